Background: an optimization exercise with open tools, aiming at a short achievable clock period and few clock cycles. Do not read the settings as production practice. Function was checked by simulation only, so behaviour that the tests miss may differ from the original. Runs are listed by start time; runs that overlapped did not see each other's results, and the first one shown may already differ from the original design. Not every run is shown, and edits may drop behaviour that the tests do not exercise. Power figures rest on the tool's default switching activity, not on a simulated workload.

### flow/design.v
`default_nettype none
`default_nettype wire
`default_nettype none
package lc4_isa_pkg;
   typedef enum logic [3:0] {
      OP_BR    = 4'b0000,
      OP_ARITH = 4'b0001,
      OP_AND   = 4'b0101,
      OP_LDR   = 4'b0110,
      OP_STR   = 4'b0111,
      OP_CONST = 4'b1001
   } opcode_e;
   localparam logic [2:0] SUBOP_ADD = 3'b000;
   localparam logic [2:0] SUBOP_SUB = 3'b010;
   localparam logic [2:0] SUBOP_AND = 3'b000;
   typedef struct packed {
      logic n;
      logic z;
      logic p;
   } nzp_t;
   typedef struct packed {
      opcode_e    opcode;
      logic [2:0] rd;
      logic [2:0] rs;
      logic [2:0] subop;
      logic [2:0] rt;
   } r_form_t;
   typedef struct packed {
      opcode_e    opcode;
      logic [2:0] rd;       
      logic [2:0] rs;
      logic [5:0] imm6;     
   } i_form_t;
   typedef struct packed {
      opcode_e    opcode;
      nzp_t       nzp;      
      logic [8:0] imm9;
   } b_form_t;
   typedef union packed {
      r_form_t r_form;
      i_form_t i_form;
      b_form_t b_form;
   } insn_u;
endpackage
`default_nettype wire
`default_nettype none
package lc4_pipe_pkg;
   localparam int RSEL_W = $clog2(8);
   typedef logic [RSEL_W-1:0] rsel_t;
   typedef enum logic [2:0] {
      ALU_ADD,
      ALU_SUB,
      ALU_AND,
      ALU_ADDI,
      ALU_CONST,
      ALU_MEMADDR,       
      ALU_BRTARGET       
   } alu_op_e;
   typedef struct packed {
      rsel_t   rs_sel;
      logic    rs_re;
      rsel_t   rt_sel;
      logic    rt_re;
      rsel_t   wsel;
      logic    regfile_we;
      logic    nzp_we;
      logic    is_load;
      logic    is_store;
      logic    is_branch;
      alu_op_e alu_op;
   } ctrl_t;
   typedef logic [1:0] stall_t;
endpackage
`default_nettype wire
`default_nettype none
module lc4_decoder (
   input  lc4_isa_pkg::insn_u i_insn,
   output lc4_pipe_pkg::ctrl_t o_ctrl
);
   always_comb begin
      o_ctrl = '0;    
      case (i_insn.r_form.opcode)
         lc4_isa_pkg::OP_BR: begin
            o_ctrl.is_branch = |i_insn.b_form.nzp;    
            o_ctrl.alu_op    = lc4_pipe_pkg::ALU_BRTARGET;
         end
         lc4_isa_pkg::OP_ARITH: begin
            if (i_insn.i_form.imm6[5]) begin
               o_ctrl.rs_sel     = i_insn.i_form.rs;
               o_ctrl.rs_re      = 1'b1;
               o_ctrl.wsel       = i_insn.i_form.rd;
               o_ctrl.regfile_we = 1'b1;
               o_ctrl.nzp_we     = 1'b1;
               o_ctrl.alu_op     = lc4_pipe_pkg::ALU_ADDI;
            end else if (i_insn.r_form.subop == lc4_isa_pkg::SUBOP_ADD ||
                         i_insn.r_form.subop == lc4_isa_pkg::SUBOP_SUB) begin
               o_ctrl.rs_sel     = i_insn.r_form.rs;
               o_ctrl.rs_re      = 1'b1;
               o_ctrl.rt_sel     = i_insn.r_form.rt;
               o_ctrl.rt_re      = 1'b1;
               o_ctrl.wsel       = i_insn.r_form.rd;
               o_ctrl.regfile_we = 1'b1;
               o_ctrl.nzp_we     = 1'b1;
               o_ctrl.alu_op     = (i_insn.r_form.subop == lc4_isa_pkg::SUBOP_SUB) ? lc4_pipe_pkg::ALU_SUB : lc4_pipe_pkg::ALU_ADD;
            end
         end
         lc4_isa_pkg::OP_AND: begin
            if (i_insn.r_form.subop == lc4_isa_pkg::SUBOP_AND) begin
               o_ctrl.rs_sel     = i_insn.r_form.rs;
               o_ctrl.rs_re      = 1'b1;
               o_ctrl.rt_sel     = i_insn.r_form.rt;
               o_ctrl.rt_re      = 1'b1;
               o_ctrl.wsel       = i_insn.r_form.rd;
               o_ctrl.regfile_we = 1'b1;
               o_ctrl.nzp_we     = 1'b1;
               o_ctrl.alu_op     = lc4_pipe_pkg::ALU_AND;
            end
         end
         lc4_isa_pkg::OP_LDR: begin
            o_ctrl.rs_sel     = i_insn.i_form.rs;
            o_ctrl.rs_re      = 1'b1;
            o_ctrl.wsel       = i_insn.i_form.rd;
            o_ctrl.regfile_we = 1'b1;    
            o_ctrl.is_load    = 1'b1;
            o_ctrl.alu_op     = lc4_pipe_pkg::ALU_MEMADDR;
         end
         lc4_isa_pkg::OP_STR: begin
            o_ctrl.rs_sel   = i_insn.i_form.rs;
            o_ctrl.rs_re    = 1'b1;
            o_ctrl.rt_sel   = i_insn.i_form.rd;    
            o_ctrl.rt_re    = 1'b1;
            o_ctrl.is_store = 1'b1;
            o_ctrl.alu_op   = lc4_pipe_pkg::ALU_MEMADDR;
         end
         lc4_isa_pkg::OP_CONST: begin
            o_ctrl.wsel       = i_insn.i_form.rd;
            o_ctrl.regfile_we = 1'b1;
            o_ctrl.nzp_we     = 1'b1;
            o_ctrl.alu_op     = lc4_pipe_pkg::ALU_CONST;
         end
         default: begin
            o_ctrl = '0;
         end
      endcase
   end
endmodule
`default_nettype wire
`default_nettype none
module lc4_alu (
   input  lc4_isa_pkg::insn_u                  i_insn,
   input  logic [16-1:0] i_pc,
   input  logic [16-1:0] i_rs_data,
   input  logic [16-1:0] i_rt_data,
   input  lc4_pipe_pkg::alu_op_e                i_op,
   output logic [16-1:0] o_result
);
   localparam int W = 16;
   logic [W-1:0] imm5_sx;
   logic [W-1:0] imm6_sx;
   logic [W-1:0] imm9_sx;
   assign imm5_sx = W'(signed'(i_insn.i_form.imm6[4:0]));
   assign imm6_sx = W'(signed'(i_insn.i_form.imm6));
   assign imm9_sx = W'(signed'(i_insn.b_form.imm9));
   always_comb begin
      case (i_op)
         lc4_pipe_pkg::ALU_ADD:      o_result = i_rs_data + i_rt_data;
         lc4_pipe_pkg::ALU_SUB:      o_result = i_rs_data - i_rt_data;
         lc4_pipe_pkg::ALU_AND:      o_result = i_rs_data & i_rt_data;
         lc4_pipe_pkg::ALU_ADDI:     o_result = i_rs_data + imm5_sx;
         lc4_pipe_pkg::ALU_CONST:    o_result = imm9_sx;
         lc4_pipe_pkg::ALU_MEMADDR:  o_result = i_rs_data + imm6_sx;
         lc4_pipe_pkg::ALU_BRTARGET: o_result = i_pc + W'(1) + imm9_sx;
         default:      o_result = i_rs_data + i_rt_data;
      endcase
   end
endmodule
`default_nettype wire
`default_nettype none
module lc4_regfile (
   input  logic                   gwe,
   input  logic                   i_rst_n,
   input  lc4_pipe_pkg::rsel_t                  i_rs_sel,
   input  lc4_pipe_pkg::rsel_t                  i_rt_sel,
   output logic [16-1:0] o_rs_data,
   output logic [16-1:0] o_rt_data,
   input  logic                   i_wb_we,
   input  lc4_pipe_pkg::rsel_t                  i_wb_wsel,
   input  logic [16-1:0] i_wb_data
);
   logic [16-1:0] regs [8];
   always_ff @(posedge gwe) begin
      if (!i_rst_n) begin
         for (int i = 0; i < 8; i++) begin
            regs[i] <= '0;
         end
      end else if (i_wb_we) begin
         regs[i_wb_wsel] <= i_wb_data;
      end
   end
   assign o_rs_data = (i_wb_we && i_wb_wsel == i_rs_sel) ? i_wb_data : regs[i_rs_sel];
   assign o_rt_data = (i_wb_we && i_wb_wsel == i_rt_sel) ? i_wb_data : regs[i_rt_sel];
endmodule
`default_nettype wire
`default_nettype none
module lc4_hazard_unit (
   input  lc4_pipe_pkg::ctrl_t                  i_d_ctrl,
   input  lc4_pipe_pkg::ctrl_t                  i_x_ctrl,
   input  lc4_pipe_pkg::ctrl_t                  i_m_ctrl,
   input  logic [16-1:0] i_m_result,
   input  logic [16-1:0] i_x_rs_data,
   input  logic [16-1:0] i_x_rt_data,
   input  logic [16-1:0] i_m_store_data,
   input  logic                   i_wb_we,
   input  lc4_pipe_pkg::rsel_t                  i_wb_wsel,
   input  logic [16-1:0] i_wb_data,
   input  logic                   i_wb_load,
   output logic                   o_load_stall,
   output logic [16-1:0] o_x_rs_fwd,
   output logic [16-1:0] o_x_rt_fwd,
   output logic [16-1:0] o_m_store_data
);
   logic m_fwd_ok;    
   assign m_fwd_ok = i_m_ctrl.regfile_we && !i_m_ctrl.is_load;
   assign o_load_stall = i_x_ctrl.is_load && i_x_ctrl.regfile_we &&
      ((i_d_ctrl.rs_re && i_d_ctrl.rs_sel == i_x_ctrl.wsel) ||
       (i_d_ctrl.rt_re && !i_d_ctrl.is_store && i_d_ctrl.rt_sel == i_x_ctrl.wsel));
   always_comb begin
      if (m_fwd_ok && i_m_ctrl.wsel == i_x_ctrl.rs_sel) begin
         o_x_rs_fwd = i_m_result;
      end else if (i_wb_we && i_wb_wsel == i_x_ctrl.rs_sel) begin
         o_x_rs_fwd = i_wb_data;
      end else begin
         o_x_rs_fwd = i_x_rs_data;
      end
   end
   always_comb begin
      if (m_fwd_ok && i_m_ctrl.wsel == i_x_ctrl.rt_sel) begin
         o_x_rt_fwd = i_m_result;
      end else if (i_wb_we && i_wb_wsel == i_x_ctrl.rt_sel) begin
         o_x_rt_fwd = i_wb_data;
      end else begin
         o_x_rt_fwd = i_x_rt_data;
      end
   end
   assign o_m_store_data = (i_wb_we && i_wb_load && i_m_ctrl.is_store &&
                            i_wb_wsel == i_m_ctrl.rt_sel) ? i_wb_data : i_m_store_data;
endmodule
`default_nettype wire
`default_nettype none
module lc4_branch_unit (
   input  logic                   gwe,
   input  logic                   i_rst_n,
   input  lc4_pipe_pkg::ctrl_t                  i_x_ctrl,
   input  lc4_isa_pkg::insn_u                  i_x_insn,
   input  logic [16-1:0] i_x_result,
   output logic                   o_taken
);
   logic res_neg;
   logic res_zero;
   lc4_isa_pkg::nzp_t nzp_new;
   lc4_isa_pkg::nzp_t nzp_q;
   assign res_neg  = i_x_result[16-1];
   assign res_zero = (i_x_result == '0);
   assign nzp_new  = {res_neg, res_zero, !res_neg && !res_zero};    
   always_ff @(posedge gwe) begin
      if (!i_rst_n) begin
         nzp_q <= '0;
      end else if (i_x_ctrl.nzp_we) begin
         nzp_q <= nzp_new;
      end
   end
   assign o_taken = i_x_ctrl.is_branch && (|(i_x_insn.b_form.nzp & nzp_q));
endmodule
`default_nettype wire
`default_nettype none
module lc4_core (
   input  logic                   gwe,
   input  logic                   i_rst_n,
   output logic [16-1:0] o_imem_addr,
   input  logic [16-1:0] i_imem_data,
   output logic [16-1:0] o_dmem_addr,
   output logic                   o_dmem_we,
   output logic [16-1:0] o_dmem_wdata,
   input  logic [16-1:0] i_dmem_rdata,
   output logic                   o_wb_valid,
   output logic [16-1:0] o_wb_pc,
   output logic [16-1:0] o_wb_insn,
   output logic                   o_wb_we,
   output lc4_pipe_pkg::rsel_t                  o_wb_wsel,
   output logic [16-1:0] o_wb_data,
   output lc4_pipe_pkg::stall_t                 o_wb_stall
);
   localparam int W = 16;
   logic [W-1:0] pc_q;
   logic         load_stall;
   logic         taken;
   logic [W-1:0] d_pc;
   lc4_isa_pkg::insn_u        d_insn;
   logic         d_valid;
   lc4_pipe_pkg::stall_t       d_stall;
   lc4_pipe_pkg::ctrl_t        d_ctrl;
   logic [W-1:0] d_rs_data, d_rt_data;
   logic [W-1:0] x_pc;
   lc4_isa_pkg::insn_u        x_insn;
   logic         x_valid;
   lc4_pipe_pkg::stall_t       x_stall;
   lc4_pipe_pkg::ctrl_t        x_ctrl;
   logic [W-1:0] x_rs_data, x_rt_data;
   logic [W-1:0] x_rs_fwd, x_rt_fwd;
   logic [W-1:0] x_result;
   logic [W-1:0] m_pc;
   logic [W-1:0] m_insn;
   logic         m_valid;
   lc4_pipe_pkg::stall_t       m_stall;
   lc4_pipe_pkg::ctrl_t        m_ctrl;
   logic [W-1:0] m_result;
   logic [W-1:0] m_store_data;
   logic [W-1:0] w_pc;
   logic [W-1:0] w_insn;
   logic         w_valid;
   lc4_pipe_pkg::stall_t       w_stall;
   lc4_pipe_pkg::ctrl_t        w_ctrl;
   logic [W-1:0] w_result;
   logic [W-1:0] w_load_data;
   logic         wb_we;
   lc4_pipe_pkg::rsel_t        wb_wsel;
   logic [W-1:0] wb_data;
   logic         wb_load;
   always_ff @(posedge gwe) begin
      if (!i_rst_n) begin
         pc_q <= 16'h8200;
      end else if (taken) begin
         pc_q <= x_result;    
      end else if (!load_stall) begin
         pc_q <= pc_q + W'(1);
      end
   end
   assign o_imem_addr = pc_q;
   always_ff @(posedge gwe) begin
      if (!i_rst_n) begin
         d_insn  <= '0;
         d_valid <= 1'b0;
         d_stall <= 2'd0;
      end else if (taken) begin
         d_insn  <= '0;       
         d_valid <= 1'b1;
         d_stall <= 2'd2;
      end else if (!load_stall) begin
         d_insn  <= i_imem_data;
         d_valid <= 1'b1;
         d_stall <= 2'd0;
      end
   end
   always_ff @(posedge gwe) begin
      if (!load_stall) begin
         d_pc <= pc_q;
      end
   end
   lc4_decoder u_decoder (.i_insn(d_insn), .o_ctrl(d_ctrl));
   lc4_regfile u_regfile (
      .gwe       (gwe),
      .i_rst_n   (i_rst_n),
      .i_rs_sel  (d_ctrl.rs_sel),
      .i_rt_sel  (d_ctrl.rt_sel),
      .o_rs_data (d_rs_data),
      .o_rt_data (d_rt_data),
      .i_wb_we   (wb_we),
      .i_wb_wsel (wb_wsel),
      .i_wb_data (wb_data)
   );
   always_ff @(posedge gwe) begin
      if (!i_rst_n) begin
         x_insn  <= '0;
         x_ctrl  <= '0;
         x_valid <= 1'b0;
         x_stall <= 2'd0;
      end else begin
         x_valid <= d_valid;
         if (taken || load_stall) begin
            x_insn  <= '0;
            x_ctrl  <= '0;
            x_stall <= taken ? 2'd2 : 2'd3;
         end else begin
            x_insn  <= d_insn;
            x_ctrl  <= d_ctrl;
            x_stall <= d_stall;
         end
      end
   end
   always_ff @(posedge gwe) begin
      x_pc      <= d_pc;
      x_rs_data <= d_rs_data;
      x_rt_data <= d_rt_data;
   end
   lc4_hazard_unit u_hazard (
      .i_d_ctrl       (d_ctrl),
      .i_x_ctrl       (x_ctrl),
      .i_m_ctrl       (m_ctrl),
      .i_m_result     (m_result),
      .i_x_rs_data    (x_rs_data),
      .i_x_rt_data    (x_rt_data),
      .i_m_store_data (m_store_data),
      .i_wb_we        (wb_we),
      .i_wb_wsel      (wb_wsel),
      .i_wb_data      (wb_data),
      .i_wb_load      (wb_load),
      .o_load_stall   (load_stall),
      .o_x_rs_fwd     (x_rs_fwd),
      .o_x_rt_fwd     (x_rt_fwd),
      .o_m_store_data (o_dmem_wdata)
   );
   lc4_alu u_alu (
      .i_insn    (x_insn),
      .i_pc      (x_pc),
      .i_rs_data (x_rs_fwd),
      .i_rt_data (x_rt_fwd),
      .i_op      (x_ctrl.alu_op),
      .o_result  (x_result)
   );
   lc4_branch_unit u_branch (
      .gwe        (gwe),
      .i_rst_n    (i_rst_n),
      .i_x_ctrl   (x_ctrl),
      .i_x_insn   (x_insn),
      .i_x_result (x_result),
      .o_taken    (taken)
   );
   always_ff @(posedge gwe) begin
      if (!i_rst_n) begin
         m_insn  <= '0;
         m_ctrl  <= '0;
         m_valid <= 1'b0;
         m_stall <= 2'd0;
         w_insn  <= '0;
         w_ctrl  <= '0;
         w_valid <= 1'b0;
         w_stall <= 2'd0;
      end else begin
         m_insn  <= x_insn;
         m_ctrl  <= x_ctrl;
         m_valid <= x_valid;
         m_stall <= x_stall;
         w_insn  <= m_insn;
         w_ctrl  <= m_ctrl;
         w_valid <= m_valid;
         w_stall <= m_stall;
      end
   end
   always_ff @(posedge gwe) begin
      m_pc         <= x_pc;
      m_result     <= x_result;
      m_store_data <= x_rt_fwd;    
      w_pc         <= m_pc;
      w_result     <= m_result;
      w_load_data  <= i_dmem_rdata;
   end
   assign o_dmem_addr = m_result;
   assign o_dmem_we   = m_ctrl.is_store;
   assign wb_we   = w_ctrl.regfile_we;
   assign wb_wsel = w_ctrl.wsel;
   assign wb_data = w_ctrl.is_load ? w_load_data : w_result;
   assign wb_load = w_ctrl.is_load;
   assign o_wb_valid = w_valid;
   assign o_wb_pc    = w_pc;
   assign o_wb_insn  = w_insn;
   assign o_wb_we    = wb_we;
   assign o_wb_wsel  = wb_wsel;
   assign o_wb_data  = wb_data;
   assign o_wb_stall = w_stall;
endmodule
`default_nettype wire
### flow/run.sh
#!/bin/bash
# synth_recipe.tcl (not shown) runs the flow's synth.tcl, then flattens the netlist and writes it again
# the make line also repeats each setting of config.mk as NAME=value (left out here)
make -C /OpenROAD-flow-scripts/flow DESIGN_CONFIG=/design/flow/config.mk WORK_HOME=/design/flow/orfs CLKGATE_MAP_FILE= SYNTH_SCRIPT=/design/flow/synth_recipe.tcl finish
### flow/config.mk
export PLATFORM = sky130hd
export DESIGN_NAME = lc4_core
export DESIGN_NICKNAME = lc4_core
export VERILOG_FILES = /design/flow/design.v
export SDC_FILE = /design/flow/constraint.sdc
export NUM_CORES = 4
export LEC_CHECK = 0
export CAP_MARGIN = 20
export CORE_MARGIN = 2
export CORE_UTILIZATION = 40
export PLACE_DENSITY = 0.6
export SETUP_SLACK_MARGIN = 0.15
export SLEW_MARGIN = 20
### flow/constraint.sdc
create_clock -name core_clock -period 5.3 [get_ports {gwe}]
set_input_delay 1.0600 -clock core_clock [delete_from_list [all_inputs] [get_ports {gwe}]]
set_output_delay 1.0600 -clock core_clock [all_outputs]
set_load 0.01 [all_outputs]
==> metrics.yaml, run 1 <==
maxCapViolCount: 0
crit_slowest_cell: "or3_4"
post-route-drc-count: 0
synth-seq-cells: 413
synth.avg_cell_area_um2: 9.425
critPathCaptureType: "flip-flop"
gp_congestion: 0.9333
largest_register_ffs: 128
p_per_area_nw_per_um2: 377.2
root_buffer: "clkbuf_16"
setup_ws_ns: 0.2885
grt_usage_pct: 24.71
setup_viol: 0
grt_pass1_vias: 15510
ys.flop_type: "dfxtp_1"
place_hpwl_um: 43410
holdCritStartpoint: "m_pc[8]$_DFF_P_"
skew_ns: 0.01552
max_clock_freq_mhz: 199.5
syn_to_final_growth_pct: 19.57
fill_cells: 4406
synthArstFlopShare_pct: 0
nets: 2216
worstSetupPathType: "reg -> reg"
cts_made_buffers: 46
synth_warnings: 6
clk_latency_ns: 0.59
numClockSinks: 413
slowest_delay_ns: 0.43
antenna_found_initial: 0
dr.pass1.iters: 6
tns_ns: 0
arrival_ns: 5.49
synth_top_area_share_pct: 28.12
holdCritPathClass: "reg -> reg"
yosysTopAreaCell: "dfxtp_1"
cp-start-kind: "flip-flop"
rsz0062_at_grt: "false"
multiInputGateArea_um2: 8785
clock_path_buffers: 3
first_iter_violations: 1485
hold_path_end: "w_pc[8]$_DFF_P_"
synthDistinctLibCells: 76
final_util_pct: 48.16
drtAntennaViolNets: 0
vias: 15850
regArea_um2: 9711
crit_top_cell: "a21oi_1"
largest_register: "u_regfile.regs"
wire_per_inst_um: 22.06
crit_required_ns: 5.78
status: "no timing/DRC/antenna violations"
start_util_pct: 40.28
port_buffers: 137
fp.dieW_um: 222.8
grt_first_pass_wirelength_um: 94390
final_layout_size_suffix_gt1_share_pct: 10.38
boundaryPins: 138
synth_most_common_cell: "dfxtp_1"
avgViaCountPerCell: 5.657
htree_num_levels: 2
synth_cells: 2032
wirelength_um: 61800
leakagePower_nw: 8.864
yosys-top-cells-area: "dfxtp_1 28%, edfxtp_1 23%, nor2_1 5.0%, nand2_1 4.7%, a21oi_1 3.4%"
place_ws_ns: 0.2423
cts_tree: "done"
grt.overflow.total: 0
synth-edff-count: 144
grt_start_max_net_pins: 71
r2r_start: "x_ctrl[14]$_SDFF_PP0_"
maxSlewViolCount: 0
hold_viol_final: 0
finalHoldWorstSlack_ns: 0.3246
top_regs: "u_regfile.regs x128, x_ctrl x17"
fp-row-count: 80
layout_min_cycle_time_ns: 5.012
tightest_slew_ns: 0.9329
synth_area_um2: 19150
fp.dieArea_um2: 49640
path_clk_slew_ns: 0.07
ys_seq_area_share_pct: 50.70
hold_depth: 0
ff2ff_path_depth: 22
synth_common_cells: "269 x dfxtp_1, 253 x nor2_1, 238 x nand2_1, 144 x edfxtp_1, 129 x a21oi_1"
vdd_drop_max_v: 0.0002253
die_h_um: 222.8
fin_crit_sh_pct: 94.56
antennaDiodeCount: 0
core_area_um2: 47550
r2r-end: "u_branch.nzp_q[0]$_SDFFE_PN0P_"
crit_chain: "xnor2_4, and4_2, a211oi_1, nor2_1, ha_2, nand4_1, or3_4, or3_4, a21oi_1, o22ai_1, a22o_1, ha_1, o21a_1, nor2_1, nor3_1, a21oi_1, nor2_1, a21oi_1, nand3_1, a21oi_1, a311oi_1, a32o_1"
relSlewSlack_pct: 37.65
path_max_fanout: 7
reg2reg_setup_slack_ns: 0.29
[layer usage]
metal / vias to the layer above / wire length, um / part of all wire, % / GRT usage (%)
met2: 589 / 29950 / 48 / 42.06
met1: 7679 / 25980 / 42 / 32.42
li1: 7469 / - / - / -
met3: 109 / 4094 / 6.6 / 3.438
met5: - / 0 / 0 / 0
met4: 0 / 1779 / 2.9 / 7.945
[metrics by stage]
step / instance area, um2 / power (mW) / std cells
final: 22900 / 8.637 / 2801
after global routing: 22900 / 8.966 / 2801
after CTS: 22840 / 8.663 / 2800
after detailed placement: 21280 / 5.421 / 2714
after global placement: 21280 / 5.415 / 2714
after floorplan: 19150 / 4.550 / 2032
[cell families (layout without fill, tap and decap cells)]
| family | count (synthesis) | after routing | share of synthesized area (%) |
|---|---|---|---|
| AND/OR/NAND/NOR | 773 | 773 | 18.82 |
| AO/OA/AOI/OAI | 474 | 474 | 16.18 |
| XOR/XNOR | 59 | 59 | 2.992 |
| adder cells (fa/ha/maj) | 34 | 34 | 2.300 |
| buffers and inverters | 186 | 340 | 3.835 |
| flip-flops | 413 | 413 | 50.70 |
| multiplexers | 93 | 93 | 5.181 |
[final cells by class]
type	count	share of cell area (%)
Clock buffer	64	5.776
Clock inverter	22	1.011
Inverter	46	0.7541
Multi-Input combinational cell	1433	38.36
Sequential cell	413	42.41
Tap cell	615	3.360
Timing Repair Buffer	208	8.327
[where the power goes]
group / switching (mW) / leakage [nW] / internal (mW)
Combinational: 1.03 / 4.37 / 0.666
Clock: 1.37 / 0.766 / 1.87
Sequential: 0.215 / 3.72 / 3.49
[cells in the final DEF, fill, tap and decap left out, types with 18 or more instances in the layout]
master / n
clkdlybuf4s50_1: 136
ha_1: 31
mux2_2: 35
a22o_1: 19
xor2_1: 24
nand2_1: 238
inv_1: 45
mux2i_1: 53
a31oi_1: 38
buf_4: 70
xnor2_1: 32
a311oi_1: 18
edfxtp_1: 144
dfxtp_1: 268
a211oi_1: 48
o221ai_1: 22
and3_1: 42
a21oi_1: 129
nor2b_1: 23
nand3_1: 31
nor2_1: 252
nor3_1: 25
and2_1: 92
o21ai_0: 87
clkbuf_16: 47
[worst max path at each step]
| stage | startpoint | end | depth (start not counted) |
|---|---|---|---|
| global placement | x_ctrl[14]$_SDFF_PP0_ | u_branch.nzp_q[0]$_SDFFE_PN0P_ | 21 |
| detailed placement | x_ctrl[14]$_SDFF_PP0_ | u_branch.nzp_q[0]$_SDFFE_PN0P_ | 21 |
| finish | x_ctrl[14]$_SDFF_PP0_ | u_branch.nzp_q[0]$_SDFFE_PN0P_ | 22 |
| floorplan | x_ctrl[14]$_SDFF_PP0_ | u_branch.nzp_q[0]$_SDFFE_PN0P_ | 26 |
| CTS | x_ctrl[14]$_SDFF_PP0_ | u_branch.nzp_q[0]$_SDFFE_PN0P_ | 21 |
| global route | x_ctrl[14]$_SDFF_PP0_ | u_branch.nzp_q[0]$_SDFFE_PN0P_ | 22 |
[critical path, delay by kind of cell, from the launching register on]
family	cells	cell delay [ns]
adder cells (fa/ha/maj)	2	0.60
AO/OA/AOI/OAI	10	1.67
AND/OR/NAND/NOR	9	1.97
flip-flops	1	0.38
XOR/XNOR	1	0.29
[repair_timing]
item                       4_1_cts  5_1_grt
hold buffers                     0        0
setup endpoints to repair        0        9
gates resized for setup          0       15
setup buffers                    0        0
Testbench counts, summed over its fixed seeds: cycles 9,725.
==> run 2: changes to the inputs <==
==> flow/design.v (replaced) <==
`default_nettype none
`default_nettype wire
`default_nettype none
package lc4_isa_pkg;
   typedef enum logic [3:0] {
      OP_BR    = 4'b0000,
      OP_ARITH = 4'b0001,
      OP_AND   = 4'b0101,
      OP_LDR   = 4'b0110,
      OP_STR   = 4'b0111,
      OP_CONST = 4'b1001
   } opcode_e;
   localparam logic [2:0] SUBOP_ADD = 3'b000;
   localparam logic [2:0] SUBOP_SUB = 3'b010;
   localparam logic [2:0] SUBOP_AND = 3'b000;
   typedef struct packed {
      logic n;
      logic z;
      logic p;
   } nzp_t;
   typedef struct packed {
      opcode_e    opcode;
      logic [2:0] rd;
      logic [2:0] rs;
      logic [2:0] subop;
      logic [2:0] rt;
   } r_form_t;
   typedef struct packed {
      opcode_e    opcode;
      logic [2:0] rd;       
      logic [2:0] rs;
      logic [5:0] imm6;     
   } i_form_t;
   typedef struct packed {
      opcode_e    opcode;
      nzp_t       nzp;      
      logic [8:0] imm9;
   } b_form_t;
   typedef union packed {
      r_form_t r_form;
      i_form_t i_form;
      b_form_t b_form;
   } insn_u;
endpackage
`default_nettype wire
`default_nettype none
package lc4_pipe_pkg;
   localparam int RSEL_W = $clog2(8);
   typedef logic [RSEL_W-1:0] rsel_t;
   typedef enum logic [2:0] {
      ALU_ADD,
      ALU_SUB,
      ALU_AND,
      ALU_ADDI,
      ALU_CONST,
      ALU_MEMADDR,       
      ALU_BRTARGET       
   } alu_op_e;
   typedef struct packed {
      rsel_t   rs_sel;
      logic    rs_re;
      rsel_t   rt_sel;
      logic    rt_re;
      rsel_t   wsel;
      logic    regfile_we;
      logic    nzp_we;
      logic    is_load;
      logic    is_store;
      logic    is_branch;
      alu_op_e alu_op;
   } ctrl_t;
   typedef logic [1:0] stall_t;
endpackage
`default_nettype wire
`default_nettype none
module lc4_core (
   input  logic                   gwe,
   input  logic                   i_rst_n,
   output logic [16-1:0] o_imem_addr,
   input  logic [16-1:0] i_imem_data,
   output logic [16-1:0] o_dmem_addr,
   output logic                   o_dmem_we,
   output logic [16-1:0] o_dmem_wdata,
   input  logic [16-1:0] i_dmem_rdata,
   output logic                   o_wb_valid,
   output logic [16-1:0] o_wb_pc,
   output logic [16-1:0] o_wb_insn,
   output logic                   o_wb_we,
   output lc4_pipe_pkg::rsel_t                  o_wb_wsel,
   output logic [16-1:0] o_wb_data,
   output lc4_pipe_pkg::stall_t                 o_wb_stall
);
   localparam int W = 16;
   logic [W-1:0] pc_q;
   logic [W-1:0] rf [8];
   logic         x_valid, x_we, x_alu_we, x_flag, x_ld, x_st, x_and;
   logic         x_sub, x_fwd_a, x_fwd_b, x_fwd_s_alu, x_fwd_s_ld;
   logic         x_chk, x_pred;
   logic [2:0]   x_wsel, x_mask;
   logic [W-1:0] x_a, x_b, x_sdata, x_pc, x_insn, x_target, x_next;
   logic [W-1:0] r1_q;           
   logic [W-1:0] fr_q;           
   logic         fr_valid;
   logic         m_valid, m_we, m_ld, m_st;
   logic [2:0]   m_wsel;
   logic [W-1:0] m_res, m_sdata, m_pc, m_insn;
   logic         w_valid, w_we;
   logic [2:0]   w_wsel;
   logic [W-1:0] w_data, w_pc, w_insn;
   logic [2:0] nzp;
   always_comb begin
      if (!fr_valid)         nzp = 3'b000;
      else if (fr_q[W-1])    nzp = 3'b100;
      else if (fr_q == '0)   nzp = 3'b010;
      else                   nzp = 3'b001;
   end
   logic [W-1:0] iw;
   assign iw = i_imem_data;
   assign o_imem_addr = pc_q;
   logic [3:0] p_op;
   logic [2:0] p_rd, p_rs, p_rt;
   logic p_br, p_addi, p_rr, p_sub, p_and, p_ld, p_st, p_const;
   logic p_we, p_alu_we, p_flag, p_rd_rs, p_rd_rt;
   assign p_op    = iw[15:12];
   assign p_rd    = iw[11:9];
   assign p_rs    = iw[8:6];
   assign p_rt    = iw[2:0];
   assign p_br    = (p_op == 4'h0) && (iw[11:9] != 3'b000) && (iw[8:0] != 9'd0);
   assign p_addi  = (p_op == 4'h1) && iw[5];
   assign p_rr    = (p_op == 4'h1) && !iw[5] && (iw[4:3] == 2'b00 || iw[4:3] == 2'b10);
   assign p_sub   = (p_op == 4'h1) && !iw[5] && (iw[4:3] == 2'b10);
   assign p_and   = (p_op == 4'h5) && (iw[5:3] == 3'b000);
   assign p_ld    = (p_op == 4'h6);
   assign p_st    = (p_op == 4'h7);
   assign p_const = (p_op == 4'h9);
   assign p_alu_we = p_addi | p_rr | p_and | p_const;
   assign p_flag   = p_alu_we;
   assign p_we     = p_alu_we | p_ld;
   assign p_rd_rs  = p_addi | p_rr | p_and | p_ld | p_st;
   assign p_rd_rt  = p_rr | p_and;
   logic m_ld_v;
   assign m_ld_v = m_valid && m_ld;
   logic [W-1:0] p_rs_v, p_rt_v, p_rd_v;
   assign p_rs_v = (m_ld_v && m_wsel == p_rs) ? i_dmem_rdata : rf[p_rs];
   assign p_rt_v = (m_ld_v && m_wsel == p_rt) ? i_dmem_rdata : rf[p_rt];
   assign p_rd_v = (m_ld_v && m_wsel == p_rd) ? i_dmem_rdata : rf[p_rd];
   logic [W-1:0] p_a, p_b;
   always_comb begin
      p_a = p_const ? '0 : p_rs_v;
      if (p_rr | p_and)      p_b = p_sub ? ~p_rt_v : p_rt_v;
      else if (p_addi)       p_b = W'(signed'(iw[4:0]));
      else if (p_ld | p_st)  p_b = W'(signed'(iw[5:0]));
      else                   p_b = W'(signed'(iw[8:0]));
   end
   logic x_alu_v, x_ld_v;
   assign x_alu_v = x_valid && x_alu_we;
   assign x_ld_v  = x_valid && x_ld;
   logic p_stall;
   assign p_stall = x_ld_v && ((p_rd_rs && p_rs == x_wsel) || (p_rd_rt && p_rt == x_wsel));
   logic [W-1:0] p_next, p_target;
   logic         p_chk, p_taken;
   assign p_target = pc_q + W'(1) + W'(signed'(iw[8:0]));
   assign p_next   = pc_q + W'(1);
   assign p_chk    = p_br && x_valid && x_flag;
   assign p_taken  = p_br && (p_chk ? iw[8] : |(iw[11:9] & nzp));
   logic x_mispred, x_actual;
   assign x_actual  = |(x_mask & nzp);
   assign x_mispred = x_valid && x_chk && (x_actual != x_pred);
   always_ff @(posedge gwe) begin
      if (!i_rst_n)       pc_q <= 16'h8200;
      else if (x_mispred) pc_q <= x_actual ? x_target : x_next;
      else if (!p_stall)  pc_q <= p_taken ? p_target : p_next;
   end
   always_ff @(posedge gwe) begin
      if (!i_rst_n || x_mispred || p_stall) begin
         x_valid <= 1'b0;
         x_we    <= 1'b0;
         x_alu_we <= 1'b0;
         x_flag  <= 1'b0;
         x_ld    <= 1'b0;
         x_st    <= 1'b0;
         x_chk   <= 1'b0;
      end else begin
         x_valid <= 1'b1;
         x_we    <= p_we;
         x_alu_we <= p_alu_we;
         x_flag  <= p_flag;
         x_ld    <= p_ld;
         x_st    <= p_st;
         x_chk   <= p_chk;
      end
   end
   always_ff @(posedge gwe) begin
      x_and       <= p_and;
      x_sub       <= p_sub;
      x_wsel      <= p_rd;
      x_mask      <= iw[11:9];
      x_pred      <= p_taken;
      x_a         <= p_a;
      x_b         <= p_b;
      x_sdata     <= p_rd_v;
      x_fwd_a     <= x_alu_v && !p_const && p_rs == x_wsel;
      x_fwd_b     <= x_alu_v && p_rd_rt && p_rt == x_wsel;
      x_fwd_s_alu <= x_alu_v && p_rd == x_wsel;
      x_fwd_s_ld  <= x_ld_v && p_rd == x_wsel;
      x_pc        <= pc_q;
      x_insn      <= iw;
      x_target    <= p_target;
      x_next      <= p_next;
   end
   logic [W-1:0] a, b, res, sdata;
   assign a     = x_fwd_a ? r1_q : x_a;
   assign b     = x_fwd_b ? (r1_q ^ {W{x_sub}}) : x_b;
   assign res   = x_and ? (a & b) : (a + b + W'(x_sub));
   assign sdata = x_fwd_s_alu ? r1_q : x_fwd_s_ld ? i_dmem_rdata : x_sdata;
   always_ff @(posedge gwe) begin
      r1_q <= res;
   end
   always_ff @(posedge gwe) begin
      if (!i_rst_n) begin
         fr_valid <= 1'b0;
      end else if (x_valid && x_flag) begin
         fr_valid <= 1'b1;
      end
   end
   always_ff @(posedge gwe) begin
      if (x_valid && x_flag) fr_q <= res;
   end
   always_ff @(posedge gwe) begin
      for (int i = 0; i < 8; i++) begin
         if (!i_rst_n) begin
            rf[i] <= '0;
         end else if (x_alu_v && x_wsel == 3'(i)) begin
            rf[i] <= res;
         end else if (m_ld_v && m_wsel == 3'(i)) begin
            rf[i] <= i_dmem_rdata;
         end
      end
   end
   always_ff @(posedge gwe) begin
      if (!i_rst_n) begin
         m_valid <= 1'b0;
         m_we    <= 1'b0;
         m_ld    <= 1'b0;
         m_st    <= 1'b0;
      end else begin
         m_valid <= x_valid;
         m_we    <= x_valid && x_we;
         m_ld    <= x_valid && x_ld;
         m_st    <= x_valid && x_st;
      end
   end
   always_ff @(posedge gwe) begin
      m_wsel  <= x_wsel;
      m_res   <= res;
      m_sdata <= sdata;
      m_pc    <= x_pc;
      m_insn  <= x_insn;
   end
   assign o_dmem_addr  = m_res;
   assign o_dmem_we    = m_st;
   assign o_dmem_wdata = m_sdata;
   always_ff @(posedge gwe) begin
      if (!i_rst_n) begin
         w_valid <= 1'b0;
         w_we    <= 1'b0;
      end else begin
         w_valid <= m_valid;
         w_we    <= m_we;
      end
   end
   always_ff @(posedge gwe) begin
      w_wsel <= m_wsel;
      w_data <= m_ld ? i_dmem_rdata : m_res;
      w_pc   <= m_pc;
      w_insn <= m_insn;
   end
   assign o_wb_valid = w_valid;
   assign o_wb_pc    = w_pc;
   assign o_wb_insn  = w_insn;
   assign o_wb_we    = w_we;
   assign o_wb_wsel  = w_wsel;
   assign o_wb_data  = w_data;
   assign o_wb_stall = 2'd0;
endmodule
`default_nettype wire
==> run 2 against run 1 <==
- still clean on timing, DRC and antenna
- sequential share of layout area fell by 6.9 points
- register-to-register slack better by 1.0 ns
- cell area grew 1.5%
- critical path depth decreased by 10
- hold slack got worse by 0.0010 ns
- non-clock buffer count shrank 21
- utilization down 0.68 points
==> metrics.yaml, run 2 <==
status: "no timing/DRC/antenna violations"
final_layout_size_suffix_gt1_share_pct: 13.18
layout_commonest_cell: "dfxtp_1"
path_max_fanout: 9
setup_viol: 0
start_util_pct: 40.52
drtAntennaViolNets: 0
r2r-end: "fr_q[10]$_DFFE_PP_"
cp_top_family: "compound AO/OA/AOI/OAI gates"
yosys-top-cells-area: "dfxtp_1 39%, mux2i_1 8.8%, mux2_2 5.8%, nand2_1 4.4%, o21ai_0 4.2%"
first_iter_violations: 1861
layout_min_cycle_time_ns: 3.978
cts_setup_buffers: 0
wire_per_inst_um: 23.42
boundaryPins: 138
r2r_start: "x_fwd_a$_DFF_P_"
synth_area_um2: 19830
ys_seq_area_share_pct: 41.59
post-route-drc-count: 0
slowest_delay_ns: 0.65
wirelength_um: 67790
synth.avg_cell_area_um2: 9.302
hold_viol_final: 0
fill_cells: 4538
gp_congestion: 0.9322
holdBufCountCts: 0
antennaDiodeCount: 0
core_area_um2: 48950
worstSetupPathType: "reg -> reg"
ff2ff_path_depth: 12
fp.dieArea_um2: 51380
regArea_um2: 8249
clock_path_buffers: 3
synthDistinctLibCells: 79
antenna_found_initial: 0
maxSlewViolCount: 0
arrival_ns: 4.25
grt_start_max_net_pins: 100
maxCapViolCount: 0
hold_depth: 0
crit_buf_inv: 2
largest_register_ffs: 128
tns_ns: 0
hold_path_end: "m_pc[2]$_DFF_P_"
crit_required_ns: 5.58
critPathCaptureType: "flip-flop"
synth_common_cells: "388 x dfxtp_1, 232 x nand2_1, 175 x mux2i_1, 166 x o21ai_0, 144 x a21oi_1"
vias: 17090
synth_cells: 2132
synth-edff-count: 16
leakagePower_nw: 9.661
dr.pass1.iters: 6
clk_latency_ns: 0.59
htree_num_levels: 2
rsz0062_at_grt: "false"
cts_tree: "done"
synth-seq-cells: 404
path_clk_slew_ns: 0.07
yosysTopAreaCell: "dfxtp_1"
synth_most_common_cell: "dfxtp_1"
crit_slowest_cell: "dfxtp_1"
fp.dieW_um: 226.7
synthArstFlopShare_pct: 0
final_cell_mix: "387 x dfxtp_1, 232 x nand2_1, 175 x mux2i_1, 166 x o21ai_0, 142 x a21oi_1"
root_buffer: "clkbuf_16"
cts_resized: 0
cp-start-kind: "flip-flop"
ys.flop_type: "dfxtp_1"
p_per_area_nw_per_um2: 321.7
cts_made_buffers: 44
vdd_drop_max_v: 0.0002099
grt_first_pass_wirelength_um: 100500
crit_chain: "mux2i_1, fa_1, inv_1, fa_1, a21o_1, nand4_1, nand3_1, a41oi_1, nor2b_1, o21ai_0, o21ai_1, inv_1"
syn_to_final_growth_pct: 17.18
port_buffers: 135
max_clock_freq_mhz: 251.4
tightest_slew_ns: 1.212
synth_top_area_share_pct: 39.16
avgViaCountPerCell: 5.902
synth_warnings: 2
fp-row-count: 81
reg2reg_setup_slack_ns: 1.32
relSlewSlack_pct: 18.65
grt_usage_pct: 25.89
finalHoldWorstSlack_ns: 0.3236
fin_crit_sh_pct: 75.05
grt_pass1_vias: 15950
multiInputGateArea_um2: 10780
largest_register: "rf"
skew_ns: 0.01782
place_hpwl_um: 46580
holdCritPathClass: "reg -> reg"
holdCritStartpoint: "x_pc[2]$_DFF_P_"
numClockSinks: 404
die_h_um: 226.7
grt.overflow.total: 0
nets: 2267
-- run 2: worst reg2reg max path, cell delays in order (launching register included) --
cell and delay (ns):
dfxtp_1 0.65, mux2i_1 0.33, fa_1 0.25, inv_1 0.07, fa_1 0.47, a21o_1 0.20, nand4_1 0.11, nand3_1 0.12
a41oi_1 0.47, nor2b_1 0.18, o21ai_0 0.07, o21ai_1 0.62, inv_1 0.14
-- run 2: worst max path at each step --
stage | from | to | slack, ns | cells after the start
2_1_floorplan | x_fwd_a$_DFF_P_ | fr_q[12]$_DFFE_PP_ | 1.77 | 14
3_3_place_gp | i_imem_data[4] | pc_q[3]$_SDFFE_PN0P_ | 0.98 | 10
3_5_place_dp | i_imem_data[4] | pc_q[3]$_SDFFE_PN0P_ | 0.97 | 10
4_1_cts | x_fwd_a$_DFF_P_ | fr_q[10]$_DFFE_PP_ | 1.37 | 12
5_1_grt | x_fwd_a$_DFF_P_ | fr_q[10]$_DFFE_PP_ | 1.06 | 12
6_report | x_fwd_a$_DFF_P_ | fr_q[10]$_DFFE_PP_ | 1.32 | 12
-- run 2: area by class of cell --
type | count | area share (%)
Clock buffer | 58 | 5.448
Clock inverter | 24 | 1.082
Inverter | 41 | 0.6730
Multi-Input combinational cell | 1517 | 46.39
Sequential cell | 404 | 35.50
Tap cell | 664 | 3.575
Timing Repair Buffer | 187 | 7.333
-- run 2: per-layer routing --
metal	vias up	GRT usage, %	wire [um]	share of wire, %
li1	7851	-	-	-
met1	8201	35.64	29130	43
met2	873	39.88	29700	44
met3	162	5.443	6478	9.6
met4	0	9.423	2485	3.7
met5	-	0	0	0
-- run 2: metrics by stage --
stage	utilization, %	setup WS (ns)	cells	instance area, um2	power, mW
6_report	47.48	1.322	2895	23240	7.476
5_1_grt	47.48	1.059	2895	23240	7.703
4_1_cts	47.41	1.367	2894	23210	7.497
3_5_place_dp	44.31	0.9719	2812	21690	4.303
3_3_place_gp	44.29	0.9835	2812	21680	4.289
2_1_floorplan	-	1.766	2133	19840	3.851
-- run 2: cell families after synthesis --
| group | Yosys count | share of synthesized area (%) |
|---|---|---|
| compound gates | 595 | 19.55 |
| simple gates | 513 | 11.67 |
| flops | 404 | 41.59 |
| mux | 298 | 17.01 |
| buf+inv | 212 | 4.517 |
| xor+xnor | 71 | 3.135 |
| fa+ha+maj | 38 | 2.511 |
| other cells | 1 | 0.01891 |
-- run 2: where the power goes --
group	switching, mW	internal [mW]	leakage [nW]
Combinational	0.582	0.380	5.59
Sequential	0.102	3.20	3.33
Clock	1.32	1.89	0.741
Total	2.00	5.47	9.66
Testbench counts for the RTL of run 2, summed over its fixed seeds: cycles 8,568.
==> run 3: changes to the inputs <==
==> flow/design.v (replaced) <==
`default_nettype none
`default_nettype wire
`default_nettype none
package lc4_isa_pkg;
   typedef enum logic [3:0] {
      OP_BR    = 4'b0000,
      OP_ARITH = 4'b0001,
      OP_AND   = 4'b0101,
      OP_LDR   = 4'b0110,
      OP_STR   = 4'b0111,
      OP_CONST = 4'b1001
   } opcode_e;
   localparam logic [2:0] SUBOP_ADD = 3'b000;
   localparam logic [2:0] SUBOP_SUB = 3'b010;
   localparam logic [2:0] SUBOP_AND = 3'b000;
   typedef struct packed {
      logic n;
      logic z;
      logic p;
   } nzp_t;
   typedef struct packed {
      opcode_e    opcode;
      logic [2:0] rd;
      logic [2:0] rs;
      logic [2:0] subop;
      logic [2:0] rt;
   } r_form_t;
   typedef struct packed {
      opcode_e    opcode;
      logic [2:0] rd;       
      logic [2:0] rs;
      logic [5:0] imm6;     
   } i_form_t;
   typedef struct packed {
      opcode_e    opcode;
      nzp_t       nzp;      
      logic [8:0] imm9;
   } b_form_t;
   typedef union packed {
      r_form_t r_form;
      i_form_t i_form;
      b_form_t b_form;
   } insn_u;
endpackage
`default_nettype wire
`default_nettype none
package lc4_pipe_pkg;
   localparam int RSEL_W = $clog2(8);
   typedef logic [RSEL_W-1:0] rsel_t;
   typedef enum logic [2:0] {
      ALU_ADD,
      ALU_SUB,
      ALU_AND,
      ALU_ADDI,
      ALU_CONST,
      ALU_MEMADDR,       
      ALU_BRTARGET       
   } alu_op_e;
   typedef struct packed {
      rsel_t   rs_sel;
      logic    rs_re;
      rsel_t   rt_sel;
      logic    rt_re;
      rsel_t   wsel;
      logic    regfile_we;
      logic    nzp_we;
      logic    is_load;
      logic    is_store;
      logic    is_branch;
      alu_op_e alu_op;
   } ctrl_t;
   typedef logic [1:0] stall_t;
endpackage
`default_nettype wire
`default_nettype none
module lc4_core (
   input  logic                   gwe,
   input  logic                   i_rst_n,
   output logic [16-1:0] o_imem_addr,
   input  logic [16-1:0] i_imem_data,
   output logic [16-1:0] o_dmem_addr,
   output logic                   o_dmem_we,
   output logic [16-1:0] o_dmem_wdata,
   input  logic [16-1:0] i_dmem_rdata,
   output logic                   o_wb_valid,
   output logic [16-1:0] o_wb_pc,
   output logic [16-1:0] o_wb_insn,
   output logic                   o_wb_we,
   output lc4_pipe_pkg::rsel_t                  o_wb_wsel,
   output logic [16-1:0] o_wb_data,
   output lc4_pipe_pkg::stall_t                 o_wb_stall
);
   localparam int W = 16;
   logic [W-1:0] pc_q;
   logic [W-1:0] rf [8];
   logic [2:0]   nzp_q;          
   logic         x_valid, x_we, x_alu, x_flag, x_ld, x_st, x_and, x_sub;
   logic         x_fa_m, x_fa_l, x_fb_m, x_fb_l, x_fs_m, x_fs_l;
   logic         x_chk, x_pred, x_known;
   logic [2:0]   x_wsel, x_mask, x_knzp;
   logic [W-1:0] x_a, x_b, x_sdata, x_pc, x_insn, x_target, x_next;
   logic         m_valid, m_we, m_ld, m_st, m_flag;
   logic [2:0]   m_wsel;
   logic [W-1:0] m_res, m_sdata, m_pc, m_insn;
   logic         w_valid, w_we;
   logic [2:0]   w_wsel;
   logic [W-1:0] w_data, w_pc, w_insn;
   logic [W-1:0] ld_data;
   assign ld_data = i_dmem_rdata;
   logic [2:0] m_nzp, nzp;
   assign m_nzp = m_res[W-1] ? 3'b100 : (m_res == '0) ? 3'b010 : 3'b001;
   assign nzp   = (m_valid && m_flag) ? m_nzp : nzp_q;
   logic [W-1:0] iw;
   assign iw = i_imem_data;
   assign o_imem_addr = pc_q;
   logic [3:0] p_op;
   logic [2:0] p_rd, p_rs, p_rt, p_mask;
   logic p_br, p_addi, p_rr, p_sub, p_and, p_ld, p_st, p_const;
   logic p_alu, p_we, p_rd_rs, p_rd_rt;
   assign p_op    = iw[15:12];
   assign p_rd    = iw[11:9];
   assign p_rs    = iw[8:6];
   assign p_rt    = iw[2:0];
   assign p_mask  = iw[11:9];
   assign p_br    = (p_op == 4'h0) && (p_mask != 3'b000) && (iw[8:0] != 9'd0);
   assign p_addi  = (p_op == 4'h1) && iw[5];
   assign p_rr    = (p_op == 4'h1) && !iw[5] && !iw[3];
   assign p_sub   = (p_op == 4'h1) && !iw[5] && (iw[4:3] == 2'b10);
   assign p_and   = (p_op == 4'h5) && (iw[5:3] == 3'b000);
   assign p_ld    = (p_op == 4'h6);
   assign p_st    = (p_op == 4'h7);
   assign p_const = (p_op == 4'h9);
   assign p_alu   = p_addi | p_rr | p_and | p_const;    
   assign p_we    = p_alu | p_ld;
   assign p_rd_rs = p_addi | p_rr | p_and | p_ld | p_st;
   assign p_rd_rt = p_rr | p_and;
   logic         m_wr;
   logic [W-1:0] m_val;
   assign m_wr  = m_valid && m_we;
   assign m_val = m_ld ? ld_data : m_res;
   logic [W-1:0] p_rs_v, p_rt_v, p_rd_v;
   assign p_rs_v = (m_wr && m_wsel == p_rs) ? m_val : rf[p_rs];
   assign p_rt_v = (m_wr && m_wsel == p_rt) ? m_val : rf[p_rt];
   assign p_rd_v = (m_wr && m_wsel == p_rd) ? m_val : rf[p_rd];
   logic x_alu_v, x_ld_v;
   logic p_fa, p_fb, p_fs;
   assign x_alu_v = x_valid && x_alu;
   assign x_ld_v  = x_valid && x_ld;
   assign p_fa = (x_alu_v || x_ld_v) && p_rd_rs && p_rs == x_wsel;
   assign p_fb = (x_alu_v || x_ld_v) && p_rd_rt && p_rt == x_wsel;
   assign p_fs = (x_alu_v || x_ld_v) && p_rd == x_wsel;
   logic [W-1:0] p_a, p_b, p_s;
   always_comb begin
      p_a = (p_const || p_fa) ? '0 : p_rs_v;
      if (p_rr | p_and)      p_b = p_fb ? '0 : p_sub ? ~p_rt_v : p_rt_v;
      else if (p_addi)       p_b = W'(signed'(iw[4:0]));
      else if (p_ld | p_st)  p_b = W'(signed'(iw[5:0]));
      else                   p_b = W'(signed'(iw[8:0]));
      p_s = p_fs ? '0 : p_rd_v;
   end
   logic [W-1:0] p_next, p_target;
   logic         p_chk, p_taken, p_exact;
   logic [2:0]   p_nzp, p_knzp;
   assign p_target = pc_q + W'(1) + W'(signed'(iw[8:0]));
   assign p_next   = pc_q + W'(1);
   assign p_knzp   = iw[8] ? 3'b100 : (iw[8:0] == 9'd0) ? 3'b010 : 3'b001;
   assign p_exact  = !(x_valid && x_flag) || x_known || p_mask == 3'b111;
   assign p_nzp    = (x_valid && x_flag) ? (x_known ? x_knzp : 3'b111) : nzp;
   assign p_chk    = p_br && !p_exact;
   assign p_taken  = p_br && (p_exact ? |(p_mask & p_nzp) : iw[8]);
   logic x_mispred, x_actual;
   assign x_actual  = |(x_mask & nzp);
   assign x_mispred = x_valid && x_chk && (x_actual != x_pred);
   always_ff @(posedge gwe) begin
      if (!i_rst_n)       pc_q <= 16'h8200;
      else if (x_mispred) pc_q <= x_actual ? x_target : x_next;
      else                pc_q <= p_taken ? p_target : p_next;
   end
   always_ff @(posedge gwe) begin
      if (!i_rst_n || x_mispred) begin
         x_valid <= 1'b0;
         x_we    <= 1'b0;
         x_alu   <= 1'b0;
         x_flag  <= 1'b0;
         x_ld    <= 1'b0;
         x_st    <= 1'b0;
         x_chk   <= 1'b0;
      end else begin
         x_valid <= 1'b1;
         x_we    <= p_we;
         x_alu   <= p_alu;
         x_flag  <= p_alu;
         x_ld    <= p_ld;
         x_st    <= p_st;
         x_chk   <= p_chk;
      end
   end
   always_ff @(posedge gwe) begin
      x_and    <= p_and;
      x_sub    <= p_sub;
      x_wsel   <= p_rd;
      x_mask   <= p_mask;
      x_pred   <= p_taken;
      x_known  <= p_const;
      x_knzp   <= p_knzp;
      x_a      <= p_a;
      x_b      <= p_b;
      x_sdata  <= p_s;
      x_fa_m   <= p_fa && x_alu;
      x_fa_l   <= p_fa && x_ld;
      x_fb_m   <= p_fb && x_alu;
      x_fb_l   <= p_fb && x_ld;
      x_fs_m   <= p_fs && x_alu;
      x_fs_l   <= p_fs && x_ld;
      x_pc     <= pc_q;
      x_insn   <= iw;
      x_target <= p_target;
      x_next   <= p_next;
   end
   logic [W-1:0] a, b, sdata, sum, res, subm;
   assign subm  = {W{x_sub}};
   assign a     = x_a | (m_res & {W{x_fa_m}}) | (ld_data & {W{x_fa_l}});
   assign b     = x_b | ((m_res ^ subm) & {W{x_fb_m}}) | ((ld_data ^ subm) & {W{x_fb_l}});
   assign sdata = x_sdata | (m_res & {W{x_fs_m}}) | (ld_data & {W{x_fs_l}});
   logic [W-1:0] g [5];
   logic [W-1:0] pp [5];
   logic [W-1:0] pg, cy;
   always_comb begin
      pg    = a ^ b;
      g[0]  = a & b;
      pp[0] = pg;
      g[0][0] = (a[0] & b[0]) | (pg[0] & x_sub);
      for (int l = 1; l < 5; l++) begin
         for (int i = 0; i < W; i++) begin
            if (i >= (1 << (l - 1))) begin
               g[l][i]  = g[l-1][i] | (pp[l-1][i] & g[l-1][i - (1 << (l - 1))]);
               pp[l][i] = pp[l-1][i] & pp[l-1][i - (1 << (l - 1))];
            end else begin
               g[l][i]  = g[l-1][i];
               pp[l][i] = pp[l-1][i];
            end
         end
      end
      cy = {g[4][W-2:0], x_sub};
      sum = pg ^ cy;
   end
   assign res = x_and ? (a & b) : sum;
   always_ff @(posedge gwe) begin
      if (!i_rst_n) begin
         m_valid <= 1'b0;
         m_we    <= 1'b0;
         m_ld    <= 1'b0;
         m_st    <= 1'b0;
         m_flag  <= 1'b0;
      end else begin
         m_valid <= x_valid;
         m_we    <= x_valid && x_we;
         m_ld    <= x_valid && x_ld;
         m_st    <= x_valid && x_st;
         m_flag  <= x_valid && x_flag;
      end
   end
   always_ff @(posedge gwe) begin
      m_wsel  <= x_wsel;
      m_res   <= res;
      m_sdata <= sdata;
      m_pc    <= x_pc;
      m_insn  <= x_insn;
   end
   assign o_dmem_addr  = m_res;
   assign o_dmem_we    = m_st;
   assign o_dmem_wdata = m_sdata;
   always_ff @(posedge gwe) begin
      for (int i = 0; i < 8; i++) begin
         if (!i_rst_n) begin
            rf[i] <= '0;
         end else if (m_wr && m_wsel == 3'(i)) begin
            rf[i] <= m_val;
         end
      end
   end
   always_ff @(posedge gwe) begin
      if (!i_rst_n) begin
         nzp_q <= 3'b000;
      end else if (m_valid && m_flag) begin
         nzp_q <= m_nzp;
      end
   end
   always_ff @(posedge gwe) begin
      if (!i_rst_n) begin
         w_valid <= 1'b0;
         w_we    <= 1'b0;
      end else begin
         w_valid <= m_valid;
         w_we    <= m_wr;
      end
   end
   always_ff @(posedge gwe) begin
      w_wsel <= m_wsel;
      w_data <= m_val;
      w_pc   <= m_pc;
      w_insn <= m_insn;
   end
   assign o_wb_valid = w_valid;
   assign o_wb_pc    = w_pc;
   assign o_wb_insn  = w_insn;
   assign o_wb_we    = w_we;
   assign o_wb_wsel  = w_wsel;
   assign o_wb_data  = w_data;
   assign o_wb_stall = 2'd0;
endmodule
`default_nettype wire
--- a/flow/config.mk
+++ b/flow/config.mk
@@ -10,4 +10,4 @@
 export CORE_UTILIZATION = 40
 export PLACE_DENSITY = 0.6
-export SETUP_SLACK_MARGIN = 0.15
+export SETUP_SLACK_MARGIN = 2.8
 export SLEW_MARGIN = 20
==> run 3 against run 2 <==
- sequential power decreased by 3%
- flip-flop and latch count decreased by 7
- combinational power decreased by about 10%
- clock-buffer cell count decreased by 5
- wire length decreased by 6.8%
- die area decreased by 11%
- setup slack improved by 0.76 ns
- critical path depth increased by 3
- register-to-register slack improved by 0.85 ns
- clock power decreased by 6.9%
- global-route usage increased by 0.45 points
==> metrics.yaml, run 3 <==
status: "no timing/DRC/antenna violations"
maxCapViolCount: 0
ys_seq_area_share_pct: 45.10
finalPower_mw: 7.068
layout_min_cycle_time_ns: 3.213
place_ws_ns: 1.005
dr.pass1.iters: 6
vdd_drop_max_v: 0.0002234
grt_start_max_net_pins: 63
die_h_um: 213.9
holdBufCountCts: 0
htree_num_levels: 2
fp.dieArea_um2: 45750
path_clk_slew_ns: 0.06
holdCritStartpoint: "m_pc[4]$_DFF_P_"
yosysTopAreaCell: "dfxtp_1"
holdCritPathClass: "reg -> reg"
largest_register: "rf"
synthArstFlopShare_pct: 0
leakagePower_nw: 8.985
setup_viol: 0
antennaDiodeCount: 0
crit_required_ns: 5.73
critPathCaptureType: "flip-flop"
r2r_start: "x_fb_m$_DFF_P_"
stdcell_area_um2: 23040
final_layout_size_suffix_gt1_share_pct: 24.32
cts_made_buffers: 43
fp-row-count: 76
avgViaCountPerCell: 6.019
post-route-drc-count: 0
wirelength_um: 63200
gp_congestion: 0.9383
arrival_ns: 3.64
skew_ns: 0.01453
path_max_fanout: 2
synth_top_area_share_pct: 45.10
largest_register_ffs: 128
tns_ns: 0
synth_simple_gate_area_share_pct: 12.17
layout_commonest_cell: "dfxtp_1"
relSlewSlack_pct: 29.88
p_per_area_nw_per_um2: 306.7
synth_comb_area_leader: "compound AO/OA/AOI/OAI gates"
nets: 2139
boundaryPins: 138
yosys-top-cells-area: "dfxtp_1 45%, a211oi_1 6.3%, nor2_1 5.1%, mux2i_1 3.2%, mux4_2 2.8%"
synth_area_um2: 17620
cp-start-kind: "input port"
cts_tree: "done"
ys.flop_type: "dfxtp_1"
numClockSinks: 397
synthXorXnorAreaFrac_pct: 3.657
first_iter_violations: 1857
maxSlewViolCount: 0
hold_viol_final: 0
drtAntennaViolNets: 0
rsz0062_at_grt: "true"
clock_path_buffers: 3
fp.dieW_um: 213.9
synthMuxAreaShare_pct: 7.974
fin_crit_sh_pct: 60.62
core_area_um2: 43270
synthAdderAreaFrac_pct: 2.897
grt_pass1_vias: 15110
worstSetupPathType: "in -> reg"
synth-compound-area-share_pct: 23.88
syn_to_final_growth_pct: 30.77
clk_latency_ns: 0.58
grt_first_pass_wirelength_um: 91550
root_buffer: "clkbuf_16"
start_util_pct: 40.73
synth-edff-count: 0
port_buffers: 135
synth_warnings: 4
synthDistinctLibCells: 70
dpl-instance-area_um2: 19660
critPathLaunch: "i_dmem_rdata[0]"
grt_usage_pct: 26.33
grt.overflow.total: 0
synth_common_cells: "397 x dfxtp_1, 241 x nor2_1, 147 x a211oi_1, 118 x clkbuf_1, 114 x nand2_1"
synth-seq-cells: 397
antenna_found_initial: 0
setup_ws_ns: 2.087
synth_cells: 1898
max_clock_freq_mhz: 311.2
synth_most_common_cell: "dfxtp_1"
wire_per_inst_um: 23.56
synth.avg_cell_area_um2: 9.284
final_cell_mix: "361 x dfxtp_1, 218 x nor2_1, 139 x a211oi_1, 105 x nand2_1, 85 x buf_4"
vias: 16140
tightest_slew_ns: 1.050
place_hpwl_um: 40290
## run 3: cell count changes in the layout (fill, tap and decap cells not counted), moves of 32 or more
cell / before / now
nor2_1: 126 / 218
a221o_1: 0 / 48
a21oi_1: 142 / 72
clkdlybuf4s50_1: 127 / 10
mux2_2: 102 / 28
buf_4: 53 / 85
a211oi_1: 19 / 139
o211a_1: 66 / 0
nand2_1: 232 / 105
o21ai_0: 166 / 79
dlygate4sd2_1: 0 / 70
mux2i_1: 175 / 42
## run 3: worst max-delay path: stages
cell and delay (ns):
buf_8 0.09, a221o_1 0.30, a21o_1 0.21, inv_2 0.08, fa_2 0.20, inv_2 0.04
fa_2 0.35, a21oi_2 0.20, o21a_1 0.19, o21ai_2 0.09, a311oi_2 0.33, o21bai_1 0.13
a21oi_2 0.15, xor2_1 0.16, o21ai_1 0.07
## run 3: logic make-up (layout without fill, tap and decap cells)
family / after synthesis / count (layout)
AO/OA/AOI/OAI: 598 / 598
XOR/XNOR: 72 / 72
adder cells (fa/ha/maj): 39 / 39
buffers and inverters: 193 / 387
flip-flops: 397 / 397
multiplexers: 108 / 108
other: 1 / 2
AND/OR/NAND/NOR: 490 / 494
## run 3: final timing paths
path,endpoint,slack [ns],depth (start not counted)
max,m_res[14]$_DFF_P_,2.09,15
min,w_pc[4]$_DFF_P_,0.32,0
max reg2reg,m_res[14]$_DFF_P_,2.17,15
min reg2reg,w_pc[4]$_DFF_P_,0.32,0
## run 3: metal layers
metal	up-vias	part of all wire, %	wire, um	global-route usage (%)
met5	-	0	0	0
met4	0	4.0	2499	10.11
met3	181	9.4	5913	5.258
met2	857	45	28640	41.66
met1	7785	41	26140	35.47
li1	7321	-	-	-
## run 3: what timing repair did
item,CTS,global route
pin swaps,50,72
gates cloned,1,5
setup endpoints to repair,172,198
setup buffers,67,24
resized for setup,294,161
## run 3: power breakdown
group / internal [mW] / switching [mW] / total (mW)
Combinational: 0.334 / 0.529 / 0.864
Sequential: 3.11 / 0.0980 / 3.21
Clock: 1.72 / 1.27 / 2.99
Total: 5.17 / 1.90 / 7.07
## run 3: per-stage QoR
stage	util (%)	hold WS, ns	std cells
final	53.26	0.3183	2682
after global routing	53.26	0.3312	2682
after CTS	51.26	0.3174	2652
after detailed placement	45.44	0.3121	2508
after global placement	45.44	0.3099	2508
after floorplan	-	0.3096	1899
## run 3: cell type report
type | count | area, um2
Timing Repair Buffer | 263 | 2545
Tap cell | 585 | 732.0
Multi-Input combinational cell | 1313 | 10130
Clock buffer | 53 | 1205
Clock inverter | 23 | 201.4
Fill cell | 3848 | 20220
Inverter | 48 | 201.4
Sequential cell | 397 | 8033
Testbench counts for the RTL of run 3, summed over its fixed seeds: cycles 8,257.
==> run 4: changes to the inputs <==
--- a/flow/design.v
+++ b/flow/design.v
@@ -96,5 +96,5 @@
    logic [2:0]   nzp_q;          
    logic         x_valid, x_we, x_alu, x_flag, x_ld, x_st, x_and, x_sub;
-   logic         x_fa_m, x_fa_l, x_fb_m, x_fb_l, x_fs_m, x_fs_l;
+   logic         x_fa_m, x_fb_m, x_fs_m, x_fs_l;
    logic         x_chk, x_pred, x_known;
    logic [2:0]   x_wsel, x_mask, x_knzp;
@@ -144,10 +144,11 @@
    assign p_rd_v = (m_wr && m_wsel == p_rd) ? m_val : rf[p_rd];
    logic x_alu_v, x_ld_v;
-   logic p_fa, p_fb, p_fs;
+   logic p_fa, p_fb, p_fs, p_stall;
    assign x_alu_v = x_valid && x_alu;
    assign x_ld_v  = x_valid && x_ld;
-   assign p_fa = (x_alu_v || x_ld_v) && p_rd_rs && p_rs == x_wsel;
-   assign p_fb = (x_alu_v || x_ld_v) && p_rd_rt && p_rt == x_wsel;
+   assign p_fa = x_alu_v && p_rd_rs && p_rs == x_wsel;
+   assign p_fb = x_alu_v && p_rd_rt && p_rt == x_wsel;
    assign p_fs = (x_alu_v || x_ld_v) && p_rd == x_wsel;
+   assign p_stall = x_ld_v && ((p_rd_rs && p_rs == x_wsel) || (p_rd_rt && p_rt == x_wsel));
    logic [W-1:0] p_a, p_b, p_s;
    always_comb begin
@@ -162,6 +163,32 @@
    logic         p_chk, p_taken, p_exact;
    logic [2:0]   p_nzp, p_knzp;
-   assign p_target = pc_q + W'(1) + W'(signed'(iw[8:0]));
    assign p_next   = pc_q + W'(1);
+   logic [W-1:0] t_b, t_pg, t_cy;
+   logic [W-1:0] t_g [4];
+   logic [W-1:0] t_p [4];
+   always_comb begin
+      t_b    = W'(signed'(iw[8:0]));
+      t_pg   = pc_q ^ t_b;
+      t_g[0] = pc_q & t_b;
+      t_p[0] = t_pg;
+      t_g[0][0] = (pc_q[0] & t_b[0]) | t_pg[0];
+      for (int l = 1; l < 4; l++) begin
+         for (int i = 0; i < W; i++) begin
+            if (i >= (1 << (l - 1))) begin
+               t_g[l][i] = t_g[l-1][i] | (t_p[l-1][i] & t_g[l-1][i - (1 << (l - 1))]);
+               t_p[l][i] = t_p[l-1][i] & t_p[l-1][i - (1 << (l - 1))];
+            end else begin
+               t_g[l][i] = t_g[l-1][i];
+               t_p[l][i] = t_p[l-1][i];
+            end
+         end
+      end
+      for (int i = 0; i < W; i++) begin
+         if (i == 0)      t_cy[i] = 1'b1;
+         else if (i >= 9) t_cy[i] = t_g[3][i-1] | (t_p[3][i-1] & t_g[3][i-9]);
+         else             t_cy[i] = t_g[3][i-1];
+      end
+      p_target = t_pg ^ t_cy;
+   end
    assign p_knzp   = iw[8] ? 3'b100 : (iw[8:0] == 9'd0) ? 3'b010 : 3'b001;
    assign p_exact  = !(x_valid && x_flag) || x_known || p_mask == 3'b111;
@@ -175,8 +202,8 @@
       if (!i_rst_n)       pc_q <= 16'h8200;
       else if (x_mispred) pc_q <= x_actual ? x_target : x_next;
-      else                pc_q <= p_taken ? p_target : p_next;
+      else if (!p_stall)  pc_q <= p_taken ? p_target : p_next;
    end
    always_ff @(posedge gwe) begin
-      if (!i_rst_n || x_mispred) begin
+      if (!i_rst_n || x_mispred || p_stall) begin
          x_valid <= 1'b0;
          x_we    <= 1'b0;
@@ -207,8 +234,6 @@
       x_b      <= p_b;
       x_sdata  <= p_s;
-      x_fa_m   <= p_fa && x_alu;
-      x_fa_l   <= p_fa && x_ld;
-      x_fb_m   <= p_fb && x_alu;
-      x_fb_l   <= p_fb && x_ld;
+      x_fa_m   <= p_fa;
+      x_fb_m   <= p_fb;
       x_fs_m   <= p_fs && x_alu;
       x_fs_l   <= p_fs && x_ld;
@@ -220,6 +245,6 @@
    logic [W-1:0] a, b, sdata, sum, res, subm;
    assign subm  = {W{x_sub}};
-   assign a     = x_a | (m_res & {W{x_fa_m}}) | (ld_data & {W{x_fa_l}});
-   assign b     = x_b | ((m_res ^ subm) & {W{x_fb_m}}) | ((ld_data ^ subm) & {W{x_fb_l}});
+   assign a     = x_a | (m_res & {W{x_fa_m}});
+   assign b     = x_b | ((m_res ^ subm) & {W{x_fb_m}});
    assign sdata = x_sdata | (m_res & {W{x_fs_m}}) | (ld_data & {W{x_fs_l}});
    logic [W-1:0] g [5];
==> run 4 against run 3 <==
- still clean on timing, DRC and antenna
- area after synthesis up 0.50%
- clock-buffer cell count fell by 2
- critical path depth is 3 lower
- setup slack better by 0.13 ns
- first-iteration DRC count down 3.3%
- clock power up 7.0%
- wire length is 1.5% lower
- utilization increased by 0.067 points
- combinational power rose by 19%
- non-clock buffer count rose by 13
==> metrics.yaml, run 4 <==
p_int_mw: 5.392
multiInputGateArea_um2: 10100
antenna_found_initial: 1
holdCritPathClass: "reg -> reg"
layout_min_cycle_time_ns: 3.080
place_ws_ns: 1.109
fp.dieW_um: 214.4
relSlewSlack_pct: 26.04
synth_top_area_share_pct: 44.65
setup_ws_ns: 2.220
dr_wl_met2_um: 26940
setup_viol: 0
avgViaCountPerCell: 5.812
final_cell_mix: "358 x dfxtp_1, 267 x nor2_1, 146 x a211oi_1, 130 x a21oi_1, 97 x buf_4"
highest_layer: "met5"
crit_required_ns: 5.76
synth_warnings: 6
r2r-end: "m_res[15]$_DFF_P_"
die_h_um: 214.4
regArea_um2: 8009
maxCapViolCount: 0
tightest_slew_ns: 1.101
synthArstFlopShare_pct: 0
tns_ns: 0
fill_cells: 3946
cp-start-kind: "input port"
boundaryPins: 138
switching_power_mw: 2.068
grt_usage_pct: 25.26
holdCritStartpoint: "m_pc[15]$_DFF_P_"
routed-wl-met3_um: 5620
ys_seq_area_share_pct: 44.65
ys.flop_type: "dfxtp_1"
critPathCaptureType: "flip-flop"
clock_path_buffers: 3
synthDistinctLibCells: 73
post-route-drc-count: 0
max_clock_freq_mhz: 324.7
hold_depth: 0
path_max_fanout: 3
wirelength_um: 62230
dr.pass1.iters: 5
layout_commonest_cell: "dfxtp_1"
nets: 2211
final_layout_size_suffix_gt1_share_pct: 22.47
first_iter_violations: 1796
largest_register_ffs: 128
reg2reg_setup_slack_ns: 2.31
swShare_pct: 27.72
r2r_start: "x_sub$_DFF_P_"
synth_area_um2: 17710
synth_common_cells: "395 x dfxtp_1, 276 x nor2_1, 150 x a211oi_1, 142 x a21oi_1, 104 x clkbuf_1"
final_util_pct: 53.33
numClockSinks: 395
arrival_ns: 3.54
core_area_um2: 43930
grt_first_pass_wirelength_um: 91270
synth_cells: 1962
wl_met1_um: 27550
worstSetupPathType: "in -> reg"
start_util_pct: 40.31
synth-seq-cells: 395
power_frac_seq_pct: 43.4
fp-row-count: 77
leakagePower_nw: 9.263
skew_ns: 0.01602
holdBufCountCts: 0
clk_latency_ns: 0.58
grt_pass1_vias: 15010
vdd_drop_max_v: 0.0002181
yosysTopAreaCell: "dfxtp_1"
status: "no timing/DRC/antenna violations"
root_buffer: "clkbuf_16"
synth_most_common_cell: "dfxtp_1"
fp.dieArea_um2: 45980
place_hpwl_um: 38850
ff2ff_path_depth: 11
largest_register: "rf"
grt.overflow.total: 0
clkPwrFrac_pct: 42.8
yosys-top-cells-area: "dfxtp_1 45%, a211oi_1 6.4%, nor2_1 5.8%, mux2i_1 4.1%, a21oi_1 4.0%"
synth.avg_cell_area_um2: 9.027
drtAntennaViolNets: 0
p_per_area_nw_per_um2: 318.4
port_buffers: 135
path_clk_slew_ns: 0.06
wire_per_inst_um: 22.48
maxSlewViolCount: 0
grt_start_max_net_pins: 72
fin_crit_sh_pct: 58.12
comb_power_share_pct: 13.8
syn_to_final_growth_pct: 32.28
gp_congestion: 0.9202
hold_viol_final: 0
cts_made_buffers: 43
cts_tree: "done"
synth-edff-count: 0
rsz0062_at_grt: "true"
vias: 16090
htree_num_levels: 2
hold_path_end: "w_pc[15]$_DFF_P_"
[run 4: cell types whose count changed in the layout (fill, tap and decap cells not counted), sizes merged, moves of 16 or more]
cell / delta
dlymetal6s2s: -21
mux2i: +16
nor3: +18
a21oi: +56
inv: +21
nor2: +34
buf: +17
a221o: -32
o221ai: -19
o21ai: -19
clkdlybuf4s50: +18
[run 4: critical path, stage by stage]
cell	delay, ns
buf_12	0.11
clkinv_8	0.04
ha_4	0.14
fa_2	0.22
nor2b_2	0.05
o31a_1	0.25
or4_4	0.45
and2_4	0.18
a2111o_1	0.41
a211oi_2	0.35
nor2_1	0.11
xor2_1	0.17
[run 4: per-layer routing]
layer,vias up,GRT usage (%)
li1,7466,-
met1,7783,35.21
met2,714,37.74
met3,129,7.064
met4,2,8.079
met5,-,0
[run 4: worst max-delay path by stage]
| stage | from | to | slack (ns) | cells past startpoint |
|---|---|---|---|---|
| after floorplan | i_imem_data[0] | x_target[14]$_DFF_P_ | 1.65 | 13 |
| after global placement | i_imem_data[3] | x_target[14]$_DFF_P_ | 1.11 | 10 |
| after detailed placement | i_imem_data[3] | x_target[14]$_DFF_P_ | 1.11 | 10 |
| after CTS | x_sub$_DFF_P_ | m_res[15]$_DFF_P_ | 2.32 | 11 |
| after global routing | i_imem_data[0] | pc_q[14]$_SDFFE_PN0P_ | 2.20 | 12 |
| final | i_imem_data[0] | x_target[14]$_DFF_P_ | 2.22 | 12 |
[run 4: power groups by stage]
| stage | Clock [mW] | Combinational [mW] | Sequential, mW |
|---|---|---|---|
| floorplan | 0 | 0.477 | 3.27 |
| global placement | 0 | 0.871 | 3.29 |
| detailed placement | 0 | 0.877 | 3.29 |
| CTS | 3.24 | 0.931 | 3.23 |
| global route | 3.38 | 1.09 | 3.25 |
| finish | 3.20 | 1.03 | 3.24 |
[run 4: cell type report]
class	instances	share of cell area, %
Multi-Input combinational cell	1360	43.13
Sequential cell	395	34.19
Timing Repair Buffer	276	11.84
Clock buffer	51	4.897
Tap cell	592	3.162
Clock inverter	28	1.527
Inverter	63	1.116
Timing Repair inverter	3	0.1335
Antenna cell	1	0.01068
[run 4: cell families (layout without fill, tap and decap cells)]
| logic type | count (synthesis) | in the layout | synth area share, % |
|---|---|---|---|
| and+or+nand+nor | 540 | 542 | 13.56 |
| adders and majority gates | 35 | 35 | 2.600 |
| buffers and inverters | 211 | 421 | 4.910 |
| muxes | 116 | 117 | 8.068 |
| xor gates and xnor gates | 85 | 85 | 4.203 |
| DFF | 395 | 395 | 44.65 |
| other | 1 | 3 | 0.02117 |
| AOI/OAI and AO/OA | 579 | 579 | 21.99 |
[run 4: per-stage QoR]
stage	instances	power [mW]	hold WS [ns]	area, um2
floorplan	1963	3.751	0.3096	18040
global placement	2576	4.160	0.3105	19610
detailed placement	2577	4.167	0.3121	19630
CTS	2717	7.407	0.3239	22290
global route	2769	7.713	0.3287	23430
finish	2769	7.460	0.3209	23430
[run 4: timing repair]
action | CTS | global route
gates resized for setup | 318 | 158
pin swaps | 56 | 54
setup buffers | 54 | 43
gates cloned | 7 | 8
endpoints found under the setup margin | 256 | 100
Testbench counts for the RTL of run 4, summed over its fixed seeds: cycles 8,481.
==> run 5: changes to the inputs <==
==> flow/design.v (replaced) <==
`default_nettype none
`default_nettype wire
`default_nettype none
package lc4_isa_pkg;
   typedef enum logic [3:0] {
      OP_BR    = 4'b0000,
      OP_ARITH = 4'b0001,
      OP_AND   = 4'b0101,
      OP_LDR   = 4'b0110,
      OP_STR   = 4'b0111,
      OP_CONST = 4'b1001
   } opcode_e;
   localparam logic [2:0] SUBOP_ADD = 3'b000;
   localparam logic [2:0] SUBOP_SUB = 3'b010;
   localparam logic [2:0] SUBOP_AND = 3'b000;
   typedef struct packed {
      logic n;
      logic z;
      logic p;
   } nzp_t;
   typedef struct packed {
      opcode_e    opcode;
      logic [2:0] rd;
      logic [2:0] rs;
      logic [2:0] subop;
      logic [2:0] rt;
   } r_form_t;
   typedef struct packed {
      opcode_e    opcode;
      logic [2:0] rd;       
      logic [2:0] rs;
      logic [5:0] imm6;     
   } i_form_t;
   typedef struct packed {
      opcode_e    opcode;
      nzp_t       nzp;      
      logic [8:0] imm9;
   } b_form_t;
   typedef union packed {
      r_form_t r_form;
      i_form_t i_form;
      b_form_t b_form;
   } insn_u;
endpackage
`default_nettype wire
`default_nettype none
package lc4_pipe_pkg;
   localparam int RSEL_W = $clog2(8);
   typedef logic [RSEL_W-1:0] rsel_t;
   typedef enum logic [2:0] {
      ALU_ADD,
      ALU_SUB,
      ALU_AND,
      ALU_ADDI,
      ALU_CONST,
      ALU_MEMADDR,       
      ALU_BRTARGET       
   } alu_op_e;
   typedef struct packed {
      rsel_t   rs_sel;
      logic    rs_re;
      rsel_t   rt_sel;
      logic    rt_re;
      rsel_t   wsel;
      logic    regfile_we;
      logic    nzp_we;
      logic    is_load;
      logic    is_store;
      logic    is_branch;
      alu_op_e alu_op;
   } ctrl_t;
   typedef logic [1:0] stall_t;
endpackage
`default_nettype wire
`default_nettype none
module lc4_add #(
   parameter int N = 8
) (
   input  logic [N-1:0] i_a,
   input  logic [N-1:0] i_b,
   input  logic         i_c,
   output logic [N-1:0] o_sum,
   output logic         o_c
);
   localparam int L = $clog2(N);
   logic [N-1:0] g [L+1];
   logic [N-1:0] p [L+1];
   logic [N-1:0] x;
   always_comb begin
      x    = i_a ^ i_b;
      g[0] = i_a & i_b;
      p[0] = x;
      g[0][0] = (i_a[0] & i_b[0]) | (x[0] & i_c);
      for (int l = 1; l <= L; l++) begin
         for (int i = 0; i < N; i++) begin
            if (i >= (1 << (l - 1))) begin
               g[l][i] = g[l-1][i] | (p[l-1][i] & g[l-1][i - (1 << (l - 1))]);
               p[l][i] = p[l-1][i] & p[l-1][i - (1 << (l - 1))];
            end else begin
               g[l][i] = g[l-1][i];
               p[l][i] = p[l-1][i];
            end
         end
      end
      o_sum = x ^ {g[L][N-2:0], i_c};
      o_c   = g[L][N-1];
   end
endmodule
`default_nettype wire
`default_nettype none
module lc4_core (
   input  logic                   gwe,
   input  logic                   i_rst_n,
   output logic [16-1:0] o_imem_addr,
   input  logic [16-1:0] i_imem_data,
   output logic [16-1:0] o_dmem_addr,
   output logic                   o_dmem_we,
   output logic [16-1:0] o_dmem_wdata,
   input  logic [16-1:0] i_dmem_rdata,
   output logic                   o_wb_valid,
   output logic [16-1:0] o_wb_pc,
   output logic [16-1:0] o_wb_insn,
   output logic                   o_wb_we,
   output lc4_pipe_pkg::rsel_t                  o_wb_wsel,
   output logic [16-1:0] o_wb_data,
   output lc4_pipe_pkg::stall_t                 o_wb_stall
);
   localparam int W = 16;
   localparam int H = W / 2;
   logic [W-1:0] pc_q;
   logic         fix_q, fix_inc, fix_dec;    
   logic [W-1:0] rf [8];
   logic [2:0]   nzp_q;                      
   logic         a_valid, a_alu, a_ld, a_st, a_we, a_and, a_sub, a_const;
   logic         a_rr, a_imm, a_chk, a_chk_late, a_pred, a_inc, a_dec;
   logic         a_fa1, a_fa2m, a_fa2l, a_fb1, a_fb2m, a_fb2l;
   logic         a_fah, a_fbh, a_fsm, a_fsl, a_pa, a_pb;
   logic [2:0]   a_wsel, a_rs, a_rt, a_mask, a_knzp;
   logic [H-1:0] a_alo, a_blo, a_bimm_hi;
   logic [8:0]   a_tlo;
   logic [W-1:0] a_pc, a_insn, a_next;
   logic         b_valid, b_alu, b_ld, b_st, b_we, b_and, b_sub, b_const;
   logic         b_chk, b_pred, b_c8, b_fah, b_fbh, b_fsm, b_fsl;
   logic [2:0]   b_wsel, b_mask, b_knzp;
   logic [H-1:0] b_lo, b_ahi, b_bhi;
   logic [W-1:0] b_sdata, b_pc, b_insn, b_next, b_target;
   logic         m_valid, m_we, m_ld, m_st, m_flag, m_zero;
   logic [2:0]   m_wsel;
   logic [W-1:0] m_res, m_sdata, m_pc, m_insn;
   logic         w_valid, w_we;
   logic [2:0]   w_wsel;
   logic [W-1:0] w_data, w_pc, w_insn;
   logic [W-1:0] ld_data;
   assign ld_data = i_dmem_rdata;
   logic [2:0] m_nzp, nzp;
   assign m_nzp = {m_res[W-1], m_zero, !m_res[W-1] && !m_zero};
   assign nzp   = (m_valid && m_flag) ? m_nzp : nzp_q;
   logic         m_wr;
   logic [W-1:0] m_val;
   assign m_wr  = m_valid && m_we;
   assign m_val = m_ld ? ld_data : m_res;
   logic [W-1:0] iw;
   assign iw = i_imem_data;
   assign o_imem_addr = pc_q;
   logic [3:0] p_op;
   logic [2:0] p_rd, p_rs, p_rt, p_mask;
   logic p_valid, p_brm, p_br, p_addi, p_rr, p_sub, p_and, p_ld, p_st, p_const;
   logic p_alu, p_we, p_rd_rs, p_rd_rt, p_imm;
   assign p_valid = !fix_q;
   assign p_op    = iw[15:12];
   assign p_rd    = iw[11:9];
   assign p_rs    = iw[8:6];
   assign p_rt    = iw[2:0];
   assign p_mask  = iw[11:9];
   assign p_brm   = (p_op == 4'h0) && (p_mask != 3'b000);
   assign p_br    = p_brm && (iw[8:0] != 9'd0);
   assign p_addi  = (p_op == 4'h1) && iw[5];
   assign p_rr    = (p_op == 4'h1) && !iw[5] && !iw[3];
   assign p_sub   = (p_op == 4'h1) && !iw[5] && (iw[4:3] == 2'b10);
   assign p_and   = (p_op == 4'h5) && (iw[5:3] == 3'b000);
   assign p_ld    = (p_op == 4'h6);
   assign p_st    = (p_op == 4'h7);
   assign p_const = (p_op == 4'h9);
   assign p_alu   = p_addi | p_rr | p_and | p_const;    
   assign p_we    = p_alu | p_ld;
   assign p_rd_rs = p_addi | p_rr | p_and | p_ld | p_st;
   assign p_rd_rt = p_rr | p_and;
   assign p_imm   = p_addi | p_ld | p_st | p_const;
   logic [W-1:0] p_immv;
   always_comb begin
      if (p_addi)             p_immv = W'(signed'(iw[4:0]));
      else if (p_ld | p_st)   p_immv = W'(signed'(iw[5:0]));
      else                    p_immv = W'(signed'(iw[8:0]));
   end
   logic a_alu_v, a_ld_v, b_alu_v, b_ld_v;
   assign a_alu_v = a_valid && a_alu;
   assign a_ld_v  = a_valid && a_ld;
   assign b_alu_v = b_valid && b_alu;
   assign b_ld_v  = b_valid && b_ld;
   logic p_hit_a_rs, p_hit_a_rt, p_hit_a_rd, p_hit_b_rs, p_hit_b_rt;
   assign p_hit_a_rs = a_valid && a_we && p_rs == a_wsel;
   assign p_hit_a_rt = a_valid && a_we && p_rt == a_wsel;
   assign p_hit_a_rd = a_valid && a_we && p_rd == a_wsel;
   assign p_hit_b_rs = b_valid && b_we && p_rs == b_wsel;
   assign p_hit_b_rt = b_valid && b_we && p_rt == b_wsel;
   logic [H-1:0] p_rs_lo, p_rt_lo;
   assign p_rs_lo = (m_wr && m_wsel == p_rs) ? m_val[H-1:0] : rf[p_rs][H-1:0];
   assign p_rt_lo = (m_wr && m_wsel == p_rt) ? m_val[H-1:0] : rf[p_rt][H-1:0];
   logic p_fa1, p_fa2, p_fb1, p_fb2;
   assign p_fa1 = p_rd_rs && p_hit_a_rs;
   assign p_fa2 = p_rd_rs && !p_hit_a_rs && p_hit_b_rs;
   assign p_fb1 = p_rd_rt && p_hit_a_rt;
   assign p_fb2 = p_rd_rt && !p_hit_a_rt && p_hit_b_rt;
   logic [H-1:0] p_alo, p_blo;
   always_comb begin
      p_alo = (p_const || p_fa1 || p_fa2) ? '0 : p_rs_lo;
      if (p_rd_rt)  p_blo = (p_fb1 || p_fb2) ? '0 : p_sub ? ~p_rt_lo : p_rt_lo;
      else          p_blo = p_immv[H-1:0];
   end
   logic [W-1:0] p_next;
   logic [9:0]   p_lo;
   logic         p_inc, p_dec;
   assign p_next = pc_q + W'(1);
   assign p_lo   = {1'b0, pc_q[8:0]} + {1'b0, iw[8:0]} + 10'd1;
   assign p_inc  = p_lo[9] && !iw[8];       
   assign p_dec  = !p_lo[9] && iw[8];       
   logic [2:0] p_knzp;
   assign p_knzp = iw[8] ? 3'b100 : (iw[8:0] == 9'd0) ? 3'b010 : 3'b001;
   logic p_exact, p_chk_a, p_chk_b, p_taken;
   logic [2:0] p_nzp;
   always_comb begin
      p_chk_a = 1'b0;      
      p_chk_b = 1'b0;      
      p_nzp   = nzp;
      if (a_alu_v) begin
         if (a_const)  p_nzp = a_knzp;
         else          p_chk_b = p_mask != 3'b111;
         if (!a_const) p_nzp = 3'b111;
      end else if (b_alu_v) begin
         if (b_const)  p_nzp = b_knzp;
         else          p_chk_a = p_mask != 3'b111;
         if (!b_const) p_nzp = 3'b111;
      end
      p_chk_a = p_chk_a && p_br;
      p_chk_b = p_chk_b && p_br;
      p_exact = !(p_chk_a || p_chk_b);
      p_taken = p_valid && p_brm && (p_exact ? |(p_mask & p_nzp) : iw[8]);
   end
   logic a_act, a_mis, b_act, b_mis;
   logic [W-1:0] a_target;
   logic [6:0]   a_hi;
   assign a_hi     = a_inc ? a_pc[W-1:9] + 7'd1 : a_dec ? a_pc[W-1:9] - 7'd1 : a_pc[W-1:9];
   assign a_target = {a_hi, a_tlo};
   assign a_act    = |(a_mask & nzp);
   assign a_mis    = a_valid && a_chk && (a_act != a_pred);
   assign b_act    = |(b_mask & nzp);
   assign b_mis    = b_valid && b_chk && (b_act != b_pred);
   logic a_wait;
   assign a_wait = a_valid && (a_pa || a_pb);
   logic p_go, a_go;
   assign p_go = p_valid && !a_wait && !a_mis && !b_mis;
   assign a_go = a_valid && !a_wait && !b_mis;
   logic [6:0] fix_hi;
   assign fix_hi = fix_inc ? pc_q[W-1:9] + 7'd1 : pc_q[W-1:9] - 7'd1;
   always_ff @(posedge gwe) begin
      if (!i_rst_n)        pc_q <= 16'h8200;
      else if (b_mis)      pc_q <= b_act ? b_target : b_next;
      else if (a_mis)      pc_q <= a_act ? a_target : a_next;
      else if (fix_q)      pc_q <= {fix_hi, pc_q[8:0]};
      else if (!a_wait)    pc_q <= p_taken ? {pc_q[W-1:9], p_lo[8:0]} : p_next;
   end
   always_ff @(posedge gwe) begin
      if (!i_rst_n) begin
         fix_q <= 1'b0;
      end else begin
         fix_q <= p_go && p_taken && (p_inc || p_dec);
      end
   end
   always_ff @(posedge gwe) begin
      fix_inc <= p_inc;
      fix_dec <= p_dec;
   end
   always_ff @(posedge gwe) begin
      if (!i_rst_n || (!p_go && !a_wait)) begin
         a_valid    <= 1'b0;
         a_alu      <= 1'b0;
         a_ld       <= 1'b0;
         a_st       <= 1'b0;
         a_we       <= 1'b0;
         a_chk      <= 1'b0;
         a_chk_late <= 1'b0;
      end else if (!a_wait) begin
         a_valid    <= 1'b1;
         a_alu      <= p_alu;
         a_ld       <= p_ld;
         a_st       <= p_st;
         a_we       <= p_we;
         a_chk      <= p_chk_a;
         a_chk_late <= p_chk_b;
      end
   end
   always_ff @(posedge gwe) begin
      if (a_wait) begin
         a_alo  <= a_x;
         a_blo  <= a_y;
         a_fa1  <= 1'b0;
         a_fa2m <= 1'b0;
         a_fa2l <= a_pa;
         a_fb1  <= 1'b0;
         a_fb2m <= 1'b0;
         a_fb2l <= a_pb;
         a_pa   <= 1'b0;
         a_pb   <= 1'b0;
         a_fah  <= 1'b0;
         a_fbh  <= 1'b0;
         a_fsm  <= 1'b0;
         a_fsl  <= 1'b0;
      end else begin
         a_alo  <= p_alo;
         a_blo  <= p_blo;
         a_fa1  <= p_fa1 && a_alu;
         a_fa2m <= p_fa2 && b_alu;
         a_fa2l <= p_fa2 && b_ld;
         a_fb1  <= p_fb1 && a_alu;
         a_fb2m <= p_fb2 && b_alu;
         a_fb2l <= p_fb2 && b_ld;
         a_pa   <= p_fa1 && a_ld && a_valid && p_valid;
         a_pb   <= p_fb1 && a_ld && a_valid && p_valid;
         a_fah  <= p_fa1 && a_alu;
         a_fbh  <= p_fb1 && a_alu;
         a_fsm  <= p_hit_a_rd && a_alu;
         a_fsl  <= p_hit_a_rd && a_ld;
      end
   end
   always_ff @(posedge gwe) if (!a_wait) begin
      a_and     <= p_and;
      a_sub     <= p_sub;
      a_const   <= p_const;
      a_rr      <= p_rd_rt;
      a_imm     <= p_imm;
      a_knzp    <= p_knzp;
      a_wsel    <= p_rd;
      a_rs      <= p_rs;
      a_rt      <= p_rt;
      a_mask    <= p_mask;
      a_pred    <= p_taken;
      a_inc     <= p_inc;
      a_dec     <= p_dec;
      a_tlo     <= p_lo[8:0];
      a_bimm_hi <= p_immv[W-1:H];
      a_pc      <= pc_q;
      a_insn    <= iw;
      a_next    <= p_next;
   end
   logic [H-1:0] a_x, a_y, a_subm;
   logic [H:0]   a_sum;
   logic [H-1:0] a_res;
   assign a_subm = {H{a_sub}};
   assign a_x = a_alo | (b_lo & {H{a_fa1}}) | (m_res[H-1:0] & {H{a_fa2m}}) |
                (ld_data[H-1:0] & {H{a_fa2l}});
   assign a_y = a_blo | ((b_lo ^ a_subm) & {H{a_fb1}}) |
                ((m_res[H-1:0] ^ a_subm) & {H{a_fb2m}}) |
                ((ld_data[H-1:0] ^ a_subm) & {H{a_fb2l}});
   lc4_add #(.N(H)) u_add_lo (.i_a(a_x), .i_b(a_y), .i_c(a_sub),
                              .o_sum(a_sum[H-1:0]), .o_c(a_sum[H]));
   assign a_res = a_and ? (a_x & a_y) : a_sum[H-1:0];
   logic [W-1:0] a_rs_v, a_rt_v, a_rd_v;
   assign a_rs_v = (m_wr && m_wsel == a_rs) ? m_val : rf[a_rs];
   assign a_rt_v = (m_wr && m_wsel == a_rt) ? m_val : rf[a_rt];
   assign a_rd_v = (m_wr && m_wsel == a_wsel) ? m_val : rf[a_wsel];
   logic [H-1:0] a_ahi, a_bhi;
   always_comb begin
      a_ahi = (a_const || a_fah) ? '0 : a_rs_v[W-1:H];
      if (a_rr)  a_bhi = a_fbh ? '0 : a_sub ? ~a_rt_v[W-1:H] : a_rt_v[W-1:H];
      else       a_bhi = a_bimm_hi;
   end
   always_ff @(posedge gwe) begin
      if (!i_rst_n || !a_go) begin
         b_valid <= 1'b0;
         b_alu   <= 1'b0;
         b_ld    <= 1'b0;
         b_st    <= 1'b0;
         b_we    <= 1'b0;
         b_chk   <= 1'b0;
      end else begin
         b_valid <= 1'b1;
         b_alu   <= a_alu;
         b_ld    <= a_ld;
         b_st    <= a_st;
         b_we    <= a_we;
         b_chk   <= a_chk_late;
      end
   end
   always_ff @(posedge gwe) begin
      b_and    <= a_and;
      b_sub    <= a_sub;
      b_const  <= a_const;
      b_knzp   <= a_knzp;
      b_wsel   <= a_wsel;
      b_mask   <= a_mask;
      b_pred   <= a_pred;
      b_c8     <= a_sum[H];
      b_lo     <= a_res;
      b_ahi    <= a_ahi;
      b_bhi    <= a_bhi;
      b_fah    <= a_fah;
      b_fbh    <= a_fbh;
      b_sdata  <= (a_fsm || a_fsl) ? '0 : a_rd_v;
      b_fsm    <= a_fsm;
      b_fsl    <= a_fsl;
      b_pc     <= a_pc;
      b_insn   <= a_insn;
      b_next   <= a_next;
      b_target <= a_target;
   end
   logic [H-1:0] b_x, b_y, b_subm, b_sum, b_hi;
   logic [W-1:0] b_sd;
   assign b_subm = {H{b_sub}};
   assign b_x  = b_ahi | (m_res[W-1:H] & {H{b_fah}});
   assign b_y  = b_bhi | ((m_res[W-1:H] ^ b_subm) & {H{b_fbh}});
   logic b_co;
   lc4_add #(.N(H)) u_add_hi (.i_a(b_x), .i_b(b_y), .i_c(b_c8),
                              .o_sum(b_sum), .o_c(b_co));
   assign b_hi = b_and ? (b_x & b_y) : b_sum;
   assign b_sd = b_sdata | (m_res & {W{b_fsm}}) | (ld_data & {W{b_fsl}});
   logic b_zero;
   assign b_zero = (b_lo == '0) &&
                   (b_and ? ((b_x & b_y) == '0)
                          : ((b_x ^ b_y) == {b_x[H-2:0] | b_y[H-2:0], b_c8}));
   always_ff @(posedge gwe) begin
      if (!i_rst_n) begin
         m_valid <= 1'b0;
         m_we    <= 1'b0;
         m_ld    <= 1'b0;
         m_st    <= 1'b0;
         m_flag  <= 1'b0;
      end else begin
         m_valid <= b_valid;
         m_we    <= b_valid && b_we;
         m_ld    <= b_valid && b_ld;
         m_st    <= b_valid && b_st;
         m_flag  <= b_valid && b_alu;
      end
   end
   always_ff @(posedge gwe) begin
      m_wsel  <= b_wsel;
      m_res   <= {b_hi, b_lo};
      m_zero  <= b_zero;
      m_sdata <= b_sd;
      m_pc    <= b_pc;
      m_insn  <= b_insn;
   end
   assign o_dmem_addr  = m_res;
   assign o_dmem_we    = m_st;
   assign o_dmem_wdata = m_sdata;
   always_ff @(posedge gwe) begin
      for (int i = 0; i < 8; i++) begin
         if (!i_rst_n) begin
            rf[i] <= '0;
         end else if (m_wr && m_wsel == 3'(i)) begin
            rf[i] <= m_val;
         end
      end
   end
   always_ff @(posedge gwe) begin
      if (!i_rst_n) begin
         nzp_q <= 3'b000;
      end else if (m_valid && m_flag) begin
         nzp_q <= m_nzp;
      end
   end
   always_ff @(posedge gwe) begin
      if (!i_rst_n) begin
         w_valid <= 1'b0;
         w_we    <= 1'b0;
      end else begin
         w_valid <= m_valid;
         w_we    <= m_wr;
      end
   end
   always_ff @(posedge gwe) begin
      w_wsel <= m_wsel;
      w_data <= m_val;
      w_pc   <= m_pc;
      w_insn <= m_insn;
   end
   assign o_wb_valid = w_valid;
   assign o_wb_pc    = w_pc;
   assign o_wb_insn  = w_insn;
   assign o_wb_we    = w_we;
   assign o_wb_wsel  = w_wsel;
   assign o_wb_data  = w_data;
   assign o_wb_stall = 2'd0;
endmodule
`default_nettype wire
==> run 5 against run 4 <==
- non-clock buffer count decreased by 13
- cell count increased by 13%
- register-to-register slack improved by 0.30 ns
- clock-buffer cell count increased by 14
- area after synthesis increased by 24%
- maximum frequency increased by 11%
- clock power increased by about 20%
- sequential power increased by 26%
- largest cell class unchanged
- largest power group unchanged
==> metrics.yaml, run 5 <==
status: "no timing/DRC/antenna violations"
nets: 2470
numClockSinks: 492
antennaDiodeCount: 0
synthArstFlopShare_pct: 0
worstSetupPathType: "in -> reg"
leakagePower_nw: 10.74
path_clk_slew_ns: 0.07
fill_cells: 4805
crit_buf_inv: 3
maxCapViolCount: 0
synth_cells: 2228
synthDistinctLibCells: 80
crit_chain: "buf_12, inv_8, a222oi_1, nand2_1, a21oi_2, fa_2, inv_2, fa_2, a21o_1, a21oi_2, o21ai_2, a21oi_2, nor2b_1, o21ai_1, nand2b_1"
synth-edff-count: 68
synth_most_common_cell: "dfxtp_1"
tns_ns: 0
die_h_um: 237.9
power_frac_seq_pct: 46.4
finalPower_mw: 8.817
synth_simple_gate_area_share_pct: 12.88
crit_required_ns: 5.80
final_layout_size_suffix_gt1_share_pct: 19.37
crit_top_cell: "a21oi_2"
maxSlewViolCount: 0
post-route-drc-count: 0
p_per_area_nw_per_um2: 323.4
cts_tree: "done"
yosys-top-cells-area: "dfxtp_1 39%, edfxtp_1 9.3%, a211oi_1 5.0%, mux2i_1 4.3%, nor2_1 3.9%"
relSlewSlack_pct: 34.59
swShare_pct: 25.80
fp.dieW_um: 237.9
comb_power_share_pct: 10.1
synth-compound-area-share_pct: 19.01
grt.overflow.total: 0
fp.dieArea_um2: 56590
ys.flop_type: "dfxtp_1"
port_buffers: 135
rsz0062_at_grt: "true"
clkPwrFrac_pct: 43.5
synth_comb_area_leader: "compound AO/OA/AOI/OAI gates"
drtAntennaViolNets: 0
layout_min_cycle_time_ns: 2.777
finalHoldWorstSlack_ns: 0.3162
regArea_um2: 10630
grt_pass1_vias: 17490
switching_power_mw: 2.275
vdd_drop_max_v: 0.0002873
clock_path_buffers: 3
synth_top_area_share_pct: 38.79
p_int_mw: 6.542
fp-row-count: 85
hold_viol_final: 0
setup_ws_ns: 2.523
setup_viol: 0
root_buffer: "clkbuf_16"
fin_crit_sh_pct: 52.39
synthMuxAreaShare_pct: 8.628
multiInputGateArea_um2: 11050
path_max_fanout: 4
final_cell_mix: "377 x dfxtp_1, 220 x nor2_1, 150 x nand2_1, 145 x a211oi_1, 106 x dlygate4sd2_1"
wire_per_inst_um: 22.78
tightest_slew_ns: 0.9788
avgViaCountPerCell: 5.883
synth_warnings: 5
clk_latency_ns: 0.62
final_util_pct: 50.56
start_util_pct: 40.58
holdCritPathClass: "reg -> reg"
synthAdderAreaFrac_pct: 2.950
arrival_ns: 3.27
grt_first_pass_wirelength_um: 107200
grt_usage_pct: 24.49
layout_commonest_cell: "dfxtp_1"
cts_made_buffers: 51
synth-seq-cells: 492
boundaryPins: 138
place_ws_ns: 1.178
largest_register: "rf"
htree_num_levels: 2
synthXorXnorAreaFrac_pct: 3.802
critPathCaptureType: "flip-flop"
gp_congestion: 0.9332
skew_ns: 0.02742
cp_top_family: "compound AO/OA/AOI/OAI gates"
synth.avg_cell_area_um2: 9.821
vias: 18400
syn_to_final_growth_pct: 24.59
max_clock_freq_mhz: 360.2
cp-start-kind: "input port"
wirelength_um: 71230
core_area_um2: 53920
synth_area_um2: 21880
first_iter_violations: 1965
dr.pass1.iters: 6
ys_seq_area_share_pct: 48.12
largest_register_ffs: 128
yosysTopAreaCell: "dfxtp_1"
crit_slowest_cell: "fa_2"
antenna_found_initial: 0
synth_common_cells: "424 x dfxtp_1, 230 x nor2_1, 152 x nand2_1, 147 x a211oi_1, 120 x clkbuf_1"
holdBufCountCts: 0
place_hpwl_um: 47270
slowest_delay_ns: 0.33
grt_start_max_net_pins: 74
-- run 5: worst paths after layout --
path	start	endpoint	slack (ns)	cells after the start
max	i_dmem_rdata[0]	b_c8$_DFF_P_	2.52	15
min	b_pc[7]$_DFF_P_	m_pc[7]$_DFF_P_	0.32	0
max reg2reg	a_fb2m$_SDFF_PP0_	b_c8$_DFF_P_	2.61	13
min reg2reg	b_pc[7]$_DFF_P_	m_pc[7]$_DFF_P_	0.32	0
-- run 5: layout make-up --
type,instances,area share [%]
clock buffer,65,5.411
clock inverter,31,1.248
inverter,97,1.524
multi-input combinational,1482,40.53
sequential,492,38.99
tap,696,3.194
timing repair buffer,263,9.045
timing repair inverter,1,0.05966
-- run 5: power by group through the flow --
stage	Sequential [mW]	Combinational, mW	Clock, mW
floorplan	4.12	0.445	0
global placement	4.17	0.797	0
detailed placement	4.18	0.806	0
CTS	4.09	0.819	3.90
global route	4.10	0.947	4.05
finish	4.09	0.894	3.83
-- run 5: what timing repair did --
action	CTS	global route
endpoints found under the setup margin	202	127
cloned	3	1
resized for setup	321	94
setup buffers	45	44
pin swaps	51	57
-- run 5: kinds of logic (layout without fill, tap and decap cells) --
kind of cell,count (synthesis),in the layout
AOI/OAI and AO/OA,590,590
xor gates and xnor gates,95,95
adders and majority gates,48,48
buffers and inverters,255,457
DFF,492,492
muxes,146,146
other,1,2
and+or+nand+nor,601,601
-- run 5: metal layers --
metal | global-route usage, % | wire [um] | part of all wire [%]
met4 | 8.576 | 2270 | 3.2
met3 | 4.396 | 5881 | 8.3
met5 | 0 | 0 | 0
met2 | 38.43 | 32620 | 46
met1 | 33.92 | 30460 | 43
-- run 5: per-stage QoR --
step,instances,area (um2)
finish,3127,27260
global placement,2937,23970
detailed placement,2937,23970
floorplan,2229,22130
global route,3127,27260
CTS,3081,26510
Testbench counts for the RTL of run 5, summed over its fixed seeds: cycles 8,861.
==> run 6: changes to the inputs <==
--- a/flow/design.v
+++ b/flow/design.v
@@ -222,28 +222,32 @@
    logic         p_inc, p_dec;
    assign p_next = pc_q + W'(1);
-   assign p_lo   = {1'b0, pc_q[8:0]} + {1'b0, iw[8:0]} + 10'd1;
+   lc4_add #(.N(9)) u_add_tgt (.i_a(pc_q[8:0]), .i_b(iw[8:0]), .i_c(1'b1),
+                               .o_sum(p_lo[8:0]), .o_c(p_lo[9]));
    assign p_inc  = p_lo[9] && !iw[8];       
    assign p_dec  = !p_lo[9] && iw[8];       
    logic [2:0] p_knzp;
    assign p_knzp = iw[8] ? 3'b100 : (iw[8:0] == 9'd0) ? 3'b010 : 3'b001;
-   logic p_exact, p_chk_a, p_chk_b, p_taken;
+   logic p_exact, p_unk_a, p_unk_b, p_chk_a, p_chk_b, p_taken;
    logic [2:0] p_nzp;
    always_comb begin
-      p_chk_a = 1'b0;      
-      p_chk_b = 1'b0;      
+      p_unk_a = 1'b0;      
+      p_unk_b = 1'b0;      
       p_nzp   = nzp;
       if (a_alu_v) begin
          if (a_const)  p_nzp = a_knzp;
-         else          p_chk_b = p_mask != 3'b111;
+         else          p_unk_b = p_mask != 3'b111;
          if (!a_const) p_nzp = 3'b111;
       end else if (b_alu_v) begin
          if (b_const)  p_nzp = b_knzp;
-         else          p_chk_a = p_mask != 3'b111;
+         else          p_unk_a = p_mask != 3'b111;
          if (!b_const) p_nzp = 3'b111;
       end
-      p_chk_a = p_chk_a && p_br;
-      p_chk_b = p_chk_b && p_br;
-      p_exact = !(p_chk_a || p_chk_b);
-      p_taken = p_valid && p_brm && (p_exact ? |(p_mask & p_nzp) : iw[8]);
+      p_exact = !(p_unk_a || p_unk_b);
+      p_chk_a = p_unk_a && p_br;
+      p_chk_b = p_unk_b && p_br;
+      p_taken = p_valid && (p_op == 4'h0) &&
+                ((iw[11] && (p_exact ? p_nzp[2] : iw[8])) ||
+                 (iw[10] && (p_exact ? p_nzp[1] : iw[8])) ||
+                 (iw[9]  && (p_exact ? p_nzp[0] : iw[8])));
    end
    logic a_act, a_mis, b_act, b_mis;
@@ -263,10 +267,18 @@
    logic [6:0] fix_hi;
    assign fix_hi = fix_inc ? pc_q[W-1:9] + 7'd1 : pc_q[W-1:9] - 7'd1;
+   logic         pc_use_alt;
+   logic [W-1:0] pc_alt;
+   always_comb begin
+      pc_use_alt = b_mis || a_mis || fix_q || a_wait;
+      if (b_mis)       pc_alt = b_act ? b_target : b_next;
+      else if (a_mis)  pc_alt = a_act ? a_target : a_next;
+      else if (fix_q)  pc_alt = {fix_hi, pc_q[8:0]};
+      else             pc_alt = pc_q;
+   end
    always_ff @(posedge gwe) begin
       if (!i_rst_n)        pc_q <= 16'h8200;
-      else if (b_mis)      pc_q <= b_act ? b_target : b_next;
-      else if (a_mis)      pc_q <= a_act ? a_target : a_next;
-      else if (fix_q)      pc_q <= {fix_hi, pc_q[8:0]};
-      else if (!a_wait)    pc_q <= p_taken ? {pc_q[W-1:9], p_lo[8:0]} : p_next;
+      else if (pc_use_alt) pc_q <= pc_alt;
+      else if (p_taken)    pc_q <= {pc_q[W-1:9], p_lo[8:0]};
+      else                 pc_q <= p_next;
    end
    always_ff @(posedge gwe) begin
==> run 6 against run 5 <==
- still clean
- synthesized cell count rose by 2.8%
- register-to-register slack got worse by 0.13 ns
- non-clock buffer count up 7
- via count grew 1.5%
- clock-buffer cell count rose by 13
- cell area rose by 0.64%
- critical path type is now reg -> reg
==> metrics.yaml, run 6 <==
synthArstFlopShare_pct: 0
fill_cells: 4882
dp_cells: 3009
vdd_drop_max_v: 0.0002480
setup_viol: 0
post-route-drc-count: 0
tns_ns: 0
path_max_fanout: 5
wirelength_um: 73830
synth_top_area_share_pct: 38.84
final_util_pct: 50.89
port_buffers: 135
p_per_area_nw_per_um2: 319.4
relSlewSlack_pct: 20.30
fp-row-count: 85
synth.avg_cell_area_um2: 9.538
layoutNonFillerInstCount: 3204
synth_area_um2: 21850
layout_commonest_cell: "dfxtp_1"
synth_warnings: 8
synth-edff-count: 68
cts_tree: "done"
htree_num_levels: 2
grt_first_pass_wirelength_um: 111000
hold_viol_final: 0
fp.dieW_um: 237.7
largest_register: "rf"
gp_congestion: 0.9517
yosys-top-cells-area: "dfxtp_1 39%, edfxtp_1 9.3%, a211oi_1 5.1%, nor2_1 4.8%, mux2i_1 3.4%"
largest_register_ffs: 128
tightest_slew_ns: 1.194
comb_power_share_pct: 10.4
final_layout_size_suffix_gt1_share_pct: 19.59
ys_seq_area_share_pct: 48.19
vias: 18680
start_util_pct: 40.53
stdcell_area_um2: 27440
die_h_um: 237.7
clock_path_buffers: 3
switching_power_mw: 2.315
grt_start_max_net_pins: 97
maxSlewViolCount: 0
path_clk_slew_ns: 0.07
numClockSinks: 492
holdCritPathClass: "reg -> reg"
power_frac_seq_pct: 46.7
ys.flop_type: "dfxtp_1"
synthDistinctLibCells: 90
arrival_ns: 3.37
leakagePower_nw: 10.72
worstSetupPathType: "reg -> reg"
synth_cells: 2291
yosysTopAreaCell: "dfxtp_1"
clkPwrFrac_pct: 42.9
wire_per_inst_um: 23.04
place_hpwl_um: 49140
first_iter_violations: 2066
setup_ws_ns: 2.483
nets: 2547
avgViaCountPerCell: 5.829
skew_ns: 0.02890
max_clock_freq_mhz: 355.0
rsz0062_at_grt: "true"
root_buffer: "clkbuf_16"
layout_min_cycle_time_ns: 2.817
ff2ff_path_depth: 9
swShare_pct: 26.42
boundaryPins: 138
core_area_um2: 53920
place_ws_ns: 1.310
clk_latency_ns: 0.63
synth-seq-cells: 492
regArea_um2: 10640
fin_crit_sh_pct: 53.14
p_int_mw: 6.448
final_cell_mix: "384 x dfxtp_1, 266 x nor2_1, 155 x nand2_1, 144 x a211oi_1"
crit_required_ns: 5.85
maxCapViolCount: 0
drtAntennaViolNets: 0
critPathCaptureType: "flip-flop"
multiInputGateArea_um2: 11270
grt.overflow.total: 0
fp.dieArea_um2: 56520
status: "no timing/DRC/antenna violations"
synth_most_common_cell: "dfxtp_1"
antenna_found_initial: 1
grt_pass1_vias: 17820
dr.pass1.iters: 6
dpl-instance-area_um2: 24140
cts_made_buffers: 53
synth_common_cells: "424 x dfxtp_1, 278 x nor2_1, 161 x nand2_1, 147 x a211oi_1, 127 x a21oi_1"
hold_depth: 0
grt_usage_pct: 25.46
syn_to_final_growth_pct: 25.56
cp-start-kind: "flip-flop"
[run 6: power groups by stage]
stage / Sequential (mW) / Combinational, mW / Clock [mW]
CTS: 4.09 / 0.852 / 3.80
finish: 4.09 / 0.916 / 3.76
floorplan: 4.13 / 0.459 / 0
detailed placement: 4.18 / 0.843 / 0
global route: 4.11 / 0.977 / 3.97
global placement: 4.18 / 0.834 / 0
[run 6: metrics by stage]
| stage | hold WS [ns] | total power, mW |
|---|---|---|
| after floorplan | 0.3096 | 4.588 |
| after global placement | 0.3098 | 5.012 |
| after detailed placement | 0.3121 | 5.023 |
| after CTS | 0.3122 | 8.745 |
| after global routing | 0.3227 | 9.056 |
| final | 0.3087 | 8.764 |
[run 6: per-layer routing]
metal,global-route usage [%],up-vias,wire (um)
li1,-,8640,-
met1,36.87,9118,33400
met2,38.84,799,32560
met3,4.576,119,5855
met4,6.975,0,2010
met5,0,-,0
[run 6: layout make-up]
type	count	area share, %
sequential	492	38.79
antenna	1	0.009120
tap	696	3.174
multi-input combinational	1553	41.06
timing repair buffer	270	8.938
clock buffer	78	5.664
clock inverter	19	0.8071
inverter	95	1.555
[run 6: critical path, stage by stage, from the launching register on]
cell and delay (ns):
dfxtp_4 0.38, and2_4 0.16, mux2_4 0.32, a222oi_1 0.38, bufbuf_16 0.33, mux2_4 0.34
nor3_4 0.19, nand2_2 0.15, o32a_1 0.32, o221ai_2 0.16
[run 6: timing repair]
action / 4_1_cts / 5_1_grt
setup buffers: 76 / 17
hold buffers: 0 / 0
gates resized for setup: 314 / 83
pin swaps: 62 / 35
setup endpoints to repair: 250 / 120
cloned: 3 / 1
[run 6: cell families (layout without fill, tap and decap cells)]
group | count (synthesis) | in the layout | share of synthesized area, %
buffers and inverters | 250 | 462 | 4.518
XOR/XNOR | 96 | 96 | 3.848
flip-flops | 492 | 492 | 48.19
AND/OR/NAND/NOR | 638 | 640 | 13.27
multiplexers | 130 | 130 | 7.438
adder cells (fa/ha/maj) | 48 | 48 | 2.954
other | 1 | 3 | 0.01716
AO/OA/AOI/OAI | 636 | 637 | 19.77
[run 6: worst paths after layout]
path | start | slack, ns | to
hold / removal | b_pc[6]$_DFF_P_ | 0.31 | m_pc[6]$_DFF_P_
hold reg to reg | b_pc[6]$_DFF_P_ | 0.31 | m_pc[6]$_DFF_P_
setup reg to reg | m_valid$_SDFF_PN0_ | 2.48 | pc_q[9]$_SDFFE_PN1P_
setup / recovery | m_valid$_SDFF_PN0_ | 2.48 | pc_q[9]$_SDFFE_PN1P_
Testbench counts for the RTL of run 6, summed over its fixed seeds: cycles 8,861.
==> run 7: changes to the inputs <==
--- a/flow/design.v
+++ b/flow/design.v
@@ -83,26 +83,32 @@
    output logic         o_c
 );
-   localparam int L = $clog2(N);
-   logic [N-1:0] g [L+1];
-   logic [N-1:0] p [L+1];
-   logic [N-1:0] x;
+   localparam int M = N + 1;
+   localparam int L = $clog2(M);
+   logic [M-1:0] h [L+1];     
+   logic [M-1:0] t [L+1];     
+   logic [M-1:0] a, b, g, tr, x, c;
    always_comb begin
-      x    = i_a ^ i_b;
-      g[0] = i_a & i_b;
-      p[0] = x;
-      g[0][0] = (i_a[0] & i_b[0]) | (x[0] & i_c);
+      a  = {i_a, i_c};
+      b  = {i_b, i_c};
+      g  = a & b;
+      tr = a | b;
+      x  = a ^ b;
+      h[0] = g;
+      t[0] = tr;
       for (int l = 1; l <= L; l++) begin
-         for (int i = 0; i < N; i++) begin
+         for (int i = 0; i < M; i++) begin
             if (i >= (1 << (l - 1))) begin
-               g[l][i] = g[l-1][i] | (p[l-1][i] & g[l-1][i - (1 << (l - 1))]);
-               p[l][i] = p[l-1][i] & p[l-1][i - (1 << (l - 1))];
+               h[l][i] = h[l-1][i] | (t[l-1][i-1] & h[l-1][i - (1 << (l - 1))]);
+               t[l][i] = t[l-1][i] & t[l-1][i - (1 << (l - 1))];
             end else begin
-               g[l][i] = g[l-1][i];
-               p[l][i] = p[l-1][i];
+               h[l][i] = h[l-1][i];
+               t[l][i] = t[l-1][i];
             end
          end
       end
-      o_sum = x ^ {g[L][N-2:0], i_c};
-      o_c   = g[L][N-1];
+      c[0] = 1'b0;
+      for (int i = 1; i < M; i++) c[i] = tr[i-1] & h[L][i-1];
+      o_sum = x[M-1:1] ^ c[M-1:1];
+      o_c   = tr[M-1] & h[L][M-1];
    end
 endmodule
@@ -148,7 +154,4 @@
    logic [2:0]   m_wsel;
    logic [W-1:0] m_res, m_sdata, m_pc, m_insn;
-   logic         w_valid, w_we;
-   logic [2:0]   w_wsel;
-   logic [W-1:0] w_data, w_pc, w_insn;
    logic [W-1:0] ld_data;
    assign ld_data = i_dmem_rdata;
@@ -482,25 +485,10 @@
       end
    end
-   always_ff @(posedge gwe) begin
-      if (!i_rst_n) begin
-         w_valid <= 1'b0;
-         w_we    <= 1'b0;
-      end else begin
-         w_valid <= m_valid;
-         w_we    <= m_wr;
-      end
-   end
-   always_ff @(posedge gwe) begin
-      w_wsel <= m_wsel;
-      w_data <= m_val;
-      w_pc   <= m_pc;
-      w_insn <= m_insn;
-   end
-   assign o_wb_valid = w_valid;
-   assign o_wb_pc    = w_pc;
-   assign o_wb_insn  = w_insn;
-   assign o_wb_we    = w_we;
-   assign o_wb_wsel  = w_wsel;
-   assign o_wb_data  = w_data;
+   assign o_wb_valid = m_valid;
+   assign o_wb_pc    = m_pc;
+   assign o_wb_insn  = m_insn;
+   assign o_wb_we    = m_wr;
+   assign o_wb_wsel  = m_wsel;
+   assign o_wb_data  = m_val;
    assign o_wb_stall = 2'd0;
 endmodule
==> run 7 against run 6 <==
- die area shrank 3.4%
- non-clock buffer count grew 46
- first-iteration DRC count shrank 8.5%
- clock skew shrank 0.00068 ns
- via count shrank 0.51%
- combinational power grew 28%
- power shrank 4.4%
- flip-flop and latch count shrank 50
- critical path type is now reg -> out
- clock power shrank 6.4%
- global-route usage grew 0.38 points
- sequential power shrank 9.8%
- critical path depth shrank 4
==> metrics.yaml, run 7 <==
status: "no timing/DRC/antenna violations"
wirelength_um: 71770
nets: 2553
fp-row-count: 84
multiInputGateArea_um2: 11570
final_layout_size_suffix_gt1_share_pct: 23.78
synth_common_cells: "374 x dfxtp_1, 267 x nor2_1, 154 x a211oi_1, 141 x nand2_1, 129 x clkbuf_1"
drtAntennaViolNets: 0
maxSlewViolCount: 0
tightest_slew_ns: 1.022
rsz0062_at_grt: "true"
crit_buf_inv: 4
reg2reg_setup_slack_ns: 2.59
largest_register_ffs: 128
setup_viol: 0
yosysTopAreaCell: "dfxtp_1"
clk_latency_ns: 0.60
cts_tree: "done"
ys_seq_area_share_pct: 45.19
path_clk_slew_ns: 0.06
die_h_um: 233.6
synth-seq-cells: 442
grt_start_max_net_pins: 102
synth_area_um2: 21090
ff2ff_path_depth: 11
synth_most_common_cell: "dfxtp_1"
max_clock_freq_mhz: 353.9
crit_top_cell: "buf_12"
hold_viol_final: 0
vias: 18580
gp_congestion: 0.8958
port_buffers: 135
critPathCaptureType: "output pin"
arrival_ns: 1.77
synth_cells: 2238
largest_register: "rf"
worstSetupPathType: "reg -> out"
worstSetupEndpoint: "o_wb_data[0]"
clock_path_buffers: 3
ys.flop_type: "dfxtp_1"
path_max_fanout: 5
tns_ns: 0
synth.avg_cell_area_um2: 9.423
p_per_area_nw_per_um2: 309.1
fp.dieW_um: 233.6
synth_top_area_share_pct: 35.50
crit_slowest_cell: "dfxtp_4"
dr.pass1.iters: 8
first_iter_violations: 1890
core_area_um2: 52340
fill_cells: 4641
layout_min_cycle_time_ns: 2.826
grt_first_pass_wirelength_um: 108400
layout_commonest_cell: "dfxtp_1"
crit_required_ns: 4.24
synthArstFlopShare_pct: 0
cp.depth: 5
holdCritPathClass: "reg -> reg"
cp-start-kind: "flip-flop"
dpl-instance-area_um2: 23420
regArea_um2: 9654
place_hpwl_um: 46940
final_cell_mix: "330 x dfxtp_1, 248 x nor2_1, 151 x buf_4, 146 x a211oi_1, 137 x nand2_1"
crit_chain: "buf_12, buf_12, mux2i_4, inv_2, buf_6"
synth-edff-count: 68
synth_warnings: 8
fp.dieArea_um2: 54570
cts_made_buffers: 48
wire_per_inst_um: 22.58
root_buffer: "clkbuf_16"
numClockSinks: 442
vdd_drop_max_v: 0.0002295
avgViaCountPerCell: 5.847
r2r-end: "pc_q[15]$_SDFFE_PN1P_"
yosys-top-cells-area: "dfxtp_1 36%, edfxtp_1 9.7%, a211oi_1 5.5%, nor2_1 4.8%, mux2i_1 4.2%"
grt_usage_pct: 25.83
leakagePower_nw: 10.70
stdcell_area_um2: 27100
grt.overflow.total: 0
maxCapViolCount: 0
fin_crit_sh_pct: 53.31
r2r_start: "m_valid$_SDFF_PN0_"
antenna_found_initial: 2
relSlewSlack_pct: 31.67
grt_pass1_vias: 17670
critPathLaunch: "m_ld$_SDFF_PN0_"
cp_top_family: "buffers and inverters"
post-route-drc-count: 0
slowest_delay_ns: 0.35
synthDistinctLibCells: 73
syn_to_final_growth_pct: 28.51
skew_ns: 0.02822
start_util_pct: 40.29
htree_num_levels: 2
boundaryPins: 138
-- run 7: cell count changes after synthesis, sizes merged, moves of 14 or more --
cell    before  now
dfxtp      424  374
o21ai      117  103
nand2      162  141
inv         89  104
ha          42   67
o211ai       4   19
-- run 7: what timing repair did --
item | in CTS | in global routing
endpoints found under the setup margin | 255 | 132
hold buffers | 0 | 0
pin swaps | 55 | 46
gates cloned | 7 | 1
gates resized for setup | 474 | 67
setup buffers | 93 | 46
-- run 7: cell type report --
type	instances	share of cell area [%]
Tap cell	688	3.177
Antenna cell	1	0.009234
Multi-Input combinational cell	1533	42.71
Sequential cell	442	35.62
Clock inverter	23	1.062
Inverter	108	1.653
Clock buffer	67	5.102
Timing Repair Buffer	316	10.67
-- run 7: cell families (layout without fill, tap and decap cells) --
family	Yosys count	count (layout)	share of synthesized area [%]
muxes	145	145	8.502
adders and majority gates	70	70	4.260
DFF	442	442	45.19
other	1	3	0.01778
AOI/OAI and AO/OA	606	607	19.76
buffers and inverters	268	514	5.002
and+or+nand+nor	601	604	12.91
xor gates and xnor gates	105	105	4.361
-- run 7: per-stage QoR --
stage / util, % / hold slack (ns) / std cells / power [mW] / setup slack [ns]
floorplan: - / 0.3096 / 2239 / 4.260 / 2.135
global placement: 44.75 / 0.3106 / 2940 / 4.704 / 1.240
detailed placement: 44.75 / 0.3121 / 2940 / 4.716 / 1.152
CTS: 50.68 / 0.3262 / 3130 / 8.350 / 2.471
global route: 51.77 / 0.3316 / 3177 / 8.652 / 2.410
finish: 51.78 / 0.3252 / 3178 / 8.377 / 2.474
-- run 7: worst min-delay path by stage --
stage                       start                  to  cells after the start
6_report          b_pc[6]$_DFF_P_     m_pc[6]$_DFF_P_                      0
5_1_grt          b_pc[13]$_DFF_P_    m_pc[13]$_DFF_P_                      0
4_1_cts        b_insn[12]$_DFF_P_  m_insn[12]$_DFF_P_                      0
3_5_place_dp   b_insn[12]$_DFF_P_  m_insn[12]$_DFF_P_                      0
3_3_place_gp   b_insn[12]$_DFF_P_  m_insn[12]$_DFF_P_                      0
2_1_floorplan   b_insn[0]$_DFF_P_   m_insn[0]$_DFF_P_                      0
-- run 7: power by group --
| group | leakage, nW | internal [mW] | switching (mW) | total (mW) |
|---|---|---|---|---|
| Sequential | 3.84 | 3.54 | 0.144 | 3.69 |
| Combinational | 6.03 | 0.516 | 0.656 | 1.17 |
| Clock | 0.824 | 2.08 | 1.44 | 3.52 |
| Total | 10.7 | 6.14 | 2.24 | 8.38 |
-- run 7: worst register-to-register path, stage by stage (launching register included) --
cell and delay, ns:
dfxtp_4 0.38, buf_6 0.10, and2_4 0.16, mux2_4 0.30
a222oi_1 0.28, buf_4 0.19, mux2i_4 0.28, buf_6 0.15
and2_4 0.24, o21ai_4 0.16, o221ai_2 0.22, o32a_1 0.15
-- run 7: metal layers --
metal / GRT usage [%] / vias up / wire length (um)
met1: 36.96 / 9069 / 32520
met2: 39.28 / 842 / 31940
met5: 0 / - / 13
met3: 4.468 / 142 / 5137
li1: - / 8526 / -
met4: 8.584 / 2 / 2162
Testbench counts for the RTL of run 7, summed over its fixed seeds: cycles 8,733.
==> run 8: changes to the inputs <==
--- a/flow/design.v
+++ b/flow/design.v
@@ -135,5 +135,6 @@
    localparam int H = W / 2;
    logic [W-1:0] pc_q;
-   logic         fix_q, fix_inc, fix_dec;    
+   logic         tk_q, c9_q, s9_q;           
+   logic         fix_q, fix_inc;             
    logic [W-1:0] rf [8];
    logic [2:0]   nzp_q;                      
@@ -151,12 +152,11 @@
    logic [H-1:0] b_lo, b_ahi, b_bhi;
    logic [W-1:0] b_sdata, b_pc, b_insn, b_next, b_target;
-   logic         m_valid, m_we, m_ld, m_st, m_flag, m_zero;
+   logic         m_valid, m_we, m_ld, m_st;
    logic [2:0]   m_wsel;
    logic [W-1:0] m_res, m_sdata, m_pc, m_insn;
    logic [W-1:0] ld_data;
    assign ld_data = i_dmem_rdata;
-   logic [2:0] m_nzp, nzp;
-   assign m_nzp = {m_res[W-1], m_zero, !m_res[W-1] && !m_zero};
-   assign nzp   = (m_valid && m_flag) ? m_nzp : nzp_q;
+   logic [2:0] nzp;
+   assign nzp = nzp_q;
    logic         m_wr;
    logic [W-1:0] m_val;
@@ -269,5 +269,7 @@
    assign a_go = a_valid && !a_wait && !b_mis;
    logic [6:0] fix_hi;
-   assign fix_hi = fix_inc ? pc_q[W-1:9] + 7'd1 : pc_q[W-1:9] - 7'd1;
+   assign fix_q   = tk_q && (c9_q != s9_q);
+   assign fix_inc = c9_q;
+   assign fix_hi  = fix_inc ? pc_q[W-1:9] + 7'd1 : pc_q[W-1:9] - 7'd1;
    logic         pc_use_alt;
    logic [W-1:0] pc_alt;
@@ -287,12 +289,12 @@
    always_ff @(posedge gwe) begin
       if (!i_rst_n) begin
-         fix_q <= 1'b0;
+         tk_q <= 1'b0;
       end else begin
-         fix_q <= p_go && p_taken && (p_inc || p_dec);
+         tk_q <= p_go && p_taken;
       end
    end
    always_ff @(posedge gwe) begin
-      fix_inc <= p_inc;
-      fix_dec <= p_dec;
+      c9_q  <= p_lo[9];
+      s9_q  <= iw[8];
    end
    always_ff @(posedge gwe) begin
@@ -449,5 +451,4 @@
          m_ld    <= 1'b0;
          m_st    <= 1'b0;
-         m_flag  <= 1'b0;
       end else begin
          m_valid <= b_valid;
@@ -455,5 +456,4 @@
          m_ld    <= b_valid && b_ld;
          m_st    <= b_valid && b_st;
-         m_flag  <= b_valid && b_alu;
       end
    end
@@ -461,5 +461,4 @@
       m_wsel  <= b_wsel;
       m_res   <= {b_hi, b_lo};
-      m_zero  <= b_zero;
       m_sdata <= b_sd;
       m_pc    <= b_pc;
@@ -481,6 +480,6 @@
       if (!i_rst_n) begin
          nzp_q <= 3'b000;
-      end else if (m_valid && m_flag) begin
-         nzp_q <= m_nzp;
+      end else if (b_valid && b_alu) begin
+         nzp_q <= {b_hi[H-1], b_zero, !b_hi[H-1] && !b_zero};
       end
    end
==> run 8 against run 7 <==
- via count is 3.6% lower
- wire length shrank 2.0%
- first-iteration DRC count rose by 3.6%
- sequential power is essentially flat
- critical endpoint is now o_wb_data[5]
- largest cell class unchanged
==> metrics.yaml, run 8 <==
status: "no timing/DRC/antenna violations"
wirelength_um: 70340
fin_crit_sh_pct: 53.24
crit_required_ns: 4.24
multiInputGateArea_um2: 11590
tightest_slew_ns: 1.037
power_frac_seq_pct: 45.2
hold_viol_final: 0
ys_seq_area_share_pct: 45.18
grt_pass1_vias: 17220
synth_cells: 2114
wire_per_inst_um: 22.90
relSlewSlack_pct: 30.69
rsz0062_at_grt: "true"
grt_usage_pct: 25.16
synth_warnings: 8
nets: 2445
layout_commonest_cell: "dfxtp_1"
ff2ff_path_depth: 12
fill_cells: 4595
critPathCaptureType: "output pin"
largest_register: "rf"
place_hpwl_um: 45960
path_clk_slew_ns: 0.06
comb_power_share_pct: 13.8
final_cell_mix: "320 x dfxtp_1, 216 x nor2_1, 153 x a211oi_1, 141 x buf_4, 104 x nand2_1"
synth_common_cells: "373 x dfxtp_1, 229 x nor2_1, 157 x a211oi_1, 111 x nand2_1, 97 x inv_1"
grt_start_max_net_pins: 58
layout_min_cycle_time_ns: 2.822
cp-start-kind: "flip-flop"
gp_congestion: 0.9223
final_layout_size_suffix_gt1_share_pct: 25.90
hold_depth: 0
fp.dieW_um: 233.4
max_clock_freq_mhz: 354.4
yosysTopAreaCell: "dfxtp_1"
fp-row-count: 84
first_iter_violations: 1958
worstSetupPathType: "reg -> out"
clk_latency_ns: 0.59
clkPwrFrac_pct: 41.0
maxCapViolCount: 0
fp.dieArea_um2: 54460
syn_to_final_growth_pct: 29.06
drtAntennaViolNets: 0
arrival_ns: 1.76
dr.pass1.iters: 10
cts_tree: "done"
ys.flop_type: "dfxtp_1"
die_h_um: 233.4
setup_viol: 0
start_util_pct: 40.29
leakagePower_nw: 10.59
antenna_found_initial: 1
post-route-drc-count: 0
numClockSinks: 441
p_per_area_nw_per_um2: 298.9
holdCritPathClass: "reg -> reg"
cts_made_buffers: 47
regArea_um2: 9646
clock_path_buffers: 3
synth_top_area_share_pct: 35.48
port_buffers: 135
synth_most_common_cell: "dfxtp_1"
grt_first_pass_wirelength_um: 104700
vdd_drop_max_v: 0.0002536
synth-edff-count: 68
root_buffer: "clkbuf_16"
skew_ns: 0.02899
largest_register_ffs: 128
tns_ns: 0
switching_power_mw: 2.155
htree_num_levels: 2
synthArstFlopShare_pct: 0
swShare_pct: 26.54
maxSlewViolCount: 0
boundaryPins: 138
core_area_um2: 52240
avgViaCountPerCell: 5.832
setup_ws_ns: 2.478
p_int_mw: 5.964
vias: 17910
synth_area_um2: 21050
synth-seq-cells: 441
yosys-top-cells-area: "dfxtp_1 35%, edfxtp_1 9.7%, a211oi_1 5.6%, mux4_2 5.0%, mux2i_1 4.2%"
holdBufCountCts: 0
synth.avg_cell_area_um2: 9.955
synthDistinctLibCells: 80
grt.overflow.total: 0
place_ws_ns: 0.9402
path_max_fanout: 4
==> run 8: cell count changes in the layout (fill, tap and decap cells not counted), moves of 10 or more <==
cell	change
a21oi_1	-28
a22oi_1	+10
and3_1	-10
buf_4	-10
dfxtp_1	-10
mux4_2	+23
nand2_1	-33
nor2_1	-32
o211ai_1	-13
o21ai_0	-30
o21ai_1	+11
o22ai_1	-17
==> run 8: worst paths after layout <==
check	start	end	slack, ns
max	m_ld$_SDFF_PN0_	o_wb_data[5]	2.48
min	b_insn[6]$_DFF_P_	m_insn[6]$_DFF_P_	0.32
max reg2reg	a_fb2m$_SDFF_PP0_	b_lo[7]$_DFF_P_	2.60
min reg2reg	b_insn[6]$_DFF_P_	m_insn[6]$_DFF_P_	0.32
==> run 8: what timing repair did <==
| item | CTS | global route |
|---|---|---|
| setup buffers | 93 | 53 |
| pin swaps | 41 | 50 |
| gates cloned | 6 | 2 |
| setup endpoints to repair | 252 | 80 |
| resized for setup | 462 | 126 |
==> run 8: area by class of cell <==
cell class	count	area share (%)
Multi-Input combinational cell	1428	42.66
Sequential cell	441	35.51
Timing Repair Buffer	321	11.26
Clock buffer	63	4.929
Tap cell	688	3.169
Inverter	104	1.622
Clock inverter	25	0.8384
Antenna cell	1	0.009213
==> run 8: logic make-up after synthesis <==
kind of cell	after synthesis	synth area share, %
and+or+nand+nor	545	12.23
AOI/OAI and AO/OA	545	18.72
xor gates and xnor gates	107	4.453
muxes	158	10.45
buffers and inverters	249	4.798
adders and majority gates	68	4.150
DFF	441	45.18
other	1	0.01782
==> run 8: power groups by stage <==
| stage | combinational (mW) | sequential (mW) | clock [mW] |
|---|---|---|---|
| 6_report | 1.12 | 3.67 | 3.33 |
| 5_1_grt | 1.18 | 3.68 | 3.51 |
| 4_1_cts | 1.02 | 3.67 | 3.38 |
| 3_5_place_dp | 0.877 | 3.75 | 0 |
| 3_3_place_gp | 0.871 | 3.74 | 0 |
| 2_1_floorplan | 0.512 | 3.70 | 0 |
==> run 8: stage by stage <==
step	util, %	std cells	area, um2	total power, mW	hold slack, ns
2_1_floorplan	-	2115	21450	4.216	0.3096
3_3_place_gp	44.55	2828	23270	4.614	0.3100
3_5_place_dp	44.55	2828	23270	4.625	0.3121
4_1_cts	50.32	3015	26290	8.065	0.3206
5_1_grt	51.99	3070	27160	8.379	0.3266
6_report	52.00	3071	27160	8.119	0.3239
==> run 8: per-layer routing <==
metal | global-route usage (%) | wire length (um)
met1 | 33.41 | 30030
met2 | 39.55 | 31920
met3 | 5.884 | 5834
met4 | 9.968 | 2556
met5 | 0 | 0
==> run 8: worst max-delay path, cell delays in order (launching register included) <==
cell and delay, ns:
dfxtp_4 0.44, buf_6 0.13, buf_12 0.12, mux2i_2 0.22, buf_6 0.13, inv_4 0.03
buf_6 0.10
Testbench counts for the RTL of run 8, summed over its fixed seeds: cycles 8,733.
==> run 9: changes to the inputs <==
--- a/flow/design.v
+++ b/flow/design.v
@@ -80,4 +80,5 @@
    input  logic [N-1:0] i_b,
    input  logic         i_c,
+   input  logic         i_and,
    output logic [N-1:0] o_sum,
    output logic         o_c
@@ -109,5 +110,5 @@
       c[0] = 1'b0;
       for (int i = 1; i < M; i++) c[i] = tr[i-1] & h[L][i-1];
-      o_sum = x[M-1:1] ^ c[M-1:1];
+      o_sum = (i_and ? g[M-1:1] : x[M-1:1]) ^ (c[M-1:1] & {N{!i_and}});
       o_c   = tr[M-1] & h[L][M-1];
    end
@@ -133,5 +134,6 @@
 );
    localparam int W = 16;
-   localparam int H = W / 2;
+   localparam int LO = 6;           
+   localparam int HI = W - LO;      
    logic [W-1:0] pc_q;
    logic         tk_q, c9_q, s9_q;           
@@ -144,11 +146,13 @@
    logic         a_fah, a_fbh, a_fsm, a_fsl, a_pa, a_pb;
    logic [2:0]   a_wsel, a_rs, a_rt, a_mask, a_knzp;
-   logic [H-1:0] a_alo, a_blo, a_bimm_hi;
+   logic [LO-1:0] a_alo, a_blo;
+   logic [HI-1:0] a_bimm_hi;
    logic [8:0]   a_tlo;
    logic [W-1:0] a_pc, a_insn, a_next;
    logic         b_valid, b_alu, b_ld, b_st, b_we, b_and, b_sub, b_const;
-   logic         b_chk, b_pred, b_c8, b_fah, b_fbh, b_fsm, b_fsl;
+   logic         b_chk, b_pred, b_cl, b_fah, b_fbh, b_fsm, b_fsl;
    logic [2:0]   b_wsel, b_mask, b_knzp;
-   logic [H-1:0] b_lo, b_ahi, b_bhi;
+   logic [LO-1:0] b_lo;
+   logic [HI-1:0] b_ahi, b_bhi;
    logic [W-1:0] b_sdata, b_pc, b_insn, b_next, b_target;
    logic         m_valid, m_we, m_ld, m_st;
@@ -207,7 +211,7 @@
    assign p_hit_b_rs = b_valid && b_we && p_rs == b_wsel;
    assign p_hit_b_rt = b_valid && b_we && p_rt == b_wsel;
-   logic [H-1:0] p_rs_lo, p_rt_lo;
-   assign p_rs_lo = (m_wr && m_wsel == p_rs) ? m_val[H-1:0] : rf[p_rs][H-1:0];
-   assign p_rt_lo = (m_wr && m_wsel == p_rt) ? m_val[H-1:0] : rf[p_rt][H-1:0];
+   logic [LO-1:0] p_rs_lo, p_rt_lo;
+   assign p_rs_lo = (m_wr && m_wsel == p_rs) ? m_val[LO-1:0] : rf[p_rs][LO-1:0];
+   assign p_rt_lo = (m_wr && m_wsel == p_rt) ? m_val[LO-1:0] : rf[p_rt][LO-1:0];
    logic p_fa1, p_fa2, p_fb1, p_fb2;
    assign p_fa1 = p_rd_rs && p_hit_a_rs;
@@ -215,9 +219,9 @@
    assign p_fb1 = p_rd_rt && p_hit_a_rt;
    assign p_fb2 = p_rd_rt && !p_hit_a_rt && p_hit_b_rt;
-   logic [H-1:0] p_alo, p_blo;
+   logic [LO-1:0] p_alo, p_blo;
    always_comb begin
       p_alo = (p_const || p_fa1 || p_fa2) ? '0 : p_rs_lo;
       if (p_rd_rt)  p_blo = (p_fb1 || p_fb2) ? '0 : p_sub ? ~p_rt_lo : p_rt_lo;
-      else          p_blo = p_immv[H-1:0];
+      else          p_blo = p_immv[LO-1:0];
    end
    logic [W-1:0] p_next;
@@ -225,5 +229,5 @@
    logic         p_inc, p_dec;
    assign p_next = pc_q + W'(1);
-   lc4_add #(.N(9)) u_add_tgt (.i_a(pc_q[8:0]), .i_b(iw[8:0]), .i_c(1'b1),
+   lc4_add #(.N(9)) u_add_tgt (.i_a(pc_q[8:0]), .i_b(iw[8:0]), .i_c(1'b1), .i_and(1'b0),
                                .o_sum(p_lo[8:0]), .o_c(p_lo[9]));
    assign p_inc  = p_lo[9] && !iw[8];       
@@ -365,29 +369,29 @@
       a_dec     <= p_dec;
       a_tlo     <= p_lo[8:0];
-      a_bimm_hi <= p_immv[W-1:H];
+      a_bimm_hi <= p_immv[W-1:LO];
       a_pc      <= pc_q;
       a_insn    <= iw;
       a_next    <= p_next;
    end
-   logic [H-1:0] a_x, a_y, a_subm;
-   logic [H:0]   a_sum;
-   logic [H-1:0] a_res;
-   assign a_subm = {H{a_sub}};
-   assign a_x = a_alo | (b_lo & {H{a_fa1}}) | (m_res[H-1:0] & {H{a_fa2m}}) |
-                (ld_data[H-1:0] & {H{a_fa2l}});
-   assign a_y = a_blo | ((b_lo ^ a_subm) & {H{a_fb1}}) |
-                ((m_res[H-1:0] ^ a_subm) & {H{a_fb2m}}) |
-                ((ld_data[H-1:0] ^ a_subm) & {H{a_fb2l}});
-   lc4_add #(.N(H)) u_add_lo (.i_a(a_x), .i_b(a_y), .i_c(a_sub),
-                              .o_sum(a_sum[H-1:0]), .o_c(a_sum[H]));
-   assign a_res = a_and ? (a_x & a_y) : a_sum[H-1:0];
+   logic [LO-1:0] a_x, a_y, a_subm;
+   logic [LO:0]   a_sum;
+   logic [LO-1:0] a_res;
+   assign a_subm = {LO{a_sub}};
+   assign a_x = a_alo | (b_lo & {LO{a_fa1}}) | (m_res[LO-1:0] & {LO{a_fa2m}}) |
+                (ld_data[LO-1:0] & {LO{a_fa2l}});
+   assign a_y = a_blo | ((b_lo ^ a_subm) & {LO{a_fb1}}) |
+                ((m_res[LO-1:0] ^ a_subm) & {LO{a_fb2m}}) |
+                ((ld_data[LO-1:0] ^ a_subm) & {LO{a_fb2l}});
+   lc4_add #(.N(LO)) u_add_lo (.i_a(a_x), .i_b(a_y), .i_c(a_sub), .i_and(a_and),
+                              .o_sum(a_sum[LO-1:0]), .o_c(a_sum[LO]));
+   assign a_res = a_sum[LO-1:0];
    logic [W-1:0] a_rs_v, a_rt_v, a_rd_v;
    assign a_rs_v = (m_wr && m_wsel == a_rs) ? m_val : rf[a_rs];
    assign a_rt_v = (m_wr && m_wsel == a_rt) ? m_val : rf[a_rt];
    assign a_rd_v = (m_wr && m_wsel == a_wsel) ? m_val : rf[a_wsel];
-   logic [H-1:0] a_ahi, a_bhi;
+   logic [HI-1:0] a_ahi, a_bhi;
    always_comb begin
-      a_ahi = (a_const || a_fah) ? '0 : a_rs_v[W-1:H];
-      if (a_rr)  a_bhi = a_fbh ? '0 : a_sub ? ~a_rt_v[W-1:H] : a_rt_v[W-1:H];
+      a_ahi = (a_const || a_fah) ? '0 : a_rs_v[W-1:LO];
+      if (a_rr)  a_bhi = a_fbh ? '0 : a_sub ? ~a_rt_v[W-1:LO] : a_rt_v[W-1:LO];
       else       a_bhi = a_bimm_hi;
    end
@@ -417,5 +421,5 @@
       b_mask   <= a_mask;
       b_pred   <= a_pred;
-      b_c8     <= a_sum[H];
+      b_cl     <= a_sum[LO];
       b_lo     <= a_res;
       b_ahi    <= a_ahi;
@@ -431,18 +435,18 @@
       b_target <= a_target;
    end
-   logic [H-1:0] b_x, b_y, b_subm, b_sum, b_hi;
+   logic [HI-1:0] b_x, b_y, b_subm, b_sum, b_hi;
    logic [W-1:0] b_sd;
-   assign b_subm = {H{b_sub}};
-   assign b_x  = b_ahi | (m_res[W-1:H] & {H{b_fah}});
-   assign b_y  = b_bhi | ((m_res[W-1:H] ^ b_subm) & {H{b_fbh}});
+   assign b_subm = {HI{b_sub}};
+   assign b_x  = b_ahi | (m_res[W-1:LO] & {HI{b_fah}});
+   assign b_y  = b_bhi | ((m_res[W-1:LO] ^ b_subm) & {HI{b_fbh}});
    logic b_co;
-   lc4_add #(.N(H)) u_add_hi (.i_a(b_x), .i_b(b_y), .i_c(b_c8),
+   lc4_add #(.N(HI)) u_add_hi (.i_a(b_x), .i_b(b_y), .i_c(b_cl), .i_and(b_and),
                               .o_sum(b_sum), .o_c(b_co));
-   assign b_hi = b_and ? (b_x & b_y) : b_sum;
+   assign b_hi = b_sum;
    assign b_sd = b_sdata | (m_res & {W{b_fsm}}) | (ld_data & {W{b_fsl}});
    logic b_zero;
    assign b_zero = (b_lo == '0) &&
                    (b_and ? ((b_x & b_y) == '0)
-                          : ((b_x ^ b_y) == {b_x[H-2:0] | b_y[H-2:0], b_c8}));
+                          : ((b_x ^ b_y) == {b_x[HI-2:0] | b_y[HI-2:0], b_cl}));
    always_ff @(posedge gwe) begin
       if (!i_rst_n) begin
@@ -481,13 +485,35 @@
          nzp_q <= 3'b000;
       end else if (b_valid && b_alu) begin
-         nzp_q <= {b_hi[H-1], b_zero, !b_hi[H-1] && !b_zero};
+         nzp_q <= {b_hi[HI-1], b_zero, !b_hi[HI-1] && !b_zero};
       end
    end
-   assign o_wb_valid = m_valid;
-   assign o_wb_pc    = m_pc;
-   assign o_wb_insn  = m_insn;
-   assign o_wb_we    = m_wr;
-   assign o_wb_wsel  = m_wsel;
-   assign o_wb_data  = m_val;
+   logic         ret_w, ret_w_d;    
+   logic         o_valid_q, o_we_q;
+   logic [2:0]   o_wsel_q;
+   logic [W-1:0] o_pc_q, o_insn_q, w_data;
+   assign ret_w_d = ret_w ? m_valid : (m_valid && m_ld);
+   always_ff @(posedge gwe) begin
+      if (!i_rst_n) begin
+         ret_w     <= 1'b0;
+         o_valid_q <= 1'b0;
+         o_we_q    <= 1'b0;
+      end else begin
+         ret_w     <= ret_w_d;
+         o_valid_q <= ret_w_d ? m_valid : (b_valid && !b_ld);
+         o_we_q    <= ret_w_d ? m_wr    : (b_valid && b_we && !b_ld);
+      end
+   end
+   always_ff @(posedge gwe) begin
+      o_wsel_q <= ret_w_d ? m_wsel : b_wsel;
+      o_pc_q   <= ret_w_d ? m_pc   : b_pc;
+      o_insn_q <= ret_w_d ? m_insn : b_insn;
+      w_data   <= m_val;
+   end
+   assign o_wb_valid = o_valid_q;
+   assign o_wb_pc    = o_pc_q;
+   assign o_wb_insn  = o_insn_q;
+   assign o_wb_we    = o_we_q;
+   assign o_wb_wsel  = o_wsel_q;
+   assign o_wb_data  = ret_w ? w_data : m_res;
    assign o_wb_stall = 2'd0;
 endmodule
==> run 9 against run 8 <==
- still clean
- non-clock buffer count down 47
- first-iteration DRC count up 12%
- critical path depth down 2
- critical path type unchanged
- largest power group unchanged
- highest routed layer is now met5
==> metrics.yaml, run 9 <==
tns_ns: 0
synth_simple_gate_area_share_pct: 12.64
wire_per_inst_um: 23.18
crit_chain: "buf_12, buf_16, mux2_4, buf_6"
htree_num_levels: 2
regArea_um2: 10680
crit_buf_inv: 3
fp.dieW_um: 242.6
maxSlewViolCount: 0
fill_cells: 5141
synthXorXnorAreaFrac_pct: 4.229
root_buffer: "clkbuf_16"
arrival_ns: 1.67
start_util_pct: 40.40
drtAntennaViolNets: 0
clock_path_buffers: 3
port_buffers: 135
skew_ns: 0.01642
finalPower_mw: 9.294
final_cell_mix: "377 x dfxtp_1, 262 x nor2_1, 142 x a211oi_1, 117 x nand2_1, 106 x buf_4"
synthAdderAreaFrac_pct: 3.691
boundaryPins: 138
synth_cells: 2345
post-route-drc-count: 0
path_clk_slew_ns: 0.06
hold_viol_final: 0
synth-compound-area-share_pct: 18.46
cp_top_family: "flip-flops"
wirelength_um: 77040
ys.flop_type: "dfxtp_1"
synthDistinctLibCells: 81
antenna_found_initial: 7
synth-edff-count: 70
cp-start-kind: "flip-flop"
fp-row-count: 87
die_h_um: 242.6
grt_pass1_vias: 18570
place_hpwl_um: 51710
first_iter_violations: 2200
synth.avg_cell_area_um2: 9.715
grt_start_max_net_pins: 93
p_per_area_nw_per_um2: 325.2
synth_most_common_cell: "dfxtp_1"
setup_viol: 0
crit_slowest_cell: "dfxtp_4"
worstSetupPathType: "reg -> out"
avgViaCountPerCell: 5.837
final_layout_size_suffix_gt1_share_pct: 21.21
tightest_slew_ns: 1.042
ys_seq_area_share_pct: 46.31
synth_comb_area_leader: "compound AO/OA/AOI/OAI gates"
max_clock_freq_mhz: 366.3
clk_latency_ns: 0.63
holdCritPathClass: "reg -> reg"
synthArstFlopShare_pct: 0
vdd_drop_max_v: 0.0002307
leakagePower_nw: 11.25
layout_commonest_cell: "dfxtp_1"
synth-seq-cells: 492
numClockSinks: 492
holdBufCountCts: 0
multiInputGateArea_um2: 12010
cts_made_buffers: 52
synth_top_area_share_pct: 37.08
rsz0062_at_grt: "true"
grt_usage_pct: 25.26
yosys-top-cells-area: "dfxtp_1 37%, edfxtp_1 9.2%, a211oi_1 4.9%, nor2_1 4.4%, mux2i_1 3.9%"
status: "no timing/DRC/antenna violations"
largest_register_ffs: 128
fp.dieArea_um2: 58880
relSlewSlack_pct: 28.55
final_util_pct: 50.69
fin_crit_sh_pct: 51.51
core_area_um2: 56390
synth_warnings: 11
maxCapViolCount: 0
dr.pass1.iters: 6
path_max_fanout: 4
grt_first_pass_wirelength_um: 115700
synthMuxAreaShare_pct: 9.892
syn_to_final_growth_pct: 25.46
yosysTopAreaCell: "dfxtp_1"
grt.overflow.total: 0
layout_min_cycle_time_ns: 2.730
nets: 2623
slowest_delay_ns: 0.38
gp_congestion: 0.9457
critPathCaptureType: "output pin"
vias: 19400
synth_common_cells: "422 x dfxtp_1, 268 x nor2_1, 148 x a211oi_1, 124 x nand2_1, 110 x inv_1"
cts_tree: "done"
synth_area_um2: 22780
largest_register: "rf"
crit_required_ns: 4.24
==> run 9: cell types whose count changed after synthesis, sizes merged, moves of 14 or more <==
| cell | previous run | this run |
|---|---|---|
| mux2 | 23 | 77 |
| a211oi | 165 | 148 |
| a31oi | 8 | 22 |
| dfxtp | 373 | 422 |
| mux4 | 47 | 22 |
| nor2 | 231 | 268 |
| nor2b | 15 | 33 |
| o211ai | 6 | 23 |
| o22ai | 16 | 31 |
==> run 9: path summary, 6_finish.rpt <==
check | start | endpoint | slack, ns | depth (start not counted)
setup / recovery | ret_w$_SDFF_PN0_ | o_wb_data[1] | 2.57 | 4
hold / removal | a_pc[4]$_DFFE_PN_ | b_pc[4]$_DFF_P_ | 0.34 | 0
setup reg to reg | m_insn[10]$_DFF_P_ | rf[3][0]$_SDFFE_PN0P_ | 2.68 | 4
hold reg to reg | a_pc[4]$_DFFE_PN_ | b_pc[4]$_DFF_P_ | 0.34 | 0
==> run 9: cell type report <==
cell class,count,area share (%)
inverter,115,1.646
tap,756,3.310
timing repair buffer,274,8.887
antenna,3,0.02627
clock buffer,77,5.564
multi-input combinational,1588,42.01
sequential,492,37.37
clock inverter,19,1.186
==> run 9: cell families after synthesis <==
family | Yosys count
buf+inv | 271
compound gates | 598
xor+xnor | 110
flops | 492
other cells | 1
mux | 188
fa+ha+maj | 66
simple gates | 619
==> run 9: repair_timing <==
item,CTS,global route
setup buffers,58,35
resized for setup,379,109
pin swaps,32,43
setup endpoints to repair,325,117
gates cloned,8,1
==> run 9: layer usage <==
| layer | part of all wire (%) | up-vias | wire (um) | global-route usage, % |
|---|---|---|---|---|
| met1 | 44 | 9418 | 33980 | 35.68 |
| met5 | 0.042 | - | 32 | 0 |
| met3 | 9.2 | 153 | 7082 | 5.916 |
| met4 | 3.1 | 4 | 2416 | 8.427 |
| met2 | 44 | 963 | 33530 | 37.89 |
| li1 | - | 8865 | - | - |
==> run 9: power by group <==
part | internal (mW) | switching (mW)
clock | 2.44 | 1.59
combinational | 0.461 | 0.666
sequential | 3.96 | 0.172
==> run 9: metrics by stage <==
| step | setup WS [ns] | std cells | hold slack (ns) | instance area [um2] |
|---|---|---|---|---|
| floorplan | 2.456 | 2346 | 0.3231 | 22980 |
| global route | 2.548 | 3322 | 0.3508 | 28580 |
| global placement | 1.410 | 3123 | 0.3253 | 24970 |
| detailed placement | 1.387 | 3123 | 0.3269 | 24970 |
| CTS | 2.554 | 3285 | 0.3430 | 27950 |
| finish | 2.570 | 3324 | 0.3405 | 28580 |
Testbench counts for the RTL of run 9, summed over its fixed seeds: cycles 8,823.
==> run 10: changes to the inputs <==
--- a/flow/design.v
+++ b/flow/design.v
@@ -491,5 +491,5 @@
    logic         o_valid_q, o_we_q;
    logic [2:0]   o_wsel_q;
-   logic [W-1:0] o_pc_q, o_insn_q, w_data;
+   logic [W-1:0] o_pc_q, o_insn_q, o_data_q;
    assign ret_w_d = ret_w ? m_valid : (m_valid && m_ld);
    always_ff @(posedge gwe) begin
@@ -508,5 +508,5 @@
       o_pc_q   <= ret_w_d ? m_pc   : b_pc;
       o_insn_q <= ret_w_d ? m_insn : b_insn;
-      w_data   <= m_val;
+      o_data_q <= ret_w_d ? m_val  : {b_hi, b_lo};
    end
    assign o_wb_valid = o_valid_q;
@@ -515,5 +515,5 @@
    assign o_wb_we    = o_we_q;
    assign o_wb_wsel  = o_wsel_q;
-   assign o_wb_data  = ret_w ? w_data : m_res;
+   assign o_wb_data  = o_data_q;
    assign o_wb_stall = 2'd0;
 endmodule
==> run 10 against run 9 <==
- clock skew is 0.016 ns higher
- still clean
- synthesized cell count is 1.2% higher
- cell count is 1.1% higher
- highest routed layer is now met4
==> metrics.yaml, run 10 <==
synthDistinctLibCells: 77
boundaryPins: 138
cp_top_family: "compound AO/OA/AOI/OAI gates"
clock_path_buffers: 3
setup_ws_ns: 2.606
layout_commonest_cell: "dfxtp_1"
wirelength_um: 77880
yosys-top-cells-area: "dfxtp_1 37%, edfxtp_1 9.3%, a211oi_1 5.5%, nor2_1 4.2%, mux2i_1 4.0%"
maxSlewViolCount: 0
p_per_area_nw_per_um2: 312.0
max_clock_freq_mhz: 371.2
hold_viol_final: 0
tns_ns: 0
gp_congestion: 0.9466
layout_min_cycle_time_ns: 2.694
avgViaCountPerCell: 5.778
yosysTopAreaCell: "dfxtp_1"
die_h_um: 242.2
final_layout_size_suffix_gt1_share_pct: 21.01
r2r-end: "nzp_q[0]$_SDFFE_PN0N_"
arrival_ns: 3.21
fp.dieArea_um2: 58670
grt_first_pass_wirelength_um: 116000
setup_viol: 0
routed-wl-met3_um: 7134
root_buffer: "clkbuf_16"
crit_slowest_cell: "dfxtp_4"
path_max_fanout: 6
place_ws_ns: 1.294
cp-start-kind: "flip-flop"
critPathCaptureType: "flip-flop"
path_clk_slew_ns: 0.06
relSlewSlack_pct: 27.76
synth_top_area_share_pct: 37.22
htree_num_levels: 2
first_iter_violations: 1983
dr_wl_met2_um: 34790
grt_pass1_vias: 18530
synth-edff-count: 70
synth_common_cells: "422 x dfxtp_1, 254 x nor2_1, 219 x nand2_1, 165 x a211oi_1, 145 x clkbuf_1"
post-route-drc-count: 0
rsz0062_at_grt: "true"
crit_top_cell: "o31a_1"
cts_made_buffers: 52
largest_register: "rf"
nets: 2656
finalPower_mw: 8.971
fp.dieW_um: 242.2
synthArstFlopShare_pct: 0
synth_area_um2: 22700
numClockSinks: 492
grt_usage_pct: 25.48
final_cell_mix: "377 x dfxtp_1, 238 x nor2_1, 215 x nand2_1, 152 x a211oi_1, 129 x buf_4"
core_area_um2: 56280
start_util_pct: 40.33
crit_required_ns: 5.82
fin_crit_sh_pct: 50.82
antenna_found_initial: 4
crit_chain: "xor2_1, a21o_1, inv_1, ha_2, o31a_1, o31a_1, o211a_1, buf_4, nor3_4, o31ai_4, buf_12, a31o_4"
ys.flop_type: "dfxtp_1"
dr.pass1.iters: 5
grt.overflow.total: 0
highest_layer: "met4"
synth_most_common_cell: "dfxtp_1"
wire_per_inst_um: 23.19
skew_ns: 0.03290
synth.avg_cell_area_um2: 9.566
holdCritPathClass: "reg -> reg"
hold_path_end: "b_insn[5]$_DFF_P_"
syn_to_final_growth_pct: 26.66
fp-row-count: 87
holdCritStartpoint: "a_insn[5]$_DFFE_PN_"
tightest_slew_ns: 1.054
maxCapViolCount: 0
synth_warnings: 11
wl_met1_um: 33490
leakagePower_nw: 11.26
crit_buf_inv: 3
port_buffers: 135
drtAntennaViolNets: 0
status: "no timing/DRC/antenna violations"
synth_cells: 2373
synth-seq-cells: 492
slowest_delay_ns: 0.41
vdd_drop_max_v: 0.0002833
clk_latency_ns: 0.63
vias: 19410
cts_tree: "done"
grt_start_max_net_pins: 75
worstSetupPathType: "reg -> reg"
place_hpwl_um: 51150
largest_register_ffs: 128
hold_depth: 0
ff2ff_path_depth: 12
ys_seq_area_share_pct: 46.48
reg2reg_setup_slack_ns: 2.61
r2r_start: "b_sub$_DFF_P_"
run 10: per-layer routing:
metal  vias up  track usage, %
met1      9463           35.06
met2       867           38.84
met5         -               0
met3       142           6.591
met4         0           8.642
li1       8935               -
run 10: cell families (layout without fill, tap and decap cells):
| family | count (synthesis) | count (layout) | synth area share (%) |
|---|---|---|---|
| flops | 492 | 492 | 46.48 |
| other cells | 1 | 6 | 0.01652 |
| xor+xnor | 106 | 106 | 4.090 |
| fa+ha+maj | 66 | 66 | 3.704 |
| simple gates | 688 | 691 | 13.78 |
| mux | 159 | 159 | 8.930 |
| compound gates | 602 | 603 | 18.58 |
| buf+inv | 259 | 480 | 4.421 |
run 10: worst max-delay path by stage:
stage                    startpoint                    end  slack [ns]  cells past startpoint
floorplan            i_imem_data[0]   pc_q[6]$_SDFFE_PN0P_        2.43                     11
global placement     i_imem_data[2]       a_blo[3]$_DFF_P_        1.46                      8
detailed placement  i_imem_data[12]   pc_q[7]$_SDFFE_PN0P_        1.29                      7
CTS                   b_sub$_DFF_P_   o_data_q[15]$_DFF_P_        2.61                     11
global route          b_sub$_DFF_P_  nzp_q[0]$_SDFFE_PN0N_        2.52                     12
finish                b_sub$_DFF_P_  nzp_q[0]$_SDFFE_PN0N_        2.61                     12
run 10: what timing repair did:
action / CTS / global route
cloned: 5 / 3
endpoints found under the setup margin: 299 / 129
setup buffers: 63 / 44
gates resized for setup: 323 / 115
pin swaps: 45 / 66
hold buffers: 0 / 0
run 10: final cells by class:
class	count	area, um2
Clock buffer	72	1459
Fill cell	5038	27530
Antenna cell	4	10.01
Clock inverter	25	352.8
Sequential cell	492	10660
Inverter	88	362.8
Multi-Input combinational cell	1627	12320
Tap cell	756	945.9
Timing Repair Buffer	295	2646
run 10: per-stage QoR:
step	instances	hold slack, ns	area (um2)	util, %
2_1_floorplan	2374	0.3231	23110	-
3_3_place_gp	3143	0.3255	25040	44.49
3_5_place_dp	3143	0.3269	25040	44.49
4_1_cts	3308	0.3412	27920	49.61
5_1_grt	3357	0.3449	28750	51.08
6_report	3359	0.3394	28750	51.09
run 10: report_power, final:
part / leakage, nW / total [mW] / internal, mW / switching (mW)
Sequential: 4.26 / 4.08 / 3.94 / 0.142
Combinational: 6.12 / 1.02 / 0.405 / 0.611
Clock: 0.886 / 3.87 / 2.28 / 1.59
run 10: worst register-to-register path: stages (launching register included):
cell and delay, ns:
dfxtp_4 0.41, xor2_1 0.15, a21o_1 0.16, inv_1 0.05, ha_2 0.22, o31a_1 0.33
o31a_1 0.28, o211a_1 0.25, buf_4 0.14, nor3_4 0.15, o31ai_4 0.08, buf_12 0.18
a31o_4 0.22
Testbench counts for the RTL of run 10, summed over its fixed seeds: cycles 8,823.
==> run 11: changes to the inputs <==
--- a/flow/design.v
+++ b/flow/design.v
@@ -134,5 +134,5 @@
 );
    localparam int W = 16;
-   localparam int LO = 6;           
+   localparam int LO = 7;           
    localparam int HI = W - LO;      
    logic [W-1:0] pc_q;
@@ -164,4 +164,5 @@
    assign nzp = nzp_q;
    logic         m_wr;
+   logic [7:0]   m_wen;          
    logic [W-1:0] m_val;
    assign m_wr  = m_valid && m_we;
@@ -453,8 +454,10 @@
          m_valid <= 1'b0;
          m_we    <= 1'b0;
+         m_wen   <= '0;
          m_ld    <= 1'b0;
          m_st    <= 1'b0;
       end else begin
          m_valid <= b_valid;
+         for (int i = 0; i < 8; i++) m_wen[i] <= b_valid && b_we && b_wsel == 3'(i);
          m_we    <= b_valid && b_we;
          m_ld    <= b_valid && b_ld;
@@ -476,5 +479,5 @@
          if (!i_rst_n) begin
             rf[i] <= '0;
-         end else if (m_wr && m_wsel == 3'(i)) begin
+         end else if (m_wen[i]) begin
             rf[i] <= m_val;
          end
==> run 11 against run 10 <==
- hold slack improved by 0.0018 ns
- global-route usage decreased by 0.90 points
- via count decreased by 1.0%
- critical path depth decreased by 2
- critical path type unchanged
- register-to-register slack improved by 0.04 ns
- non-clock buffer count decreased by 14
- clock power decreased by 3%
- power increased by 0.34%
- critical endpoint unchanged
- cell count decreased by 1.0%
- largest power group unchanged
==> metrics.yaml, run 11 <==
start_util_pct: 40.68
maxSlewViolCount: 0
die_h_um: 243.9
skew_ns: 0.01850
avgViaCountPerCell: 5.780
clock_path_buffers: 3
synthArstFlopShare_pct: 0
rsz0062_at_grt: "true"
synth.avg_cell_area_um2: 9.737
power_frac_seq_pct: 46.2
slowest_delay_ns: 0.42
tightest_slew_ns: 0.8781
swShare_pct: 26.60
status: "no timing/DRC/antenna violations"
ff2ff_path_depth: 10
synth_most_common_cell: "dfxtp_1"
layout_commonest_cell: "dfxtp_1"
p_per_area_nw_per_um2: 314.4
crit_chain: "xor2_1, a21o_1, ha_4, xnor2_1, nor4_2, nand4_1, o41ai_4, a31oi_4, a21oi_2, a311oi_2"
cts_tree: "done"
cts_made_buffers: 51
critPathCaptureType: "flip-flop"
arrival_ns: 3.12
grt.overflow.total: 0
setup_viol: 0
antenna_found_initial: 4
fin_crit_sh_pct: 50.05
grt_first_pass_wirelength_um: 113900
hold_viol_final: 0
gp_congestion: 0.9032
synth-seq-cells: 500
boundaryPins: 138
grt_pass1_vias: 18400
synth_warnings: 8
dr.pass1.iters: 5
layoutNonFillerInstCount: 3324
maxCapViolCount: 0
synth_top_area_share_pct: 37.47
crit_buf_inv: 0
syn_to_final_growth_pct: 24.34
numClockSinks: 500
regArea_um2: 10810
synth-edff-count: 69
layout_min_cycle_time_ns: 2.653
port_buffers: 135
comb_power_share_pct: 12.1
fp.dieW_um: 243.9
synthDistinctLibCells: 87
fill_cells: 5117
final_cell_mix: "387 x dfxtp_1, 238 x nor2_1, 144 x a211oi_1, 128 x nand2_1, 114 x buf_4"
crit_slowest_cell: "dfxtp_4"
multiInputGateArea_um2: 12100
dp_cells: 3132
yosysTopAreaCell: "dfxtp_1"
grt_start_max_net_pins: 75
cp.depth: 10
synth_cells: 2365
wire_per_inst_um: 22.76
fp.dieArea_um2: 59500
wirelength_um: 75640
clk_latency_ns: 0.62
nets: 2625
vias: 19210
place_hpwl_um: 50840
root_buffer: "clkbuf_16"
post-route-drc-count: 0
fp-row-count: 87
largest_register_ffs: 128
cp_top_family: "compound AO/OA/AOI/OAI gates"
p_int_mw: 6.607
grt_usage_pct: 24.58
relSlewSlack_pct: 41.46
switching_power_mw: 2.395
core_area_um2: 56600
clkPwrFrac_pct: 41.7
synth_area_um2: 23030
crit_required_ns: 5.77
holdCritPathClass: "reg -> reg"
drtAntennaViolNets: 0
ys_seq_area_share_pct: 46.47
max_clock_freq_mhz: 377.0
htree_num_levels: 2
vdd_drop_max_v: 0.0002699
ys.flop_type: "dfxtp_1"
tns_ns: 0
worstSetupPathType: "reg -> reg"
largest_register: "rf"
path_clk_slew_ns: 0.06
hold_depth: 0
first_iter_violations: 2176
synth_common_cells: "431 x dfxtp_1, 252 x nor2_1, 153 x a211oi_1, 131 x nand2_1, 117 x clkbuf_1"
leakagePower_nw: 11.14
yosys-top-cells-area: "dfxtp_1 37%, edfxtp_1 9.0%, a211oi_1 5.0%, mux2i_1 4.5%, nor2_1 4.1%"
final_layout_size_suffix_gt1_share_pct: 21.62
cp-start-kind: "flip-flop"
path_max_fanout: 8
[run 11: cell type report]
type / count / area share, %
antenna: 1 / 0.008740
clock buffer: 74 / 5.318
clock inverter: 21 / 0.8915
inverter: 88 / 1.324
multi-input combinational: 1603 / 42.26
sequential: 500 / 37.75
tap: 756 / 3.304
timing repair buffer: 281 / 9.142
[run 11: logic make-up after synthesis]
kind of cell / synth area share [%]
flops: 46.47
compound gates: 19.03
fa+ha+maj: 3.651
mux: 9.775
simple gates: 12.50
other cells: 0.01629
buf+inv: 4.602
xor+xnor: 3.956
[run 11: final timing paths]
kind	startpoint	to	slack [ns]
max reg2reg	b_sub$_DFF_P_	nzp_q[0]$_SDFFE_PN0N_	2.65
min reg2reg	a_insn[14]$_DFFE_PN_	b_insn[14]$_DFF_P_	0.34
max	b_sub$_DFF_P_	nzp_q[0]$_SDFFE_PN0N_	2.65
min	a_insn[14]$_DFFE_PN_	b_insn[14]$_DFF_P_	0.34
[run 11: power groups by stage]
stage / clock network (mW) / logic (mW) / registers (mW)
after floorplan: 0 / 0.539 / 4.21
final: 3.75 / 1.09 / 4.16
after global routing: 3.95 / 1.16 / 4.18
after detailed placement: 0 / 0.987 / 4.25
after global placement: 0 / 0.977 / 4.24
after CTS: 3.80 / 1.02 / 4.16
[run 11: stage by stage]
| step | hold slack [ns] | power, mW | instance area (um2) | setup slack, ns | utilization [%] |
|---|---|---|---|---|---|
| 6_report | 0.3412 | 9.002 | 28630 | 2.647 | 50.58 |
| 5_1_grt | 0.3424 | 9.284 | 28630 | 2.559 | 50.58 |
| 4_1_cts | 0.3397 | 8.987 | 27930 | 2.736 | 49.35 |
| 3_5_place_dp | 0.3269 | 5.236 | 25160 | 1.410 | 44.44 |
| 3_3_place_gp | 0.3241 | 5.221 | 25150 | 1.456 | 44.43 |
| 2_1_floorplan | 0.3231 | 4.747 | 23290 | 2.298 | - |
[run 11: layer usage]
| metal | GRT usage (%) | wire length, um | up-vias |
|---|---|---|---|
| li1 | - | - | 8887 |
| met1 | 35.35 | 33950 | 9358 |
| met2 | 37.23 | 33340 | 836 |
| met3 | 4.269 | 5994 | 132 |
| met4 | 8.160 | 2356 | 0 |
| met5 | 0 | 0 | - |
[run 11: what timing repair did]
item | in CTS | in global routing
cloned | 1 | 2
hold buffers | 0 | 0
endpoints found under the setup margin | 286 | 65
setup buffers | 67 | 26
pin swaps | 39 | 43
gates resized for setup | 314 | 100
Testbench counts for the RTL of run 11, summed over its fixed seeds: cycles 8,823.
==> run 12: changes to the inputs <==
--- a/flow/design.v
+++ b/flow/design.v
@@ -236,5 +236,5 @@
    logic [2:0] p_knzp;
    assign p_knzp = iw[8] ? 3'b100 : (iw[8:0] == 9'd0) ? 3'b010 : 3'b001;
-   logic p_exact, p_unk_a, p_unk_b, p_chk_a, p_chk_b, p_taken;
+   logic p_exact, p_unk_a, p_unk_b, p_chk_a, p_chk_b, p_taken, p_guess;
    logic [2:0] p_nzp;
    always_comb begin
@@ -254,8 +254,7 @@
       p_chk_a = p_unk_a && p_br;
       p_chk_b = p_unk_b && p_br;
+      p_guess = (p_mask == 3'b101) || (iw[8] && p_mask != 3'b010);
       p_taken = p_valid && (p_op == 4'h0) &&
-                ((iw[11] && (p_exact ? p_nzp[2] : iw[8])) ||
-                 (iw[10] && (p_exact ? p_nzp[1] : iw[8])) ||
-                 (iw[9]  && (p_exact ? p_nzp[0] : iw[8])));
+                (p_exact ? |(p_mask & p_nzp) : (p_mask != 3'b000 && p_guess));
    end
    logic a_act, a_mis, b_act, b_mis;
==> run 12 against run 11 <==
- power decreased by 2.8%
- utilization decreased by 0.53 points
- cell count up 1.6%
- synthesized cell count is 2.2% higher
- non-clock buffer count stayed put
- setup slack better by 0.012 ns
- largest cell class unchanged
- combinational power is 8% lower
- wire length increased by 2.3%
- cell area decreased by 1.2%
- via count rose by 1.0%
- clock power decreased by 4%
==> metrics.yaml, run 12 <==
crit_slowest_cell: "dfxtp_4"
synth_simple_gate_area_share_pct: 13.55
wirelength_um: 77390
synth_warnings: 8
grt_pass1_vias: 18590
avgViaCountPerCell: 5.745
synthAdderAreaFrac_pct: 3.720
fill_cells: 5096
cp_top_family: "compound AO/OA/AOI/OAI gates"
slowest_delay_ns: 0.38
final_util_pct: 50.05
synth-edff-count: 69
synthXorXnorAreaFrac_pct: 4.021
drtAntennaViolNets: 0
hold_viol_final: 0
synth_cells: 2416
finalPower_mw: 8.747
ys.flop_type: "dfxtp_1"
synthDistinctLibCells: 79
port_buffers: 135
syn_to_final_growth_pct: 23.64
fin_crit_sh_pct: 49.82
fp-row-count: 87
clk_latency_ns: 0.62
status: "no timing/DRC/antenna violations"
die_h_um: 243.1
setup_ws_ns: 2.659
max_clock_freq_mhz: 378.7
cts_made_buffers: 52
setup_viol: 0
worstSetupPathType: "reg -> reg"
clock_path_buffers: 3
layoutNonFillerInstCount: 3378
grt.overflow.total: 0
boundaryPins: 138
post-route-drc-count: 0
synth-compound-area-share_pct: 18.86
maxSlewViolCount: 0
wire_per_inst_um: 22.91
htree_num_levels: 2
grt_usage_pct: 25.44
place_ws_ns: 1.218
layout_commonest_cell: "dfxtp_1"
ys_seq_area_share_pct: 46.79
maxCapViolCount: 0
cp-start-kind: "flip-flop"
synthArstFlopShare_pct: 0
yosys-top-cells-area: "dfxtp_1 38%, edfxtp_1 9.1%, a211oi_1 4.6%, nor2_1 4.2%, mux2i_1 4.2%"
dp_cells: 3184
final_layout_size_suffix_gt1_share_pct: 19.56
synth_top_area_share_pct: 37.73
relSlewSlack_pct: 38.76
root_buffer: "clkbuf_16"
crit_buf_inv: 1
tns_ns: 0
grt_first_pass_wirelength_um: 116300
critPathCaptureType: "flip-flop"
holdCritPathClass: "reg -> reg"
path_clk_slew_ns: 0.06
largest_register: "rf"
vdd_drop_max_v: 0.0002409
p_per_area_nw_per_um2: 309.3
yosysTopAreaCell: "dfxtp_1"
crit_chain: "buf_6, xor2_1, a21o_1, ha_4, xnor2_1, nor4_1, nand4_1, o41ai_4, a31oi_4, o221a_2"
synth_common_cells: "431 x dfxtp_1, 257 x nor2_1, 229 x nand2_1, 141 x a211oi_1, 139 x clkbuf_1"
start_util_pct: 40.48
tightest_slew_ns: 0.9152
core_area_um2: 56500
synth-seq-cells: 500
fp.dieArea_um2: 59100
gp_congestion: 0.9183
dr.pass1.iters: 6
arrival_ns: 3.14
largest_register_ffs: 128
first_iter_violations: 1877
synth_area_um2: 22870
path_max_fanout: 6
final_cell_mix: "384 x dfxtp_1, 246 x nor2_1, 218 x nand2_1, 134 x a211oi_1, 127 x buf_4"
fp.dieW_um: 243.1
synthMuxAreaShare_pct: 8.441
synth_most_common_cell: "dfxtp_1"
skew_ns: 0.02998
vias: 19410
synth.avg_cell_area_um2: 9.466
synth_comb_area_leader: "compound AO/OA/AOI/OAI gates"
cts_tree: "done"
holdBufCountCts: 0
rsz0062_at_grt: "true"
leakagePower_nw: 11.00
place_hpwl_um: 52250
layout_min_cycle_time_ns: 2.641
crit_required_ns: 5.80
nets: 2674
numClockSinks: 500
grt_start_max_net_pins: 93
antenna_found_initial: 5
[run 12: cell count changes after synthesis, moves of 9 or more]
cell,change
a211oi_1,-12
a21oi_1,-10
a31oi_1,+10
a32o_1,+9
buf_2,-12
clkbuf_1,+22
inv_1,+9
mux2_2,-20
nand2_1,+98
nand3_1,-9
o211ai_1,-9
or2_2,-12
[run 12: through the flow]
stage | hold slack (ns) | area, um2
2_1_floorplan | 0.3231 | 23250
3_3_place_gp | 0.3252 | 25150
3_5_place_dp | 0.3278 | 25160
4_1_cts | 0.3425 | 27730
5_1_grt | 0.3470 | 28270
6_report | 0.3404 | 28280
[run 12: cells by family (layout without fill, tap and decap cells)]
| group | count (synthesis) | in the layout |
|---|---|---|
| and+or+nand+nor | 693 | 693 |
| AOI/OAI and AO/OA | 614 | 614 |
| DFF | 500 | 500 |
| buffers and inverters | 273 | 474 |
| muxes | 163 | 163 |
| xor gates and xnor gates | 105 | 105 |
| adders and majority gates | 67 | 67 |
| other | 1 | 6 |
[run 12: timing repair]
| item | 4_1_cts | 5_1_grt |
|---|---|---|
| hold endpoints to repair | 0 | 0 |
| setup buffers | 58 | 33 |
| pin swaps | 30 | 39 |
| resized for setup | 324 | 90 |
| endpoints found under the setup margin | 252 | 59 |
| cloned | 0 | 1 |
[run 12: path summary, 6_finish.rpt]
kind / depth (start not counted) / slack, ns / from / endpoint
min: 0 / 0.34 / a_pc[1]$_DFFE_PN_ / b_pc[1]$_DFF_P_
min reg2reg: 0 / 0.34 / a_pc[1]$_DFFE_PN_ / b_pc[1]$_DFF_P_
max: 10 / 2.66 / b_sub$_DFF_P_ / nzp_q[0]$_SDFFE_PN0N_
max reg2reg: 10 / 2.66 / b_sub$_DFF_P_ / nzp_q[0]$_SDFFE_PN0N_
[run 12: layer usage]
metal,global-route usage [%],part of all wire (%),vias up
met5,0,0.017,-
met3,4.766,8.1,148
met2,39.14,44,846
met4,8.625,3.1,2
li1,-,-,8995
met1,35.78,45,9416
[run 12: area by class of cell]
| class | count | area (um2) | area share (%) |
|---|---|---|---|
| Tap cell | 756 | 945.9 | 3.345 |
| Multi-Input combinational cell | 1644 | 11970 | 42.32 |
| Timing Repair Buffer | 281 | 2437 | 8.619 |
| Inverter | 95 | 422.9 | 1.496 |
| Clock buffer | 80 | 1499 | 5.301 |
| Antenna cell | 4 | 10.01 | 0.03540 |
| Sequential cell | 500 | 10810 | 38.23 |
| Clock inverter | 18 | 185.2 | 0.6548 |
[run 12: where the power goes]
part / internal [mW] / leakage (nW) / total (mW) / switching (mW)
combinational: 0.395 / 5.87 / 1.00 / 0.608
sequential: 4.00 / 4.32 / 4.13 / 0.128
clock: 2.06 / 0.812 / 3.61 / 1.56
total: 6.45 / 11.0 / 8.75 / 2.29
Testbench counts for the RTL of run 12, summed over its fixed seeds: cycles 8,725.
==> run 13: changes to the inputs <==
--- a/flow/design.v
+++ b/flow/design.v
@@ -142,5 +142,5 @@
    logic [2:0]   nzp_q;                      
    logic         a_valid, a_alu, a_ld, a_st, a_we, a_and, a_sub, a_const;
-   logic         a_rr, a_imm, a_chk, a_chk_late, a_pred, a_inc, a_dec;
+   logic         a_rr, a_imm, a_chk, a_chk_late, a_pred, a_c9, a_s9;
    logic         a_fa1, a_fa2m, a_fa2l, a_fb1, a_fb2m, a_fb2l;
    logic         a_fah, a_fbh, a_fsm, a_fsl, a_pa, a_pb;
@@ -228,10 +228,7 @@
    logic [W-1:0] p_next;
    logic [9:0]   p_lo;
-   logic         p_inc, p_dec;
    assign p_next = pc_q + W'(1);
    lc4_add #(.N(9)) u_add_tgt (.i_a(pc_q[8:0]), .i_b(iw[8:0]), .i_c(1'b1), .i_and(1'b0),
                                .o_sum(p_lo[8:0]), .o_c(p_lo[9]));
-   assign p_inc  = p_lo[9] && !iw[8];       
-   assign p_dec  = !p_lo[9] && iw[8];       
    logic [2:0] p_knzp;
    assign p_knzp = iw[8] ? 3'b100 : (iw[8:0] == 9'd0) ? 3'b010 : 3'b001;
@@ -261,5 +258,6 @@
    logic [W-1:0] a_target;
    logic [6:0]   a_hi;
-   assign a_hi     = a_inc ? a_pc[W-1:9] + 7'd1 : a_dec ? a_pc[W-1:9] - 7'd1 : a_pc[W-1:9];
+   assign a_hi     = (a_c9 && !a_s9) ? a_pc[W-1:9] + 7'd1 :
+                     (!a_c9 && a_s9) ? a_pc[W-1:9] - 7'd1 : a_pc[W-1:9];
    assign a_target = {a_hi, a_tlo};
    assign a_act    = |(a_mask & nzp);
@@ -366,6 +364,6 @@
       a_mask    <= p_mask;
       a_pred    <= p_taken;
-      a_inc     <= p_inc;
-      a_dec     <= p_dec;
+      a_c9      <= p_lo[9];
+      a_s9      <= iw[8];
       a_tlo     <= p_lo[8:0];
       a_bimm_hi <= p_immv[W-1:LO];
==> run 13 against run 12 <==
- first-iteration DRC count increased by 14%
- maximum frequency up 2.5%
- clock-buffer cell count decreased by 1
- global-route usage fell by 0.58 points
- clock power is 3% higher
- setup slack better by 0.064 ns
- utilization is 0.39 points lower
- register-to-register slack gained 0.08 ns
- area after synthesis grew 0.40%
- cell count is 0.71% lower
- power increased by 0.57%
==> metrics.yaml, run 13 <==
status: "no timing/DRC/antenna violations"
maxSlewViolCount: 0
synthArstFlopShare_pct: 0
synth_warnings: 8
dr.pass1.iters: 8
final_cell_mix: "387 x dfxtp_1, 246 x nand2_1, 234 x nor2_1, 138 x a211oi_1, 112 x mux2i_1"
arrival_ns: 3.06
synth-seq-cells: 499
stdcell_area_um2: 28110
setup_viol: 0
synth_common_cells: "431 x dfxtp_1, 249 x nor2_1, 247 x nand2_1, 153 x a211oi_1, 124 x clkbuf_1"
critPathCaptureType: "flip-flop"
vdd_drop_max_v: 0.0002701
final_layout_size_suffix_gt1_share_pct: 17.69
rsz0062_at_grt: "true"
gp_congestion: 0.8942
path_clk_slew_ns: 0.06
max_clock_freq_mhz: 388.1
avgViaCountPerCell: 5.718
die_h_um: 243.6
yosys-top-cells-area: "dfxtp_1 38%, edfxtp_1 8.9%, a211oi_1 5.0%, mux2i_1 4.9%, nor2_1 4.1%"
crit_slowest_cell: "mux2_4"
ys_seq_area_share_pct: 46.47
numClockSinks: 499
cp-start-kind: "input port"
clk_latency_ns: 0.61
crit_required_ns: 5.78
grt_start_max_net_pins: 68
ys.flop_type: "dfxtp_1"
largest_register_ffs: 128
layout_commonest_cell: "dfxtp_1"
synth.avg_cell_area_um2: 9.449
post-route-drc-count: 0
tns_ns: 0
grt_first_pass_wirelength_um: 113700
hold_viol_final: 0
relSlewSlack_pct: 39.70
first_iter_violations: 2147
nets: 2654
yosysTopAreaCell: "dfxtp_1"
synth-edff-count: 68
largest_register: "rf"
wirelength_um: 76110
synth_most_common_cell: "dfxtp_1"
leakagePower_nw: 11.07
start_util_pct: 40.57
drtAntennaViolNets: 0
root_buffer: "clkbuf_16"
grt.overflow.total: 0
fp-row-count: 87
ff2ff_path_depth: 10
antenna_found_initial: 6
synthDistinctLibCells: 78
cts_made_buffers: 52
vias: 19180
finalPower_mw: 8.797
fp.dieArea_um2: 59340
synth_cells: 2430
port_buffers: 135
htree_num_levels: 2
hold_depth: 0
dpl-instance-area_um2: 25140
synth_top_area_share_pct: 37.58
p_per_area_nw_per_um2: 312.9
path_max_fanout: 5
worstSetupPathType: "in -> reg"
reg2reg_setup_slack_ns: 2.74
synth_area_um2: 22960
tightest_slew_ns: 0.9045
place_hpwl_um: 50640
core_area_um2: 56600
wire_per_inst_um: 22.69
crit_chain: "buf_2, a222oi_1, nand2b_1, a21oi_2, inv_2, ha_4, nor2_4, a211oi_2, o31ai_4, nor2_1, o31ai_2, xnor2_1, mux2_4"
fin_crit_sh_pct: 48.62
grt_usage_pct: 24.87
skew_ns: 0.02084
syn_to_final_growth_pct: 22.43
slowest_delay_ns: 0.27
clock_path_buffers: 3
layout_min_cycle_time_ns: 2.577
boundaryPins: 138
maxCapViolCount: 0
fp.dieW_um: 243.6
cts_tree: "done"
fill_cells: 5245
holdCritPathClass: "reg -> reg"
grt_pass1_vias: 18410
==> run 13: repair_timing <==
item | CTS | global route
setup buffers | 40 | 22
setup endpoints to repair | 205 | 59
pin swaps | 34 | 33
gates cloned | 2 | 0
hold buffers | 0 | 0
resized for setup | 310 | 85
==> run 13: routing by layer <==
| layer | GRT usage (%) | routed length, um | up-vias |
|---|---|---|---|
| met5 | 0 | 9 | - |
| met4 | 7.712 | 2152 | 2 |
| met3 | 5.695 | 6374 | 155 |
| met2 | 38.37 | 33870 | 791 |
| met1 | 34.53 | 33710 | 9296 |
| li1 | - | - | 8933 |
==> run 13: worst max-delay path, delay by kind of cell <==
kind                       cells  cell delay, ns
muxes                          1            0.27
xor gates and xnor gates       1            0.11
AOI/OAI and AO/OA              5            0.94
adders and majority gates      1            0.17
and+or+nand+nor                3            0.32
buffers and inverters          2            0.19
==> run 13: power by group <==
| part | switching [mW] | internal [mW] |
|---|---|---|
| combinational | 0.589 | 0.386 |
| sequential | 0.128 | 3.98 |
| clock | 1.56 | 2.15 |
==> run 13: cell families after synthesis <==
group,synth area share (%)
mux,8.718
buf+inv,4.746
other cells,0.01633
xor+xnor,4.005
flops,46.47
compound gates,17.99
fa+ha+maj,3.705
simple gates,14.35
==> run 13: final cells by class <==
class                           instances  area (um2)  area share, %
Timing Repair Buffer                  245        2187          7.780
Tap cell                              756       945.9          3.365
Inverter                               91       369.1          1.313
Clock inverter                         16       145.1         0.5163
Multi-Input combinational cell       1665       12070          42.92
Sequential cell                       499       10780          38.35
Antenna cell                            3       7.507        0.02670
Clock buffer                           79        1609          5.723
==> run 13: path summary, 6_finish.rpt <==
kind                      from                    to
min reg2reg  a_pc[1]$_DFFE_PN_       b_pc[1]$_DFF_P_
max reg2reg      b_sub$_DFF_P_  o_data_q[14]$_DFF_P_
max            i_dmem_rdata[1]       b_lo[6]$_DFF_P_
min          a_pc[1]$_DFFE_PN_       b_pc[1]$_DFF_P_
==> run 13: through the flow <==
stage                     worst slack (ns)  hold slack [ns]  util (%)  std cells
after floorplan                      2.298           0.3231         -       2431
after global placement               1.348           0.3263     44.39       3192
after detailed placement             1.247           0.3269     44.41       3192
after CTS                            2.711           0.3415     48.66       3329
after global routing                 2.610           0.3478     49.66       3353
final                                2.723           0.3407     49.67       3354
Testbench counts for the RTL of run 13, summed over its fixed seeds: cycles 8,725.
==> run 14: changes to the inputs <==
--- a/flow/design.v
+++ b/flow/design.v
@@ -142,5 +142,5 @@
    logic [2:0]   nzp_q;                      
    logic         a_valid, a_alu, a_ld, a_st, a_we, a_and, a_sub, a_const;
-   logic         a_rr, a_imm, a_chk, a_chk_late, a_pred, a_c9, a_s9;
+   logic         a_rr, a_imm, a_chk, a_chk_late, a_pred, a_inc, a_dec;
    logic         a_fa1, a_fa2m, a_fa2l, a_fb1, a_fb2m, a_fb2l;
    logic         a_fah, a_fbh, a_fsm, a_fsl, a_pa, a_pb;
@@ -228,7 +228,10 @@
    logic [W-1:0] p_next;
    logic [9:0]   p_lo;
+   logic         p_inc, p_dec;
    assign p_next = pc_q + W'(1);
    lc4_add #(.N(9)) u_add_tgt (.i_a(pc_q[8:0]), .i_b(iw[8:0]), .i_c(1'b1), .i_and(1'b0),
                                .o_sum(p_lo[8:0]), .o_c(p_lo[9]));
+   assign p_inc  = p_lo[9] && !iw[8];       
+   assign p_dec  = !p_lo[9] && iw[8];       
    logic [2:0] p_knzp;
    assign p_knzp = iw[8] ? 3'b100 : (iw[8:0] == 9'd0) ? 3'b010 : 3'b001;
@@ -258,6 +261,5 @@
    logic [W-1:0] a_target;
    logic [6:0]   a_hi;
-   assign a_hi     = (a_c9 && !a_s9) ? a_pc[W-1:9] + 7'd1 :
-                     (!a_c9 && a_s9) ? a_pc[W-1:9] - 7'd1 : a_pc[W-1:9];
+   assign a_hi     = a_inc ? a_pc[W-1:9] + 7'd1 : a_dec ? a_pc[W-1:9] - 7'd1 : a_pc[W-1:9];
    assign a_target = {a_hi, a_tlo};
    assign a_act    = |(a_mask & nzp);
@@ -364,6 +366,6 @@
       a_mask    <= p_mask;
       a_pred    <= p_taken;
-      a_c9      <= p_lo[9];
-      a_s9      <= iw[8];
+      a_inc     <= p_inc;
+      a_dec     <= p_dec;
       a_tlo     <= p_lo[8:0];
       a_bimm_hi <= p_immv[W-1:LO];
--- a/flow/config.mk
+++ b/flow/config.mk
@@ -10,4 +10,4 @@
 export CORE_UTILIZATION = 40
 export PLACE_DENSITY = 0.6
-export SETUP_SLACK_MARGIN = 2.8
+export SETUP_SLACK_MARGIN = 3.2
 export SLEW_MARGIN = 20
==> run 14 against run 13 <==
- power is 6.1% higher
- clock-buffer cell count decreased by 13
- highest routed layer is now met4
- wire length is 13% higher
- via count rose by 7.3%
- largest cell class unchanged
- non-clock buffer count is 171 higher
==> metrics.yaml, run 14 <==
layout_min_cycle_time_ns: 2.697
hold_viol_final: 0
avgViaCountPerCell: 5.853
skew_ns: 0.02703
status: "no timing/DRC/antenna violations"
dr.pass1.iters: 7
synth_top_area_share_pct: 37.73
post-route-drc-count: 0
place_hpwl_um: 53490
port_buffers: 135
path_clk_slew_ns: 0.06
place_ws_ns: 1.309
holdCritPathClass: "reg -> reg"
die_h_um: 243.1
clock_path_buffers: 3
ys.flop_type: "dfxtp_1"
fp-row-count: 87
yosys-top-cells-area: "dfxtp_1 38%, edfxtp_1 9.1%, a211oi_1 4.6%, nor2_1 4.2%, mux2i_1 4.2%"
antenna_found_initial: 3
root_buffer: "clkbuf_16"
boundaryPins: 138
synth_cells: 2416
setup_ws_ns: 2.603
synthArstFlopShare_pct: 0
htree_num_levels: 2
numClockSinks: 500
tightest_slew_ns: 0.9655
vdd_drop_max_v: 0.0002268
syn_to_final_growth_pct: 38.21
path_max_fanout: 3
worstSetupPathType: "in -> reg"
arrival_ns: 3.20
wire_per_inst_um: 24.52
setup_viol: 0
cts_made_buffers: 52
start_util_pct: 40.48
fp.dieArea_um2: 59100
finalHoldWorstSlack_ns: 0.3331
gp_congestion: 0.9297
layout_commonest_cell: "dfxtp_1"
first_iter_violations: 2328
stdcell_area_um2: 31610
clk_latency_ns: 0.63
grt_pass1_vias: 19510
drtAntennaViolNets: 0
final_cell_mix: "337 x dfxtp_1, 227 x nor2_1, 212 x nand2_1, 193 x buf_4, 132 x a211oi_1"
dp_cells: 3179
grt_first_pass_wirelength_um: 125200
grt_start_max_net_pins: 80
fin_crit_sh_pct: 50.88
fp.dieW_um: 243.1
synth_area_um2: 22870
max_clock_freq_mhz: 370.8
maxSlewViolCount: 0
vias: 20580
grt.overflow.total: 0
core_area_um2: 56500
synth_most_common_cell: "dfxtp_1"
nets: 2812
synth_warnings: 8
p_per_area_nw_per_um2: 295.2
largest_register_ffs: 128
relSlewSlack_pct: 35.55
synth-edff-count: 69
wirelength_um: 86190
crit_required_ns: 5.80
finalPower_mw: 9.332
grt_usage_pct: 27.54
synth.avg_cell_area_um2: 9.466
ys_seq_area_share_pct: 46.79
critPathCaptureType: "flip-flop"
maxCapViolCount: 0
final_layout_size_suffix_gt1_share_pct: 34.91
synthDistinctLibCells: 79
dpl-instance-area_um2: 25340
yosysTopAreaCell: "dfxtp_1"
final_util_pct: 55.95
cts_tree: "done"
layoutNonFillerInstCount: 3515
leakagePower_nw: 12.31
tns_ns: 0
cp-start-kind: "input port"
rsz0062_at_grt: "true"
synth_common_cells: "431 x dfxtp_1, 257 x nor2_1, 229 x nand2_1, 141 x a211oi_1, 139 x clkbuf_1"
synth-seq-cells: 500
largest_register: "rf"
[run 14: cell count changes after synthesis, sizes merged, moves of 10 or more]
| cell | delta |
|---|---|
| buf | -14 |
| nand3 | -14 |
| a22oi | +16 |
| mux2 | +22 |
| mux2i | -18 |
| o221a | +10 |
| nand2 | -17 |
| a211oi | -11 |
| a32o | +11 |
| clkbuf | +15 |
[run 14: worst max-delay path, cell delays in order]
cell,delay [ns]
buf_8,0.10
a222oi_1,0.27
nand2b_1,0.14
a21oi_2,0.23
inv_2,0.07
ha_4,0.18
nor2_4,0.14
a211oi_4,0.08
o31ai_4,0.21
nor2_1,0.08
o31ai_1,0.24
xnor2_1,0.11
mux2_4,0.27
[run 14: area by class of cell]
cell class,count,area (um2)
multi-input cells,1647,13210
repair buffers,416,4275
clock inverters,32,411.6
inverters,95,429.2
fillers,4760,24890
well taps,756,945.9
flip-flops and latches,500,10920
clock buffers,66,1414
diodes,3,7.507
[run 14: worst paths after layout]
kind | startpoint | to | slack (ns) | depth (start not counted)
hold reg to reg | a_pc[2]$_DFFE_PN_ | b_pc[2]$_DFF_P_ | 0.33 | 0
setup / recovery | i_dmem_rdata[1] | b_lo[6]$_DFF_P_ | 2.60 | 13
setup reg to reg | a_fbh$_SDFF_PP0_ | b_lo[6]$_DFF_P_ | 2.63 | 12
hold / removal | a_pc[2]$_DFFE_PN_ | b_pc[2]$_DFF_P_ | 0.33 | 0
[run 14: cells by family after synthesis]
| kind of cell | after synthesis | synth area share, % |
|---|---|---|
| xor+xnor | 105 | 4.021 |
| simple gates | 693 | 13.55 |
| buf+inv | 273 | 4.612 |
| compound gates | 614 | 18.86 |
| flops | 500 | 46.79 |
| other cells | 1 | 0.01640 |
| fa+ha+maj | 67 | 3.720 |
| mux | 163 | 8.441 |
[run 14: report_power, final]
part | total (mW) | switching, mW | internal, mW
registers | 4.13 | 0.122 | 4.01
clock network | 3.86 | 1.61 | 2.25
logic | 1.34 | 0.737 | 0.602
[run 14: per-layer routing]
metal | vias up | routed length [um] | GRT usage, %
li1 | 9284 | - | -
met1 | 10060 | 36520 | 38.28
met2 | 1041 | 38880 | 42.89
met3 | 189 | 7505 | 4.732
met4 | 0 | 3272 | 10.12
met5 | - | 0 | 0
[run 14: what timing repair did]
action                     4_1_cts  5_1_grt
hold buffers                     0        0
cloned                          13        3
setup endpoints to repair      374      247
resized for setup              939      276
pin swaps                       71      108
setup buffers                  145       74
Testbench counts for the RTL of run 14, summed over its fixed seeds: cycles 8,725.
==> run 15: changes to the inputs <==
--- a/flow/design.v
+++ b/flow/design.v
@@ -140,7 +140,7 @@
    logic         fix_q, fix_inc;             
    logic [W-1:0] rf [8];
-   logic [2:0]   nzp_q;                      
+   logic         n_q, z_q, f_q;              
    logic         a_valid, a_alu, a_ld, a_st, a_we, a_and, a_sub, a_const;
-   logic         a_rr, a_imm, a_chk, a_chk_late, a_pred, a_inc, a_dec;
+   logic         a_rr, a_imm, a_chk, a_chk_late, a_pred, a_c9, a_s9;
    logic         a_fa1, a_fa2m, a_fa2l, a_fb1, a_fb2m, a_fb2l;
    logic         a_fah, a_fbh, a_fsm, a_fsl, a_pa, a_pb;
@@ -162,5 +162,5 @@
    assign ld_data = i_dmem_rdata;
    logic [2:0] nzp;
-   assign nzp = nzp_q;
+   assign nzp = {n_q, z_q, f_q && !n_q && !z_q};
    logic         m_wr;
    logic [7:0]   m_wen;          
@@ -228,10 +228,7 @@
    logic [W-1:0] p_next;
    logic [9:0]   p_lo;
-   logic         p_inc, p_dec;
    assign p_next = pc_q + W'(1);
    lc4_add #(.N(9)) u_add_tgt (.i_a(pc_q[8:0]), .i_b(iw[8:0]), .i_c(1'b1), .i_and(1'b0),
                                .o_sum(p_lo[8:0]), .o_c(p_lo[9]));
-   assign p_inc  = p_lo[9] && !iw[8];       
-   assign p_dec  = !p_lo[9] && iw[8];       
    logic [2:0] p_knzp;
    assign p_knzp = iw[8] ? 3'b100 : (iw[8:0] == 9'd0) ? 3'b010 : 3'b001;
@@ -261,5 +258,6 @@
    logic [W-1:0] a_target;
    logic [6:0]   a_hi;
-   assign a_hi     = a_inc ? a_pc[W-1:9] + 7'd1 : a_dec ? a_pc[W-1:9] - 7'd1 : a_pc[W-1:9];
+   assign a_hi     = (a_c9 && !a_s9) ? a_pc[W-1:9] + 7'd1 :
+                     (!a_c9 && a_s9) ? a_pc[W-1:9] - 7'd1 : a_pc[W-1:9];
    assign a_target = {a_hi, a_tlo};
    assign a_act    = |(a_mask & nzp);
@@ -366,6 +364,6 @@
       a_mask    <= p_mask;
       a_pred    <= p_taken;
-      a_inc     <= p_inc;
-      a_dec     <= p_dec;
+      a_c9      <= p_lo[9];
+      a_s9      <= iw[8];
       a_tlo     <= p_lo[8:0];
       a_bimm_hi <= p_immv[W-1:LO];
@@ -485,7 +483,11 @@
    always_ff @(posedge gwe) begin
       if (!i_rst_n) begin
-         nzp_q <= 3'b000;
+         n_q <= 1'b0;
+         z_q <= 1'b0;
+         f_q <= 1'b0;
       end else if (b_valid && b_alu) begin
-         nzp_q <= {b_hi[HI-1], b_zero, !b_hi[HI-1] && !b_zero};
+         n_q <= b_hi[HI-1];
+         z_q <= b_zero;
+         f_q <= 1'b1;
       end
    end
--- a/flow/config.mk
+++ b/flow/config.mk
@@ -10,4 +10,4 @@
 export CORE_UTILIZATION = 40
 export PLACE_DENSITY = 0.6
-export SETUP_SLACK_MARGIN = 3.2
+export SETUP_SLACK_MARGIN = 2.8
 export SLEW_MARGIN = 20
==> run 15 against run 14 <==
- non-clock buffer count decreased by 173
- sequential power about the same
- clock skew is 0.017 ns higher
- sequential share of layout area up 4.1 points
- critical path type unchanged
- largest power group unchanged
==> metrics.yaml, run 15 <==
dr.pass1.iters: 8
fin_crit_sh_pct: 48.07
worstSetupPathType: "in -> reg"
clock_path_buffers: 3
clkPwrFrac_pct: 42.1
maxCapViolCount: 0
numClockSinks: 499
synth_warnings: 8
r2r-end: "b_lo[6]$_DFF_P_"
path_max_fanout: 5
holdCritPathClass: "reg -> reg"
largest_register: "rf"
path_clk_slew_ns: 0.06
htree_num_levels: 2
yosysTopAreaCell: "dfxtp_1"
final_cell_mix: "384 x dfxtp_1, 261 x nor2_1, 252 x nand2_1, 141 x a211oi_1, 105 x dlygate4sd2_1"
skew_ns: 0.04448
leakagePower_nw: 10.85
place_hpwl_um: 51950
tightest_slew_ns: 0.9483
power_frac_seq_pct: 46.1
wire_per_inst_um: 22.47
finalPower_mw: 9.008
vias: 19710
relSlewSlack_pct: 36.69
root_buffer: "clkbuf_16"
fill_cells: 5311
synth-seq-cells: 499
drtAntennaViolNets: 0
cts_tree: "done"
holdBufCountCts: 0
reg2reg_setup_slack_ns: 2.76
hold_viol_final: 0
holdCritStartpoint: "b_insn[6]$_DFF_P_"
grt_pass1_vias: 19130
yosys-top-cells-area: "dfxtp_1 37%, edfxtp_1 8.8%, a211oi_1 4.8%, nor2_1 4.4%, nand2_1 4.2%"
hold_depth: 0
final_layout_size_suffix_gt1_share_pct: 16.93
grt_first_pass_wirelength_um: 116200
synth_most_common_cell: "dfxtp_1"
fp.dieW_um: 244.4
switching_power_mw: 2.411
status: "no timing/DRC/antenna violations"
grtUsageMet2_pct: 41.76
layoutNonFillerInstCount: 3412
grt.overflow.total: 0
crit_required_ns: 5.82
met1_usage_pct: 32.68
finalHoldWorstSlack_ns: 0.3296
gp_congestion: 0.9471
synth_cells: 2487
syn_to_final_growth_pct: 20.72
cp-start-kind: "input port"
rsz0062_at_grt: "true"
final_util_pct: 48.63
hold_path_end: "m_insn[6]$_DFF_P_"
clk_latency_ns: 0.64
synth.avg_cell_area_um2: 9.291
post-route-drc-count: 0
synth_common_cells: "431 x dfxtp_1, 269 x nor2_1, 258 x nand2_1, 148 x a211oi_1, 127 x clkbuf_1"
vdd_drop_max_v: 0.0002987
arrival_ns: 3.07
synth-edff-count: 68
avgViaCountPerCell: 5.775
synthDistinctLibCells: 87
ys.flop_type: "dfxtp_1"
p_per_area_nw_per_um2: 322.9
antenna_found_initial: 3
r2r_start: "b_lo[1]$_DFF_P_"
setup_viol: 0
core_area_um2: 57370
grt_usage_pct: 25.07
tns_ns: 0
p_int_mw: 6.597
first_iter_violations: 2063
swShare_pct: 26.76
grt-busiest-layer: "met2"
largest_register_ffs: 128
synthArstFlopShare_pct: 0
boundaryPins: 138
die_h_um: 244.4
ys_seq_area_share_pct: 46.18
synth_top_area_share_pct: 37.34
critPathCaptureType: "flip-flop"
synth_area_um2: 23110
layout_commonest_cell: "dfxtp_1"
dp_cells: 3259
wirelength_um: 76680
ff2ff_path_depth: 12
port_buffers: 135
maxSlewViolCount: 0
grt_use_met3_pct: 3.709
fp-row-count: 88
grt_start_max_net_pins: 81
cts_made_buffers: 53
comb_power_share_pct: 11.8
layout_min_cycle_time_ns: 2.548
nets: 2703
start_util_pct: 40.28
fp.dieArea_um2: 59710
max_clock_freq_mhz: 392.5
[run 15: worst max-delay path by stage]
stage / start / end / slack (ns)
6_report: i_dmem_rdata[1] / b_lo[6]$_DFF_P_ / 2.75
5_1_grt: i_dmem_rdata[0] / b_lo[6]$_DFF_P_ / 2.59
4_1_cts: i_dmem_rdata[3] / b_lo[6]$_DFF_P_ / 2.41
3_5_place_dp: i_imem_data[12] / pc_q[7]$_SDFFE_PN0P_ / 1.48
3_3_place_gp: i_dmem_rdata[1] / b_lo[6]$_DFF_P_ / 1.50
2_1_floorplan: i_dmem_rdata[0] / b_lo[6]$_DFF_P_ / 2.30
[run 15: cell families (layout without fill, tap and decap cells)]
| logic type | Yosys count | in the layout | synth area share (%) |
|---|---|---|---|
| compound gates | 616 | 616 | 18.64 |
| xor+xnor | 112 | 112 | 4.245 |
| fa+ha+maj | 67 | 67 | 3.682 |
| buf+inv | 268 | 426 | 4.711 |
| flops | 499 | 499 | 46.18 |
| mux | 131 | 131 | 6.709 |
| other cells | 1 | 3 | 0.01623 |
| simple gates | 793 | 793 | 15.82 |
[run 15: power by group through the flow]
stage          logic [mW]  registers (mW)  clock network [mW]
2_1_floorplan       0.557            4.21                   0
3_3_place_gp         1.00            4.25                   0
3_5_place_dp         1.01            4.25                   0
4_1_cts              1.00            4.15                3.86
5_1_grt              1.13            4.17                4.00
6_report             1.06            4.15                3.80
[run 15: layer usage]
layer / share of wire [%] / routed length [um]
met2: 47 / 36370
met5: 0.013 / 10
met4: 3.7 / 2818
met1: 42 / 32350
met3: 6.7 / 5131
[run 15: final cells by class]
type / count / area (um2) / area share [%]
Inverter: 85 / 351.6 / 1.260
Timing Repair Buffer: 243 / 2032 / 7.284
Multi-Input combinational cell: 1721 / 11990 / 42.97
Clock inverter: 27 / 306.5 / 1.099
Clock buffer: 71 / 1475 / 5.288
Tap cell: 765 / 957.2 / 3.431
Sequential cell: 499 / 10780 / 38.66
Antenna cell: 1 / 2.502 / 0.008971
[run 15: critical path, stage by stage]
cell and delay, ns:
buf_2 0.13, a222oi_1 0.27, nand2b_1 0.12, a21oi_2 0.18
inv_2 0.06, ha_4 0.16, nor2_4 0.13, a211oi_4 0.08
o31ai_4 0.23, nor2_1 0.09, o31ai_2 0.20, xnor2_1 0.10
mux2_4 0.26
[run 15: through the flow]
step	setup WS, ns	area (um2)
2_1_floorplan	2.297	23420
3_3_place_gp	1.499	25250
3_5_place_dp	1.480	25260
4_1_cts	2.413	27370
5_1_grt	2.591	27890
6_report	2.752	27890
[run 15: repair_timing]
action	CTS	global route
pin swaps	14	42
resized for setup	239	111
endpoints found under the setup margin	250	100
gates cloned	0	0
setup buffers	30	24
Testbench counts for the RTL of run 15, summed over its fixed seeds: cycles 8,725.
==> run 16: changes to the inputs <==
--- a/flow/design.v
+++ b/flow/design.v
@@ -143,5 +143,5 @@
    logic         a_valid, a_alu, a_ld, a_st, a_we, a_and, a_sub, a_const;
    logic         a_rr, a_imm, a_chk, a_chk_late, a_pred, a_c9, a_s9;
-   logic         a_fa1, a_fa2m, a_fa2l, a_fb1, a_fb2m, a_fb2l;
+   logic         a_fa1, a_fa2l, a_fb1, a_fb2l;
    logic         a_fah, a_fbh, a_fsm, a_fsl, a_pa, a_pb;
    logic [2:0]   a_wsel, a_rs, a_rt, a_mask, a_knzp;
@@ -220,8 +220,11 @@
    assign p_fb1 = p_rd_rt && p_hit_a_rt;
    assign p_fb2 = p_rd_rt && !p_hit_a_rt && p_hit_b_rt;
-   logic [LO-1:0] p_alo, p_blo;
+   logic [LO-1:0] p_alo, p_blo, p_rt_lv;
    always_comb begin
-      p_alo = (p_const || p_fa1 || p_fa2) ? '0 : p_rs_lo;
-      if (p_rd_rt)  p_blo = (p_fb1 || p_fb2) ? '0 : p_sub ? ~p_rt_lo : p_rt_lo;
+      if (p_const || p_fa1 || (p_fa2 && b_ld))  p_alo = '0;
+      else if (p_fa2)                           p_alo = b_lo;
+      else                                      p_alo = p_rs_lo;
+      p_rt_lv = p_fb2 ? b_lo : p_rt_lo;
+      if (p_rd_rt)  p_blo = (p_fb1 || (p_fb2 && b_ld)) ? '0 : p_sub ? ~p_rt_lv : p_rt_lv;
       else          p_blo = p_immv[LO-1:0];
    end
@@ -324,8 +327,6 @@
          a_blo  <= a_y;
          a_fa1  <= 1'b0;
-         a_fa2m <= 1'b0;
          a_fa2l <= a_pa;
          a_fb1  <= 1'b0;
-         a_fb2m <= 1'b0;
          a_fb2l <= a_pb;
          a_pa   <= 1'b0;
@@ -339,8 +340,6 @@
          a_blo  <= p_blo;
          a_fa1  <= p_fa1 && a_alu;
-         a_fa2m <= p_fa2 && b_alu;
          a_fa2l <= p_fa2 && b_ld;
          a_fb1  <= p_fb1 && a_alu;
-         a_fb2m <= p_fb2 && b_alu;
          a_fb2l <= p_fb2 && b_ld;
          a_pa   <= p_fa1 && a_ld && a_valid && p_valid;
@@ -376,8 +375,6 @@
    logic [LO-1:0] a_res;
    assign a_subm = {LO{a_sub}};
-   assign a_x = a_alo | (b_lo & {LO{a_fa1}}) | (m_res[LO-1:0] & {LO{a_fa2m}}) |
-                (ld_data[LO-1:0] & {LO{a_fa2l}});
+   assign a_x = a_alo | (b_lo & {LO{a_fa1}}) | (ld_data[LO-1:0] & {LO{a_fa2l}});
    assign a_y = a_blo | ((b_lo ^ a_subm) & {LO{a_fb1}}) |
-                ((m_res[LO-1:0] ^ a_subm) & {LO{a_fb2m}}) |
                 ((ld_data[LO-1:0] ^ a_subm) & {LO{a_fb2l}});
    lc4_add #(.N(LO)) u_add_lo (.i_a(a_x), .i_b(a_y), .i_c(a_sub), .i_and(a_and),
==> run 16 against run 15 <==
- still clean on timing, DRC and antenna
- area after synthesis rose by 0.87%
- critical path depth fell by 3
- largest power group unchanged
- die area rose by 0.85%
- non-clock buffer count fell by 9
- sequential share of layout area fell by 0.73 points
- register-to-register slack got worse by 0.23 ns
==> metrics.yaml, run 16 <==
status: "no timing/DRC/antenna violations"
antennaDiodeCount: 0
synth_warnings: 8
worstSetupPathType: "reg -> reg"
synthArstFlopShare_pct: 0
maxCapViolCount: 0
rsz0062_at_grt: "true"
relSlewSlack_pct: 33.71
vias: 20070
hold_path_end: "b_pc[4]$_DFF_P_"
largest_register_ffs: 128
critPathCaptureType: "flip-flop"
hold_viol_final: 0
finalHoldWorstSlack_ns: 0.3402
maxSlewViolCount: 0
synth_area_um2: 23310
yosysTopAreaCell: "dfxtp_1"
fin_crit_sh_pct: 52.27
grt_usage_pct: 25.30
swShare_pct: 26.58
crit_top_cell: "a21o_1"
hold_depth: 0
p_per_area_nw_per_um2: 319.1
htree_num_levels: 2
gp_congestion: 0.9444
boundaryPins: 138
first_iter_violations: 1766
die_h_um: 245.4
clock_path_buffers: 3
holdCritStartpoint: "a_pc[4]$_DFFE_PN_"
clk_latency_ns: 0.65
synth_most_common_cell: "dfxtp_1"
avgViaCountPerCell: 5.902
synth-edff-count: 68
synth.avg_cell_area_um2: 9.368
post-route-drc-count: 0
comb_power_share_pct: 11.0
cp-start-kind: "flip-flop"
r2r-end: "n_q$_SDFFE_PN0N_"
ff2ff_path_depth: 10
synth_top_area_share_pct: 36.85
nets: 2690
grt.overflow.total: 0
grt_use_met3_pct: 3.983
ys_seq_area_share_pct: 45.61
yosys-top-cells-area: "dfxtp_1 37%, edfxtp_1 8.8%, a211oi_1 4.9%, nor2_1 4.3%, nand2_1 3.8%"
syn_to_final_growth_pct: 21.33
antenna_found_initial: 0
numClockSinks: 497
path_clk_slew_ns: 0.06
arrival_ns: 3.27
fp.dieArea_um2: 60220
reg2reg_setup_slack_ns: 2.53
met1_usage_pct: 32.28
clkPwrFrac_pct: 43.2
path_max_fanout: 7
grt_first_pass_wirelength_um: 118500
cts_made_buffers: 54
core_area_um2: 57700
layout_commonest_cell: "dfxtp_1"
root_buffer: "clkbuf_16"
wire_per_inst_um: 22.93
setup_viol: 0
layout_min_cycle_time_ns: 2.770
cts_tree: "done"
port_buffers: 135
place_hpwl_um: 51170
slowest_delay_ns: 0.46
ys.flop_type: "dfxtp_1"
crit_slowest_cell: "or4_1"
grtUsageMet2_pct: 41.32
tightest_slew_ns: 0.9943
grt_pass1_vias: 19810
power_frac_seq_pct: 45.8
vdd_drop_max_v: 0.0002667
r2r_start: "b_sub$_DFF_P_"
grt-busiest-layer: "met2"
leakagePower_nw: 10.85
wirelength_um: 77980
switching_power_mw: 2.399
crit_required_ns: 5.80
synthDistinctLibCells: 94
synth_cells: 2488
grt_start_max_net_pins: 82
max_clock_freq_mhz: 361.0
final_cell_mix: "392 x dfxtp_1, 261 x nor2_1, 232 x nand2_1, 148 x a211oi_1, 107 x dlygate4sd2_1"
start_util_pct: 40.40
synth_common_cells: "429 x dfxtp_1, 267 x nor2_1, 234 x nand2_1, 152 x a211oi_1, 124 x clkbuf_1"
holdCritPathClass: "reg -> reg"
dr.pass1.iters: 6
skew_ns: 0.04085
drtAntennaViolNets: 0
synth-seq-cells: 497
largest_register: "rf"
p_int_mw: 6.626
fp.dieW_um: 245.4
tns_ns: 0
crit_chain: "xor2_1, a21o_1, inv_1, ha_2, or4_1, a21o_1, a2111oi_4, nor3b_2, o311ai_4, a21oi_2"
fp-row-count: 88
final_layout_size_suffix_gt1_share_pct: 16.43
## run 16: changes by cell type after synthesis, moves of 10 or more
cell,before,now
a221oi_1,17,41
a22oi_1,33,9
nand2_1,258,234
nand2b_1,48,24
inv_1,81,96
o21ai_0,100,85
xor2_1,63,49
nor3_1,24,37
buf_1,13,24
xnor2_1,49,59
## run 16: worst max path at each step
stage | start | endpoint | slack, ns
finish | b_sub$_DFF_P_ | n_q$_SDFFE_PN0N_ | 2.53
global route | b_sub$_DFF_P_ | n_q$_SDFFE_PN0N_ | 2.43
CTS | b_sub$_DFF_P_ | n_q$_SDFFE_PN0N_ | 2.42
detailed placement | i_imem_data[5] | a_blo[2]$_DFF_P_ | 1.23
global placement | i_imem_data[5] | a_alo[5]$_DFF_P_ | 1.25
floorplan | i_dmem_rdata[0] | b_lo[6]$_DFF_P_ | 2.49
## run 16: through the flow
stage / instances / setup slack (ns) / cell area (um2) / utilization, % / total power [mW]
after detailed placement: 3239 / 1.228 / 25350 / 43.94 / 5.177
after global placement: 3239 / 1.249 / 25350 / 43.94 / 5.164
after CTS: 3381 / 2.422 / 27900 / 48.36 / 9.055
after global routing: 3401 / 2.433 / 28280 / 49.01 / 9.333
final: 3401 / 2.530 / 28280 / 49.01 / 9.025
after floorplan: 2489 / 2.492 / 23670 / - / 4.734
## run 16: worst max-delay path: cells and delay by family, from the launching register on
kind	cells	cell delay, ns
AND/OR/NAND/NOR	2	0.59
XOR/XNOR	1	0.15
AO/OA/AOI/OAI	5	1.26
buffers and inverters	1	0.05
adder cells (fa/ha/maj)	1	0.21
flip-flops	1	0.41
## run 16: area by class of cell
type	instances	area, um2
Sequential cell	497	10730
Clock buffer	75	1617
Inverter	99	394.1
Tap cell	765	957.2
Multi-Input combinational cell	1705	12230
Clock inverter	26	251.5
Fill cell	5331	29420
Timing Repair Buffer	234	2101
## run 16: cells by family (layout without fill, tap and decap cells)
kind of cell	Yosys count	count (layout)	share of synthesized area (%)
adder cells (fa/ha/maj)	66	66	3.597
flip-flops	497	497	45.61
AND/OR/NAND/NOR	759	759	15.20
XOR/XNOR	108	108	4.058
AO/OA/AOI/OAI	639	640	19.49
multiplexers	130	130	7.016
other	1	2	0.01609
buffers and inverters	288	434	5.019
## run 16: repair_timing
item	CTS	global route
setup buffers	39	18
hold buffers	0	0
pin swaps	32	24
endpoints found under the hold margin	0	0
resized for setup	259	75
cloned	2	1
setup endpoints to repair	248	118
## run 16: power groups by stage
stage	logic [mW]	clock network [mW]	registers [mW]
after global placement	0.948	0	4.22
after global routing	1.07	4.12	4.15
after CTS	0.955	3.97	4.13
after floorplan	0.556	0	4.18
after detailed placement	0.957	0	4.22
final	0.993	3.90	4.13
## run 16: routing by layer
layer  routed length [um]  vias up  part of all wire [%]
met5                    0        -                     0
met4                 3848        0                   4.9
met3                 5215      230                   6.7
met2                36270      901                    47
met1                32650     9720                    42
li1                     -     9222                     -
Testbench counts for the RTL of run 16, summed over its fixed seeds: cycles 8,725.
==> run 17: changes to the inputs <==
--- a/flow/design.v
+++ b/flow/design.v
@@ -159,4 +159,5 @@
    logic [2:0]   m_wsel;
    logic [W-1:0] m_res, m_sdata, m_pc, m_insn;
+   logic [HI-1:0] m_hin;         
    logic [W-1:0] ld_data;
    assign ld_data = i_dmem_rdata;
@@ -430,9 +431,8 @@
       b_target <= a_target;
    end
-   logic [HI-1:0] b_x, b_y, b_subm, b_sum, b_hi;
+   logic [HI-1:0] b_x, b_y, b_sum, b_hi;
    logic [W-1:0] b_sd;
-   assign b_subm = {HI{b_sub}};
    assign b_x  = b_ahi | (m_res[W-1:LO] & {HI{b_fah}});
-   assign b_y  = b_bhi | ((m_res[W-1:LO] ^ b_subm) & {HI{b_fbh}});
+   assign b_y  = b_bhi | ((b_sub ? m_hin : m_res[W-1:LO]) & {HI{b_fbh}});
    logic b_co;
    lc4_add #(.N(HI)) u_add_hi (.i_a(b_x), .i_b(b_y), .i_c(b_cl), .i_and(b_and),
@@ -462,4 +462,5 @@
       m_wsel  <= b_wsel;
       m_res   <= {b_hi, b_lo};
+      m_hin   <= ~b_hi;
       m_sdata <= b_sd;
       m_pc    <= b_pc;
==> run 17 against run 16 <==
- cell area grew 2.1%
- clock skew down 0.017 ns
- wire length rose by 0.41%
- maximum frequency up 6.1%
- sequential power grew 3%
- area after synthesis increased by 0.28%
- first-iteration DRC count up 10%
- utilization up 1.0 points
- power increased by 4.2%
- cell count up 0.59%
- clock-buffer cell count unchanged
- hold slack barely moved
- largest power group unchanged
==> metrics.yaml, run 17 <==
critPathCaptureType: "flip-flop"
fp.dieArea_um2: 60380
antennaDiodeCount: 0
arrival_ns: 3.16
avgViaCountPerCell: 5.869
dpl-instance-area_um2: 25420
max_clock_freq_mhz: 383.0
clk_latency_ns: 0.63
die_h_um: 245.7
setup_viol: 0
crit_slowest_cell: "dfxtp_4"
synth_cells: 2471
relSlewSlack_pct: 25.79
synth_top_area_share_pct: 37.52
tns_ns: 0
holdCritStartpoint: "a_pc[8]$_DFFE_PN_"
wire_per_inst_um: 22.89
finalHoldWorstSlack_ns: 0.3397
start_util_pct: 40.51
r2r-end: "z_q$_SDFFE_PN0N_"
worstSetupPathType: "reg -> reg"
dr.pass1.iters: 6
htree_num_levels: 2
path_max_fanout: 6
layoutNonFillerInstCount: 3421
synth_area_um2: 23370
largest_register: "rf"
cp_top_family: "simple AND/OR/NAND/NOR gates"
boundaryPins: 138
cts_made_buffers: 55
core_area_um2: 57700
hold_path_end: "b_pc[8]$_DFF_P_"
yosys-top-cells-area: "dfxtp_1 38%, edfxtp_1 8.7%, a211oi_1 4.6%, nor2_1 4.0%, mux2i_1 3.8%"
nets: 2714
place_hpwl_um: 51710
ff2ff_path_depth: 9
synth_warnings: 8
fill_cells: 5316
crit_chain: "mux2_4, a21o_1, ha_4, xnor2_1, nor4_2, nand4_1, nor4_4, o2111ai_2, a21oi_1"
antenna_found_initial: 0
reg2reg_setup_slack_ns: 2.69
ys.flop_type: "dfxtp_1"
place_ws_ns: 1.302
synth-compound-area-share_pct: 18.87
vdd_drop_max_v: 0.0002491
post-route-drc-count: 0
dp_cells: 3237
maxSlewViolCount: 0
synthArstFlopShare_pct: 0
crit_required_ns: 5.85
tightest_slew_ns: 1.082
grt_usage_pct: 25.20
skew_ns: 0.02387
fp.dieW_um: 245.7
synthAdderAreaFrac_pct: 3.801
synthDistinctLibCells: 92
hold_depth: 0
synth_most_common_cell: "dfxtp_1"
slowest_delay_ns: 0.42
port_buffers: 135
syn_to_final_growth_pct: 23.58
cp-start-kind: "flip-flop"
grt_pass1_vias: 19390
grt_first_pass_wirelength_um: 117900
setup_ws_ns: 2.689
synth-seq-cells: 506
synth_common_cells: "438 x dfxtp_1, 251 x nor2_1, 216 x nand2_1, 143 x a211oi_1, 109 x clkbuf_1"
final_cell_mix: "407 x dfxtp_1, 244 x nor2_1, 212 x nand2_1, 137 x a211oi_1, 108 x dlygate4sd2_1"
final_util_pct: 50.06
synthMuxAreaShare_pct: 7.543
fin_crit_sh_pct: 49.26
vias: 20080
finalPower_mw: 9.404
holdCritPathClass: "reg -> reg"
grt.overflow.total: 0
grt_start_max_net_pins: 72
synth_simple_gate_area_share_pct: 14.26
status: "no timing/DRC/antenna violations"
rsz0062_at_grt: "true"
hold_viol_final: 0
p_per_area_nw_per_um2: 325.6
r2r_start: "b_sub$_DFF_P_"
leakagePower_nw: 11.19
synth-edff-count: 68
yosysTopAreaCell: "dfxtp_1"
synthXorXnorAreaFrac_pct: 3.935
clock_path_buffers: 3
root_buffer: "clkbuf_16"
gp_congestion: 0.9784
synth_comb_area_leader: "compound AO/OA/AOI/OAI gates"
stdcell_area_um2: 28880
crit_buf_inv: 0
fp-row-count: 88
largest_register_ffs: 128
layout_min_cycle_time_ns: 2.611
layout_commonest_cell: "dfxtp_1"
ys_seq_area_share_pct: 46.25
path_clk_slew_ns: 0.06
cp.depth: 9
drtAntennaViolNets: 0
maxCapViolCount: 0
first_iter_violations: 1942
synth.avg_cell_area_um2: 9.459
cts_tree: "done"
numClockSinks: 506
wirelength_um: 78300
final_layout_size_suffix_gt1_share_pct: 18.94
==> run 17: power breakdown <==
group          switching, mW  internal, mW  total, mW
Sequential             0.158          4.08       4.24
Clock                   1.64          2.37       4.01
Combinational          0.675         0.475       1.15
==> run 17: routing by layer <==
metal  global-route usage (%)  vias up  part of all wire [%]
li1                         -     9200                     -
met5                        0        -                     0
met4                    10.21        0                   3.9
met3                    3.285      187                   7.2
met1                    33.30     9791                    42
met2                    41.55      900                    47
==> run 17: cell families after synthesis <==
kind of cell	after synthesis
xor gates and xnor gates	105
buffers and inverters	293
and+or+nand+nor	719
other	1
DFF	506
adders and majority gates	70
AOI/OAI and AO/OA	622
muxes	155
==> run 17: cell type report <==
cell class	instances	area, um2	share of cell area [%]
Clock inverter	27	304.0	1.053
Multi-Input combinational cell	1674	12200	42.24
Inverter	106	459.2	1.590
Sequential cell	506	10890	37.71
Clock buffer	75	1603	5.549
Timing Repair Buffer	268	2467	8.542
Tap cell	765	957.2	3.314
==> run 17: repair_timing <==
| action | CTS | global route |
|---|---|---|
| hold buffers | 0 | 0 |
| resized for setup | 315 | 75 |
| endpoints found under the setup margin | 216 | 53 |
| pin swaps | 47 | 33 |
| setup buffers | 54 | 23 |
| cloned | 5 | 0 |
==> run 17: how the worst max path moves through the flow <==
| stage | from | end | slack, ns |
|---|---|---|---|
| after detailed placement | i_imem_data[0] | a_blo[1]$_DFF_P_ | 1.30 |
| final | b_sub$_DFF_P_ | z_q$_SDFFE_PN0N_ | 2.69 |
| after floorplan | i_dmem_rdata[0] | b_lo[6]$_DFF_P_ | 2.30 |
| after global routing | b_sub$_DFF_P_ | o_data_q[15]$_DFF_P_ | 2.56 |
| after global placement | i_imem_data[0] | a_chk$_SDFFE_PP0N_ | 1.33 |
| after CTS | b_sub$_DFF_P_ | z_q$_SDFFE_PN0N_ | 2.58 |
==> run 17: worst reg2reg max path: stages (launching register included) <==
cell       delay [ns]
dfxtp_4          0.42
mux2_4           0.32
a21o_1           0.23
ha_4             0.29
xnor2_1          0.08
nor4_2           0.33
nand4_1          0.19
nor4_4           0.28
o2111ai_2        0.24
a21oi_1          0.18
Testbench counts for the RTL of run 17, summed over its fixed seeds: cycles 8,725.

-- afterwards: timing with drivers on the ports --
How much do the figures lean on ideal ports? The routed layouts below were timed once more, with nothing changed but the port constraints. Step 1, drivers: a clkbuf_16 drives gwe and a buf_2 each remaining input, both assumed. Step 2, shift: input delay + t, output delay - t, t = (earliest + latest rising clock arrival at the registers) / 2. This alone moves slack from input paths to output paths. Slacks: ideal ports / drivers / drivers and shift; pairs: ideal ports / drivers.
run	t (ns)	setup slack, ns	latest minus earliest clock arrival (ns)	worst register clock-pin slew, ns	cell pins on the clock port's net
run 1	0.643	0.288 / 0.288 / 0.288	0.017 / 0.018	0.07 / 0.07	1
run 2	0.637	1.322 / 1.322 / 0.928	0.020 / 0.020	0.07 / 0.07	1
run 3	0.631	2.087 / 2.096 / 1.465	0.015 / 0.016	0.07 / 0.07	1
run 4	0.636	2.220 / 2.229 / 1.593	0.022 / 0.022	0.07 / 0.07	1
run 5	0.661	2.523 / 2.503 / 1.843	0.031 / 0.031	0.07 / 0.07	1
run 6	0.671	2.483 / 2.483 / 1.899	0.030 / 0.029	0.07 / 0.07	1
run 7	0.647	2.474 / 2.416 / 1.925	0.032 / 0.032	0.07 / 0.07	1
run 8	0.631	2.478 / 2.422 / 1.967	0.030 / 0.030	0.07 / 0.07	1
run 9	0.677	2.570 / 2.513 / 2.066	0.019 / 0.019	0.07 / 0.07	1
run 10	0.674	2.606 / 2.606 / 2.043	0.033 / 0.034	0.06 / 0.06	1
run 11	0.673	2.647 / 2.647 / 2.029	0.019 / 0.020	0.07 / 0.07	1
run 12	0.669	2.659 / 2.659 / 2.081	0.031 / 0.032	0.07 / 0.07	1
run 13	0.662	2.723 / 2.735 / 2.099	0.021 / 0.022	0.07 / 0.07	1
run 14	0.674	2.603 / 2.621 / 1.947	0.028 / 0.028	0.07 / 0.07	1
run 15	0.681	2.752 / 2.758 / 2.092	0.046 / 0.046	0.07 / 0.07	1
run 16	0.686	2.530 / 2.530 / 2.156	0.041 / 0.041	0.07 / 0.07	1
run 17	0.679	2.689 / 2.689 / 2.061	0.024 / 0.024	0.07 / 0.07	1
After both steps every run listed still meets setup and hold. The setup slack of run 5, which loses most, moves by -0.020 ns with the drivers and by -0.680 ns with both steps.
